From an optimization exercise on the open Yosys and OpenROAD flow, aimed at small area, a short achievable clock period and few clock cycles per item; shortcuts taken in it are not production practice.
RTL that was checked went through simulation tests only; none was proved equivalent to the original.
Order is by start time. A run may have started before the one above it ended, and the first run may already hold edits.
Not every run is shown, and edits may drop behaviour that the tests do not exercise.
The RTL of runs 1 to 11 and 14 was laid out without a check of its function.
Power is estimated from default activity; no workload was simulated.

File: design/flow/config.mk
export PLATFORM = sky130hd
export DESIGN_NAME = cpu_top
export DESIGN_NICKNAME = cpu_top
export VERILOG_FILES = /design/flow/design.v
export SDC_FILE = /design/flow/constraint.sdc
export NUM_CORES = 4
export LEC_CHECK = 0
export CAP_MARGIN = 20
export CORE_MARGIN = 2
export CORE_UTILIZATION = 40
export PLACE_DENSITY = 0.6
export SLEW_MARGIN = 20
File: design/flow/constraint.sdc
create_clock -name core_clock -period 5.0 [get_ports {clk}]
set_input_delay 1.0000 -clock core_clock [delete_from_list [all_inputs] [get_ports {clk}]]
set_output_delay 1.0000 -clock core_clock [all_outputs]
set_load 0.01 [all_outputs]
File: design/flow/design.v
`default_nettype none
package cpu_pkg;
    localparam int data_width     = 16;
    localparam int addr_width     = 9;     
    localparam int reg_addr_width = 4;
    localparam int num_regs       = 16;
    localparam logic [3:0] reg_move = 4'b0010;
    localparam logic [2:0] op_load = 3'b000;
    localparam logic [2:0] op_jump = 3'b001;
    localparam logic [2:0] op_store = 3'b010;
    localparam logic [2:0] op_load_imm = 3'b011;
    localparam logic [2:0] op_branch = 3'b100;
    localparam logic [2:0] op_add_imm = 3'b101;
    localparam logic [2:0] op_sub_imm = 3'b110;
    localparam logic [2:0] op_reg = 3'b111;
    localparam logic [3:0] alu_add = 4'd0;
    localparam logic [3:0] alu_sub = 4'd1;
    localparam logic [3:0] alu_and = 4'd3;
    localparam logic [3:0] alu_or = 4'd4;
    localparam logic [3:0] alu_xor = 4'd5;
    localparam logic [3:0] alu_not = 4'd6;
    localparam logic [3:0] alu_neg = 4'd7;
    localparam logic [3:0] alu_cmp = 4'd8;
    localparam logic [1:0] cond_eq = 2'd0;
    localparam logic [1:0] cond_ne = 2'd1;
    localparam logic [1:0] cond_lt = 2'd2;
    localparam logic [1:0] cond_gt = 2'd3;
    localparam logic [1:0] bus_idle = 2'd0;
    localparam logic [1:0] bus_fetch = 2'd1;
    localparam logic [1:0] bus_data = 2'd2;
endpackage
`default_nettype wire
`default_nettype none
import cpu_pkg::*;
module cpu_top
(
    input  logic                  clk,
    input  logic                  rst,
    input  logic [data_width-1:0] mem_data_out,
    input  logic                  mem_cplt,
    output logic [addr_width-1:0] mem_addr,
    output logic [data_width-1:0] mem_data_in,
    output logic                  mem_r_en,
    output logic                  mem_w_en
);
    logic [8:0]  ba;         
    logic        bre;        
    logic        bwe;        
    logic        bdat;       
    logic        wst;        
    logic        wct;        
    logic [15:0] ir;
    logic [8:0]  pcn;        
    logic [1:0]  es;         
    logic [15:0] a;
    logic [15:0] b;
    logic [15:0] res;
    logic        wb_en;
    logic [3:0]  wb_rd;
    logic        f_eq;
    logic        f_lt;
    logic        f_gt;
    logic        init;       
    logic [15:0] regs [num_regs];
    logic [2:0]  wop;
    logic        w_ld;
    logic        w_st;
    logic        w_ct;
    logic        fdone;
    logic        ddone;
    assign wop   = mem_data_out[15:13];
    assign w_ld  = (wop == op_load);
    assign w_st  = (wop == op_store);
    assign w_ct  = (wop == op_jump) || (wop == op_branch);
    assign fdone = mem_cplt && !bdat;
    assign ddone = mem_cplt && bdat;
    assign mem_addr    = ba;
    assign mem_r_en    = bre;
    assign mem_w_en    = bwe;
    assign mem_data_in = a;
    logic       cond_met;
    logic       taken;
    logic [8:0] target;
    always_comb
    begin
        case (ir[12:11])
            cond_eq: cond_met = f_eq;
            cond_ne: cond_met = !f_eq;
            cond_lt: cond_met = f_lt;
            default: cond_met = f_gt;
        endcase
    end
    assign taken  = (ir[15:13] == op_jump) || cond_met;
    assign target = ba + ir[8:0];
    always_ff @(posedge clk or posedge rst)
    begin
        if (rst)
        begin
            ba   <= '0;
            bre  <= 1'b1;
            bwe  <= 1'b0;
            bdat <= 1'b0;
            wst  <= 1'b0;
            wct  <= 1'b0;
        end
        else if (fdone)
        begin
            if (w_ld)
            begin
                ba   <= mem_data_out[12:4];
                bdat <= 1'b1;
            end
            else if (w_st)
            begin
                ba   <= mem_data_out[12:4];
                bdat <= 1'b1;
                bre  <= 1'b0;
                wst  <= 1'b1;
            end
            else if (w_ct)
            begin
                bre <= 1'b0;
                wct <= 1'b1;
            end
            else
                ba <= ba + 1'b1;
        end
        else if (ddone)
        begin
            ba   <= pcn;
            bre  <= 1'b1;
            bwe  <= 1'b0;
            bdat <= 1'b0;
        end
        else if (wst)
        begin
            wst <= 1'b0;
            bwe <= 1'b1;
        end
        else if (wct)
        begin
            wct <= 1'b0;
            bre <= 1'b1;
            ba  <= taken ? target : pcn;
        end
    end
    always_ff @(posedge clk)
    begin
        if (fdone)
        begin
            ir  <= mem_data_out;
            pcn <= ba + 1'b1;
        end
    end
    logic [3:0]  raddr;
    logic [15:0] rval;
    assign raddr = (es == 2'd1) ? ir[3:0] : ir[7:4];
    assign rval  = (wb_en && wb_rd == raddr) ? res : regs[raddr];
    always_ff @(posedge clk)
    begin
        if (es == 2'd1)
            a <= rval;
        if (es == 2'd2)
            b <= rval;
    end
    logic [2:0]  op;
    logic [3:0]  fn;
    logic        is_reg;
    logic        is_mov;
    logic        is_neg;
    logic        inv;
    logic        writes;
    logic        is_cmp;
    logic [15:0] opb;
    logic [15:0] x;
    logic [15:0] y;
    logic [16:0] sum;
    logic [15:0] alu;
    assign op     = ir[15:13];
    assign fn     = ir[11:8];
    assign is_reg = (op == op_reg) && !ir[12];
    assign is_mov = (op == op_reg) && ir[12] && (fn == reg_move);
    assign is_neg = is_reg && (fn == alu_neg);
    assign is_cmp = is_reg && (fn == alu_cmp);
    assign inv    = (op == op_sub_imm) ||
                    (is_reg && (fn == alu_sub || fn == alu_neg || fn == alu_cmp));
    assign opb    = is_neg ? a : (op == op_reg) ? b : 16'(ir[12:4]);
    assign x      = is_neg ? 16'h0 : a;
    assign y      = inv ? ~opb : opb;
    assign sum    = {1'b0, x} + {1'b0, y} + 17'(inv);
    always_comb
    begin
        writes = 1'b0;
        alu    = sum[15:0];
        case (op)
            op_load_imm:
            begin
                writes = 1'b1;
                alu    = ir[12] ? {ir[11:4], a[7:0]} : {a[15:8], ir[11:4]};
            end
            op_add_imm,
            op_sub_imm:
                writes = 1'b1;
            op_reg:
            begin
                if (!ir[12])
                begin
                    case (fn)
                        alu_add, alu_sub, alu_neg: writes = 1'b1;
                        alu_and: begin writes = 1'b1; alu = a & b; end
                        alu_or:  begin writes = 1'b1; alu = a | b; end
                        alu_xor: begin writes = 1'b1; alu = a ^ b; end
                        alu_not: begin writes = 1'b1; alu = ~a; end
                        default: writes = 1'b0;
                    endcase
                end
                else if (fn == reg_move)
                begin
                    writes = 1'b1;
                    alu    = b;
                end
            end
            default:
                writes = 1'b0;
        endcase
    end
    always_ff @(posedge clk or posedge rst)
    begin
        if (rst)
        begin
            es    <= 2'd0;
            wb_en <= 1'b0;
            res   <= '0;
            f_eq  <= 1'b0;
            f_lt  <= 1'b0;
            f_gt  <= 1'b0;
            init  <= 1'b1;
        end
        else
        begin
            init  <= 1'b0;
            wb_en <= 1'b0;
            if (fdone)
                es <= 2'd1;
            else if (es != 2'd0)
                es <= es + 2'd1;
            if (ddone && !bwe)
            begin
                res   <= mem_data_out;
                wb_en <= 1'b1;
            end
            else if (es == 2'd3 && writes)
            begin
                res   <= alu;
                wb_en <= 1'b1;
            end
            if (es == 2'd3 && is_cmp)
            begin
                f_eq <= (a == b);
                f_lt <= !sum[16];
                f_gt <= sum[16] && (a != b);
            end
        end
    end
    always_ff @(posedge clk)
    begin
        wb_rd <= ir[3:0];
    end
    always_ff @(posedge clk)
    begin
        for (int i = 0; i < num_regs; i++)
            if (init || (wb_en && wb_rd == 4'(i)))
                regs[i] <= res;
    end
endmodule
`default_nettype wire
File: design/flow/run.sh
#!/bin/bash
# synth_recipe.tcl (not shown) runs the flow's synth.tcl, then flattens the netlist and writes it again
# the make line also repeats each setting of config.mk as NAME=value (left out here)
make -C /OpenROAD-flow-scripts/flow DESIGN_CONFIG=/design/flow/config.mk WORK_HOME=/design/flow/orfs CLKGATE_MAP_FILE= SYNTH_SCRIPT=/design/flow/synth_recipe.tcl finish
==> results of run 1 <==
==> metrics by stage <==
stage          setup WS (ps)  cell area (µm²)
6_report               682.5            19450
5_1_grt                392.4            19450
4_1_cts                758.1            19440
3_5_place_dp           789.4            18240
3_3_place_gp           922.4            18240
2_1_floorplan           1241            17020
==> synth_stat cells, types with 4 or more instances <==
master                      instances  area [µm²]
sky130_fd_sc_hd__dfxtp_1            4       80.08
sky130_fd_sc_hd__nor2_1           121       454.2
sky130_fd_sc_hd__o22ai_1           13       81.33
sky130_fd_sc_hd__clkbuf_1          44       165.2
sky130_fd_sc_hd__a21boi_0          14       105.1
sky130_fd_sc_hd__o21ai_0           79       395.4
sky130_fd_sc_hd__nand3_1           22       110.1
sky130_fd_sc_hd__mux2i_1           20       200.2
sky130_fd_sc_hd__o2111ai_1          6       52.55
sky130_fd_sc_hd__edfxtp_1         313        9399
sky130_fd_sc_hd__a21oi_1           97       485.5
sky130_fd_sc_hd__a22oi_1          112       840.8
sky130_fd_sc_hd__xor2_1            27       236.5
sky130_fd_sc_hd__nor3b_1            6       45.04
sky130_fd_sc_hd__xnor2_1           20       175.2
sky130_fd_sc_hd__o221ai_1           4       35.03
sky130_fd_sc_hd__nor2b_1            7       43.79
sky130_fd_sc_hd__buf_2             20       100.1
sky130_fd_sc_hd__buf_4              5       37.54
sky130_fd_sc_hd__mux2_2             4       45.04
sky130_fd_sc_hd__nand2_1          114       427.9
sky130_fd_sc_hd__o21ai_1            5       25.02
sky130_fd_sc_hd__ha_1              60       750.7
sky130_fd_sc_hd__o211ai_1          12       90.09
sky130_fd_sc_hd__nand3b_1           5       37.54
sky130_fd_sc_hd__nand2b_1           8       50.05
sky130_fd_sc_hd__nor4_1             5       31.28
sky130_fd_sc_hd__or2_2              5       31.28
sky130_fd_sc_hd__a31oi_1           21       131.4
sky130_fd_sc_hd__nand4_1           13       81.33
sky130_fd_sc_hd__inv_1             58       217.7
sky130_fd_sc_hd__a21o_1             8       60.06
sky130_fd_sc_hd__or4_1              5       37.54
sky130_fd_sc_hd__nor3_1            16       80.08
sky130_fd_sc_hd__o31ai_1            6       45.04
sky130_fd_sc_hd__or3_1             14       87.58
sky130_fd_sc_hd__dfrtp_1           35       875.8
sky130_fd_sc_hd__and3_1             5       31.28
sky130_fd_sc_hd__a211oi_1           6       45.04
==> routing by layer <==
metal	vias to the layer above	global-route usage
met4	0	0.09587
met3	118	0.03605
met1	6108	0.3247
met2	541	0.3793
li1	5497	-
met5	-	0
==> report_power, final <==
group	total (µW)	internal (µW)	switching [µW]
registers	5420	4550	871
clock network	2740	1550	1190
logic	3160	1260	1900
==> worst max path at each step <==
stage                     startpoint  endpoint  slack, ps  cells past startpoint
after global routing          ir[10]   res[15]        390                     15
after global placement        ir[10]   res[15]        920                     15
after floorplan               ir[11]      f_gt       1240                     17
final                         ir[10]   res[15]        680                     15
after detailed placement      ir[10]   res[15]        790                     15
after CTS                     ir[10]   res[15]        760                     15
==> logic make-up (layout without fill, tap and decap cells) <==
logic type / after synthesis / count (layout) / share of synthesized area
other cells: 1 / 2 / 0.0002203
simple gates: 365 / 365 / 0.1021
buf+inv: 133 / 218 / 0.03285
flops: 354 / 354 / 0.6113
xor+xnor: 47 / 47 / 0.02418
compound gates: 427 / 427 / 0.1665
mux: 25 / 25 / 0.01573
fa+ha+maj: 63 / 63 / 0.04704
==> area by class of cell <==
cell class,instances,area share
timing repair buffer,91,0.04092
clock buffer,45,0.05134
antenna,1,0.0001287
sequential,354,0.5352
clock inverter,24,0.01017
inverter,58,0.01126
multi-input combinational,928,0.3163
tap,539,0.03468
==> impl.org, run 1 <==
** CTS
- Count of instances resized after the clock tree is built :: 0
- Clock-pin slew was measured on the worst setup and hold paths at 60 ps.
- Latest clock arrival within the worst-skew pair :: 550 ps
- H-Tree Level Count :: 2
- The tree is rooted in a sky130_fd_sc_hd__clkbuf_16.
- Hold-fix buffers at CTS :: 0
- The clock passes through at most 3 buffers.
- TritonCTS built the clock tree.
- Number of CTS-inserted buffers :: 39
- Sinks on Clock Net :: 354
- Once the clock tree was built, the setup fixing pass inserted 0 buffers.

** Die
- For this configuration, the core starts out at a cell density of 0.4058.
- Chip Width :: 210.3 µm
- Number of top-level pins :: 46
- The floorplan step defined a die boundary enclosing 0.04423 mm².
- The floorplan step defined a core boundary enclosing 0.04195 mm².
- Die span in y :: 210.3 µm
- Number of rows in the core area :: 75

** Setup path
- Category of the worst setup path capture point :: flop
- The worst register-to-register path begins at ir[10].
- Type of element launching the critical path :: flop
- Grouping stages by cell kind, the critical path spends the most delay in compound AO/OA/AOI/OAI gates.
- The worst setup path is of the reg2reg kind.
- Largest driver fanout on the critical path :: 29
- Largest stage delay, worst path :: 710 ps
- Most repeated library cell on the critical path :: sky130_fd_sc_hd__a21oi_1
- The worst register-to-register path has a depth of 15.
- Worst path arrival time :: 4770 ps
- Critical path required time :: 5460 ps
- Slowest library cell on the worst path :: sky130_fd_sc_hd__edfxtp_1
- Together, buffers and inverters on the worst path number 1.
- Cell chain of the critical path :: nand4b_1 -> nor3_4 -> buf_4 -> a21oi_1 -> a21oi_1 -> xor2_1 -> ha_1 -> nand2_1 -> o21ai_0 -> nor2_1 -> a21oi_1 -> nand2_2 -> o311ai_4 -> xnor2_1 -> a211oi_2
- Register-to-register path setup slack :: 680 ps
- In this run the critical register-to-register path is captured at res[15].

** Finish
- Fill cells in the final layout number 3790.
- In the final layout, the share of cells above drive strength 1 is 0.09667.
- Highest-count cells in the layout ignoring fill and taps :: sky130_fd_sc_hd__edfxtp_1, sky130_fd_sc_hd__nor2_1, sky130_fd_sc_hd__nand2_1
- The sequential cells in the finished layout cover a total of 0.01041 mm².
- For this run, the share of the core covered by cells in the final layout is 0.4636.
- Most common library cell in the layout ignoring fill and taps :: sky130_fd_sc_hd__edfxtp_1
- Area Growth Syn to Fin :: 14.24%
- Post-layout net count :: 1553
- Register name with the most flops :: regs
- The register with the most flip-flops in the layout has 256 of them.
- Area occupied by multi-input gates :: 0.006152 mm²
- The finished layout holds 2040 standard cells, fillers aside.

** Min path
- The path with the worst hold slack has its endpoint at f_eq.
- Hold crit path type :: reg2reg
- Counting instances, the worst hold path has a depth of 1.
- In this run the most critical hold path is launched from f_eq.

** Global route
- The initial antenna violation count came to 1.
- Entering global routing, the biggest net connects 38 pins.
- Via count of the first global-routing pass :: 11800
- The first global-routing pass estimated 77.35 mm of wire.
- Global route total overflow :: 0
- Total global routing track utilization :: 0.2369

** Timing
- Setup violations remaining at the end of the flow were counted as 0.
- Hold violation total from the final report :: 0
- Setup repair after global routing left no endpoint under its margin.
- After layout, the minimum clock period comes to 4317 ps.
- Number of max-slew violations in the final report :: 0
- Measured slew at the worst slew-check pin :: 1119 ps
- Final clock period utilization by the worst path :: 0.8635
- The tightest hold path in the finished design has a slack of 503.4 ps.
- Setup total negative slack on the finished layout was measured at 0 ps.
- Tightest slew margin relative to the limit :: 0.2520
- Peak clock frequency supported by timing :: 0.2316 GHz
- Post-route clock skew :: 16.59 ps

** Synthesis
- Synthesis produced 1415 cells.
- The synthesized netlist occupies a cell area of 0.01702 mm².
- In this run, synthesis produced a sequential element count of 354.
- Seq/Total Area, Yosys :: 0.6113
- Among all flip-flop cells after synthesis, the most frequent one is sky130_fd_sc_hd__edfxtp_1.
- For this run, the number of Yosys warnings is 2.
- Number of distinct library cells after synthesis :: 89
- Mean cell area of the mapped netlist :: 12.03 µm²
- Share of synthesized flip-flops with an asynchronous set or reset :: 0.1045
- The number of nets in the synthesized netlist is 1496.
- Yosys mapped a number of flops with a built-in enable equal to 313.

** Placement
- During placement, the flow inserted port buffers numbering 45.
- Number of placed instances, taps included :: 1970
- Final estimated routing congestion in global placement :: 0.9305
- Post-DP HPWL :: 32.77 mm

** Route
- Antenna-violating nets left :: 0
- Average vias per placed instance :: 6.012
- Routed WL :: 52.68 mm
- Via count :: 12260
- Sum of met3 wire segment lengths after detailed routing :: 3.989 mm
- After detailed routing, the met2 layer carries 24.42 mm of wire.
- For this block, wires on met1 add up to 22.34 mm.
- Starting DRT DRC Count :: 1372
- The highest layer touched by signal routing is met4.
- After detailed routing, the number of remaining DRC violations is 0.
- Detail-routed net length per standard cell :: 25.82 µm
- For this run, the detailed router's first-pass iteration total came to 5.

** Power
- In this run the static leakage power is 0.007226 µW.
- Overall power consumption after layout is estimated at 11320 µW.
- Power density over cell area :: 582.0 mW/mm²
- VDD sags by at most 0.0003486 V.

** Outcome
- The flow ran to the end and the layout has no timing, DRC or antenna violations.

** Flow run
- The tool flagged a number of max-cap violations equal to 0.
==> run 2, diff against run 1 <==
--- a/design/flow/design.v
+++ b/design/flow/design.v
@@ -155,74 +155,83 @@
     logic [3:0]  raddr;
     logic [15:0] rval;
-    assign raddr = (es == 2'd1) ? ir[3:0] : ir[7:4];
-    assign rval  = (wb_en && wb_rd == raddr) ? res : regs[raddr];
-    always_ff @(posedge clk)
-    begin
-        if (es == 2'd1)
-            a <= rval;
-        if (es == 2'd2)
-            b <= rval;
-    end
+    always_ff @(posedge clk)
+    begin
+        if (fdone)
+            raddr <= mem_data_out[3:0];
+        else if (es == 2'd1)
+            raddr <= ir[7:4];
+    end
+    assign rval = (wb_en && wb_rd == raddr) ? res : regs[raddr];
     logic [2:0]  op;
     logic [3:0]  fn;
     logic        is_reg;
-    logic        is_mov;
-    logic        is_neg;
-    logic        inv;
-    logic        writes;
-    logic        is_cmp;
-    logic [15:0] opb;
-    logic [15:0] x;
-    logic [15:0] y;
-    logic [16:0] sum;
-    logic [15:0] alu;
+    logic        k_add, k_sub, k_and, k_or, k_xor, k_not, k_neg, k_cmp, k_mov;
+    logic        k_ldb, k_addi, k_subi;
     assign op     = ir[15:13];
     assign fn     = ir[11:8];
     assign is_reg = (op == op_reg) && !ir[12];
-    assign is_mov = (op == op_reg) && ir[12] && (fn == reg_move);
-    assign is_neg = is_reg && (fn == alu_neg);
-    assign is_cmp = is_reg && (fn == alu_cmp);
-    assign inv    = (op == op_sub_imm) ||
-                    (is_reg && (fn == alu_sub || fn == alu_neg || fn == alu_cmp));
-    assign opb    = is_neg ? a : (op == op_reg) ? b : 16'(ir[12:4]);
-    assign x      = is_neg ? 16'h0 : a;
-    assign y      = inv ? ~opb : opb;
-    assign sum    = {1'b0, x} + {1'b0, y} + 17'(inv);
+    assign k_add  = is_reg && (fn == alu_add);
+    assign k_sub  = is_reg && (fn == alu_sub);
+    assign k_and  = is_reg && (fn == alu_and);
+    assign k_or   = is_reg && (fn == alu_or);
+    assign k_xor  = is_reg && (fn == alu_xor);
+    assign k_not  = is_reg && (fn == alu_not);
+    assign k_neg  = is_reg && (fn == alu_neg);
+    assign k_cmp  = is_reg && (fn == alu_cmp);
+    assign k_mov  = (op == op_reg) && ir[12] && (fn == reg_move);
+    assign k_ldb  = (op == op_load_imm);
+    assign k_addi = (op == op_add_imm);
+    assign k_subi = (op == op_sub_imm);
+    logic d_keep_hi;     
+    logic d_keep_lo;     
+    logic d_b_reg;       
+    logic d_b_a;         
+    logic d_b_inv;       
+    logic d_cin;         
+    logic d_r_sum;       
+    logic d_r_and;
+    logic d_r_or;
+    logic d_r_xor;
+    logic d_cmp;
+    always_ff @(posedge clk)
+    begin
+        d_keep_hi <= !(k_neg || k_mov || (k_ldb && ir[12]));
+        d_keep_lo <= !(k_neg || k_mov || (k_ldb && !ir[12]));
+        d_b_reg   <= k_add || k_sub || k_and || k_or || k_xor || k_cmp || k_mov;
+        d_b_a     <= k_neg;
+        d_b_inv   <= k_sub || k_cmp || k_subi || k_neg || k_not;
+        d_cin     <= k_sub || k_cmp || k_subi || k_neg;
+        d_r_sum   <= k_add || k_sub || k_addi || k_subi || k_neg || k_mov;
+        d_r_and   <= k_and;
+        d_r_or    <= k_or || k_ldb;
+        d_r_xor   <= k_xor || k_not;
+        d_cmp     <= k_cmp;
+    end
+    logic [15:0] konst;
     always_comb
     begin
-        writes = 1'b0;
-        alu    = sum[15:0];
-        case (op)
-            op_load_imm:
-            begin
-                writes = 1'b1;
-                alu    = ir[12] ? {ir[11:4], a[7:0]} : {a[15:8], ir[11:4]};
-            end
-            op_add_imm,
-            op_sub_imm:
-                writes = 1'b1;
-            op_reg:
-            begin
-                if (!ir[12])
-                begin
-                    case (fn)
-                        alu_add, alu_sub, alu_neg: writes = 1'b1;
-                        alu_and: begin writes = 1'b1; alu = a & b; end
-                        alu_or:  begin writes = 1'b1; alu = a | b; end
-                        alu_xor: begin writes = 1'b1; alu = a ^ b; end
-                        alu_not: begin writes = 1'b1; alu = ~a; end
-                        default: writes = 1'b0;
-                    endcase
-                end
-                else if (fn == reg_move)
-                begin
-                    writes = 1'b1;
-                    alu    = b;
-                end
-            end
-            default:
-                writes = 1'b0;
-        endcase
-    end
+        if (ir[15:13] == op_load_imm)
+            konst = ir[12] ? {ir[11:4], 8'h00} : {8'h00, ir[11:4]};
+        else if (ir[15:13] == op_add_imm || ir[15:13] == op_sub_imm)
+            konst = 16'(ir[12:4]);
+        else
+            konst = 16'h0;
+    end
+    always_ff @(posedge clk)
+    begin
+        if (es == 2'd1)
+            a <= rval;
+        else if (es == 2'd2)
+            a <= a & {{8{d_keep_hi}}, {8{d_keep_lo}}};
+        if (es == 2'd2)
+            b <= (({16{d_b_reg}} & rval) | ({16{d_b_a}} & a) | konst) ^ {16{d_b_inv}};
+    end
+    logic [16:0] sum;
+    logic [15:0] alu;
+    logic        writes;
+    assign sum    = {1'b0, a} + {1'b0, b} + 17'(d_cin);
+    assign alu    = ({16{d_r_sum}} & sum[15:0]) | ({16{d_r_and}} & (a & b)) |
+                    ({16{d_r_or}} & (a | b)) | ({16{d_r_xor}} & (a ^ b));
+    assign writes = d_r_sum || d_r_and || d_r_or || d_r_xor;
     always_ff @(posedge clk or posedge rst)
     begin
@@ -255,9 +264,9 @@
                 wb_en <= 1'b1;
             end
-            if (es == 2'd3 && is_cmp)
-            begin
-                f_eq <= (a == b);
+            if (es == 2'd3 && d_cmp)
+            begin
+                f_eq <= &(a ^ b);
                 f_lt <= !sum[16];
-                f_gt <= sum[16] && (a != b);
+                f_gt <= sum[16] && !(&(a ^ b));
             end
         end
--- a/design/flow/config.mk
+++ b/design/flow/config.mk
@@ -10,3 +10,4 @@
 export CORE_UTILIZATION = 40
 export PLACE_DENSITY = 0.6
+export SETUP_SLACK_MARGIN = 2.2
 export SLEW_MARGIN = 20
==> impl.org, run 2 <==
** Die
- Effective utilization at floorplan :: 0.4035
- Number of rows in the core area :: 77
- The floorplan step defined a die boundary enclosing 0.04611 mm².
- Measured along the y axis, the die boundary spans 214.7 µm.
- Number of top-level pins :: 46
- Chip Width :: 214.7 µm
- Area of the placeable core :: 0.04403 mm²

** Finish
- After filler insertion, the fill cell instance count of the layout stands at 4033.
- Fraction of final layout cells with drive strength greater than 1 :: 0.1183
- Leaving out fill and tap cells, the most frequent cell in the layout is sky130_fd_sc_hd__edfxtp_1.
- Summing all flip-flop and latch instances after layout gives 0.01075 mm².
- Post-layout net count :: 1560
- Register name with the most flops :: regs
- Highest-count cells in the layout ignoring fill and taps :: sky130_fd_sc_hd__edfxtp_1, sky130_fd_sc_hd__nand2_1, sky130_fd_sc_hd__o21ai_0
- The finished cells cover 0.02036 mm².
- Max FFs per register :: 256
- Diode count :: 0
- Area Growth Syn to Fin :: 14.60%
- Area occupied by multi-input gates :: 0.006564 mm²

** Min path
- The worst hold path begins at ir[2].
- Along the worst hold path, the cell count comes to 0.
- Hold EP :: wb_rd[2]
- Hold crit path type :: reg2reg

** Setup path
- Worst path arrival time :: 3080 ps
- On the worst path, the slowest cell contributes a delay of 540 ps.
- The endpoint identified for the worst register-to-register timing path is a[8].
- Among all stages on the critical path, the largest delay is contributed by sky130_fd_sc_hd__edfxtp_1.
- In this design, the critical path's most frequently occurring cell is sky130_fd_sc_hd__a22o_1.
- The number of cells on the worst reg-to-reg path is 7.
- The number of buffers and inverters on the critical path is 1.
- Along the worst path, the maximum fanout reaches 17.
- The startpoint identified for the worst register-to-register timing path is raddr[2].
- Register-to-register path setup slack :: 2250 ps
- Broken down by cell family, the worst path's largest delay share belongs to compound AO/OA/AOI/OAI gates.
- Traced cell by cell, the critical path runs through buf_4 -> nor2b_2 -> a22o_1 -> a221o_1 -> a211oi_2 -> o31ai_1 -> a22o_1.
- Crit Path Class :: reg2reg
- Type of element launching the critical path :: flop
- Category of the worst setup path capture point :: flop
- STA puts the critical path data required time at 5320 ps.

** Synthesis
- Top cell type's share of synthesized area :: 0.5359
- Cell area after technology mapping :: 0.01776 mm²
- After synthesis, the netlist uses 87 different library cells.
- After synthesis, the mean cell area works out to 12.28 µm².
- sky130_fd_sc_hd__edfxtp_1 takes more of the synthesized area than any other cell.
- Xor and xnor area share after synthesis :: 0.02268
- Leading cell types by total area after synthesis :: sky130_fd_sc_hd__edfxtp_1, sky130_fd_sc_hd__dfrtp_1, sky130_fd_sc_hd__ha_1
- Counting every instance in the synthesized netlist gives 1447.
- Simple logic cell fraction of the synthesized area :: 0.1080
- Adder-Cell Fraction of Synth Area :: 0.03508
- Counting flops with an async set or reset pin after synthesis yields a share of 0.1003.
- Combinational family with the most area after synthesis :: compound AO/OA/AOI/OAI gates
- Top-count cell post-synth :: sky130_fd_sc_hd__edfxtp_1
- Warnings, synthesis :: 2
- Counting every net in the synthesized netlist gives 1514.
- The compound-gate portion of the synthesized area is 0.1536.
- Flop and latch count out of synthesis :: 369
- Top flip-flop cell by instance count after synthesis :: sky130_fd_sc_hd__edfxtp_1
- Synth top cells by count :: sky130_fd_sc_hd__edfxtp_1, sky130_fd_sc_hd__nand2_1, sky130_fd_sc_hd__o21ai_0
- Seq/Total Area, Yosys :: 0.6050
- Share of cell area taken by muxes after synthesis :: 0.03923
- Number of flops mapped to enable cells by yosys :: 317

** Global route
- Summed over all layers, the global routing overflow is 0.
- Via count of the first global-routing pass :: 12190
- The first global-routing pass estimated 79.46 mm of wire.
- The initial antenna violation count is 0.
- Total global routing track utilization :: 0.2295
- Pin count of the biggest net entering global routing :: 65

** Timing
- For the final routed database, the setup TNS stands at 0 ps.
- Measured slew at the worst slew-check pin :: 979.4 ps
- Timing would allow up to 0.3632 GHz.
- Setup repair after global routing could not meet its margin everywhere.
- Post-route clock skew :: 30.58 ps
- Final clock period utilization by the worst path :: 0.5506
- Setup violations remaining at the end of the flow were counted as 0.
- Tightest slew margin relative to the limit :: 0.3399
- Hold timing on the final database bottoms out at a slack of 393.2 ps.
- The max-slew violation count was 0.
- Hold violation total from the final report :: 0
- For the finished layout, the period the worst path requires is 2753 ps.

** Placement
- Instance area at placement :: 0.01893 mm²
- In this run the tool buffered the top-level ports with 45 buffer cells.
- Final estimated routing congestion in global placement :: 0.8687
- Once detailed placement completed, the half-perimeter wirelength came to 34.52 mm.

** CTS
- Buffers inserted to repair hold after CTS numbered 0.
- The H-tree was split into 2 levels.
- Clock tree from TritonCTS :: done
- Latest clock arrival within the worst-skew pair :: 570 ps
- Number of CTS-inserted buffers :: 39
- Root Buffer :: sky130_fd_sc_hd__clkbuf_16
- Largest buffer count on any clock path :: 3
- Worst-path clk slew :: 60 ps
- The tree built by TritonCTS fans out to 369 sinks.

** Power
- Across the VDD grid, the largest voltage drop is 0.0002977 V.
- Portion of total power attributed to sequential cells :: 0.458
- P_leak :: 0.007288 µW
- Cell internal power was estimated by the tool at 7698 µW.
- Power Total :: 11990 µW
- Relative contribution of combinational cells to total power :: 0.303
- Of the total power, the share spent switching nets is 0.3581.
- Reported net switching power :: 4294 µW
- Power spread over the standard cell area amounts to 589.1 mW/mm².
- The share of total power dissipated in the clock network is 0.238.

** Route
- For this run, design rule violations remaining after detail routing come to 0.
- The first TritonRoute pass finished after 7 iterations.
- Dividing the detail-routed via count by the number of cells gives 5.951.
- The final route contains 12580 vias.
- Detail-routed net length per standard cell :: 25.38 µm
- Starting DRT DRC Count :: 1231
- In this run the remaining antenna-violating nets after routing total 0.
- Wires add up to 53.65 mm.

** Outcome
- Status :: no timing/DRC/antenna violations

** Flow run
- Max Cap Violations :: 0
[run 2: cell count changes after synthesis, sizes merged, moves of 16 or more]
cell	delta
buf	+17
o21ai	+21
nand3	+16
nor2	-48
a21oi	-31
a22oi	-74
a221oi	+16
mux2i	+17
xor2	-16
mux2	+21
a22o	+19
nand2b	+19
[run 2: cell families after synthesis]
| group | Yosys count |
|---|---|
| other | 1 |
| AO/OA/AOI/OAI | 396 |
| XOR/XNOR | 46 |
| flip-flops | 369 |
| AND/OR/NAND/NOR | 378 |
| multiplexers | 64 |
| buffers and inverters | 145 |
| adder cells (fa/ha/maj) | 48 |
[run 2: layer usage]
| layer | vias to the layer above | wire length (µm) | track usage |
|---|---|---|---|
| met3 | 96 | 4362 | 0.04374 |
| li1 | 5612 | - | - |
| met2 | 609 | 25610 | 0.3763 |
| met5 | - | 0 | 0 |
| met1 | 6263 | 22030 | 0.3077 |
| met4 | 0 | 1646 | 0.07454 |
[run 2: layout make-up]
class	instances	share of cell area
flip-flops and latches	369	0.5280
clock buffers	47	0.05249
clock inverters	23	0.008358
multi-input cells	934	0.3224
repair buffers	90	0.04124
inverters	59	0.01112
well taps	592	0.03638
[run 2: worst reg2reg max path, cell delays in order, from the launching register on]
cell                       delay (ps)
sky130_fd_sc_hd__edfxtp_1         540
sky130_fd_sc_hd__buf_4            310
sky130_fd_sc_hd__nor2b_2          290
sky130_fd_sc_hd__a22o_1           280
sky130_fd_sc_hd__a221o_1          370
sky130_fd_sc_hd__a211oi_2         390
sky130_fd_sc_hd__o31ai_1          140
sky130_fd_sc_hd__a22o_1           200
[run 2: worst max path at each step]
stage / cells past startpoint / slack [ps] / endpoint / startpoint
4_1_cts: 7 / 2200 / b[3] / raddr[2]
5_1_grt: 8 / 2190 / a[2] / raddr[2]
6_report: 7 / 2250 / a[8] / raddr[2]
2_1_floorplan: 6 / 2320 / ba[3] / mem_cplt
3_3_place_gp: 5 / 1310 / ba[7] / mem_cplt
3_5_place_dp: 5 / 1260 / ba[7] / mem_cplt
[run 2: metrics by stage]
stage	worst slack, ps	utilization	std cells
floorplan	2315	-	1447
finish	2247	0.4624	2114
detailed placement	1261	0.4299	2033
global placement	1307	0.4289	2031
global route	2186	0.4624	2114
CTS	2204	0.4600	2111
[run 2: power groups by stage]
stage               logic [µW]  registers (µW)  clock network, µW
floorplan                 2320            5150                  0
global placement          3400            5510                  0
detailed placement        3440            5550                  0
CTS                       3540            5470               2890
global route              3920            5600               3000
finish                    3640            5500               2860
[run 2: repair_timing]
action / in CTS / in global routing
resized for setup: 10 / 17
cloned: 0 / 1
pin swaps: 0 / 3
setup endpoints to repair: 64 / 32
setup buffers: 8 / 2
==> run 3, diff against run 2 <==
--- a/design/flow/design.v
+++ b/design/flow/design.v
@@ -32,4 +32,42 @@
 `default_nettype wire
 `default_nettype none
+module ks_adder
+#(
+    parameter int W = 16
+)
+(
+    input  logic [W-1:0] a,
+    input  logic [W-1:0] b,
+    input  logic         ci,
+    output logic [W-1:0] sum,
+    output logic         co
+);
+    localparam int N = W + 1;     
+    localparam int L = $clog2(N);
+    logic [N-1:0] g [L+1];
+    logic [N-1:0] p [L+1];
+    assign g[0] = {a & b, ci};
+    assign p[0] = {a ^ b, 1'b0};
+    for (genvar l = 0; l < L; l++)
+    begin : g_lvl
+        for (genvar i = 0; i < N; i++)
+        begin : g_bit
+            if (i >= (1 << l))
+            begin : g_op
+                assign g[l+1][i] = g[l][i] | (p[l][i] & g[l][i-(1<<l)]);
+                assign p[l+1][i] = p[l][i] & p[l][i-(1<<l)];
+            end
+            else
+            begin : g_pass
+                assign g[l+1][i] = g[l][i];
+                assign p[l+1][i] = p[l][i];
+            end
+        end
+    end
+    assign sum = p[0][N-1:1] ^ g[L][N-2:0];
+    assign co  = g[L][N-1];
+endmodule
+`default_nettype wire
+`default_nettype none
 import cpu_pkg::*;
 module cpu_top
@@ -48,8 +86,8 @@
     logic        bwe;        
     logic        bdat;       
-    logic        wst;        
+    logic        stp;        
     logic        wct;        
     logic [15:0] ir;
-    logic [8:0]  pcn;        
+    logic [8:0]  pc;         
     logic [1:0]  es;         
     logic [15:0] a;
@@ -79,18 +117,38 @@
     assign mem_w_en    = bwe;
     assign mem_data_in = a;
-    logic       cond_met;
-    logic       taken;
-    logic [8:0] target;
-    always_comb
-    begin
-        case (ir[12:11])
-            cond_eq: cond_met = f_eq;
-            cond_ne: cond_met = !f_eq;
-            cond_lt: cond_met = f_lt;
-            default: cond_met = f_gt;
+    logic       w_cond;
+    logic       w_take;
+    logic       w_hold;
+    logic       i_cond;
+    logic       i_ct;
+    logic       i_ld;
+    logic       flag_pend;
+    logic [8:0] w_target;
+    logic [8:0] pc_next;
+    function automatic logic cond_of(input logic [1:0] c, input logic eq, input logic lt,
+                                     input logic gt);
+        case (c)
+            cond_eq: cond_of = eq;
+            cond_ne: cond_of = !eq;
+            cond_lt: cond_of = lt;
+            default: cond_of = gt;
         endcase
-    end
-    assign taken  = (ir[15:13] == op_jump) || cond_met;
-    assign target = ba + ir[8:0];
+    endfunction
+    assign flag_pend = (es == 2'd3) && d_cmp;     
+    assign w_cond    = cond_of(mem_data_out[12:11], f_eq, f_lt, f_gt);
+    assign w_take    = (wop == op_jump) || ((wop == op_branch) && w_cond && !flag_pend);
+    assign w_hold    = (wop == op_branch) && flag_pend;
+    ks_adder #(.W(9)) u_wadd
+    (
+        .a   (ba),
+        .b   (mem_data_out[8:0]),
+        .ci  (1'b0),
+        .sum (w_target),
+        .co  ()
+    );
+    assign i_cond  = cond_of(ir[12:11], f_eq, f_lt, f_gt);
+    assign i_ct    = (ir[15:13] == op_jump) || ((ir[15:13] == op_branch) && i_cond);
+    assign i_ld    = (ir[15:13] == op_load);
+    assign pc_next = pc + (i_ct ? ir[8:0] : 9'd1);
     always_ff @(posedge clk or posedge rst)
     begin
@@ -101,7 +159,15 @@
             bwe  <= 1'b0;
             bdat <= 1'b0;
-            wst  <= 1'b0;
+            stp  <= 1'b0;
             wct  <= 1'b0;
         end
+        else if (fdone && stp)
+        begin
+            ba   <= ir[12:4];
+            bre  <= 1'b0;
+            bwe  <= 1'b1;
+            bdat <= 1'b1;
+            stp  <= 1'b0;
+        end
         else if (fdone)
         begin
@@ -111,12 +177,7 @@
                 bdat <= 1'b1;
             end
-            else if (w_st)
-            begin
-                ba   <= mem_data_out[12:4];
-                bdat <= 1'b1;
-                bre  <= 1'b0;
-                wst  <= 1'b1;
-            end
-            else if (w_ct)
+            else if (w_take)
+                ba <= w_target;
+            else if (w_hold)
             begin
                 bre <= 1'b0;
@@ -125,16 +186,20 @@
             else
                 ba <= ba + 1'b1;
+            if (w_st)
+                stp <= 1'b1;
         end
         else if (ddone)
         begin
-            ba   <= pcn;
-            bre  <= 1'b1;
-            bwe  <= 1'b0;
-            bdat <= 1'b0;
-        end
-        else if (wst)
-        begin
-            wst <= 1'b0;
-            bwe <= 1'b1;
+            bre <= 1'b1;
+            bwe <= 1'b0;
+            if (bwe && i_ld)
+                ba <= ir[12:4];
+            else
+            begin
+                ba   <= pc_next;
+                bdat <= 1'b0;
+            end
+            if (bwe && (ir[15:13] == op_store))
+                stp <= 1'b1;
         end
         else if (wct)
@@ -142,5 +207,5 @@
             wct <= 1'b0;
             bre <= 1'b1;
-            ba  <= taken ? target : pcn;
+            ba  <= pc_next;
         end
     end
@@ -149,6 +214,6 @@
         if (fdone)
         begin
-            ir  <= mem_data_out;
-            pcn <= ba + 1'b1;
+            ir <= mem_data_out;
+            pc <= ba;
         end
     end
@@ -159,4 +224,6 @@
         if (fdone)
             raddr <= mem_data_out[3:0];
+        else if (ddone && bwe)
+            raddr <= ir[3:0];
         else if (es == 2'd1)
             raddr <= ir[7:4];
@@ -230,5 +297,12 @@
     logic [15:0] alu;
     logic        writes;
-    assign sum    = {1'b0, a} + {1'b0, b} + 17'(d_cin);
+    ks_adder #(.W(16)) u_add
+    (
+        .a   (a),
+        .b   (b),
+        .ci  (d_cin),
+        .sum (sum[15:0]),
+        .co  (sum[16])
+    );
     assign alu    = ({16{d_r_sum}} & sum[15:0]) | ({16{d_r_and}} & (a & b)) |
                     ({16{d_r_or}} & (a | b)) | ({16{d_r_xor}} & (a ^ b));
@@ -250,5 +324,5 @@
             init  <= 1'b0;
             wb_en <= 1'b0;
-            if (fdone)
+            if ((fdone && !stp) || (ddone && bwe))
                 es <= 2'd1;
             else if (es != 2'd0)
--- a/design/flow/config.mk
+++ b/design/flow/config.mk
@@ -10,4 +10,4 @@
 export CORE_UTILIZATION = 40
 export PLACE_DENSITY = 0.6
-export SETUP_SLACK_MARGIN = 2.2
+export SETUP_SLACK_MARGIN = 3.0
 export SLEW_MARGIN = 20
==> impl.org, run 3 <==
** Synthesis
- Top flip-flop cell by instance count after synthesis :: sky130_fd_sc_hd__edfxtp_1
- Flop and latch count out of synthesis :: 369
- For this run, the register share of the synthesized area comes to 0.6037.
- The average instance in the mapped netlist occupies 12.33 µm².
- Cell area after technology mapping :: 0.01780 mm²
- Number of flops mapped to enable cells by yosys :: 317
- Share of synthesized flip-flops with an asynchronous set or reset :: 0.1003
- Top cell type's share of synthesized area :: 0.5346
- Synth top cells by count :: sky130_fd_sc_hd__edfxtp_1, sky130_fd_sc_hd__nand2_1, sky130_fd_sc_hd__o21ai_0
- Leading cell types by total area after synthesis :: sky130_fd_sc_hd__edfxtp_1, sky130_fd_sc_hd__dfrtp_1, sky130_fd_sc_hd__ha_1
- After technology mapping, the gate count stands at 1444.
- Synthesized net count :: 1519
- During synthesis, Yosys emitted a total of 8 warnings.
- Number of distinct library cells after synthesis :: 84
- In the post-synthesis netlist, the cell with the most instances is sky130_fd_sc_hd__edfxtp_1.
- Largest area contributor in the netlist :: sky130_fd_sc_hd__edfxtp_1

** CTS
- In this run the number of H-tree levels came out at 2.
- TritonCTS built the clock tree.
- Sinks on Clock Net :: 369
- Worst-path clk slew :: 60 ps
- Hold-fix buffers at CTS :: 0
- Number of CTS-inserted buffers :: 41
- Root Buffer :: sky130_fd_sc_hd__clkbuf_16
- Largest buffer count on any clock path :: 3
- Latest clock arrival within the worst-skew pair :: 590 ps

** Global route
- The number of global-route vias before repair came to 13580.
- Met3 demand-to-capacity share in global routing :: 0.05520
- For this run, global-route usage on met2 was measured as 0.4142.
- For this run, global-route usage on met1 was measured as 0.3423.
- Entering global routing, the biggest net connects 38 pins.
- The total overflow left after global routing is 0.
- The initial antenna violation count came to 0.
- The first global-routing pass estimated 88.55 mm of wire.
- Highest-utilization routing layer at the global route stage :: met2
- Total global routing track utilization :: 0.2584

** Finish
- In the layout the commonest cells are sky130_fd_sc_hd__edfxtp_1, sky130_fd_sc_hd__buf_4, sky130_fd_sc_hd__nand2_1.
- The register with the most flip-flops in the layout has 256 of them.
- Once layout is complete, the utilization of the core stands at 0.5427.
- 0 antenna diodes ended up in the layout.
- Fin cells :: 2293
- Relative to the synthesized area, the layout overhead comes to 34.20%.
- Most common library cell in the layout ignoring fill and taps :: sky130_fd_sc_hd__edfxtp_1
- In the final layout, the share of cells above drive strength 1 is 0.3627.
- The final layout contains 1747 nets.
- Register name with the most flops :: regs

** Placement
- Buffers placed on the I/O ports in this run total 45.
- The congestion estimate from routability-driven global placement came to 0.9031.
- At the placement stage, the worst setup path has a slack of 1312 ps.
- Number of placed instances, taps included :: 2027
- Post-DP HPWL :: 36.49 mm

** Setup path
- The setup path with the least slack is of type reg2reg.
- STA puts the critical path data required time at 5500 ps.
- For the worst flop-to-flop path, the logic depth is 15.
- The worst register-to-register path has a setup slack of 2050 ps.
- Slowest library cell on the worst path :: sky130_fd_sc_hd__edfxtp_1
- The endpoint identified for the worst register-to-register timing path is ba[6].
- Data arrives at the worst endpoint at 3450 ps.
- Start of the worst register-to-register path :: ir[11]
- STA classifies the critical path endpoint as a flop.
- Worst Path Buf+Inv :: 2
- Of all nets on the critical path, the largest fanout is 6.
- For this run, the slowest stage of the critical path takes 440 ps.
- Cell chain of the critical path :: buf_6 -> xor2_1 -> nand3b_1 -> a21oi_4 -> nand2b_1 -> ha_4 -> inv_2 -> fa_2 -> nand2b_4 -> a21oi_4 -> o21a_1 -> o21a_1 -> o31ai_4 -> a221oi_2 -> nor2_1
- The worst setup path is launched from a flop.
- Kind of cell adding the most delay to the critical path :: compound AO/OA/AOI/OAI gates

** Route
- In the routed layout, each cell is associated on average with a via count of 6.079.
- Via count :: 13940
- The count of nets left with antenna violations once routing finished came out at 0.
- Starting DRT DRC Count :: 1577
- After detailed routing, the average wire length per cell comes to 26.71 µm.
- Number of remaining DRC errors :: 0
- Detailed-routing iteration count for the pre-antenna-repair pass :: 8
- After detailed routing, the total wire length is 61.24 mm.

** Die
- Die span in y :: 215.0 µm
- Number of rows in the core area :: 77
- Effective utilization at floorplan :: 0.4044
- The die is 215.0 µm wide.
- The total area inside the core boundary comes to 0.04403 mm².
- Area of the die :: 0.04621 mm²
- Number of top-level pins :: 46

** Timing
- Post-route clock skew :: 47.81 ps
- Dividing the final minimum period by the clock period gives 0.5896.
- The worst pin sits at a relative slew slack of 0.3335.
- Tmin final :: 2948 ps
- At the pin with the least slew margin, the transition time is 999.7 ps.
- Peak clock frequency supported by timing :: 0.3392 GHz
- Setup repair after global routing could not meet its margin everywhere.
- Number of max-slew violations in the final report :: 0
- Hold violation total from the final report :: 0
- Final critical-path setup slack :: 2052 ps
- Adding up every negative setup slack in the final design gives 0 ps.
- Setup violations remaining at the end of the flow were counted as 0.

** Min path
- Hold Crit Depth :: 0
- The startpoint identified for the worst hold timing path is ir[2].
- Hold EP :: wb_rd[2]
- Hold crit path type :: reg2reg

** Outcome
- The run finished with no timing, DRC or antenna violations.

** Power
- P_leak :: 0.008855 µW
- The design draws 14500 µW.
- Across the VDD grid, the largest voltage drop is 0.0004969 V.
- Power spread over the standard cell area amounts to 606.9 mW/mm².

** Flow run
- The tool flagged a number of max-cap violations equal to 0.
[run 3: cells by family after synthesis]
family                   share of synthesized area
adder cells (fa/ha/maj)                    0.04062
other                                    0.0002106
flip-flops                                  0.6037
XOR/XNOR                                   0.03078
buffers and inverters                      0.03577
AO/OA/AOI/OAI                               0.1613
AND/OR/NAND/NOR                            0.09150
multiplexers                               0.03619
[run 3: worst register-to-register path: stages (launching register included)]
cell	delay [ps]
sky130_fd_sc_hd__edfxtp_1	440
sky130_fd_sc_hd__buf_6	150
sky130_fd_sc_hd__xor2_1	160
sky130_fd_sc_hd__nand3b_1	160
sky130_fd_sc_hd__a21oi_4	290
sky130_fd_sc_hd__nand2b_1	140
sky130_fd_sc_hd__ha_4	180
sky130_fd_sc_hd__inv_2	50
sky130_fd_sc_hd__fa_2	190
sky130_fd_sc_hd__nand2b_4	130
sky130_fd_sc_hd__a21oi_4	60
sky130_fd_sc_hd__o21a_1	230
sky130_fd_sc_hd__o21a_1	210
sky130_fd_sc_hd__o31ai_4	270
sky130_fd_sc_hd__a221oi_2	100
sky130_fd_sc_hd__nor2_1	130
[run 3: how the worst max path moves through the flow]
stage                         from  endpoint  slack (ps)  cells after the start
after floorplan             ir[11]     ba[6]        2380                     14
after global routing        ir[11]     ba[6]        1910                     15
after global placement    raddr[0]      b[7]        1260                      8
after detailed placement  raddr[0]      b[7]        1310                      8
after CTS                 raddr[0]     b[13]        2130                     11
final                       ir[11]     ba[6]        2050                     15
[run 3: area by class of cell]
cell class	count	area (µm²)
clock inverters	18	140.1
fillers	3618	20130
repair inverters	1	7.507
flip-flops and latches	369	10760
inverters	60	242.7
repair buffers	270	2668
multi-input cells	929	8204
clock buffers	54	1127
well taps	592	740.7
[run 3: routing by layer]
layer	part of all wire	vias to the layer above
met4	0.044	0
met5	0	-
met1	0.40	7005
met2	0.47	756
li1	-	5994
met3	0.086	185
[run 3: power breakdown]
| group | switching [µW] | internal (µW) |
|---|---|---|
| Clock | 1280 | 1600 |
| Sequential | 849 | 4630 |
| Combinational | 3240 | 2900 |
| Total | 5370 | 9130 |
[run 3: per-stage QoR]
stage	hold slack (ps)	area [µm²]
final	405.8	23890
after global routing	431.9	23890
after CTS	413.8	22820
after floorplan	362.1	18170
after global placement	396.2	19170
after detailed placement	392.8	19200
[run 3: repair_timing]
action | CTS | global route
setup buffers | 133 | 55
pin swaps | 107 | 96
endpoints found under the setup margin | 206 | 128
resized for setup | 417 | 137
gates cloned | 5 | 1
==> run 4, diff against run 3 <==
==> design/flow/flow/run.sh (new file) <==
#!/bin/bash
# Standard layout, with plain buffers (not delay cells) on the ports.
export BUFFER_PORTS_ARGS="-buffer_cell sky130_fd_sc_hd__buf_2"
bash standard.sh > standard.log 2>&1
==> design/flow/standard.sh (new file) <==
#!/bin/bash
# synth_recipe.tcl (not shown) runs the flow's synth.tcl, then flattens the netlist and writes it again
# the make line also repeats each setting of config.mk as NAME=value (left out here)
make -C /OpenROAD-flow-scripts/flow DESIGN_CONFIG=/design/flow/config.mk WORK_HOME=/design/flow/orfs CLKGATE_MAP_FILE= SYNTH_SCRIPT=/design/flow/synth_recipe.tcl "${@:-finish}"
--- a/design/flow/config.mk
+++ b/design/flow/config.mk
@@ -10,4 +10,4 @@
 export CORE_UTILIZATION = 40
 export PLACE_DENSITY = 0.6
-export SETUP_SLACK_MARGIN = 3.0
+export SETUP_SLACK_MARGIN = 2.5
 export SLEW_MARGIN = 20
removed: design/flow/run.sh
==> impl.org, run 4 <==
** Outcome
- Status :: no timing/DRC/antenna violations

** Setup path
- Category of the worst setup path capture point :: flop
- STA classifies the critical path startpoint as a flop.
- Data arrives at the worst endpoint at 3290 ps.
- Critical path required time :: 5450 ps
- Largest driver fanout on the critical path :: 5
- Crit Path Class :: reg2reg

** Die
- In this run the standard cell core region covers 0.04403 mm².
- The floorplan step set the die height to 215.0 µm.
- The die is 215.0 µm wide.
- For this configuration, the core starts out at a cell density of 0.4044.
- The floorplan step defined a die boundary enclosing 0.04621 mm².
- Number of rows in the core area :: 77
- For this design the top-level I/O count stands at 46.

** Placement
- In this run, placement finished with an instance count of 2026.
- PortBufs :: 45
- Final estimated routing congestion in global placement :: 0.8817
- Post-DP HPWL :: 35.29 mm

** Synthesis
- Counting flops with a built-in enable in the synthesized netlist gives 317.
- The biggest area contributor in the post-synthesis netlist is sky130_fd_sc_hd__edfxtp_1.
- During synthesis, Yosys emitted a total of 8 warnings.
- Number of distinct library cells after synthesis :: 84
- Counting every instance in the synthesized netlist gives 1444.
- Yosys instantiated no cell more often than sky130_fd_sc_hd__edfxtp_1.
- The synthesized netlist occupies a cell area of 0.01780 mm².
- Top cell type's share of synthesized area :: 0.5346
- Counting every net in the synthesized netlist gives 1519.
- Seq/Total Area, Yosys :: 0.6037
- Sorting the synthesized cells by area gives the leading types as sky130_fd_sc_hd__edfxtp_1, sky130_fd_sc_hd__dfrtp_1, sky130_fd_sc_hd__ha_1.
- Flop and latch count out of synthesis :: 369
- Share of synthesized flip-flops with an asynchronous set or reset :: 0.1003
- Top flip-flop cell by instance count after synthesis :: sky130_fd_sc_hd__edfxtp_1
- Averaged over all synthesized cells, the footprint is 12.33 µm².
- Synth top cells by count :: sky130_fd_sc_hd__edfxtp_1, sky130_fd_sc_hd__nand2_1, sky130_fd_sc_hd__o21ai_0

** Timing
- Tightest slew margin relative to the limit :: 0.2412
- The worst path in the final design needs a cycle of 2845 ps, including I/O delays and setup.
- Peak clock frequency supported by timing :: 0.3515 GHz
- RSZ-0062 raised after global routing :: true
- The number of hold-slack violations in the final timing report came to 0.
- Number of max-slew violations in the final report :: 0
- Across all hold checks on the routed design, the worst slack comes to 422.5 ps.
- Measured slew at the worst slew-check pin :: 1135 ps
- In the finished design, the share of the clock period the worst path needs comes to 0.5690.
- Clock skew on the completed layout was measured at 24.59 ps.
- Final setup viols :: 0
- Setup TNS Final :: 0 ps

** CTS
- Clock tree from TritonCTS :: done
- At the later pin of the worst-skew pair, clock insertion delay measures 580 ps.
- The root buffer cell chosen for the clock tree is sky130_fd_sc_hd__clkbuf_16.
- Hold repair after CTS inserted 0 buffers.
- H-Tree Level Count :: 2
- Clock-pin slew was measured on the worst setup and hold paths at 60 ps.
- Largest buffer count on any clock path :: 3
- Number of CTS-inserted buffers :: 41
- The clock drives 369 sinks.

** Finish
- In the final layout, the multi-input gates occupy 0.007767 mm².
- Of the cells placed in the final design, the portion with a size suffix greater than 1 is 0.3134.
- regs holds more flip-flops than any other register.
- The number of antenna diodes in the final layout is 0.
- Most common library cell in the layout ignoring fill and taps :: sky130_fd_sc_hd__edfxtp_1
- Max FFs per register :: 256
- Area Growth Syn to Fin :: 28.14%
- Measured on the finished design, the core utilization comes to 0.5182.
- Post-layout net count :: 1697
- In the layout the commonest cells are sky130_fd_sc_hd__edfxtp_1, sky130_fd_sc_hd__nand2_1, sky130_fd_sc_hd__buf_4.
- Register area :: 0.01075 mm²
- Number of filler cells placed in the layout :: 3645
- Fin cells :: 2245

** Power
- P_leak :: 0.008465 µW
- IR analysis of the VDD net gives a maximum drop of 0.0003696 V.
- Of the total power, the share spent switching nets is 0.3661.
- Dividing total power by cell area gives a power density of 601.8 mW/mm².
- Of the total power, combinational logic draws 0.390.
- Portion of total power attributed to sequential cells :: 0.404
- Summed over all nets, the switching power comes to 5026 µW.
- Int Power :: 8703 µW
- The share of total power dissipated in the clock network is 0.206.

** Flow run
- Max-cap violations in this run came to 0.

** Global route
- Entering global routing, the biggest net connects 38 pins.
- The first global-routing pass estimated 84.76 mm of wire.
- Initial antenna violation count :: 0
- Via count of the first global-routing pass :: 12980
- Total global routing track utilization :: 0.2439
- After global routing the overflow that remains totals 0.

** Min path
- Hold crit path type :: reg2reg

** Route
- Starting DRT DRC Count :: 1616
- Routed WL :: 57.72 mm
- Antenna-violating nets left :: 0
- The first detailed-routing pass ran for 5 iterations.
- Dividing the detail-routed wire length by the instance count gives 25.71 µm.
- For this run, design rule violations remaining after detail routing come to 0.
- Via count :: 13500
- Average vias per placed instance :: 6.013
[run 4: cell counts after synthesis]
No cell type changed its count.
[run 4: per-stage QoR]
| stage | total power, µW | instance area, µm² | setup slack (ps) |
|---|---|---|---|
| floorplan | 7651 | 17850 | 2362 |
| global placement | 8979 | 18720 | 1438 |
| detailed placement | 9052 | 18740 | 1330 |
| CTS | 13080 | 22020 | 2190 |
| global route | 14300 | 22810 | 2007 |
| finish | 13730 | 22810 | 2155 |
[run 4: layer usage]
layer,vias to the layer above,global-route usage,part of all wire
met5,-,0,0
met4,0,0.08506,0.037
met3,131,0.04558,0.092
met2,765,0.4029,0.48
met1,6703,0.3232,0.39
li1,5901,-,-
[run 4: cells by family after synthesis]
kind of cell               after synthesis  share of synthesized area
and+or+nand+nor                        335                    0.09150
buffers and inverters                  146                    0.03577
xor gates and xnor gates                61                    0.03078
AOI/OAI and AO/OA                      423                     0.1613
DFF                                    369                     0.6037
muxes                                   53                    0.03619
adders and majority gates               56                    0.04062
other                                    1                  0.0002106
[run 4: power by group through the flow]
| stage | logic (µW) | registers, µW | clock network, µW |
|---|---|---|---|
| after floorplan | 2500 | 5150 | 0 |
| after global placement | 3410 | 5570 | 0 |
| after detailed placement | 3450 | 5600 | 0 |
| after CTS | 4750 | 5480 | 2850 |
| after global routing | 5680 | 5640 | 2970 |
| final | 5350 | 5550 | 2820 |
[run 4: worst max-delay path, cell delays in order, from the launching register on]
cell,delay [ps]
sky130_fd_sc_hd__edfxtp_1,410
sky130_fd_sc_hd__mux2_4,330
sky130_fd_sc_hd__a31oi_4,160
sky130_fd_sc_hd__a21oi_4,110
sky130_fd_sc_hd__nand2b_1,100
sky130_fd_sc_hd__ha_2,180
sky130_fd_sc_hd__inv_2,40
sky130_fd_sc_hd__fa_2,370
sky130_fd_sc_hd__nand2b_4,170
sky130_fd_sc_hd__a21oi_4,150
sky130_fd_sc_hd__o21a_1,180
sky130_fd_sc_hd__o21a_1,170
sky130_fd_sc_hd__o31ai_4,90
sky130_fd_sc_hd__a221oi_2,220
sky130_fd_sc_hd__nor2_1,60
[run 4: final timing paths]
check | from | end | slack (ps) | depth (start not counted)
setup reg to reg | ir[11] | ba[6] | 2150 | 14
min in group asynchronous | rst | ba[3] | 570 | 3
setup / recovery | ir[11] | ba[6] | 2150 | 14
max in group asynchronous | rst | res[2] | 4020 | 3
hold / removal | ir[3] | wb_rd[3] | 420 | 0
hold reg to reg | ir[3] | wb_rd[3] | 420 | 0
[run 4: timing repair]
action	CTS	global route
cloned	9	1
gates resized for setup	216	104
setup buffers	100	35
endpoints found under the setup margin	50	46
pin swaps	98	88
[run 4: layout make-up]
class / count / area share
Sequential cell: 369 / 0.4711
Tap cell: 592 / 0.03247
Clock buffer: 51 / 0.04662
Clock inverter: 23 / 0.007020
Timing Repair inverter: 1 / 0.0002194
Inverter: 60 / 0.01047
Timing Repair Buffer: 219 / 0.09164
Multi-Input combinational cell: 930 / 0.3405
==> run 5, diff against run 4 <==
--- a/design/flow/design.v
+++ b/design/flow/design.v
@@ -89,5 +89,6 @@
     logic        wct;        
     logic [15:0] ir;
-    logic [8:0]  pc;         
+    logic [8:0]  pcn;        
+    logic [8:0]  tgt;        
     logic [1:0]  es;         
     logic [15:0] a;
@@ -100,4 +101,6 @@
     logic        f_gt;
     logic        init;       
+    logic        writes;     
+    logic        d_cmp;      
     logic [15:0] regs [num_regs];
     logic [2:0]  wop;
@@ -150,5 +153,5 @@
     assign i_ct    = (ir[15:13] == op_jump) || ((ir[15:13] == op_branch) && i_cond);
     assign i_ld    = (ir[15:13] == op_load);
-    assign pc_next = pc + (i_ct ? ir[8:0] : 9'd1);
+    assign pc_next = i_ct ? tgt : pcn;
     always_ff @(posedge clk or posedge rst)
     begin
@@ -214,6 +217,7 @@
         if (fdone)
         begin
-            ir <= mem_data_out;
-            pc <= ba;
+            ir  <= mem_data_out;
+            pcn <= ba + 1'b1;
+            tgt <= w_target;
         end
     end
@@ -229,5 +233,13 @@
             raddr <= ir[7:4];
     end
-    assign rval = (wb_en && wb_rd == raddr) ? res : regs[raddr];
+    assign rval = regs[raddr];
+    logic fwd1;
+    always_ff @(posedge clk)
+    begin
+        if (fdone)
+            fwd1 <= (es == 2'd3) && writes && (ir[3:0] == mem_data_out[3:0]);
+        else if (ddone && bwe)
+            fwd1 <= 1'b0;
+    end
     logic [2:0]  op;
     logic [3:0]  fn;
@@ -260,5 +272,4 @@
     logic d_r_or;
     logic d_r_xor;
-    logic d_cmp;
     always_ff @(posedge clk)
     begin
@@ -288,5 +299,5 @@
     begin
         if (es == 2'd1)
-            a <= rval;
+            a <= fwd1 ? res : rval;
         else if (es == 2'd2)
             a <= a & {{8{d_keep_hi}}, {8{d_keep_lo}}};
@@ -296,5 +307,4 @@
     logic [16:0] sum;
     logic [15:0] alu;
-    logic        writes;
     ks_adder #(.W(16)) u_add
     (
--- a/design/flow/config.mk
+++ b/design/flow/config.mk
@@ -10,4 +10,4 @@
 export CORE_UTILIZATION = 40
 export PLACE_DENSITY = 0.6
-export SETUP_SLACK_MARGIN = 2.5
+export SETUP_SLACK_MARGIN = 2.2
 export SLEW_MARGIN = 20
==> impl.org, run 5 <==
** Finish
- Fin cells :: 2166
- After the last flow step, the layout net total stands at 1600.
- In the final layout, the share of cells above drive strength 1 is 0.1462.
- Area Growth Syn to Fin :: 13.08%
- Register name with the most flops :: regs
- The library cell used most frequently in the layout, excluding fill and tap cells, is sky130_fd_sc_hd__edfxtp_1.
- Diode count :: 0
- Max FFs per register :: 256
- Post-layout utilization of the core :: 0.4585
- Highest-count cells in the layout ignoring fill and taps :: sky130_fd_sc_hd__edfxtp_1, sky130_fd_sc_hd__a21oi_1, sky130_fd_sc_hd__nand2_1

** Timing
- The number of hold-slack violations in the final timing report is 0.
- Measured slew at the worst slew-check pin :: 1124 ps
- Number of max-slew violations in the final report :: 0
- The worst pin sits at a relative slew slack of 0.2489.
- RSZ-0062 raised after global routing :: true
- Setup TNS Final :: 0 ps
- Tmin final :: 2790 ps
- The clock arrives with 28.89 ps of skew.
- For this run, the top clock speed supported by timing is 0.3584 GHz.
- Worst-case hold slack :: 432.6 ps
- Setup violations remaining at the end of the flow were counted as 0.
- Dividing the final minimum period by the clock period gives 0.5580.

** Die
- The initialized floorplan defines 78 standard-cell rows.
- Die span in y :: 218.5 µm
- Number of top-level pins :: 46
- Chip Width :: 218.5 µm
- The initial utilization of the core area, before any placement, comes to 0.4054.
- Area of the placeable core :: 0.04538 mm²
- The die covers 0.04773 mm².

** Setup path
- Grouping stages by cell kind, the critical path spends the most delay in compound AO/OA/AOI/OAI gates.
- The number of buffers and inverters on the critical path is 2.
- Register-to-register path setup slack :: 2210 ps
- The setup path with the least slack is of type reg2reg.
- Category of the worst setup path capture point :: flop
- Along the worst path, the maximum fanout reaches 17.
- Type of element launching the critical path :: flop
- Beginning of the critical path :: raddr[3]
- The startpoint identified for the worst register-to-register timing path is raddr[3].
- The worst register-to-register path ends at b[9].
- The signal on the critical path passes through buf_6 -> inv_2 -> o2bb2ai_1 -> a222oi_1 -> o21ai_1 -> a31oi_1 -> xnor2_1.
- Slowest library cell on the worst path :: sky130_fd_sc_hd__edfxtp_1
- Data on the critical path is required at its endpoint by 5270 ps.
- Worst path arrival time :: 3060 ps
- On the worst path, the slowest cell contributes a delay of 590 ps.
- The worst register-to-register path has a depth of 7.

** Power
- Worst IR drop on VDD :: 0.0003012 V
- Power density over cell area :: 661.1 mW/mm²
- P_leak :: 0.007495 µW
- Overall power consumption after layout is estimated at 13750 µW.

** Synthesis
- Cell area after technology mapping :: 0.01840 mm²
- Flop and latch count out of synthesis :: 379
- Yosys mapped the design onto 89 distinct sky130hd cell types.
- In the synthesized netlist the dominant register cell turns out to be sky130_fd_sc_hd__edfxtp_1.
- The synthesized design contains 327 enable-type register cells.
- Synthesized net count :: 1566
- Of the post-synthesis cell area, the dominant cell type holds 0.5337.
- Share of synthesized flip-flops with an asynchronous set or reset :: 0.09763
- By area the synthesized netlist is led by sky130_fd_sc_hd__edfxtp_1, sky130_fd_sc_hd__dfrtp_1, sky130_fd_sc_hd__ha_1.
- Mean cell area of the mapped netlist :: 12.27 µm²
- Number of instances in the synthesized netlist :: 1500
- By count the netlist is led by sky130_fd_sc_hd__edfxtp_1, sky130_fd_sc_hd__a21oi_1, sky130_fd_sc_hd__nand2_1.
- Seq/Total Area, Yosys :: 0.6005
- The largest total area in the synthesized netlist belongs to sky130_fd_sc_hd__edfxtp_1.
- For this run, the number of Yosys warnings is 8.
- Top-count cell post-synth :: sky130_fd_sc_hd__edfxtp_1

** Min path
- Counting instances, the worst hold path has a depth of 0.
- The worst hold path belongs to the class reg2reg.
- The worst hold path begins at ir[2].
- The worst hold path terminates at wb_rd[2].

** CTS
- H-Tree Level Count :: 2
- In this run, CTS created clock tree buffers numbering 41.
- Clock-pin slew was measured on the worst setup and hold paths at 60 ps.
- Root Buffer :: sky130_fd_sc_hd__clkbuf_16
- Clock latency on the worst-skew pair, taken at its later pin, is 570 ps.
- The clock net in this run drives a total of 379 sinks.
- The number of hold buffers added after CTS was 0.
- Largest buffer count on any clock path :: 3
- TritonCTS built the clock tree.

** Global route
- Pin count of the biggest net entering global routing :: 85
- Via count of the first global-routing pass :: 13000
- Summed over all layers, the global routing overflow is 0.
- Initial antenna violation count :: 1
- The first global-routing pass estimated 84.10 mm of wire.
- For this run, the total global-route usage over all layers was measured as 0.2363.

** Placement
- Routability-driven placement finished with a final weighted congestion of 0.8998.
- Number of placed instances, taps included :: 2075
- PortBufs :: 45
- Post-DP HPWL :: 36.27 mm

** Outcome
- Status :: no timing/DRC/antenna violations

** Route
- Before antenna repair, the detailed router went through 6 iterations.
- Once detail routing completed, the nets flagged for antenna violations numbered 0.
- After detailed routing, the average wire length per cell comes to 26.04 µm.
- Number of remaining DRC errors :: 0
- Average vias per placed instance :: 6.216
- The final route contains 13460 vias.
- Routed WL :: 56.41 mm
- Starting DRT DRC Count :: 1668

** Flow run
- Across the run, the number of max-cap violations was 0.
[run 5: changes by cell type in the layout (fill, tap and decap cells not counted), moves of 17 or more]
cell / change
sky130_fd_sc_hd__a21oi_1: +41
sky130_fd_sc_hd__buf_6: -30
sky130_fd_sc_hd__buf_4: -79
sky130_fd_sc_hd__a22oi_2: -19
sky130_fd_sc_hd__mux2i_1: +19
sky130_fd_sc_hd__a31oi_1: +27
sky130_fd_sc_hd__nand2_1: -30
sky130_fd_sc_hd__nand3_1: +17
[run 5: repair_timing]
action | in CTS | in global routing
gates cloned | 1 | 0
resized for setup | 8 | 15
endpoints found under the setup margin | 37 | 23
pin swaps | 0 | 0
setup buffers | 10 | 4
endpoints found under the hold margin | 0 | 0
[run 5: cell type report]
class	instances	area (µm²)
clock inverters	28	259.0
fillers	4094	24580
well taps	600	750.7
flip-flops and latches	379	11050
inverters	60	234.0
repair buffers	86	589.3
multi-input cells	965	6870
clock buffers	47	1049
repair inverters	1	5.005
[run 5: stage by stage]
stage               cell area (µm²)  worst slack, ps
floorplan                     18420             2124
global placement              19280             1508
detailed placement            19280             1443
CTS                           20700             2141
global route                  20810             2172
finish                        20810             2210
[run 5: worst max path at each step]
stage	endpoint	cells after the start	slack, ps
after detailed placement	ba[6]	8	1440
after floorplan	ba[6]	8	2120
after CTS	b[6]	7	2140
after global routing	b[9]	7	2170
after global placement	ba[6]	8	1510
final	b[9]	7	2210
[run 5: where the power goes]
part           switching (µW)  internal (µW)  total [µW]
registers                1060           4900        5950
logic                    2950           1840        4790
clock network            1280           1720        3010
total                    5290           8460       13800
[run 5: per-layer routing]
metal  global-route usage  up-vias  wire, µm
li1                     -     5865         -
met1               0.3381     6836     24260
met2               0.3703      686     25960
met3              0.04036       76      5098
met4              0.06576        0      1098
met5                    0        -         0
[run 5: logic make-up (layout without fill, tap and decap cells)]
| family | Yosys count | count (layout) | share of synthesized area |
|---|---|---|---|
| AO/OA/AOI/OAI | 455 | 455 | 0.1700 |
| XOR/XNOR | 47 | 47 | 0.02237 |
| adder cells (fa/ha/maj) | 47 | 47 | 0.03278 |
| buffers and inverters | 156 | 222 | 0.03516 |
| flip-flops | 379 | 379 | 0.6005 |
| multiplexers | 67 | 67 | 0.04162 |
| other | 1 | 1 | 0.0002038 |
| AND/OR/NAND/NOR | 348 | 348 | 0.09738 |
==> run 6, diff against run 5 <==
--- a/design/flow/config.mk
+++ b/design/flow/config.mk
@@ -10,4 +10,4 @@
 export CORE_UTILIZATION = 40
 export PLACE_DENSITY = 0.6
-export SETUP_SLACK_MARGIN = 2.2
+export SETUP_SLACK_MARGIN = 2.6
 export SLEW_MARGIN = 20
==> impl.org, run 6 <==
** Outcome
- The flow ran to the end and the layout has no timing, DRC or antenna violations.

** Synthesis
- Of the post-synthesis cell area, the dominant cell type holds 0.5337.
- Cell area after technology mapping :: 0.01840 mm²
- In the synthesized netlist the async set-or-reset flop fraction comes to 0.09763.
- Number of flops mapped to enable cells by yosys :: 327
- The number of different library cells used by synthesis comes to 89.
- Synthesized net count :: 1566
- Synthesis inferred 379 register bits.
- Leading cell types by total area after synthesis :: sky130_fd_sc_hd__edfxtp_1, sky130_fd_sc_hd__dfrtp_1, sky130_fd_sc_hd__ha_1
- Seq/Total Area, Yosys :: 0.6005
- Top flip-flop cell by instance count after synthesis :: sky130_fd_sc_hd__edfxtp_1
- Among all cell types in the netlist, the one instantiated most often is sky130_fd_sc_hd__edfxtp_1.
- Synth top cells by count :: sky130_fd_sc_hd__edfxtp_1, sky130_fd_sc_hd__a21oi_1, sky130_fd_sc_hd__nand2_1
- Warnings, synthesis :: 8
- The synthesized design spends more area on one cell type than any other, namely sky130_fd_sc_hd__edfxtp_1.
- In the synthesized netlist, the number of instances is 1500.
- Averaged over all synthesized cells, the footprint is 12.27 µm².

** Route
- The pre-antenna-repair detailed-routing pass consisted of 6 iterations.
- After detailed routing, the average wire length per cell comes to 26.82 µm.
- Using the TritonRoute via totals, the vias-per-cell ratio works out to 6.206.
- The detail route stage leaves a number of antenna-violating nets equal to 0.
- Starting DRT DRC Count :: 2011
- Number of remaining DRC errors :: 0
- Routed WL :: 60.03 mm
- Via count :: 13890

** Timing
- The max-slew violation count came to 0.
- Final clock period utilization by the worst path :: 0.5187
- Headroom to the max-slew limit came out at 0.3036.
- Tmin final :: 2593 ps
- Post-route clock skew :: 38.15 ps
- Setup TNS Final :: 0 ps
- Peak clock frequency supported by timing :: 0.3856 GHz
- Final setup viols :: 0
- The number of hold-slack violations in the final timing report was 0.
- Measured slew at the worst slew-check pin :: 1043 ps
- RSZ-0062 raised after global routing :: true

** CTS
- Clock-pin slew was measured on the worst setup and hold paths at 60 ps.
- The later pin in the worst-skew pair is clocked with a latency of 590 ps.
- In this run, post-CTS hold repair placed 0 buffers.
- Counting the buffers created by CTS gives 41.
- Sinks on Clock Net :: 379
- H-Tree Level Count :: 2
- Clock tree from TritonCTS :: done
- The root buffer cell chosen for the clock tree is sky130_fd_sc_hd__clkbuf_16.
- The clock passes through at most 3 buffers.

** Die
- For this configuration, the core starts out at a cell density of 0.4054.
- In this run the standard cell core region covers 0.04538 mm².
- Number of rows in the core area :: 78
- The floorplan step defined a die boundary enclosing 0.04773 mm².
- The floorplan step set the die width to 218.5 µm.
- Pin placement for this block handled 46 I/O pins.
- In this run the vertical extent of the chip is 218.5 µm.

** Global route
- Initial antenna violation count :: 0
- Pin count of the biggest net entering global routing :: 42
- Total global routing track utilization :: 0.2468
- Global-route wire length before repair :: 86.77 mm
- Via count of the first global-routing pass :: 13250
- After global routing the overflow that remains totals 0.

** Setup path
- The critical path is of the reg2reg type.
- In this run the worst path has a maximum fanout of 21.
- Critical path required time :: 5280 ps
- Category of the worst setup path capture point :: flop
- Worst path arrival time :: 2870 ps
- The worst setup path is launched from a flop.

** Finish
- Most common library cell in the layout ignoring fill and taps :: sky130_fd_sc_hd__edfxtp_1
- Post-layout utilization of the core :: 0.4913
- In the layout the commonest cells are sky130_fd_sc_hd__edfxtp_1, sky130_fd_sc_hd__a21oi_1, sky130_fd_sc_hd__buf_4.
- Diode count :: 0
- The final layout contains 1678 nets.
- More flip-flops sit in one register than any other, and that register is regs.
- Fill cells in the final layout number 3986.
- Max FFs per register :: 256
- Of the cells placed in the final design, the portion with a size suffix greater than 1 is 0.2350.
- Compared with the post-synthesis result, the final layout area differs by 21.19%.

** Min path
- Hold crit path type :: reg2reg

** Power
- In this run the static leakage power is 0.008120 µW.
- The completed layout was analyzed and its total power is 14970 µW.
- Power density over cell area :: 671.2 mW/mm²
- IR analysis of the VDD net gives a maximum drop of 0.0003201 V.

** Flow run
- Max Cap Violations :: 0

** Placement
- Final estimated routing congestion in global placement :: 0.9062
- PortBufs :: 45
- Post-DP HPWL :: 36.12 mm
-- run 6: cells by family (layout without fill, tap and decap cells) --
kind of cell,count (synthesis),after routing,synth area share
AOI/OAI and AO/OA,455,455,0.1700
DFF,379,379,0.6005
and+or+nand+nor,348,348,0.09738
buffers and inverters,156,294,0.03516
muxes,67,67,0.04162
adders and majority gates,47,47,0.03278
xor gates and xnor gates,47,47,0.02237
other,1,1,0.0002038
-- run 6: power by group --
group | switching (µW) | internal, µW | leakage, µW
combinational | 3510 | 2590 | 0.00375
clock | 1280 | 1690 | 0.000620
sequential | 998 | 4900 | 0.00375
total | 5790 | 9170 | 0.00812
-- run 6: per-layer routing --
layer	share of wire	global-route usage
met3	0.096	0.05150
met2	0.46	0.3816
met1	0.42	0.3470
met4	0.027	0.07868
met5	0	0
-- run 6: path summary, 6_finish.rpt --
path / start / end / slack (ps) / cells past startpoint
min in group asynchronous: rst / ba[6] / 660 / 2
hold / removal: ir[2] / wb_rd[2] / 430 / 0
setup / recovery: raddr[0] / b[15] / 2410 / 8
setup reg to reg: raddr[0] / b[15] / 2410 / 8
hold reg to reg: ir[2] / wb_rd[2] / 430 / 0
max in group asynchronous: rst / bdat / 3680 / 2
-- run 6: stage by stage --
stage	hold slack (ps)	worst slack (ps)	cells	instance area, µm²
6_report	425.7	2407	2238	22300
5_1_grt	438.8	2392	2238	22300
4_1_cts	428.2	2414	2184	21410
3_5_place_dp	412.6	1691	2070	19280
3_3_place_gp	417.5	1806	2070	19280
2_1_floorplan	390.7	2124	1500	18440
-- run 6: layout make-up --
| class | instances | area, µm² | share of cell area |
|---|---|---|---|
| Clock buffer | 54 | 1085 | 0.04865 |
| Clock inverter | 15 | 192.7 | 0.008642 |
| Inverter | 60 | 237.7 | 0.01066 |
| Multi-Input combinational cell | 965 | 7470 | 0.3350 |
| Sequential cell | 379 | 11050 | 0.4956 |
| Tap cell | 600 | 750.7 | 0.03367 |
| Timing Repair Buffer | 165 | 1510 | 0.06773 |
-- run 6: worst max-delay path, cell delays in order (launching register included) --
cell and delay (ps):
sky130_fd_sc_hd__edfxtp_1 380, sky130_fd_sc_hd__buf_6 160, sky130_fd_sc_hd__buf_12 160, sky130_fd_sc_hd__inv_2 420
sky130_fd_sc_hd__a22o_1 240, sky130_fd_sc_hd__a32oi_1 50, sky130_fd_sc_hd__o211ai_1 480, sky130_fd_sc_hd__a31oi_1 200
sky130_fd_sc_hd__xnor2_1 190
-- run 6: what timing repair did --
action                     CTS  global route
setup buffers               39            49
resized for setup           78            85
cloned                       6             4
pin swaps                   36            44
setup endpoints to repair   57            93
==> run 7, diff against run 6 <==
--- a/design/flow/design.v
+++ b/design/flow/design.v
@@ -222,16 +222,21 @@
         end
     end
-    logic [3:0]  raddr;
+    logic [15:0] rsel;
     logic [15:0] rval;
     always_ff @(posedge clk)
     begin
         if (fdone)
-            raddr <= mem_data_out[3:0];
+            rsel <= 16'd1 << mem_data_out[3:0];
         else if (ddone && bwe)
-            raddr <= ir[3:0];
+            rsel <= 16'd1 << ir[3:0];
         else if (es == 2'd1)
-            raddr <= ir[7:4];
+            rsel <= 16'd1 << ir[7:4];
+    end
+    always_comb
+    begin
+        rval = '0;
+        for (int i = 0; i < num_regs; i++)
+            rval = rval | ({16{rsel[i]}} & regs[i]);
     end
-    assign rval = regs[raddr];
     logic fwd1;
     always_ff @(posedge clk)
@@ -264,6 +269,6 @@
     logic d_keep_hi;     
     logic d_keep_lo;     
+    logic d_neg_a;       
     logic d_b_reg;       
-    logic d_b_a;         
     logic d_b_inv;       
     logic d_cin;         
@@ -274,9 +279,9 @@
     always_ff @(posedge clk)
     begin
-        d_keep_hi <= !(k_neg || k_mov || (k_ldb && ir[12]));
-        d_keep_lo <= !(k_neg || k_mov || (k_ldb && !ir[12]));
+        d_keep_hi <= !(k_mov || (k_ldb && ir[12]));
+        d_keep_lo <= !(k_mov || (k_ldb && !ir[12]));
+        d_neg_a   <= k_neg;
         d_b_reg   <= k_add || k_sub || k_and || k_or || k_xor || k_cmp || k_mov;
-        d_b_a     <= k_neg;
-        d_b_inv   <= k_sub || k_cmp || k_subi || k_neg || k_not;
+        d_b_inv   <= k_sub || k_cmp;
         d_cin     <= k_sub || k_cmp || k_subi || k_neg;
         d_r_sum   <= k_add || k_sub || k_addi || k_subi || k_neg || k_mov;
@@ -289,10 +294,10 @@
     always_comb
     begin
-        if (ir[15:13] == op_load_imm)
-            konst = ir[12] ? {ir[11:4], 8'h00} : {8'h00, ir[11:4]};
-        else if (ir[15:13] == op_add_imm || ir[15:13] == op_sub_imm)
-            konst = 16'(ir[12:4]);
-        else
-            konst = 16'h0;
+        case (ir[15:13])
+            op_load_imm: konst = ir[12] ? {ir[11:4], 8'h00} : {8'h00, ir[11:4]};
+            op_add_imm:  konst = {7'b0, ir[12:4]};
+            op_sub_imm:  konst = ~{7'b0, ir[12:4]};
+            default:     konst = k_not ? 16'hffff : 16'h0;
+        endcase
     end
     always_ff @(posedge clk)
@@ -301,14 +306,18 @@
             a <= fwd1 ? res : rval;
         else if (es == 2'd2)
-            a <= a & {{8{d_keep_hi}}, {8{d_keep_lo}}};
-        if (es == 2'd2)
-            b <= (({16{d_b_reg}} & rval) | ({16{d_b_a}} & a) | konst) ^ {16{d_b_inv}};
+            a <= (a & {{8{d_keep_hi}}, {8{d_keep_lo}}}) ^ {16{d_neg_a}};
+        if (es == 2'd1)
+            b <= konst;
+        else if (es == 2'd2 && d_b_reg)
+            b <= rval;
     end
     logic [16:0] sum;
     logic [15:0] alu;
+    logic [15:0] y;
+    assign y = b ^ {16{d_b_inv}};
     ks_adder #(.W(16)) u_add
     (
         .a   (a),
-        .b   (b),
+        .b   (y),
         .ci  (d_cin),
         .sum (sum[15:0]),
@@ -350,7 +359,7 @@
             if (es == 2'd3 && d_cmp)
             begin
-                f_eq <= &(a ^ b);
+                f_eq <= (a == b);
                 f_lt <= !sum[16];
-                f_gt <= sum[16] && !(&(a ^ b));
+                f_gt <= sum[16] && (a != b);
             end
         end
--- a/design/flow/config.mk
+++ b/design/flow/config.mk
@@ -10,4 +10,4 @@
 export CORE_UTILIZATION = 40
 export PLACE_DENSITY = 0.6
-export SETUP_SLACK_MARGIN = 2.6
+export SETUP_SLACK_MARGIN = 2.7
 export SLEW_MARGIN = 20
==> impl.org, run 7 <==
** Power
- Of the total power, the share spent switching nets is 0.3661.
- The analysis attributes to net switching a power of 5081 µW.
- Worst IR drop on VDD :: 0.0002850 V
- Power density over cell area :: 647.0 mW/mm²
- Int Power :: 8796 µW
- Clock power share :: 0.211
- P_leak :: 0.007947 µW
- Portion of total power attributed to sequential cells :: 0.439
- Relative contribution of combinational cells to total power :: 0.350

** Setup path
- Critical path required time :: 5450 ps
- Grouping stages by cell kind, the critical path spends the most delay in simple AND/OR/NAND/NOR gates.
- STA classifies the critical path startpoint as a primary input.
- In this design, the critical path's most frequently occurring cell is sky130_fd_sc_hd__nand2_1.
- Worst path arrival time :: 2920 ps
- The slowest stage of the critical path belongs to the cell sky130_fd_sc_hd__or2_2.
- Walking the worst path, the cells encountered are buf_2 -> nand2_1 -> or2_2 -> nand3_1 -> nor4b_1 -> a2111oi_0 -> nand2_1.
- Category of the worst setup path capture point :: flop
- Crit Path Class :: in2reg
- Largest stage delay, worst path :: 460 ps
- Worst Path Buf+Inv :: 1
- Of all nets on the critical path, the largest fanout is 17.

** Timing
- The number of hold-slack violations in the final timing report is 0.
- Setup TNS Final :: 0 ps
- Peak clock frequency supported by timing :: 0.4058 GHz
- Tightest slew margin relative to the limit :: 0.2864
- Measured slew at the worst slew-check pin :: 1070 ps
- Clock skew on the completed layout was measured at 25.36 ps.
- Setup violations remaining at the end of the flow were counted as 0.
- The max-slew violation count came to 0.
- In the finished design, the share of the clock period the worst path needs comes to 0.4928.
- Tmin final :: 2464 ps
- RSZ-0062 raised after global routing :: true

** Synthesis
- Top-count cell post-synth :: sky130_fd_sc_hd__edfxtp_1
- Of all flip-flops after synthesis, the portion carrying an async set or reset was 0.09463.
- Each instance of the synthesized netlist takes up on average 12.71 µm².
- For this run, the leading register cell type out of synthesis is sky130_fd_sc_hd__edfxtp_1.
- Synthesized net count :: 1512
- Leading cell types by total area after synthesis :: sky130_fd_sc_hd__edfxtp_1, sky130_fd_sc_hd__dfrtp_1, sky130_fd_sc_hd__ha_1
- Cell area after technology mapping :: 0.01818 mm²
- The share of the Yosys chip area taken by registers is 0.6276.
- Flop and latch count out of synthesis :: 391
- The share of synthesized area in the top cell type comes to 0.5600.
- Warnings, synthesis :: 8
- Ranked by instance count, the synthesized netlist is headed by sky130_fd_sc_hd__edfxtp_1, sky130_fd_sc_hd__nand2_1, sky130_fd_sc_hd__nor2_1.
- Largest area contributor in the netlist :: sky130_fd_sc_hd__edfxtp_1
- Number of flops mapped to enable cells by yosys :: 339
- Number of distinct library cells after synthesis :: 68
- In the synthesized netlist, the number of instances is 1430.

** Placement
- After detailed placement, the total cell area comes to 0.01911 mm².
- At the end of routability-driven placement, the weighted congestion stood at 0.9133.
- Post-DP HPWL :: 33.26 mm
- PortBufs :: 45

** CTS
- Latest clock arrival within the worst-skew pair :: 580 ps
- CTS built an H-tree with a depth of 2.
- Clock tree from TritonCTS :: done
- Number of CTS-inserted buffers :: 42
- Counting every sink on the clock net gives 391.
- The root buffer cell chosen for the clock tree is sky130_fd_sc_hd__clkbuf_16.
- Largest buffer count on any clock path :: 3
- Clock-pin slew was measured on the worst setup and hold paths at 60 ps.

** Finish
- Most common library cell in the layout ignoring fill and taps :: sky130_fd_sc_hd__edfxtp_1
- Diode count :: 0
- Ranked by flip-flop count, first place goes to regs.
- Summing all non-filler instances in the final layout gives an area of 0.02145 mm².
- Area Growth Syn to Fin :: 17.99%
- Highest-count cells in the layout ignoring fill and taps :: sky130_fd_sc_hd__edfxtp_1, sky130_fd_sc_hd__nand2_1, sky130_fd_sc_hd__nor2_1
- The register with the most flip-flops in the layout has 256 of them.
- Of the cells placed in the final design, the portion with a size suffix greater than 1 is 0.1996.
- After the last flow step, the layout net total stands at 1617.

** Die
- Area of the placeable core :: 0.04509 mm²
- The floorplan step defined a die boundary enclosing 0.04717 mm².
- Number of top-level pins :: 46
- Chip Width :: 217.2 µm
- Number of rows in the core area :: 78
- Measured along the y axis, the die boundary spans 217.2 µm.
- Effective utilization at floorplan :: 0.4032

** Global route
- Global-route wire length before repair :: 78.86 mm
- The number of global-route vias before repair came to 12100.
- In the global route stage, overall resource usage came out at 0.2265.
- Global route total overflow :: 0
- Entering global routing, the biggest net connects 64 pins.
- The initial antenna violation count was 1.

** Route
- For this run, design rule violations remaining after detail routing come to 0.
- The count of nets left with antenna violations once routing finished came out at 0.
- In this run, the number of DRC markers left after iteration 0 of detailed routing was 1650.
- The final route contains 12850 vias.
- Average vias per placed instance :: 5.925
- Detail-routed net length per standard cell :: 25.09 µm
- Detailed-routing iteration count for the pre-antenna-repair pass :: 6
- Routed WL :: 54.39 mm

** Outcome
- The run finished with no timing, DRC or antenna violations.

** Flow run
- Max Cap Violations :: 0

** Min path
- Hold crit path type :: reg2reg
-- run 7: cell types whose count changed after synthesis, sizes merged, moves of 16 or more --
cell    delta
a21oi     -48
a221oi    +56
a22o      +36
ha        +16
mux2      -20
nor2      +38
nor2b     -27
xor2      +16
-- run 7: kinds of logic (layout without fill, tap and decap cells) --
group / after synthesis / after routing / share of synthesized area
compound gates: 416 / 416 / 0.1661
xor+xnor: 64 / 64 / 0.03084
fa+ha+maj: 63 / 63 / 0.04419
buf+inv: 147 / 285 / 0.03111
flops: 391 / 391 / 0.6276
mux: 31 / 31 / 0.01797
other cells: 1 / 1 / 0.0002063
simple gates: 317 / 317 / 0.08198
-- run 7: worst register-to-register path, cell delays in order, from the launching register on --
cell                       delay [ps]
sky130_fd_sc_hd__edfxtp_1         440
sky130_fd_sc_hd__xor2_1           190
sky130_fd_sc_hd__ha_1             320
sky130_fd_sc_hd__nor2b_4          140
sky130_fd_sc_hd__o31a_4           300
sky130_fd_sc_hd__a41oi_4          230
sky130_fd_sc_hd__o21ai_1          120
sky130_fd_sc_hd__xnor2_1          210
sky130_fd_sc_hd__o221ai_1         130
sky130_fd_sc_hd__mux2_2           270
-- run 7: timing repair --
item / 4_1_cts / 5_1_grt
cloned: 1 / 1
endpoints found under the hold margin: 0 / 0
hold buffers: 0 / 0
endpoints found under the setup margin: 116 / 82
setup buffers: 52 / 32
pin swaps: 19 / 22
resized for setup: 45 / 38
-- run 7: through the flow --
stage | power (µW) | util | setup WS [ps] | hold WS, ps | instances
final | 13880 | 0.4757 | 2536 | 444.5 | 2168
after global routing | 14570 | 0.4757 | 2441 | 453.4 | 2168
after CTS | 13480 | 0.4655 | 2562 | 440.0 | 2135
after detailed placement | 10160 | 0.4238 | 1880 | 425.4 | 2005
after global placement | 10050 | 0.4238 | 1925 | 421.4 | 2005
after floorplan | 8602 | - | 2339 | 390.4 | 1430
-- run 7: area by class of cell --
| class | instances | area, µm² |
|---|---|---|
| Multi-Input combinational cell | 892 | 6654 |
| Timing Repair inverter | 2 | 12.51 |
| Sequential cell | 391 | 11420 |
| Clock inverter | 22 | 175.2 |
| Fill cell | 3994 | 23640 |
| Timing Repair Buffer | 148 | 1105 |
| Tap cell | 600 | 750.7 |
| Clock buffer | 55 | 1110 |
| Inverter | 58 | 221.5 |
-- run 7: worst paths after layout --
check / startpoint / end / slack (ps) / cells past startpoint
max: mem_cplt / res[15] / 2540 / 7
min: ir[3] / wb_rd[3] / 440 / 0
max reg2reg: b[1] / res[9] / 2540 / 9
min reg2reg: ir[3] / wb_rd[3] / 440 / 0
max in group asynchronous: rst / ba[0] / 3730 / 2
min in group asynchronous: rst / res[1] / 620 / 2
-- run 7: per-layer routing --
| metal | part of all wire | track usage |
|---|---|---|
| met5 | 0.00018 | 0 |
| met4 | 0.033 | 0.08242 |
| met3 | 0.090 | 0.04626 |
| met2 | 0.46 | 0.3496 |
| met1 | 0.42 | 0.3170 |
-- run 7: power by group through the flow --
| stage | Combinational, µW | Sequential, µW | Clock [µW] |
|---|---|---|---|
| 5_1_grt | 5290 | 6190 | 3090 |
| 3_3_place_gp | 3660 | 6390 | 0 |
| 6_report | 4850 | 6090 | 2930 |
| 3_5_place_dp | 3710 | 6450 | 0 |
| 2_1_floorplan | 2950 | 5650 | 0 |
| 4_1_cts | 4340 | 6180 | 2960 |
==> run 8, diff against run 7 <==
--- a/design/flow/design.v
+++ b/design/flow/design.v
@@ -94,5 +94,4 @@
     logic [15:0] a;
     logic [15:0] b;
-    logic [15:0] res;
     logic        wb_en;
     logic [3:0]  wb_rd;
@@ -304,8 +303,4 @@
     begin
         if (es == 2'd1)
-            a <= fwd1 ? res : rval;
-        else if (es == 2'd2)
-            a <= (a & {{8{d_keep_hi}}, {8{d_keep_lo}}}) ^ {16{d_neg_a}};
-        if (es == 2'd1)
             b <= konst;
         else if (es == 2'd2 && d_b_reg)
@@ -333,5 +328,5 @@
             es    <= 2'd0;
             wb_en <= 1'b0;
-            res   <= '0;
+            a     <= '0;
             f_eq  <= 1'b0;
             f_lt  <= 1'b0;
@@ -349,12 +344,16 @@
             if (ddone && !bwe)
             begin
-                res   <= mem_data_out;
+                a     <= mem_data_out;
                 wb_en <= 1'b1;
             end
             else if (es == 2'd3 && writes)
             begin
-                res   <= alu;
+                a     <= alu;
                 wb_en <= 1'b1;
             end
+            else if (es == 2'd1 && !fwd1)
+                a <= rval;
+            else if (es == 2'd2)
+                a <= (a & {{8{d_keep_hi}}, {8{d_keep_lo}}}) ^ {16{d_neg_a}};
             if (es == 2'd3 && d_cmp)
             begin
@@ -373,5 +372,5 @@
         for (int i = 0; i < num_regs; i++)
             if (init || (wb_en && wb_rd == 4'(i)))
-                regs[i] <= res;
+                regs[i] <= a;
     end
 endmodule
--- a/design/flow/config.mk
+++ b/design/flow/config.mk
@@ -10,4 +10,4 @@
 export CORE_UTILIZATION = 40
 export PLACE_DENSITY = 0.6
-export SETUP_SLACK_MARGIN = 2.7
+export SETUP_SLACK_MARGIN = 2.8
 export SLEW_MARGIN = 20
==> impl.org, run 8 <==
** Placement
- Number of placed instances, taps included :: 1980
- Post-DP HPWL :: 33.57 mm
- Final estimated routing congestion in global placement :: 0.8902
- Buffers placed on the I/O ports in this run total 45.

** Synthesis
- Counting distinct cell types in the post-synthesis netlist gives 73.
- Top flip-flop cell by instance count after synthesis :: sky130_fd_sc_hd__edfxtp_1
- The average instance in the mapped netlist occupies 12.48 µm².
- The share of the Yosys chip area taken by registers is 0.6259.
- Of all flip-flops after synthesis, the portion carrying an async set or reset was 0.09867.
- Top cell type's share of synthesized area :: 0.5555
- sky130_fd_sc_hd__edfxtp_1 is the most common cell in the netlist.
- Number of flops mapped to enable cells by yosys :: 323
- Cell area after technology mapping :: 0.01746 mm²
- Number of instances in the synthesized netlist :: 1399
- Leading cell types by total area after synthesis :: sky130_fd_sc_hd__edfxtp_1, sky130_fd_sc_hd__dfrtp_1, sky130_fd_sc_hd__ha_1
- The synthesized design contains 375 register bits.
- The number of nets in the synthesized netlist is 1481.
- Of all cell types, the one taking the most synthesized area is sky130_fd_sc_hd__edfxtp_1.
- Warnings, synthesis :: 8
- Ranked by instance count, the synthesized netlist is headed by sky130_fd_sc_hd__edfxtp_1, sky130_fd_sc_hd__nand2_1, sky130_fd_sc_hd__nor2_1.

** CTS
- Hold-fix buffers at CTS :: 0
- Root Buffer :: sky130_fd_sc_hd__clkbuf_16
- In this run the deepest clock path goes through 3 buffers.
- Sinks on Clock Net :: 375
- Buffers inserted during clock tree synthesis total 40.
- Latest clock arrival within the worst-skew pair :: 560 ps
- The H-tree generated during clock tree synthesis spans 2 levels.
- After clock tree synthesis, the clock-pin slew on the worst setup and hold paths is 60 ps.
- TritonCTS built the clock tree.

** Timing
- For the final routed database, the setup TNS stands at 0 ps.
- RSZ-0062 raised after global routing :: true
- Peak clock frequency supported by timing :: 0.3708 GHz
- Number of max-slew violations in the final report :: 0
- Final clock period utilization by the worst path :: 0.5393
- Hold violation total from the final report :: 0
- Clock skew on the completed layout was measured at 16.76 ps.
- Measured slew at the worst slew-check pin :: 991.5 ps
- Counting I/O delays and the setup requirement, the final critical path takes 2697 ps.
- Setup violations remaining at the end of the flow were counted as 0.
- Tightest slew margin relative to the limit :: 0.3381

** Die
- For this configuration, the core starts out at a cell density of 0.4053.
- Die span in y :: 212.9 µm
- The die covers 0.04534 mm².
- In this run the count of I/O pins placed on the die edge is 46.
- Chip Width :: 212.9 µm
- Area of the placeable core :: 0.04308 mm²
- Number of rows in the core area :: 76

** Route
- Antenna-violating nets left :: 0
- Detailed-routing iteration count for the pre-antenna-repair pass :: 5
- Starting DRT DRC Count :: 1615
- After detailed routing, the number of remaining DRC violations is 0.
- Routed WL :: 58.04 mm
- Detail-routed net length per standard cell :: 26.96 µm
- Using the TritonRoute via totals, the vias-per-cell ratio works out to 6.031.
- The detailed router placed 12990 vias in this run.

** Global route
- For this run, global-route usage on met1 was measured as 0.3385.
- Global-route wire length before repair :: 84.53 mm
- In the global route stage, met3 resource usage came out at 0.04957.
- Total global routing track utilization :: 0.2575
- Met2 routing resource usage after global routing :: 0.4274
- The total overflow left after global routing is 0.
- Initial antenna violation count :: 2
- Pin count of the biggest net entering global routing :: 38
- The number of global-route vias before repair came to 12820.
- The layer flagged by global routing as most heavily used is met2.

** Finish
- Most common library cell in the layout ignoring fill and taps :: sky130_fd_sc_hd__edfxtp_1
- The repair_antennas step left the layout with diodes totalling 0.
- The final layout contains 1622 nets.
- In the layout the commonest cells are sky130_fd_sc_hd__edfxtp_1, sky130_fd_sc_hd__buf_4, sky130_fd_sc_hd__nand2_1.
- In the final layout, the share of cells above drive strength 1 is 0.2526.
- regs holds more flip-flops than any other register.
- Area occupied by multi-input gates :: 0.006748 mm²
- Number of filler cells placed in the layout :: 3774
- The register with the most flip-flops in the layout has 256 of them.
- Area Growth Syn to Fin :: 22.88%
- For this run, the number of standard cells in the final layout without fillers is 2153.
- Register area :: 0.01100 mm²

** Setup path
- Crit Path Class :: reg2reg
- The worst setup path is launched from a flop.
- Critical path required time :: 5430 ps
- Worst path arrival time :: 3120 ps
- Largest driver fanout on the critical path :: 3
- Category of the worst setup path capture point :: flop

** Power
- Power density over cell area :: 700.1 mW/mm²
- Portion of total power attributed to sequential cells :: 0.372
- Of the total power, the share spent switching nets is 0.3890.
- Int Power :: 9178 µW
- The share of total power dissipated in combinational logic is 0.441.
- Clock power share :: 0.187
- Reported net switching power :: 5843 µW
- Across the VDD grid, the largest voltage drop is 0.0003286 V.
- For this design the static power due to leakage is 0.007851 µW.

** Min path
- Hold crit path type :: reg2reg

** Outcome
- Status :: no timing/DRC/antenna violations

** Flow run
- Max Cap Violations :: 0
==> run 8: cell type report <==
| type | count | share of cell area |
|---|---|---|
| multi-input cells | 881 | 0.3145 |
| flip-flops and latches | 375 | 0.5125 |
| inverters | 58 | 0.01050 |
| well taps | 585 | 0.03411 |
| repair buffers | 183 | 0.07144 |
| clock buffers | 56 | 0.05138 |
| repair inverters | 1 | 0.0003499 |
| clock inverters | 14 | 0.005248 |
==> run 8: routing by layer <==
layer  share of wire  wire (µm)
met5         0.00031         18
met1            0.40      23010
met4           0.036       2086
met3           0.092       5353
met2            0.48      27570
==> run 8: power groups by stage <==
stage	Combinational, µW	Clock, µW	Sequential, µW
2_1_floorplan	3330	0	5430
3_3_place_gp	4760	0	5780
3_5_place_dp	4820	0	5840
4_1_cts	6280	2840	5550
5_1_grt	7100	2970	5670
6_report	6620	2820	5590
==> run 8: timing repair <==
item / CTS / global route
resized for setup: 165 / 43
cloned: 4 / 0
pin swaps: 42 / 16
setup buffers: 87 / 12
setup endpoints to repair: 127 / 104
==> run 8: cell families (layout without fill, tap and decap cells) <==
logic type               Yosys count  after routing  synth area share
flip-flops                       375            375            0.6259
AO/OA/AOI/OAI                    402            402            0.1629
buffers and inverters            143            312           0.03210
multiplexers                      17             17          0.009745
AND/OR/NAND/NOR                  335            335           0.09158
XOR/XNOR                          63             63           0.03160
adder cells (fa/ha/maj)           63             63           0.04600
other                              1              1         0.0002148
==> run 8: path summary, 6_finish.rpt <==
| kind | start | endpoint | slack, ps | cells past startpoint |
|---|---|---|---|---|
| max in group asynchronous | rst | a[15] | 3620 | 2 |
| max reg2reg | b[0] | f_gt | 2300 | 10 |
| max | b[0] | f_gt | 2300 | 10 |
| min | ir[3] | wb_rd[3] | 430 | 0 |
| min in group asynchronous | rst | bwe | 670 | 2 |
| min reg2reg | ir[3] | wb_rd[3] | 430 | 0 |
==> run 8: critical path, stage by stage, from the launching register on <==
cell and delay [ps]:
sky130_fd_sc_hd__edfxtp_1 460, sky130_fd_sc_hd__xor2_1 190, sky130_fd_sc_hd__ha_1 320, sky130_fd_sc_hd__a211oi_2 240, sky130_fd_sc_hd__o21bai_2 130, sky130_fd_sc_hd__o211ai_1 210, sky130_fd_sc_hd__buf_4 170, sky130_fd_sc_hd__a21oi_4 60
sky130_fd_sc_hd__o31a_1 370, sky130_fd_sc_hd__a2111oi_4 330, sky130_fd_sc_hd__nor2_1 90
==> run 8: through the flow <==
| step | utilization | hold WS, ps | total power, µW | area [µm²] | setup WS [ps] |
|---|---|---|---|---|---|
| floorplan | - | 380.8 | 8763 | 17660 | 2304 |
| global route | 0.4981 | 439.6 | 15740 | 21460 | 2140 |
| global placement | 0.4312 | 424.7 | 10550 | 18570 | 1702 |
| CTS | 0.4908 | 433.1 | 14680 | 21140 | 2394 |
| finish | 0.4981 | 432.9 | 15020 | 21460 | 2303 |
| detailed placement | 0.4312 | 417.9 | 10660 | 18570 | 1631 |
==> run 9, diff against run 8 <==
--- a/design/flow/config.mk
+++ b/design/flow/config.mk
@@ -9,5 +9,7 @@
 export CORE_MARGIN = 2
 export CORE_UTILIZATION = 40
+export CTS_BUF_LIST = sky130_fd_sc_hd__clkbuf_8
+export CTS_CLUSTER_SIZE = 20
 export PLACE_DENSITY = 0.6
-export SETUP_SLACK_MARGIN = 2.8
+export SETUP_SLACK_MARGIN = 2.6
 export SLEW_MARGIN = 20
==> impl.org, run 9 <==
** CTS
- After clock tree synthesis, the clock-pin slew on the worst setup and hold paths is 60 ps.
- H-Tree Level Count :: 3
- The clock net in this run drives a total of 375 sinks.
- The later pin in the worst-skew pair is clocked with a latency of 640 ps.
- In this run the deepest clock path goes through 3 buffers.
- Number of CTS-inserted buffers :: 66
- Hold-fix buffers at CTS :: 0
- Clock tree synthesis selected as its root buffer the cell sky130_fd_sc_hd__clkbuf_8.
- TritonCTS built the clock tree.

** Timing
- The number of hold-slack violations in the final timing report came to 0.
- On the final layout, the worst clock skew is 37.06 ps.
- The smallest clock period supported by the final layout is computed as 2592 ps.
- Adding up every negative setup slack in the final design gives 0 ps.
- Setup violations remaining at the end of the flow were counted as 0.
- For the pin with the worst max-slew slack, the measured transition is 1052 ps.
- Number of max-slew violations in the final report :: 0
- Timing would allow up to 0.3858 GHz.
- Setup repair after global routing could not meet its margin everywhere.
- Tightest slew margin relative to the limit :: 0.2967
- Of the available clock period, the critical path in the final layout requires 0.5183.

** Power
- Of the total power, combinational logic draws 0.432.
- Of the total power, the clock network draws 0.182.
- Power spread over the standard cell area amounts to 688.6 mW/mm².
- Reported net switching power :: 5738 µW
- The share of total power dissipated in sequential elements is 0.387.
- The internal portion of the total power is 8631 µW.
- Worst IR drop on VDD :: 0.0002809 V
- Of the total power, the share spent switching nets is 0.3993.
- Power comes to 14370 µW.
- P_leak :: 0.007744 µW

** Route
- Antenna-violating nets left :: 0
- For this run, design rule violations remaining after detail routing come to 0.
- Detailed-routing iteration count for the pre-antenna-repair pass :: 5
- Detail-routed net length per standard cell :: 26.22 µm
- Average vias per placed instance :: 5.988
- Summed over all layers, the routed wires come to 57.06 mm.
- In this run, the number of DRC markers left after iteration 0 of detailed routing was 1298.
- Via count :: 13030

** Setup path
- The critical path is of the reg2reg type.
- The number of cells on the worst reg-to-reg path is 10.
- Largest driver fanout on the critical path :: 3
- In this run the register-to-register setup slack is 2410 ps.
- Worst path arrival time :: 3100 ps
- Critical path required time :: 5500 ps
- Category of the worst setup path capture point :: flop
- Type of element launching the critical path :: flop

** Global route
- Global-route wire length before repair :: 82.63 mm
- Initial antenna violation count :: 1
- Pin count of the biggest net entering global routing :: 38
- Global route total overflow :: 0
- Total global routing track utilization :: 0.2529
- Via count of the first global-routing pass :: 12860

** Synthesis
- sky130_fd_sc_hd__edfxtp_1 is the most common cell in the netlist.
- The share of the Yosys chip area taken by registers is 0.6259.
- Flop and latch count out of synthesis :: 375
- Share of synthesized flip-flops with an asynchronous set or reset :: 0.09867
- Top flip-flop cell by instance count after synthesis :: sky130_fd_sc_hd__edfxtp_1
- Of the post-synthesis cell area, the dominant cell type holds 0.5555.
- Synthesized net count :: 1481
- Cell area after technology mapping :: 0.01746 mm²
- During synthesis, Yosys emitted a total of 8 warnings.
- By area the synthesized netlist is led by sky130_fd_sc_hd__edfxtp_1, sky130_fd_sc_hd__dfrtp_1, sky130_fd_sc_hd__ha_1.
- Number of flops mapped to enable cells by yosys :: 323
- Number of distinct library cells after synthesis :: 73
- Ranked by instance count, the synthesized netlist is headed by sky130_fd_sc_hd__edfxtp_1, sky130_fd_sc_hd__nand2_1, sky130_fd_sc_hd__nor2_1.
- Mean cell area of the mapped netlist :: 12.48 µm²
- Synthesis produced a netlist whose cell count is 1399.
- Summed over all instances, the cell type with the most area after synthesis is sky130_fd_sc_hd__edfxtp_1.

** Die
- During I/O placement, the number of pins put on the boundary was 46.
- The die is 212.9 µm wide.
- The die covers 0.04534 mm².
- In this run the vertical extent of the chip is 212.9 µm.
- The floorplan step defined a core boundary enclosing 0.04308 mm².
- Number of rows in the core area :: 76
- For this configuration, the core starts out at a cell density of 0.4053.

** Min path
- The worst hold path was traced through 0 stages.
- Hold crit path type :: reg2reg

** Finish
- Compared with the post-synthesis result, the final layout area differs by 19.52%.
- In the layout the commonest cells are sky130_fd_sc_hd__edfxtp_1, sky130_fd_sc_hd__nand2_1, sky130_fd_sc_hd__buf_4.
- Register area :: 0.01098 mm²
- The multi-input combinational cells in the finished layout cover a total of 0.006490 mm².
- Most common library cell in the layout ignoring fill and taps :: sky130_fd_sc_hd__edfxtp_1
- Fraction of final layout cells with drive strength greater than 1 :: 0.2269
- The layout has 3815 filler cells.
- Post-layout net count :: 1629
- The repair_antennas step left the layout with diodes totalling 0.
- Register name with the most flops :: regs
- The register with the most flip-flops in the layout has 256 of them.

** Placement
- The congestion estimate from routability-driven global placement came to 0.8993.
- PortBufs :: 45
- Detailed placement ended at an HPWL of 33.38 mm.

** Flow run
- The tool flagged a number of max-cap violations equal to 0.

** Outcome
- The flow ran to the end and the layout has no timing, DRC or antenna violations.
==> run 9: routing by layer <==
layer  share of wire  global-route usage  up-vias
met5               0                   0        -
met4           0.042              0.1075        0
li1                -                   -     5693
met2            0.47              0.4151      644
met1            0.40              0.3320     6547
met3           0.080             0.04280      145
==> run 9: power groups by stage <==
stage	Combinational (µW)	Clock [µW]	Sequential, µW
floorplan	3310	0	5430
global placement	4810	0	5700
detailed placement	4900	0	5750
CTS	5710	2650	5530
global route	6700	2780	5640
finish	6200	2610	5550
==> run 9: kinds of logic (layout without fill, tap and decap cells) <==
family	after synthesis	count (layout)	share of synthesized area
multiplexers	17	17	0.009745
other	1	1	0.0002148
XOR/XNOR	63	63	0.03160
AO/OA/AOI/OAI	402	403	0.1629
AND/OR/NAND/NOR	335	335	0.09158
flip-flops	375	375	0.6259
buffers and inverters	143	334	0.03210
adder cells (fa/ha/maj)	63	63	0.04600
==> run 9: timing repair <==
item	in CTS	in global routing
endpoints found under the setup margin	62	44
setup buffers	46	32
pin swaps	13	16
gates resized for setup	74	48
cloned	2	2
==> run 9: area by class of cell <==
type | count | area share
Clock buffer | 67 | 0.04419
Clock inverter | 45 | 0.01205
Inverter | 58 | 0.01079
Multi-Input combinational cell | 882 | 0.3110
Sequential cell | 375 | 0.5262
Tap cell | 585 | 0.03507
Timing Repair Buffer | 163 | 0.06050
Timing Repair inverter | 1 | 0.0002398
==> run 9: worst paths after layout <==
path | end | startpoint
setup / recovery | f_gt | b[0]
hold / removal | wb_rd[1] | ir[1]
setup reg to reg | f_gt | b[0]
hold reg to reg | wb_rd[1] | ir[1]
min in group asynchronous | a[7] | rst
max in group asynchronous | a[15] | rst
==> run 9: stage by stage <==
stage / cells / hold WS (ps) / area [µm²] / util / worst slack, ps
6_report: 2176 / 436.9 / 20870 / 0.4845 / 2408
5_1_grt: 2176 / 440.5 / 20870 / 0.4845 / 2341
4_1_cts: 2142 / 435.5 / 20430 / 0.4742 / 2388
3_5_place_dp: 1982 / 425.0 / 18580 / 0.4313 / 1639
3_3_place_gp: 1981 / 432.5 / 18550 / 0.4306 / 1732
2_1_floorplan: 1399 / 380.8 / 17630 / - / 2303
==> run 9: worst max-delay path, stage by stage (launching register included) <==
cell                        delay (ps)
sky130_fd_sc_hd__edfxtp_1          480
sky130_fd_sc_hd__xor2_1            190
sky130_fd_sc_hd__ha_1              310
sky130_fd_sc_hd__a211oi_2          270
sky130_fd_sc_hd__o21bai_2          120
sky130_fd_sc_hd__o211ai_1          160
sky130_fd_sc_hd__buf_4             160
sky130_fd_sc_hd__a21oi_4            50
sky130_fd_sc_hd__o31a_1            300
sky130_fd_sc_hd__a2111oi_4         320
sky130_fd_sc_hd__nor2_1             90
==> run 10, diff against run 9 <==
--- a/design/flow/design.v
+++ b/design/flow/design.v
@@ -96,5 +96,7 @@
     logic        wb_en;
     logic [3:0]  wb_rd;
-    logic        f_eq;
+    logic        f_eq;       
+    logic        f_c;        
+    logic        f_v;        
     logic        f_lt;
     logic        f_gt;
@@ -138,4 +140,6 @@
     endfunction
     assign flag_pend = (es == 2'd3) && d_cmp;     
+    assign f_lt      = f_v && !f_c;
+    assign f_gt      = f_c && !f_eq;
     assign w_cond    = cond_of(mem_data_out[12:11], f_eq, f_lt, f_gt);
     assign w_take    = (wop == op_jump) || ((wop == op_branch) && w_cond && !flag_pend);
@@ -305,14 +309,12 @@
             b <= konst;
         else if (es == 2'd2 && d_b_reg)
-            b <= rval;
+            b <= rval ^ {16{d_b_inv}};
     end
     logic [16:0] sum;
     logic [15:0] alu;
-    logic [15:0] y;
-    assign y = b ^ {16{d_b_inv}};
     ks_adder #(.W(16)) u_add
     (
         .a   (a),
-        .b   (y),
+        .b   (b),
         .ci  (d_cin),
         .sum (sum[15:0]),
@@ -330,6 +332,6 @@
             a     <= '0;
             f_eq  <= 1'b0;
-            f_lt  <= 1'b0;
-            f_gt  <= 1'b0;
+            f_c   <= 1'b0;
+            f_v   <= 1'b0;
             init  <= 1'b1;
         end
@@ -358,7 +360,7 @@
             if (es == 2'd3 && d_cmp)
             begin
-                f_eq <= (a == b);
-                f_lt <= !sum[16];
-                f_gt <= sum[16] && (a != b);
+                f_eq <= &(a ^ b);     
+                f_c  <= sum[16];
+                f_v  <= 1'b1;
             end
         end
--- a/design/flow/config.mk
+++ b/design/flow/config.mk
@@ -9,6 +9,4 @@
 export CORE_MARGIN = 2
 export CORE_UTILIZATION = 40
-export CTS_BUF_LIST = sky130_fd_sc_hd__clkbuf_8
-export CTS_CLUSTER_SIZE = 20
 export PLACE_DENSITY = 0.6
 export SETUP_SLACK_MARGIN = 2.6
==> impl.org, run 10 <==
** Outcome
- The run finished with no timing, DRC or antenna violations.

** Synthesis
- Top flip-flop cell by instance count after synthesis :: sky130_fd_sc_hd__edfxtp_1
- Among all cell types in the netlist, the one instantiated most often is sky130_fd_sc_hd__edfxtp_1.
- Counting flops with a built-in enable in the synthesized netlist gives 323.
- Cell area after technology mapping :: 0.01727 mm²
- Number of distinct library cells after synthesis :: 72
- Share of synthesized flip-flops with an asynchronous set or reset :: 0.09867
- Number of instances in the synthesized netlist :: 1374
- The synthesized design contains 375 register bits.
- Synth top cells by count :: sky130_fd_sc_hd__edfxtp_1, sky130_fd_sc_hd__nand2_1, sky130_fd_sc_hd__nor2_1
- After synthesis, the cell types taking the most area are sky130_fd_sc_hd__edfxtp_1, sky130_fd_sc_hd__dfrtp_1, sky130_fd_sc_hd__ha_1.
- Yosys printed 8 warnings.
- Synthesized net count :: 1440
- Seq/Total Area, Yosys :: 0.6329
- The biggest area contributor in the post-synthesis netlist is sky130_fd_sc_hd__edfxtp_1.
- Of the post-synthesis cell area, the dominant cell type holds 0.5617.
- After synthesis, the mean cell area works out to 12.57 µm².

** Route
- The count of nets left with antenna violations once routing finished came out at 0.
- After detailed routing, the total wire length is 53.53 mm.
- After detailed routing, the number of remaining DRC violations is 0.
- Detail-routed net length per standard cell :: 25.49 µm
- After the first detailed-routing iteration, the DRC count stood at 1293.
- Detailed routing inserted a total of 12440 vias.
- Detailed-routing iteration count for the pre-antenna-repair pass :: 5
- Dividing the detail-routed via count by the number of cells gives 5.925.

** Finish
- The library cell used most frequently in the layout, excluding fill and tap cells, is sky130_fd_sc_hd__edfxtp_1.
- Diode count :: 0
- The register with the most flip-flops in the layout has 256 of them.
- Register name with the most flops :: regs
- Post-layout net count :: 1548
- Fraction of final layout cells with drive strength greater than 1 :: 0.2119
- For this run, the share of the core covered by cells in the final layout is 0.4799.
- Area Growth Syn to Fin :: 19.20%
- Once layout is complete, the cells apart from fillers number 2100.
- The finished cells cover 0.02058 mm².
- The top cell types in the final layout, fill and taps aside, are sky130_fd_sc_hd__edfxtp_1, sky130_fd_sc_hd__nand2_1, sky130_fd_sc_hd__buf_4.

** Global route
- Met3 demand-to-capacity share in global routing :: 0.03531
- Met2 routing resource usage after global routing :: 0.3912
- For this run, global-route usage on met1 was measured as 0.3313.
- Pin count of the biggest net entering global routing :: 38
- The layer flagged by global routing as most heavily used is met2.
- The number of global-route vias before repair came to 11890.
- The first global-routing pass estimated 78.69 mm of wire.
- Global route total overflow :: 0
- The initial antenna violation count came to 0.
- Total global routing track utilization :: 0.2401

** Timing
- Final setup viols :: 0
- At the pin with the least slew margin, the transition time is 1139 ps.
- Hold violation total from the final report :: 0
- The worst pin sits at a relative slew slack of 0.2395.
- Setup slack closes at 2450 ps.
- Dividing the final minimum period by the clock period gives 0.5100.
- The smallest clock period supported by the final layout is computed as 2550 ps.
- The max-slew violation count is 0.
- Setup repair after global routing could not meet its margin everywhere.
- Static timing analysis puts the maximum clock frequency at 0.3922 GHz.
- Across the routed clock network, the largest skew measured is 13.31 ps.
- Summed over all failing endpoints, the final setup total negative slack is 0 ps.

** CTS
- Number of CTS-inserted buffers :: 41
- Clock tree from TritonCTS :: done
- Worst-path clk slew :: 60 ps
- Root Buffer :: sky130_fd_sc_hd__clkbuf_16
- Sinks on Clock Net :: 375
- The H-tree generated during clock tree synthesis spans 2 levels.
- In this run the deepest clock path goes through 3 buffers.
- For this design, the CTS-stage hold fixing added 0 buffers.
- Clock latency on the worst-skew pair, taken at its later pin, is 570 ps.

** Die
- The die is 211.8 µm tall.
- The initial utilization of the core area, before any placement, comes to 0.4026.
- In this run the core area contains 76 standard-cell rows.
- The floorplan step defined a die boundary enclosing 0.04484 mm².
- Chip Width :: 211.8 µm
- Area of the placeable core :: 0.04289 mm²
- For this design the top-level I/O count stands at 46.

** Power
- Relative contribution of combinational cells to total power :: 0.401
- Int Power :: 9011 µW
- Power spread over the standard cell area amounts to 701.8 mW/mm².
- Worst IR drop on VDD :: 0.0003544 V
- Clock power share :: 0.219
- Of the total power, the share spent switching nets is 0.3762.
- The share of total power dissipated in sequential elements is 0.380.
- The analysis attributes to cell leakage a power of 0.007514 µW.
- Reported net switching power :: 5434 µW

** Setup path
- Critical path required time :: 5460 ps
- The worst setup path is launched from a flop.
- The worst setup path is captured at a flop.
- The worst setup path is of the reg2reg kind.
- At the worst endpoint, the arrival time is 3010 ps.
- In this run the worst path has a maximum fanout of 3.

** Min path
- The tightest min-delay check is of the reg2reg type.

** Placement
- Setup slack after placement :: 1642 ps
- Post-DP HPWL :: 31.40 mm
- Number of placed instances, taps included :: 1954
- PortBufs :: 45
- The congestion estimate from routability-driven global placement came to 0.8507.
- The placed instances occupy a cell area of 0.01824 mm².

** Flow run
- The tool flagged a number of max-cap violations equal to 0.
==> run 10: routing by layer <==
| layer | routed length (µm) | vias to the layer above |
|---|---|---|
| met5 | 0 | - |
| met4 | 1479 | 0 |
| met1 | 22040 | 6266 |
| met3 | 4572 | 95 |
| li1 | - | 5481 |
| met2 | 25440 | 601 |
==> run 10: area by class of cell <==
type,count,area (µm²)
well taps,585,732.0
inverters,58,221.5
clock buffers,50,1131
fillers,3798,22300
multi-input cells,858,6120
flip-flops and latches,375,10980
repair buffers,147,1095
repair inverters,1,7.507
clock inverters,26,296.5
==> run 10: stage by stage <==
stage,total power (µW),hold WS (ps)
6_report,14440,430.7
2_1_floorplan,8638,381.8
5_1_grt,15160,439.1
3_5_place_dp,10400,408.8
3_3_place_gp,10270,416.1
4_1_cts,14080,423.8
==> run 10: critical path, cell delays in order (launching register included) <==
cell                       delay (ps)
sky130_fd_sc_hd__edfxtp_1         470
sky130_fd_sc_hd__fa_2             460
sky130_fd_sc_hd__a211o_1          310
sky130_fd_sc_hd__a211o_1          280
sky130_fd_sc_hd__o211ai_1         200
sky130_fd_sc_hd__a211oi_2         160
sky130_fd_sc_hd__o31ai_2          270
sky130_fd_sc_hd__mux2i_1          220
sky130_fd_sc_hd__nand2_1           60
==> run 10: timing repair <==
item,4_1_cts,5_1_grt
pin swaps,4,13
resized for setup,52,42
setup buffers,49,19
setup endpoints to repair,68,57
cloned,1,0
==> run 10: power groups by stage <==
| stage | logic [µW] | registers, µW | clock network, µW |
|---|---|---|---|
| after floorplan | 3280 | 5360 | 0 |
| after global placement | 4470 | 5800 | 0 |
| after detailed placement | 4540 | 5860 | 0 |
| after CTS | 5340 | 5520 | 3220 |
| after global routing | 6230 | 5590 | 3340 |
| final | 5790 | 5490 | 3170 |
==> run 10: worst paths after layout <==
kind	to	slack (ps)	from	depth (start not counted)
max	a[15]	2450	b[0]	8
min	wb_rd[0]	430	ir[0]	0
max reg2reg	a[15]	2450	b[0]	8
min reg2reg	wb_rd[0]	430	ir[0]	0
max in group asynchronous	a[14]	3650	rst	2
min in group asynchronous	ba[0]	640	rst	2
==> run 10: kinds of logic (layout without fill, tap and decap cells) <==
logic type      count (synthesis)  count (layout)  share of synthesized area
compound gates                414             414                     0.1683
flops                         375             375                     0.6329
simple gates                  317             317                    0.08681
buf+inv                       141             282                    0.03500
xor+xnor                       61              61                    0.03094
fa+ha+maj                      47              47                    0.03493
mux                            18              18                    0.01087
other cells                     1               1                  0.0002172
==> run 11, diff against run 10 <==
--- a/design/flow/config.mk
+++ b/design/flow/config.mk
@@ -8,6 +8,6 @@
 export CAP_MARGIN = 20
 export CORE_MARGIN = 2
-export CORE_UTILIZATION = 40
-export PLACE_DENSITY = 0.6
+export CORE_UTILIZATION = 60
+export PLACE_DENSITY = 0.75
 export SETUP_SLACK_MARGIN = 2.6
 export SLEW_MARGIN = 20
==> impl.org, run 11 <==
** Route
- For this run, design rule violations remaining after detail routing come to 0.
- The detail route stage leaves a number of antenna-violating nets equal to 0.
- Average vias per placed instance :: 6.782
- Routed WL :: 51.93 mm
- Detail-routed net length per standard cell :: 27.20 µm
- Starting DRT DRC Count :: 1955
- Via count :: 12950
- For this run, the detailed router's first-pass iteration total came to 8.

** Timing
- Final clock period utilization by the worst path :: 0.5080
- Final setup viols :: 0
- The max-slew violation count is 0.
- For the pin with the worst max-slew slack, the measured transition is 1026 ps.
- In this run the tightest slew margin relative to its limit is 0.3153.
- The number of hold-slack violations in the final timing report is 0.
- Peak clock frequency supported by timing :: 0.3937 GHz
- Counting I/O delays and the setup requirement, the final critical path takes 2540 ps.
- For the final routed database, the setup TNS stands at 0 ps.
- In the post-route analysis, the smallest setup slack over all paths is 2460 ps.
- Setup repair after global routing could not meet its margin everywhere.
- Worst-case hold slack :: 411.2 ps
- Post-route clock skew :: 16.29 ps

** Power
- Worst IR drop on VDD :: 0.0004728 V
- Cell internal power was estimated by the tool at 8972 µW.
- For this design the total switching power over the nets is 5473 µW.
- The share of total power dissipated in sequential elements is 0.387.
- Switching part of the total :: 0.3789
- For this design the ratio of total power to cell area is 707.2 mW/mm².
- Of the total power, combinational logic draws 0.419.
- The share of total power dissipated in the clock network is 0.194.
- The analysis attributes to cell leakage a power of 0.007536 µW.

** Finish
- The register with the most flip-flops in the final layout is regs.
- Of the cells placed in the final design, the portion with a size suffix greater than 1 is 0.2216.
- Summed area of non-filler cells in the final layout :: 0.02043 mm²
- Max FFs per register :: 256
- Fin cells :: 1909
- Most common library cell in the layout ignoring fill and taps :: sky130_fd_sc_hd__edfxtp_1
- At the end of the flow, the number of nets in the layout was 1562.
- The number of antenna diodes in the final layout is 0.
- The top cell types in the final layout, fill and taps aside, are sky130_fd_sc_hd__edfxtp_1, sky130_fd_sc_hd__buf_4, sky130_fd_sc_hd__nand2_1.
- Area Growth Syn to Fin :: 18.30%

** Global route
- The first global-routing pass estimated 76.00 mm of wire.
- The number of global-route vias before repair came to 12300.
- The total overflow left after global routing is 0.
- The initial antenna violation count is 2.
- Entering global routing, the biggest net connects 38 pins.
- In the global route stage, overall resource usage came out at 0.3384.

** Die
- In this run the count of I/O pins placed on the die edge is 46.
- Die span in y :: 173.6 µm
- The die covers 0.03015 mm².
- Chip Width :: 173.6 µm
- The core region is 0.02855 mm².
- Effective utilization at floorplan :: 0.6048
- The floorplan has 62 rows.

** CTS
- H-Tree Level Count :: 2
- TritonCTS built the clock tree.
- Hold-fix buffers at CTS :: 0
- Counting every sink on the clock net gives 375.
- Latest clock arrival within the worst-skew pair :: 540 ps
- The root buffer cell chosen for the clock tree is sky130_fd_sc_hd__clkbuf_16.
- Largest buffer count on any clock path :: 3
- Clock-pin slew was measured on the worst setup and hold paths at 60 ps.
- Buffers inserted during clock tree synthesis total 39.

** Flow run
- Across the run, the number of max-cap violations was 0.

** Synthesis
- Flop and latch count out of synthesis :: 375
- The Yosys step of the flow raised 8 warnings.
- Number of flops mapped to enable cells by yosys :: 323
- Top cell type's share of synthesized area :: 0.5617
- Number of instances in the synthesized netlist :: 1374
- Largest area contributor in the netlist :: sky130_fd_sc_hd__edfxtp_1
- Number of distinct library cells after synthesis :: 72
- By count the netlist is led by sky130_fd_sc_hd__edfxtp_1, sky130_fd_sc_hd__nand2_1, sky130_fd_sc_hd__nor2_1.
- Among all flip-flop cells after synthesis, the most frequent one is sky130_fd_sc_hd__edfxtp_1.
- Leading cell types by total area after synthesis :: sky130_fd_sc_hd__edfxtp_1, sky130_fd_sc_hd__dfrtp_1, sky130_fd_sc_hd__ha_1
- Share of synthesized flip-flops with an asynchronous set or reset :: 0.09867
- In this run the cell area of the synthesized design comes to 0.01727 mm².
- Mean cell area of the mapped netlist :: 12.57 µm²
- Seq/Total Area, Yosys :: 0.6329
- Yosys instantiated no cell more often than sky130_fd_sc_hd__edfxtp_1.
- Counting every net in the synthesized netlist gives 1440.

** Placement
- Instance area at placement :: 0.01791 mm²
- Once placement completed, the tool counted placed cells totaling 1741.
- Input and output buffers added on the ports amount to 45.
- Once detailed placement completed, the half-perimeter wirelength came to 29.68 mm.
- Before CTS, the worst setup slack after placement is 1652 ps.
- Routability-driven placement finished with a final weighted congestion of 0.8996.

** Setup path
- Worst reg2reg endpoint :: a[15]
- Largest driver fanout on the critical path :: 6
- STA classifies the critical path endpoint as a flop.
- Critical path required time :: 5420 ps
- In this run the critical register-to-register path is launched from a[0].
- Register-to-register path setup slack :: 2460 ps
- Worst path arrival time :: 2960 ps
- Type of element launching the critical path :: flop
- For the worst flop-to-flop path, the logic depth is 8.
- Crit Path Class :: reg2reg

** Min path
- The min-delay analysis places its worst path in the category reg2reg.
- For hold timing, the worst endpoint is wb_rd[3].
- The startpoint identified for the worst hold timing path is ir[3].
- Counting instances, the worst hold path has a depth of 0.

** Outcome
- Status :: no timing/DRC/antenna violations
[run 11: cell counts after synthesis]
Identical to the previous run, type by type.
[run 11: metal layers]
| layer | part of all wire | GRT usage |
|---|---|---|
| met2 | 0.47 | 0.5492 |
| met4 | 0.046 | 0.1299 |
| met5 | 0.00052 | 0 |
| met1 | 0.37 | 0.4568 |
| met3 | 0.12 | 0.06645 |
[run 11: logic make-up (layout without fill, tap and decap cells)]
group	after synthesis	after routing	share of synthesized area
AOI/OAI and AO/OA	414	414	0.1683
muxes	18	18	0.01087
and+or+nand+nor	317	317	0.08681
xor gates and xnor gates	61	61	0.03094
adders and majority gates	47	47	0.03493
other	1	1	0.0002172
buffers and inverters	141	292	0.03500
DFF	375	375	0.6329
[run 11: critical path, stage by stage, from the launching register on]
cell	delay (ps)
sky130_fd_sc_hd__dfrtp_4	510
sky130_fd_sc_hd__fa_2	390
sky130_fd_sc_hd__a211o_1	300
sky130_fd_sc_hd__a211o_1	300
sky130_fd_sc_hd__o211ai_1	170
sky130_fd_sc_hd__a211oi_2	150
sky130_fd_sc_hd__o31ai_2	310
sky130_fd_sc_hd__mux2i_1	230
sky130_fd_sc_hd__nand2_1	60
[run 11: stage by stage]
step	power [µW]	util
global placement	10060	0.6268
CTS	13870	0.7032
detailed placement	10220	0.6274
global route	15040	0.7155
finish	14450	0.7155
floorplan	8638	-
[run 11: how the worst max path moves through the flow]
stage	start	to	slack, ps
global placement	mem_cplt	a[15]	1760
finish	a[0]	a[15]	2460
floorplan	mem_cplt	ba[8]	2440
global route	a[0]	a[15]	2390
detailed placement	mem_cplt	a[15]	1650
CTS	d_r_sum	a[15]	2450
[run 11: cell type report]
| class | count | area [µm²] |
|---|---|---|
| Sequential cell | 375 | 10980 |
| Fill cell | 1921 | 8122 |
| Multi-Input combinational cell | 858 | 6203 |
| Timing Repair Buffer | 163 | 1310 |
| Clock buffer | 47 | 1037 |
| Tap cell | 384 | 480.5 |
| Inverter | 58 | 226.5 |
| Clock inverter | 23 | 182.7 |
| Timing Repair inverter | 1 | 5.005 |
[run 11: power groups by stage]
| stage | clock (µW) | sequential [µW] | combinational (µW) |
|---|---|---|---|
| 2_1_floorplan | 0 | 5360 | 3280 |
| 3_3_place_gp | 0 | 5990 | 4070 |
| 3_5_place_dp | 0 | 6060 | 4160 |
| 4_1_cts | 2790 | 5540 | 5530 |
| 5_1_grt | 2920 | 5670 | 6450 |
| 6_report | 2810 | 5590 | 6050 |
[run 11: timing repair]
item,CTS,global route
setup buffers,76,21
resized for setup,58,55
endpoints found under the hold margin,0,0
setup endpoints to repair,51,72
pin swaps,13,28
cloned,1,0
==> run 12, diff against run 11 <==
--- a/design/flow/design.v
+++ b/design/flow/design.v
@@ -44,5 +44,5 @@
 );
     localparam int N = W + 1;     
-    localparam int L = $clog2(N);
+    localparam int L = (N <= 2) ? 1 : (N <= 4) ? 2 : (N <= 8) ? 3 : (N <= 16) ? 4 : (N <= 32) ? 5 : 6;
     logic [N-1:0] g [L+1];
     logic [N-1:0] p [L+1];
--- a/design/flow/config.mk
+++ b/design/flow/config.mk
@@ -8,6 +8,6 @@
 export CAP_MARGIN = 20
 export CORE_MARGIN = 2
-export CORE_UTILIZATION = 60
-export PLACE_DENSITY = 0.75
+export CORE_UTILIZATION = 40
+export PLACE_DENSITY = 0.6
 export SETUP_SLACK_MARGIN = 2.6
 export SLEW_MARGIN = 20
==> impl.org, run 12 <==
** Outcome
- Status :: no timing/DRC/antenna violations

** Synthesis
- Leading cell types by total area after synthesis :: sky130_fd_sc_hd__edfxtp_1, sky130_fd_sc_hd__dfrtp_1, sky130_fd_sc_hd__ha_1
- Of the post-synthesis cell area, the dominant cell type holds 0.5617.
- After synthesis the netlist holds a flip-flop and latch count of 375.
- Cell area after technology mapping :: 0.01727 mm²
- Seq/Total Area, Yosys :: 0.6329
- Top-count cell post-synth :: sky130_fd_sc_hd__edfxtp_1
- Number of flops mapped to enable cells by yosys :: 323
- Share of synthesized flip-flops with an asynchronous set or reset :: 0.09867
- The netlist uses 72 different library cells.
- Largest area contributor in the netlist :: sky130_fd_sc_hd__edfxtp_1
- For this run, the leading register cell type out of synthesis is sky130_fd_sc_hd__edfxtp_1.
- Counting every instance in the synthesized netlist gives 1374.
- The average instance in the mapped netlist occupies 12.57 µm².
- The number of nets handed over by synthesis was 1440.
- For this run, the number of Yosys warnings is 8.
- Synth top cells by count :: sky130_fd_sc_hd__edfxtp_1, sky130_fd_sc_hd__nand2_1, sky130_fd_sc_hd__nor2_1

** Min path
- The worst hold path terminates at wb_rd[0].
- Startpoint of the worst hold path :: ir[0]
- The worst hold path was traced through 0 stages.
- The worst hold path belongs to the class reg2reg.

** CTS
- The H-tree was split into 2 levels.
- The later pin in the worst-skew pair is clocked with a latency of 570 ps.
- Clock tree synthesis found a total of 375 sinks.
- TritonCTS built the clock tree.
- Root Buffer :: sky130_fd_sc_hd__clkbuf_16
- Largest buffer count on any clock path :: 3
- Hold-fix buffers at CTS :: 0
- Number of CTS-inserted buffers :: 41
- Worst-path clk slew :: 60 ps

** Timing
- Post-route clock skew :: 13.31 ps
- Hold violation total from the final report :: 0
- The worst path meets setup with 2450 ps of slack.
- The max-slew violation count is 0.
- Final clock period utilization by the worst path :: 0.5100
- Adding up every negative setup slack in the final design gives 0 ps.
- Tightest slew margin relative to the limit :: 0.2395
- At the pin with the least slew margin, the transition time is 1139 ps.
- Worst-case hold slack :: 430.7 ps
- Timing would allow up to 0.3922 GHz.
- Final setup viols :: 0
- Tmin final :: 2550 ps
- Setup repair after global routing could not meet its margin everywhere.

** Power
- P_leak :: 0.007514 µW
- Power Total :: 14440 µW
- The worst-case IR drop observed on VDD is 0.0003544 V.
- Dividing total power by cell area gives a power density of 701.8 mW/mm².

** Setup path
- Worst reg2reg endpoint :: a[15]
- The worst setup path is captured at a flop.
- Worst path arrival time :: 3010 ps
- STA classifies the critical path startpoint as a flop.
- Critical path required time :: 5460 ps
- Across all register-to-register paths, the minimum setup slack is 2450 ps.
- The worst register-to-register path begins at b[0].
- The worst setup path is of the reg2reg kind.
- In this design, the stage delay of the slowest critical-path cell is 470 ps.
- The slowest stage of the critical path belongs to the cell sky130_fd_sc_hd__edfxtp_1.
- Along the worst path, the maximum fanout reaches 3.
- Most repeated library cell on the critical path :: sky130_fd_sc_hd__a211o_1
- Cell chain of the critical path :: fa_2 -> a211o_1 -> a211o_1 -> o211ai_1 -> a211oi_2 -> o31ai_2 -> mux2i_1 -> nand2_1
- Beginning of the critical path :: b[0]
- For the worst flop-to-flop path, the logic depth is 8.

** Finish
- Registers take 0.01098 mm².
- Fraction of final layout cells with drive strength greater than 1 :: 0.2119
- Number of filler cells placed in the layout :: 3798
- The multi-input combinational cells in the finished layout cover a total of 0.006120 mm².
- 0 antenna diodes ended up in the layout.
- Register name with the most flops :: regs
- Area Growth Syn to Fin :: 19.20%
- For this run, the post-layout net count is 1548.
- The register with the most flip-flops in the layout has 256 of them.
- Leaving out fill and tap cells, the most frequent cell in the layout is sky130_fd_sc_hd__edfxtp_1.
- Fin cells :: 2100
- Highest-count cells in the layout ignoring fill and taps :: sky130_fd_sc_hd__edfxtp_1, sky130_fd_sc_hd__nand2_1, sky130_fd_sc_hd__buf_4

** Global route
- Via count of the first global-routing pass :: 11890
- Initial antenna violation count :: 0
- Global route total overflow :: 0
- Pin count of the biggest net entering global routing :: 38
- Total global routing track utilization :: 0.2401
- The first global-routing pass estimated 78.69 mm of wire.

** Placement
- Input and output buffers added on the ports amount to 45.
- Final estimated routing congestion in global placement :: 0.8507
- Setup slack after placement :: 1642 ps
- Post-DP HPWL :: 31.40 mm
- Number of placed instances, taps included :: 1954

** Route
- Routed WL :: 53.53 mm
- Number of remaining DRC errors :: 0
- Average vias per placed instance :: 5.925
- Detailed-routing iteration count for the pre-antenna-repair pass :: 5
- Starting DRT DRC Count :: 1293
- Via count :: 12440
- Dividing the detail-routed wire length by the instance count gives 25.49 µm.
- The count of nets left with antenna violations once routing finished came out at 0.

** Die
- 46 I/O pins were placed.
- Row generation in the floorplan step produced 76 rows.
- Chip Width :: 211.8 µm
- Area of the placeable core :: 0.04289 mm²
- Area of the die :: 0.04484 mm²
- Effective utilization at floorplan :: 0.4026
- The die is 211.8 µm tall.

** Flow run
- The tool flagged a number of max-cap violations equal to 0.
-- run 12: stage by stage --
stage | utilization | area [µm²]
2_1_floorplan | - | 17360
3_3_place_gp | 0.4253 | 18240
3_5_place_dp | 0.4253 | 18240
4_1_cts | 0.4720 | 20240
5_1_grt | 0.4799 | 20580
6_report | 0.4799 | 20580
-- run 12: layout make-up --
cell class                 count  share of cell area
tap                          585             0.03556
timing repair buffer         147             0.05319
clock inverter                26             0.01441
inverter                      58             0.01076
sequential                   375              0.5334
multi-input combinational    858              0.2973
timing repair inverter         1           0.0003647
clock buffer                  50             0.05495
-- run 12: where the power goes --
part	switching, µW	internal, µW
Clock	1290	1880
Combinational	3490	2300
Sequential	660	4830
Total	5430	9010
-- run 12: worst max-delay path by stage --
stage	end	slack, ps	cells past startpoint
6_report	a[15]	2450	8
5_1_grt	a[15]	2350	8
4_1_cts	a[5]	2470	7
3_5_place_dp	a[15]	1640	8
3_3_place_gp	a[15]	1670	8
2_1_floorplan	ba[8]	2440	9
-- run 12: kinds of logic (layout without fill, tap and decap cells) --
| kind of cell | after synthesis | in the layout | share of synthesized area |
|---|---|---|---|
| adder cells (fa/ha/maj) | 47 | 47 | 0.03493 |
| buffers and inverters | 141 | 282 | 0.03500 |
| flip-flops | 375 | 375 | 0.6329 |
| XOR/XNOR | 61 | 61 | 0.03094 |
| AND/OR/NAND/NOR | 317 | 317 | 0.08681 |
| multiplexers | 18 | 18 | 0.01087 |
| AO/OA/AOI/OAI | 414 | 414 | 0.1683 |
| other | 1 | 1 | 0.0002172 |
-- run 12: per-layer routing --
metal | vias up | track usage | part of all wire
li1 | 5481 | - | -
met1 | 6266 | 0.3313 | 0.41
met2 | 601 | 0.3912 | 0.48
met3 | 95 | 0.03531 | 0.085
met4 | 0 | 0.07771 | 0.028
met5 | - | 0 | 0
-- run 12: repair_timing --
item,4_1_cts,5_1_grt
setup endpoints to repair,68,57
setup buffers,49,19
pin swaps,4,13
resized for setup,52,42
cloned,1,0
-- run 12: worst max-delay path, delay by kind of cell (launching register included) --
family,cells,cell delay [ps]
simple gates,1,60
flops,1,470
fa+ha+maj,1,460
mux,1,220
compound gates,5,1220
Testbench counts for the RTL of run 12, summed over its fixed seeds: cycles 104,806, instrs 21,628.
==> run 13, diff against run 12 <==
--- a/design/flow/config.mk
+++ b/design/flow/config.mk
@@ -10,4 +10,4 @@
 export CORE_UTILIZATION = 40
 export PLACE_DENSITY = 0.6
-export SETUP_SLACK_MARGIN = 2.6
+export SETUP_SLACK_MARGIN = 2.45
 export SLEW_MARGIN = 20
==> impl.org, run 13 <==
** Outcome
- The run finished with no timing, DRC or antenna violations.

** Finish
- Ranked by flip-flop count, first place goes to regs.
- 0 antenna diodes ended up in the layout.
- The library cell used most frequently in the layout, excluding fill and tap cells, is sky130_fd_sc_hd__edfxtp_1.
- Number of filler cells placed in the layout :: 3857
- Fraction of final layout cells with drive strength greater than 1 :: 0.1753
- The area growth from synthesis to layout is 16.32%.
- Highest-count cells in the layout ignoring fill and taps :: sky130_fd_sc_hd__edfxtp_1, sky130_fd_sc_hd__nor2_1, sky130_fd_sc_hd__nand2_1
- The register with the most flip-flops in the layout has 256 of them.
- The final layout contains 1523 nets.

** CTS
- TritonCTS built the clock tree.
- Sinks on Clock Net :: 375
- Number of CTS-inserted buffers :: 40
- Largest buffer count on any clock path :: 3
- Worst-path clk slew :: 60 ps
- Hold repair after CTS inserted 0 buffers.
- The H-tree was split into 2 levels.
- Root Buffer :: sky130_fd_sc_hd__clkbuf_16
- Latest clock arrival within the worst-skew pair :: 570 ps

** Setup path
- Kind of cell adding the most delay to the critical path :: compound AO/OA/AOI/OAI gates
- The slowest stage of the critical path belongs to the cell sky130_fd_sc_hd__dfrtp_4.
- The critical path contains buffers and inverters numbering 2 combined.
- The signal on the critical path passes through buf_4 -> inv_1 -> ha_1 -> a21o_1 -> a21oi_1 -> o211ai_1 -> o31ai_1 -> xnor2_1 -> a21oi_1 -> o21ai_0.
- STA puts the critical path data required time at 5470 ps.
- Most repeated library cell on the critical path :: sky130_fd_sc_hd__a21oi_1
- For this run, the slowest stage of the critical path takes 490 ps.
- WP depth :: 10
- Crit Path Class :: reg2reg
- Counting cells, the worst reg-to-reg path comes to 10.
- In this run the worst path has a maximum fanout of 4.
- Type of element launching the critical path :: flop
- Worst path arrival time :: 2970 ps
- STA classifies the critical path endpoint as a flop.

** Synthesis
- In this run the cell area of the synthesized design comes to 0.01727 mm².
- Warnings, synthesis :: 8
- After synthesis, the most frequently instantiated cells are sky130_fd_sc_hd__edfxtp_1, sky130_fd_sc_hd__nand2_1, sky130_fd_sc_hd__nor2_1.
- For this run, asynchronously set or reset flops after synthesis account for 0.09867.
- The netlist uses 72 different library cells.
- Top flip-flop cell by instance count after synthesis :: sky130_fd_sc_hd__edfxtp_1
- Number of instances in the synthesized netlist :: 1374
- In this run, synthesis produced a sequential element count of 375.
- Of the post-synthesis cell area, the dominant cell type holds 0.5617.
- Mean cell area of the mapped netlist :: 12.57 µm²
- Number of flops mapped to enable cells by yosys :: 323
- Synthesized net count :: 1440
- Yosys attributes the largest share of cell area to sky130_fd_sc_hd__edfxtp_1, sky130_fd_sc_hd__dfrtp_1, sky130_fd_sc_hd__ha_1.
- Largest area contributor in the netlist :: sky130_fd_sc_hd__edfxtp_1
- Top-count cell post-synth :: sky130_fd_sc_hd__edfxtp_1
- For this run, the register share of the synthesized area comes to 0.6329.

** Route
- Antenna-violating nets left :: 0
- Detail-routed net length per standard cell :: 25.49 µm
- Detailed-routing iteration count for the pre-antenna-repair pass :: 5
- Average vias per placed instance :: 5.916
- Starting DRT DRC Count :: 1323
- Across all layers, the routed design uses 12270 vias.
- Number of remaining DRC errors :: 0
- Routed WL :: 52.88 mm

** Timing
- Hold violation total from the final report :: 0
- Final clock period utilization by the worst path :: 0.4998
- Post-route clock skew :: 23.46 ps
- The max-slew violation count came to 0.
- Setup TNS Final :: 0 ps
- Tmin final :: 2499 ps
- In this run the tightest slew margin relative to its limit is 0.2068.
- Peak clock frequency supported by timing :: 0.4002 GHz
- For the pin with the worst max-slew slack, the measured transition is 1188 ps.
- Final setup viols :: 0
- RSZ-0062 raised after global routing :: true

** Global route
- Initial antenna violation count :: 0
- Global-route wire length before repair :: 77.17 mm
- The number of global-route vias before repair was 11840.
- Pin count of the biggest net entering global routing :: 38
- For this run, the total global-route usage over all layers was measured as 0.2357.
- Global route total overflow :: 0

** Die
- The die is 211.8 µm wide.
- The die covers 0.04484 mm².
- Number of rows in the core area :: 76
- Number of top-level pins :: 46
- Effective utilization at floorplan :: 0.4026
- Area of the placeable core :: 0.04289 mm²
- Die span in y :: 211.8 µm

** Power
- Worst IR drop on VDD :: 0.0003414 V
- Power Total :: 13840 µW
- Power density over cell area :: 688.9 mW/mm²
- For this design the static power due to leakage is 0.007344 µW.

** Placement
- PortBufs :: 45
- Routability-driven placement finished with a final weighted congestion of 0.9616.
- Post-DP HPWL :: 31.60 mm

** Min path
- In this run the worst hold path is classified as reg2reg.
- The worst hold path passes through 0 cells.

** Flow run
- The tool flagged a number of max-cap violations equal to 0.
==> run 13: cell types whose count changed in the layout (fill, tap and decap cells not counted), sizes merged <==
cell and delta:
clkinv +8, buf -22, clkinvlp -4, clkbuf -8
==> run 13: cell type report <==
type | instances | area, µm² | area share
Clock buffer | 43 | 1044 | 0.05196
Timing Repair Buffer | 124 | 882.1 | 0.04392
Multi-Input combinational cell | 858 | 5921 | 0.2948
Inverter | 58 | 221.5 | 0.01103
Tap cell | 585 | 732.0 | 0.03644
Clock inverter | 31 | 316.6 | 0.01576
Sequential cell | 375 | 10970 | 0.5461
==> run 13: logic make-up after synthesis <==
family / synth area share
compound gates: 0.1683
buf+inv: 0.03500
mux: 0.01087
fa+ha+maj: 0.03493
other cells: 0.0002172
flops: 0.6329
simple gates: 0.08681
xor+xnor: 0.03094
==> run 13: what timing repair did <==
item,in CTS,in global routing
gates resized for setup,21,28
pin swaps,1,5
setup buffers,16,27
setup endpoints to repair,30,33
gates cloned,0,1
==> run 13: report_power, final <==
part	leakage [µW]	total, µW	internal [µW]	switching [µW]
Clock	0.000666	3050	1780	1270
Sequential	0.00363	5530	4820	716
Combinational	0.00304	5250	2040	3210
==> run 13: through the flow <==
step | std cells | hold WS [ps] | setup WS, ps | instance area, µm² | utilization
final | 2074 | 428.7 | 2501 | 20080 | 0.4683
after global routing | 2074 | 447.5 | 2401 | 20080 | 0.4683
after CTS | 2046 | 432.0 | 2344 | 19760 | 0.4607
after detailed placement | 1956 | 416.1 | 1987 | 18220 | 0.4248
after global placement | 1955 | 422.2 | 2032 | 18200 | 0.4243
after floorplan | 1374 | 381.8 | 2439 | 17310 | -
==> run 13: final timing paths <==
path                       start  slack (ps)  endpoint
setup / recovery            a[0]        2500      a[6]
hold / removal             ir[0]         430  wb_rd[0]
setup reg to reg            a[0]        2500      a[6]
hold reg to reg            ir[0]         430  wb_rd[0]
max in group asynchronous    rst        3600      a[4]
min in group asynchronous    rst         670     ba[2]
==> run 13: routing by layer <==
metal / up-vias / GRT usage / wire length (µm)
met5: - / 0 / 0
met4: 0 / 0.07698 / 1986
met3: 121 / 0.04139 / 4039
met2: 587 / 0.3912 / 25150
met1: 6126 / 0.3142 / 21700
li1: 5436 / - / -
==> run 13: worst register-to-register path, cell delays in order, from the launching register on <==
cell and delay [ps]:
sky130_fd_sc_hd__dfrtp_4 490, sky130_fd_sc_hd__buf_4 180, sky130_fd_sc_hd__inv_1 80, sky130_fd_sc_hd__ha_1 250
sky130_fd_sc_hd__a21o_1 180, sky130_fd_sc_hd__a21oi_1 270, sky130_fd_sc_hd__o211ai_1 230, sky130_fd_sc_hd__o31ai_1 300
sky130_fd_sc_hd__xnor2_1 160, sky130_fd_sc_hd__a21oi_1 80, sky130_fd_sc_hd__o21ai_0 190
==> run 14, diff against run 13 <==
--- a/design/flow/design.v
+++ b/design/flow/design.v
@@ -43,13 +43,13 @@
     output logic         co
 );
-    localparam int N = W + 1;     
-    localparam int L = (N <= 2) ? 1 : (N <= 4) ? 2 : (N <= 8) ? 3 : (N <= 16) ? 4 : (N <= 32) ? 5 : 6;
-    logic [N-1:0] g [L+1];
-    logic [N-1:0] p [L+1];
-    assign g[0] = {a & b, ci};
-    assign p[0] = {a ^ b, 1'b0};
+    localparam int L = (W <= 2) ? 1 : (W <= 4) ? 2 : (W <= 8) ? 3 : (W <= 16) ? 4 : (W <= 32) ? 5 : 6;
+    logic [W-1:0] g [L+1];
+    logic [W-1:0] p [L+1];
+    logic [W:0]   c;
+    assign g[0] = a & b;
+    assign p[0] = a ^ b;
     for (genvar l = 0; l < L; l++)
     begin : g_lvl
-        for (genvar i = 0; i < N; i++)
+        for (genvar i = 0; i < W; i++)
         begin : g_bit
             if (i >= (1 << l))
@@ -65,6 +65,11 @@
         end
     end
-    assign sum = p[0][N-1:1] ^ g[L][N-2:0];
-    assign co  = g[L][N-1];
+    assign c[0] = ci;
+    for (genvar i = 0; i < W; i++)
+    begin : g_c
+        assign c[i+1] = g[L][i] | (p[L][i] & ci);
+    end
+    assign sum = p[0] ^ c[W-1:0];
+    assign co  = c[W];
 endmodule
 `default_nettype wire
==> impl.org, run 14 <==
** Outcome
- The run finished with no timing, DRC or antenna violations.

** Route
- Routed WL :: 52.56 mm
- Detailed-routing iteration count for the pre-antenna-repair pass :: 5
- Uppermost layer routed :: met4
- In the routed layout, each cell is associated on average with a via count of 6.043.
- After detailed routing, the wire length on met1 is 22.39 mm.
- Detailed routing placed a total of 3.996 mm of wire on met3.
- In the detailed route, the total length drawn on met2 is 24.73 mm.
- The final route contains 12320 vias.
- Dividing the detail-routed wire length by the instance count gives 25.79 µm.
- Number of remaining DRC errors :: 0
- Starting DRT DRC Count :: 1359
- Antenna-violating nets left :: 0

** Setup path
- Start of the worst register-to-register path :: a[4]
- Counting cells, the worst reg-to-reg path comes to 10.
- At the worst endpoint, the arrival time is 3000 ps.
- Crit Path Class :: reg2reg
- STA puts the critical path data required time at 5430 ps.
- STA classifies the critical path startpoint as a flop.
- Largest driver fanout on the critical path :: 20
- Register-to-register path setup slack :: 2430 ps
- Category of the worst setup path capture point :: flop
- Worst reg2reg endpoint :: a[15]

** Placement
- Routability-driven placement finished with a final weighted congestion of 0.9041.
- Post-DP HPWL :: 31.45 mm
- The number of placed instances, taps included, is 1886.
- PortBufs :: 45

** Synthesis
- After synthesis, the cell types taking the most area are sky130_fd_sc_hd__edfxtp_1, sky130_fd_sc_hd__dfrtp_1, sky130_fd_sc_hd__ha_1.
- Top cell type's share of synthesized area :: 0.5650
- Share of synthesized flip-flops with an asynchronous set or reset :: 0.09867
- Top-count cell post-synth :: sky130_fd_sc_hd__edfxtp_1
- The synthesized netlist occupies a cell area of 0.01717 mm².
- Top flip-flop cell by instance count after synthesis :: sky130_fd_sc_hd__edfxtp_1
- Number of instances in the synthesized netlist :: 1353
- Of the synthesized area, sequential elements account for 0.6365.
- Number of flops mapped to enable cells by yosys :: 323
- Synth top cells by count :: sky130_fd_sc_hd__edfxtp_1, sky130_fd_sc_hd__nand2_1, sky130_fd_sc_hd__nor2_1
- Synthesis instantiated 79 different standard cells from the library.
- Mean cell area of the mapped netlist :: 12.69 µm²
- Largest area contributor in the netlist :: sky130_fd_sc_hd__edfxtp_1
- Synthesized net count :: 1419
- Flop and latch count out of synthesis :: 375
- Warnings, synthesis :: 8

** CTS
- Clock-pin slew was measured on the worst setup and hold paths at 60 ps.
- TritonCTS created 41 clock buffers.
- Latest clock arrival within the worst-skew pair :: 560 ps
- The clock drives 375 sinks.
- Hold-fix buffers at CTS :: 0
- Largest buffer count on any clock path :: 3
- Clock tree synthesis selected as its root buffer the cell sky130_fd_sc_hd__clkbuf_16.
- Clock tree from TritonCTS :: done
- H-Tree Level Count :: 2

** Timing
- The number of hold-slack violations in the final timing report is 0.
- Number of max-slew violations in the final report :: 0
- Setup violations remaining at the end of the flow were counted as 0.
- Setup TNS Final :: 0 ps
- Headroom to the max-slew limit came out at 0.1982.
- Post-route clock skew :: 15.54 ps
- Measured slew at the worst slew-check pin :: 1198 ps
- Final clock period utilization by the worst path :: 0.5140
- Derived from the worst setup path, the maximum achievable clock frequency is 0.3891 GHz.
- Setup repair after global routing could not meet its margin everywhere.
- Worst-case hold slack :: 443.5 ps
- Tmin final :: 2570 ps

** Die
- The floorplan step set the die height to 211.2 µm.
- The initial utilization of the core area, before any placement, comes to 0.4075.
- Number of top-level pins :: 46
- The total area inside the core boundary comes to 0.04213 mm².
- From left edge to right edge, the die measures 211.2 µm.
- The die covers 0.04459 mm².
- The initialized floorplan defines 75 standard-cell rows.

** Power
- Of the total power, registers draw 0.388.
- Dividing total power by cell area gives a power density of 696.1 mW/mm².
- The share of total power dissipated in combinational logic is 0.400.
- P_leak :: 0.007294 µW
- Of the total power, the clock network draws 0.212.
- Switching part of the total :: 0.3780
- Summing internal, switching and leakage power gives 14200 µW.
- The worst-case IR drop observed on VDD is 0.0003342 V.
- Reported net switching power :: 5367 µW
- Int Power :: 8831 µW

** Finish
- The register with the most flip-flops in the final layout is regs.
- From synthesis to final layout, the design area changed by 18.81%.
- Diode count :: 0
- Summing all flip-flop and latch instances after layout gives 0.01096 mm².
- The multi-input combinational cells in the finished layout cover a total of 0.006107 mm².
- Fin cells :: 2038
- Highest-count cells in the layout ignoring fill and taps :: sky130_fd_sc_hd__edfxtp_1, sky130_fd_sc_hd__buf_4, sky130_fd_sc_hd__nor2_1
- Fill cells in the final layout number 3748.
- Most common library cell in the layout ignoring fill and taps :: sky130_fd_sc_hd__edfxtp_1
- For this run, the post-layout net count is 1533.
- The register with the most flip-flops in the layout has 256 of them.
- In the final layout, the share of cells above drive strength 1 is 0.2021.

** Global route
- Initial antenna violation count :: 1
- The first global-routing pass estimated 77.45 mm of wire.
- Global route total overflow :: 0
- Entering global routing, the biggest net connects 38 pins.
- Total global routing track utilization :: 0.2345
- Via count of the first global-routing pass :: 11950

** Min path
- The worst hold path terminates at wb_rd[0].
- In this run the worst hold path is classified as reg2reg.
- Startpoint of the worst hold path :: ir[0]
- Hold Crit Depth :: 0

** Flow run
- Across the run, the number of max-cap violations was 0.
run 14: changes by cell type after synthesis, sizes merged, moves of 7 or more:
cell	previous run	this run
a211o	12	3
a22oi	58	65
nand2	94	87
nor2	94	86
o221ai	3	10
run 14: final cells by class:
| cell class | instances | share of cell area |
|---|---|---|
| inverter | 58 | 0.01098 |
| sequential | 375 | 0.5373 |
| multi-input combinational | 843 | 0.2994 |
| timing repair buffer | 146 | 0.05324 |
| tap | 539 | 0.03306 |
| clock buffer | 51 | 0.05263 |
| clock inverter | 24 | 0.01288 |
| timing repair inverter | 2 | 0.0004907 |
run 14: layer usage:
layer  GRT usage  up-vias
met5           0        -
met4     0.07382        0
met3     0.02929       94
met2      0.3795      565
met1      0.3304     6205
li1            -     5452
run 14: repair_timing:
item | CTS | global route
endpoints found under the hold margin | 0 | 0
setup buffers | 54 | 20
resized for setup | 25 | 41
cloned | 1 | 1
endpoints found under the setup margin | 59 | 64
pin swaps | 4 | 10
run 14: how the worst max path moves through the flow:
stage / start / to / depth (start not counted)
floorplan: mem_data_out[0] / ba[8] / 10
global placement: mem_cplt / ba[3] / 9
detailed placement: mem_cplt / rsel[11] / 7
CTS: a[10] / a[15] / 9
global route: a[4] / a[15] / 10
finish: a[4] / a[15] / 10
run 14: critical path, cell delays in order (launching register included):
cell and delay [ps]:
sky130_fd_sc_hd__dfrtp_1 380, sky130_fd_sc_hd__buf_12 170, sky130_fd_sc_hd__inv_1 80, sky130_fd_sc_hd__ha_1 340, sky130_fd_sc_hd__or2_2 350, sky130_fd_sc_hd__o31a_1 130
sky130_fd_sc_hd__nand4_1 140, sky130_fd_sc_hd__nand2_1 140, sky130_fd_sc_hd__or3_1 370, sky130_fd_sc_hd__a311oi_1 280, sky130_fd_sc_hd__nor3_1 70
run 14: cell families after synthesis:
| logic type | share of synthesized area |
|---|---|
| fa+ha+maj | 0.03513 |
| other cells | 0.0002184 |
| buf+inv | 0.03025 |
| simple gates | 0.08950 |
| compound gates | 0.1670 |
| mux | 0.01028 |
| flops | 0.6365 |
| xor+xnor | 0.03112 |
run 14: per-stage QoR:
stage | area (µm²) | setup slack, ps | util
2_1_floorplan | 17300 | 2347 | -
3_3_place_gp | 18160 | 1828 | 0.4310
3_5_place_dp | 18170 | 1773 | 0.4313
4_1_cts | 20050 | 2343 | 0.4758
5_1_grt | 20400 | 2390 | 0.4841
6_report | 20400 | 2430 | 0.4841
run 14: power groups by stage:
stage	clock network (µW)	logic, µW	registers (µW)
2_1_floorplan	0	3280	5350
3_3_place_gp	0	4330	5940
3_5_place_dp	0	4370	5990
4_1_cts	3050	5200	5570
5_1_grt	3180	6120	5610
6_report	3010	5680	5510
==> run 15, diff against run 14 <==
--- a/design/flow/design.v
+++ b/design/flow/design.v
@@ -43,13 +43,13 @@
     output logic         co
 );
-    localparam int L = (W <= 2) ? 1 : (W <= 4) ? 2 : (W <= 8) ? 3 : (W <= 16) ? 4 : (W <= 32) ? 5 : 6;
-    logic [W-1:0] g [L+1];
-    logic [W-1:0] p [L+1];
-    logic [W:0]   c;
-    assign g[0] = a & b;
-    assign p[0] = a ^ b;
+    localparam int N = W + 1;     
+    localparam int L = (N <= 2) ? 1 : (N <= 4) ? 2 : (N <= 8) ? 3 : (N <= 16) ? 4 : (N <= 32) ? 5 : 6;
+    logic [N-1:0] g [L+1];
+    logic [N-1:0] p [L+1];
+    assign g[0] = {a & b, ci};
+    assign p[0] = {a ^ b, 1'b0};
     for (genvar l = 0; l < L; l++)
     begin : g_lvl
-        for (genvar i = 0; i < W; i++)
+        for (genvar i = 0; i < N; i++)
         begin : g_bit
             if (i >= (1 << l))
@@ -65,11 +65,6 @@
         end
     end
-    assign c[0] = ci;
-    for (genvar i = 0; i < W; i++)
-    begin : g_c
-        assign c[i+1] = g[L][i] | (p[L][i] & ci);
-    end
-    assign sum = p[0] ^ c[W-1:0];
-    assign co  = c[W];
+    assign sum = p[0][N-1:1] ^ g[L][N-2:0];
+    assign co  = g[L][N-1];
 endmodule
 `default_nettype wire
--- a/design/flow/config.mk
+++ b/design/flow/config.mk
@@ -9,4 +9,6 @@
 export CORE_MARGIN = 2
 export CORE_UTILIZATION = 40
+export CTS_CLUSTER_DIAMETER = 100
+export CTS_CLUSTER_SIZE = 25
 export PLACE_DENSITY = 0.6
 export SETUP_SLACK_MARGIN = 2.45
==> impl.org, run 15 <==
** Outcome
- Status :: no timing/DRC/antenna violations

** Finish
- The register with the most flip-flops in the layout has 256 of them.
- The filler cells instantiated in the layout total 3927.
- Diode count :: 0
- Highest-count cells in the layout ignoring fill and taps :: sky130_fd_sc_hd__edfxtp_1, sky130_fd_sc_hd__nor2_1, sky130_fd_sc_hd__nand2_1
- From synthesis to final layout, the design area changed by 11.40%.
- Fraction of final layout cells with drive strength greater than 1 :: 0.1472
- Post-layout net count :: 1493
- Summing all multi-input logic gate instances after layout gives 0.005933 mm².
- Most common library cell in the layout ignoring fill and taps :: sky130_fd_sc_hd__edfxtp_1
- Register name with the most flops :: regs
- Registers take 0.01097 mm².

** Route
- For this block, the routed nets add up to 51.52 mm of wire.
- Using the TritonRoute via totals, the vias-per-cell ratio works out to 5.960.
- The routed layout has 12070 vias.
- Number of remaining DRC errors :: 0
- The first routing iteration left 1343 violations.
- Dividing the detail-routed wire length by the instance count gives 25.44 µm.
- In this run the remaining antenna-violating nets after routing total 0.
- The first detailed-routing pass took 7 iterations.

** Power
- Reported net switching power :: 4908 µW
- P_leak :: 0.006899 µW
- For this design the ratio of total power to cell area is 648.7 mW/mm².
- Switching part of the total :: 0.3933
- The share of total power dissipated in sequential elements is 0.442.
- Clock power share :: 0.139
- IR analysis of the VDD net gives a maximum drop of 0.0003385 V.
- Relative contribution of combinational cells to total power :: 0.420
- Int Power :: 7570 µW

** Synthesis
- The most used flip-flop cell after synthesis is sky130_fd_sc_hd__edfxtp_1.
- Synthesized net count :: 1440
- Seq/Total Area, Yosys :: 0.6329
- The largest total area in the synthesized netlist belongs to sky130_fd_sc_hd__edfxtp_1.
- Leading cell types by total area after synthesis :: sky130_fd_sc_hd__edfxtp_1, sky130_fd_sc_hd__dfrtp_1, sky130_fd_sc_hd__ha_1
- The synthesized design contains 375 register bits.
- Synth top cells by count :: sky130_fd_sc_hd__edfxtp_1, sky130_fd_sc_hd__nand2_1, sky130_fd_sc_hd__nor2_1
- Top cell type's share of synthesized area :: 0.5617
- After technology mapping, the gate count stands at 1374.
- Share of synthesized flip-flops with an asynchronous set or reset :: 0.09867
- Top-count cell post-synth :: sky130_fd_sc_hd__edfxtp_1
- After synthesis, the netlist uses 72 different library cells.
- Number of flops mapped to enable cells by yosys :: 323
- Averaged over all synthesized cells, the footprint is 12.57 µm².
- Cell area after technology mapping :: 0.01727 mm²
- Warnings, synthesis :: 8

** Timing
- The worst path meets setup with 2519 ps of slack.
- Tightest slew margin relative to the limit :: 0.1983
- Final clock period utilization by the worst path :: 0.4963
- The number of hold-slack violations in the final timing report is 0.
- Static timing analysis puts the maximum clock frequency at 0.4030 GHz.
- Across the routed clock network, the largest skew measured is 18.81 ps.
- The max-slew violation count was 0.
- For the final routed database, the setup TNS stands at 0 ps.
- RSZ-0062 raised after global routing :: true
- Measured slew at the worst slew-check pin :: 1201 ps
- Counting I/O delays and the setup requirement, the final critical path takes 2481 ps.
- Final setup viols :: 0

** Global route
- Global-route wire length before repair :: 75.76 mm
- Via count of the first global-routing pass :: 11530
- Pin count of the biggest net entering global routing :: 38
- Total global routing track utilization :: 0.2294
- The initial antenna violation count came to 0.
- Global route total overflow :: 0

** Die
- The die covers 0.04484 mm².
- The floorplan step defined a core boundary enclosing 0.04289 mm².
- Effective utilization at floorplan :: 0.4026
- 46 I/O pins were placed.
- Measured along the y axis, the die boundary spans 211.8 µm.
- Number of rows in the core area :: 76
- Chip Width :: 211.8 µm

** CTS
- Root Buffer :: sky130_fd_sc_hd__clkbuf_16
- H-Tree Level Count :: 1
- TritonCTS built the clock tree.
- Worst-path clk slew :: 110 ps
- Counting every sink on the clock net gives 375.
- Number of CTS-inserted buffers :: 19
- Latest clock arrival within the worst-skew pair :: 540 ps
- Largest buffer count on any clock path :: 3

** Min path
- Hold crit path type :: reg2reg

** Placement
- Timing analysis after detailed placement gives a worst setup slack of 1987 ps.
- The congestion estimate from routability-driven global placement came to 0.9616.
- PortBufs :: 45
- The wire-length estimate of the detail-placed layout is 31.60 mm.

** Setup path
- STA classifies the critical path startpoint as a flop.
- Critical path required time :: 5440 ps
- Register-to-register path setup slack :: 2520 ps
- Worst path arrival time :: 2920 ps
- The critical path in this run is classified as reg2reg.
- The worst setup path is captured at a flop.
- Along the worst path, the maximum fanout reaches 4.

** Flow run
- Max-cap violations in this run came to 0.
## run 15: critical path: stages, from the launching register on
cell                       delay (ps)
sky130_fd_sc_hd__dfrtp_4          520
sky130_fd_sc_hd__fa_2             420
sky130_fd_sc_hd__a211o_1          300
sky130_fd_sc_hd__a211o_1          270
sky130_fd_sc_hd__o211ai_1         160
sky130_fd_sc_hd__a211oi_2         150
sky130_fd_sc_hd__o31ai_2          270
sky130_fd_sc_hd__mux2i_1          230
sky130_fd_sc_hd__nand2_1           60
## run 15: cell type report
cell class | instances | share of cell area
clock buffer | 30 | 0.02687
clock inverter | 4 | 0.002017
tap | 585 | 0.03805
timing repair buffer | 115 | 0.04274
sequential | 375 | 0.5703
multi-input combinational | 858 | 0.3085
inverter | 58 | 0.01151
## run 15: worst paths after layout
kind / startpoint / to / depth (start not counted)
setup / recovery: a[0] / a[15] / 8
hold / removal: ir[0] / wb_rd[0] / 0
setup reg to reg: a[0] / a[15] / 8
hold reg to reg: ir[0] / wb_rd[0] / 0
max in group asynchronous: rst / a[10] / 2
min in group asynchronous: rst / ba[2] / 2
## run 15: power by group through the flow
stage / Sequential [µW] / Clock (µW) / Combinational (µW)
2_1_floorplan: 5360 / 0 / 3250
3_3_place_gp: 5820 / 0 / 4440
3_5_place_dp: 5860 / 0 / 4480
4_1_cts: 5680 / 1750 / 4720
5_1_grt: 5620 / 1850 / 5680
6_report: 5510 / 1730 / 5240
## run 15: cells by family after synthesis
family                     count (synthesis)  synth area share
other                                      1         0.0002172
muxes                                     18           0.01087
and+or+nand+nor                          317           0.08681
buffers and inverters                    141           0.03500
adders and majority gates                 47           0.03493
DFF                                      375            0.6329
xor gates and xnor gates                  61           0.03094
AOI/OAI and AO/OA                        414            0.1683
## run 15: layer usage
layer	vias up	global-route usage	part of all wire
met5	-	0	0
met4	0	0.06459	0.030
met3	92	0.02730	0.069
met2	541	0.3892	0.48
met1	6091	0.3113	0.42
li1	5345	-	-
## run 15: repair_timing
item | 4_1_cts | 5_1_grt
cloned | 0 | 0
setup buffers | 13 | 22
pin swaps | 0 | 6
resized for setup | 21 | 31
hold buffers | 0 | 0
endpoints found under the setup margin | 33 | 31
hold endpoints to repair | 0 | 0
## run 15: per-stage QoR
stage | std cells | total power [µW] | instance area, µm² | hold WS [ps] | utilization
2_1_floorplan | 1374 | 8606 | 17310 | 381.8 | -
3_3_place_gp | 1955 | 10260 | 18200 | 422.2 | 0.4243
3_5_place_dp | 1956 | 10340 | 18220 | 416.1 | 0.4248
4_1_cts | 2003 | 12160 | 18920 | 441.5 | 0.4411
5_1_grt | 2025 | 13150 | 19230 | 459.7 | 0.4485
6_report | 2025 | 12480 | 19230 | 438.1 | 0.4485
Testbench counts for the RTL of run 15, summed over its fixed seeds: cycles 104,806, instrs 21,628.
==> run 16, diff against run 15 <==
--- a/design/flow/design.v
+++ b/design/flow/design.v
@@ -233,5 +233,5 @@
         else if (ddone && bwe)
             rsel <= 16'd1 << ir[3:0];
-        else if (es == 2'd1)
+        else
             rsel <= 16'd1 << ir[7:4];
     end
@@ -306,8 +306,5 @@
     always_ff @(posedge clk)
     begin
-        if (es == 2'd1)
-            b <= konst;
-        else if (es == 2'd2 && d_b_reg)
-            b <= rval ^ {16{d_b_inv}};
+        b <= d_b_reg ? (rval ^ {16{d_b_inv}}) : konst;
     end
     logic [16:0] sum;
==> impl.org, run 16 <==
** Outcome
- Status :: no timing/DRC/antenna violations

** Synthesis
- Warnings, synthesis :: 8
- Number of flops mapped to enable cells by yosys :: 291
- After technology mapping, the gate count stands at 1362.
- Yosys mapped the design onto 71 distinct sky130hd cell types.
- Largest area contributor in the netlist :: sky130_fd_sc_hd__edfxtp_1
- Share of synthesized flip-flops with an asynchronous set or reset :: 0.09867
- In this run, synthesis produced a sequential element count of 375.
- Leading cell types by total area after synthesis :: sky130_fd_sc_hd__edfxtp_1, sky130_fd_sc_hd__dfxtp_1, sky130_fd_sc_hd__dfrtp_1
- Of the post-synthesis cell area, the dominant cell type holds 0.5184.
- The commonest cells after synthesis are sky130_fd_sc_hd__edfxtp_1, sky130_fd_sc_hd__a21oi_1, sky130_fd_sc_hd__nand2_1.
- Counting every net in the synthesized netlist gives 1428.
- Cell area after technology mapping :: 0.01686 mm²
- Of the synthesized area, sequential elements account for 0.6293.
- In the synthesized netlist the dominant register cell turns out to be sky130_fd_sc_hd__edfxtp_1.
- Top-count cell post-synth :: sky130_fd_sc_hd__edfxtp_1
- A synthesized cell averages 12.38 µm².

** Setup path
- Kind of cell adding the most delay to the critical path :: compound AO/OA/AOI/OAI gates
- Register-to-register path setup slack :: 2430 ps
- The worst register-to-register path ends at a[14].
- Along the worst path, the maximum fanout reaches 7.
- Worst path arrival time :: 3020 ps
- WP depth :: 9
- Cell chain of the critical path :: inv_1 -> ha_1 -> a211oi_2 -> o21ai_1 -> a21oi_2 -> nor2_1 -> a211o_1 -> or3_1 -> a31oi_1
- In this design, the stage delay of the slowest critical-path cell is 550 ps.
- Start of the worst register-to-register path :: a[0]
- STA classifies the critical path endpoint as a flop.
- Worst Path Buf+Inv :: 1
- Type of element launching the critical path :: flop
- Critical path required time :: 5450 ps
- The slowest stage of the critical path is the sky130_fd_sc_hd__dfrtp_4 cell.
- R2R cell count :: 9
- The worst setup path is of the reg2reg kind.

** Finish
- Highest-count cells in the layout ignoring fill and taps :: sky130_fd_sc_hd__edfxtp_1, sky130_fd_sc_hd__nand2_1, sky130_fd_sc_hd__a21oi_1
- Post-layout net count :: 1456
- Number of filler cells placed in the layout :: 3867
- For this run, the number of standard cells in the final layout without fillers is 1942.
- Summed area of non-filler cells in the final layout :: 0.01857 mm²
- The register with the most flip-flops in the layout has 256 of them.
- Register name with the most flops :: regs
- Leaving out fill and tap cells, the most frequent cell in the layout is sky130_fd_sc_hd__edfxtp_1.
- Fraction of final layout cells with drive strength greater than 1 :: 0.1383
- 0 antenna diodes ended up in the layout.
- Relative to the synthesized area, the layout overhead comes to 10.15%.

** Timing
- At the pin with the least slew margin, the transition time is 1121 ps.
- Tightest slew margin relative to the limit :: 0.2514
- Adding up every negative setup slack in the final design gives 0 ps.
- The max-slew violation count is 0.
- Derived from the worst setup path, the maximum achievable clock frequency is 0.3890 GHz.
- Across all hold checks on the routed design, the worst slack comes to 434.3 ps.
- Final setup viols :: 0
- Post-route clock skew :: 24.13 ps
- RSZ-0062 raised after global routing :: true
- The clock period could shrink to 2571 ps.
- Hold violation total from the final report :: 0
- Final clock period utilization by the worst path :: 0.5141
- Setup slack on the critical path of the routed design comes to 2429 ps.

** Min path
- Hold EP :: wb_rd[0]
- In this run the worst hold path is classified as reg2reg.
- Hold Crit Depth :: 0
- The startpoint identified for the worst hold timing path is ir[0].

** Die
- In this run the standard cell core region covers 0.04176 mm².
- Number of top-level pins :: 46
- Die span in y :: 209.3 µm
- The initial utilization of the core area, before any placement, comes to 0.4037.
- Chip Width :: 209.3 µm
- Number of rows in the core area :: 75
- Area of the die :: 0.04380 mm²

** Placement
- Including well taps, the total number of placed cells is 1886.
- Summed over all nets, the half-perimeter wirelength after detailed placement is 31.17 mm.
- Final estimated routing congestion in global placement :: 0.9317
- At the placement stage, the worst setup path has a slack of 1809 ps.
- Instance area at placement :: 0.01771 mm²
- During placement, the flow inserted port buffers numbering 45.

** Flow run
- Max Cap Violations :: 0

** Power
- Int Power :: 6707 µW
- Dividing total power by cell area gives a power density of 579.6 mW/mm².
- Worst IR drop on VDD :: 0.0003579 V
- Clock power share :: 0.167
- The share of total power dissipated in combinational logic is 0.341.
- Portion of total power attributed to sequential cells :: 0.493
- Switching part of the total :: 0.3768
- Reported net switching power :: 4055 µW
- The analysis attributes to cell leakage a power of 0.006761 µW.

** Global route
- Initial antenna violation count :: 0
- Global-route wire length before repair :: 73.66 mm
- Total global routing track utilization :: 0.2257
- For this run the aggregate overflow at the end of global routing stands at 0.
- Entering global routing, the biggest net connects 38 pins.
- The number of global-route vias before repair came to 11380.

** CTS
- Latest clock arrival within the worst-skew pair :: 540 ps
- Number of CTS-inserted buffers :: 19
- TritonCTS built the clock tree.
- After clock tree synthesis, the clock-pin slew on the worst setup and hold paths is 110 ps.
- Hold-fix buffers at CTS :: 0
- Largest buffer count on any clock path :: 3
- Root Buffer :: sky130_fd_sc_hd__clkbuf_16
- Clock tree synthesis found a total of 375 sinks.
- CTS built an H-tree with a depth of 1.

** Route
- Average vias per placed instance :: 6.068
- Detailed routing inserted a total of 11790 vias.
- After detailed routing, the average wire length per cell comes to 26.10 µm.
- Sum of met3 wire segment lengths after detailed routing :: 4.038 mm
- Detailed routing placed a total of 23.71 mm of wire on met2.
- Detailed-routing iteration count for the pre-antenna-repair pass :: 5
- M1 WL :: 21.27 mm
- Antenna-violating nets left :: 0
- Routed WL :: 50.68 mm
- Starting DRT DRC Count :: 1113
- Number of remaining DRC errors :: 0
- Uppermost layer routed :: met4
## run 16: worst reg2reg max path, delay by kind of cell, from the launching register on
family | cells | cell delay, ps
AO/OA/AOI/OAI | 5 | 1140
adder cells (fa/ha/maj) | 1 | 270
buffers and inverters | 1 | 80
flip-flops | 1 | 550
AND/OR/NAND/NOR | 2 | 440
## run 16: timing repair
item | CTS | global route
pin swaps | 1 | 6
setup buffers | 5 | 16
hold endpoints to repair | 0 | 0
resized for setup | 22 | 31
endpoints found under the setup margin | 51 | 24
cloned | 1 | 0
## run 16: power groups by stage
stage,Clock (µW),Combinational [µW],Sequential [µW]
6_report,1790,3670,5300
5_1_grt,1920,4000,5400
4_1_cts,1830,3400,5360
3_5_place_dp,0,3310,5440
3_3_place_gp,0,3280,5390
2_1_floorplan,0,2260,5090
## run 16: stage by stage
| stage | utilization | total power, µW |
|---|---|---|
| after floorplan | - | 7350 |
| after global placement | 0.4241 | 8667 |
| after detailed placement | 0.4241 | 8741 |
| after CTS | 0.4399 | 10590 |
| after global routing | 0.4446 | 11310 |
| final | 0.4446 | 10760 |
## run 16: cell families after synthesis
| kind of cell | synth area share |
|---|---|
| AOI/OAI and AO/OA | 0.1718 |
| DFF | 0.6293 |
| and+or+nand+nor | 0.08439 |
| buffers and inverters | 0.03674 |
| xor gates and xnor gates | 0.03221 |
| adders and majority gates | 0.03578 |
| muxes | 0.009574 |
| other | 0.0002225 |
## run 16: area by class of cell
cell class | count | area [µm²] | share of cell area
timing repair buffer | 95 | 601.8 | 0.03241
timing repair inverter | 1 | 5.005 | 0.0002695
sequential | 375 | 10660 | 0.5739
tap | 539 | 674.4 | 0.03632
inverter | 66 | 252.7 | 0.01361
clock inverter | 4 | 61.31 | 0.003302
clock buffer | 30 | 516.7 | 0.02783
multi-input combinational | 832 | 5801 | 0.3124
## run 16: worst max-delay path by stage
stage	slack (ps)	to	startpoint
2_1_floorplan	2310	ba[7]	mem_cplt
3_3_place_gp	1850	ba[7]	mem_cplt
3_5_place_dp	1810	ba[7]	mem_cplt
4_1_cts	2280	a[14]	a[0]
5_1_grt	2350	a[14]	a[0]
6_report	2430	a[14]	a[0]
## run 16: metal layers
metal | up-vias | track usage
met4 | 0 | 0.06700
met1 | 5937 | 0.3128
met5 | - | 0
li1 | 5238 | -
met2 | 514 | 0.3716
met3 | 96 | 0.03112
Testbench counts for the RTL of run 16, summed over its fixed seeds: cycles 104,806, instrs 21,628.
==> run 17, diff against run 16 <==
--- a/design/flow/design.v
+++ b/design/flow/design.v
@@ -318,7 +318,23 @@
         .co  (sum[16])
     );
-    assign alu    = ({16{d_r_sum}} & sum[15:0]) | ({16{d_r_and}} & (a & b)) |
-                    ({16{d_r_or}} & (a | b)) | ({16{d_r_xor}} & (a ^ b));
+    logic [15:0] a_other;
+    logic        a_sum;
+    assign alu     = ({16{d_r_and}} & (a & b)) | ({16{d_r_or}} & (a | b)) |
+                     ({16{d_r_xor}} & (a ^ b));
+    assign a_sum   = (es == 2'd3) && d_r_sum && !(ddone && !bwe);
     assign writes = d_r_sum || d_r_and || d_r_or || d_r_xor;
+    always_comb
+    begin
+        if (ddone && !bwe)
+            a_other = mem_data_out;
+        else if (es == 2'd3 && writes)
+            a_other = alu;
+        else if (es == 2'd1 && !fwd1)
+            a_other = rval;
+        else if (es == 2'd2)
+            a_other = (a & {{8{d_keep_hi}}, {8{d_keep_lo}}}) ^ {16{d_neg_a}};
+        else
+            a_other = a;
+    end
     always_ff @(posedge clk or posedge rst)
     begin
@@ -341,18 +357,7 @@
             else if (es != 2'd0)
                 es <= es + 2'd1;
-            if (ddone && !bwe)
-            begin
-                a     <= mem_data_out;
-                wb_en <= 1'b1;
-            end
-            else if (es == 2'd3 && writes)
-            begin
-                a     <= alu;
+            if ((ddone && !bwe) || (es == 2'd3 && writes))
                 wb_en <= 1'b1;
-            end
-            else if (es == 2'd1 && !fwd1)
-                a <= rval;
-            else if (es == 2'd2)
-                a <= (a & {{8{d_keep_hi}}, {8{d_keep_lo}}}) ^ {16{d_neg_a}};
+            a <= a_sum ? sum[15:0] : a_other;
             if (es == 2'd3 && d_cmp)
             begin
==> impl.org, run 17 <==
** Timing
- Final setup viols :: 0
- Setup TNS Final :: 0 ps
- Tightest slew margin relative to the limit :: 0.2483
- Peak clock frequency supported by timing :: 0.4058 GHz
- The worst path in the final design needs a cycle of 2464 ps, including I/O delays and setup.
- Hold violation total from the final report :: 0
- RSZ-0062 raised after global routing :: true
- Final clock period utilization by the worst path :: 0.4928
- Clock skew on the completed layout was measured at 25.11 ps.
- Number of max-slew violations in the final report :: 0
- At the pin with the least slew margin, the transition time is 1125 ps.

** Die
- In this run the horizontal extent of the chip is 209.6 µm.
- Effective utilization at floorplan :: 0.4041
- Number of rows in the core area :: 75
- Measured along the y axis, the die boundary spans 209.6 µm.
- After floorplanning, the core was sized to cover 0.04185 mm².
- Area of the die :: 0.04394 mm²
- Pin placement for this block handled 46 I/O pins.

** Route
- For this run, the detailed router's first-pass iteration total came to 6.
- Number of remaining DRC errors :: 0
- For this block, the routed nets add up to 50.65 mm of wire.
- M1 WL :: 21.51 mm
- Via count :: 11930
- Signal routing reaches up to met4.
- Average vias per placed instance :: 6.105
- Routed wire length on met2 :: 22.77 mm
- Dividing the detail-routed wire length by the instance count gives 25.92 µm.
- Starting DRT DRC Count :: 1325
- The routed design uses 4.712 mm of met3 wire.
- Antenna-violating nets left :: 0

** CTS
- CTS built an H-tree with a depth of 1.
- The number of clock buffers added by TritonCTS is 20.
- Root Buffer :: sky130_fd_sc_hd__clkbuf_16
- Clock-pin slew was measured on the worst setup and hold paths at 100 ps.
- The clock reaches the later pin of the worst-skew pair after 550 ps.
- TritonCTS built the clock tree.
- Sinks on Clock Net :: 375
- Largest buffer count on any clock path :: 3

** Synthesis
- Counting every net in the synthesized netlist gives 1434.
- Top cell type's share of synthesized area :: 0.5167
- In the synthesized netlist the dominant register cell turns out to be sky130_fd_sc_hd__edfxtp_1.
- The Yosys step of the flow raised 8 warnings.
- Cell area after technology mapping :: 0.01691 mm²
- Of the synthesized area, sequential elements account for 0.6272.
- Averaged over all synthesized cells, the footprint is 12.36 µm².
- Synth top cells by count :: sky130_fd_sc_hd__edfxtp_1, sky130_fd_sc_hd__nand2_1, sky130_fd_sc_hd__nor2_1
- Share of synthesized flip-flops with an asynchronous set or reset :: 0.09867
- Number of instances in the synthesized netlist :: 1368
- By instance count, the leading cell after synthesis is sky130_fd_sc_hd__edfxtp_1.
- The biggest area contributor in the post-synthesis netlist is sky130_fd_sc_hd__edfxtp_1.
- Counting flops and latches in the post-synthesis netlist gives 375.
- Leading cell types by total area after synthesis :: sky130_fd_sc_hd__edfxtp_1, sky130_fd_sc_hd__dfxtp_1, sky130_fd_sc_hd__dfrtp_1
- After synthesis, the netlist uses 78 different library cells.
- Counting flops with a built-in enable in the synthesized netlist gives 291.

** Power
- Dividing total power by cell area gives a power density of 603.1 mW/mm².
- P_leak :: 0.006825 µW
- Worst IR drop on VDD :: 0.0002447 V
- Power comes to 11310 µW.

** Setup path
- Largest stage delay, worst path :: 370 ps
- Together, buffers and inverters on the worst path number 2.
- WP depth :: 11
- Kind of cell adding the most delay to the critical path :: compound AO/OA/AOI/OAI gates
- Category of the worst setup path capture point :: flop
- Critical path required time :: 5450 ps
- In this run the critical register-to-register path is launched from rsel[3].
- At the worst endpoint, the arrival time is 2920 ps.
- The worst setup path is of the in2reg kind.
- R2R cell count :: 7
- Type of element launching the critical path :: primary input
- Slowest library cell on the worst path :: sky130_fd_sc_hd__fa_2
- In this run the critical register-to-register path is captured at a[14].
- Register-to-register path setup slack :: 2540 ps
- Largest driver fanout on the critical path :: 5
- The critical path goes through buf_4 -> ha_4 -> inv_2 -> fa_2 -> nor2b_2 -> o2111a_1 -> a211oi_4 -> a22oi_2 -> nor4b_2 -> o31a_1 -> a211oi_2.

** Finish
- Max FFs per register :: 256
- Post-layout net count :: 1467
- Register name with the most flops :: regs
- Fraction of final layout cells with drive strength greater than 1 :: 0.1456
- The layout has 3850 filler cells.
- Leaving out fill and tap cells, the most frequent cells in the layout are sky130_fd_sc_hd__edfxtp_1, sky130_fd_sc_hd__nand2_1, sky130_fd_sc_hd__nor2_1.
- From synthesis to final layout, the design area changed by 10.90%.
- The repair_antennas step left the layout with diodes totalling 0.
- Most common library cell in the layout ignoring fill and taps :: sky130_fd_sc_hd__edfxtp_1

** Global route
- Entering global routing, the biggest net connects 41 pins.
- Global route total overflow :: 0
- Global-route wire length before repair :: 73.69 mm
- Initial antenna violation count :: 0
- Via count of the first global-routing pass :: 11180
- Total global routing track utilization :: 0.2254

** Min path
- Hold crit path type :: reg2reg
- For hold timing, the worst endpoint is wb_rd[3].
- The worst hold path was traced through 0 stages.
- Startpoint of the worst hold path :: ir[3]

** Placement
- Post-DP HPWL :: 31.17 mm
- Buffers placed on the I/O ports in this run total 45.
- Final estimated routing congestion in global placement :: 0.8904

** Outcome
- Status :: no timing/DRC/antenna violations

** Flow run
- Max Cap Violations :: 0
run 17: changes by cell type after synthesis, sizes merged, moves of 7 or more:
| cell | previous run | this run |
|---|---|---|
| a211oi | 6 | 17 |
| a221oi | 50 | 57 |
| a22oi | 56 | 48 |
| nand2 | 86 | 105 |
| a21oi | 87 | 63 |
| nand3 | 53 | 39 |
| nor2 | 75 | 84 |
run 17: worst max-delay path by stage:
stage | from | to | slack [ps]
3_5_place_dp | mem_data_out[0] | ba[8] | 1910
5_1_grt | mem_cplt | a[13] | 2340
2_1_floorplan | mem_data_out[0] | ba[8] | 2300
3_3_place_gp | mem_data_out[0] | ba[8] | 1950
6_report | mem_data_out[0] | ba[8] | 2540
4_1_cts | rsel[9] | a[0] | 2450
run 17: kinds of logic after synthesis:
logic type / synth area share
AO/OA/AOI/OAI: 0.1717
XOR/XNOR: 0.03263
adder cells (fa/ha/maj): 0.03566
buffers and inverters: 0.03596
flip-flops: 0.6272
multiplexers: 0.009617
other: 0.0002217
AND/OR/NAND/NOR: 0.08700
run 17: cell type report:
cell class,instances,area [µm²],area share
Timing Repair inverter,1,5.005,0.0002668
Clock inverter,5,75.07,0.004002
Sequential cell,375,10660,0.5685
Timing Repair Buffer,93,600.6,0.03202
Clock buffer,31,541.8,0.02888
Tap cell,539,674.4,0.03595
Multi-Input combinational cell,838,5922,0.3157
Inverter,72,274.0,0.01461
run 17: what timing repair did:
action                                  in CTS  in global routing
cloned                                       0                  1
hold buffers                                 0                  0
setup buffers                               17                  8
endpoints found under the setup margin      48                 32
pin swaps                                    2                  8
resized for setup                           36                 25
run 17: through the flow:
step	instance area, µm²	utilization	worst slack [ps]	cells	hold slack [ps]
floorplan	16970	-	2300	1368	390.4
global placement	17780	0.4249	1950	1892	433.6
detailed placement	17780	0.4249	1909	1892	430.2
CTS	18580	0.4440	2453	1945	453.2
global route	18760	0.4482	2337	1954	476.3
finish	18760	0.4482	2536	1954	459.8
run 17: metal layers:
layer	global-route usage	up-vias
li1	-	5273
met1	0.3284	5968
met2	0.3484	588
met3	0.03726	101
met4	0.06530	0
met5	0	-
run 17: power breakdown:
part           total (µW)  internal (µW)  switching (µW)
Clock                1810            785            1020
Sequential           5510           4670             842
Combinational        3990           1540            2460
Testbench counts for the RTL of run 17, summed over its fixed seeds: cycles 104,806, instrs 21,628.
==> run 18, diff against run 17 <==
--- a/design/flow/config.mk
+++ b/design/flow/config.mk
@@ -12,4 +12,4 @@
 export CTS_CLUSTER_SIZE = 25
 export PLACE_DENSITY = 0.6
-export SETUP_SLACK_MARGIN = 2.45
+export SETUP_SLACK_MARGIN = 2.75
 export SLEW_MARGIN = 20
==> impl.org, run 18 <==
** CTS
- In this run, post-CTS hold repair placed 0 buffers.
- Number of CTS-inserted buffers :: 19
- In this run the number of H-tree levels came out at 1.
- Largest buffer count on any clock path :: 3
- Clock tree from TritonCTS :: done
- Root Buffer :: sky130_fd_sc_hd__clkbuf_16
- Worst-path clk slew :: 120 ps
- For the worst-skew pair, the clock arrives at the later sink with an insertion delay of 570 ps.
- Sinks on Clock Net :: 375

** Power
- Portion of total power attributed to sequential cells :: 0.421
- Of the total power, combinational logic draws 0.438.
- Int Power :: 7706 µW
- Worst IR drop on VDD :: 0.0003312 V
- Of the total power, the share spent switching nets is 0.3861.
- P_leak :: 0.007431 µW
- The design draws 12550 µW.
- Power density over cell area :: 623.5 mW/mm²
- Reported net switching power :: 4847 µW
- Clock power share :: 0.141

** Placement
- Once detailed placement completed, the half-perimeter wirelength came to 31.70 mm.
- Number of placed instances, taps included :: 1898
- Timing analysis after detailed placement gives a worst setup slack of 1885 ps.
- In this run the tool buffered the top-level ports with 45 buffer cells.
- Routability-driven placement finished with a final weighted congestion of 0.9585.

** Timing
- Hold violation total from the final report :: 0
- Final clock period utilization by the worst path :: 0.4996
- Tmin final :: 2498 ps
- Number of max-slew violations in the final report :: 0
- Summed over all failing endpoints, the final setup total negative slack is 0 ps.
- Tightest slew margin relative to the limit :: 0.2283
- Across the routed clock network, the largest skew measured is 33.65 ps.
- Timing would allow up to 0.4003 GHz.
- Final setup viols :: 0
- At the pin with the least slew margin, the transition time is 1156 ps.
- Setup repair after global routing could not meet its margin everywhere.
- Worst-case hold slack :: 476.1 ps
- Setup slack on the critical path of the routed design comes to 2502 ps.

** Setup path
- Worst path arrival time :: 2940 ps
- On the critical path the largest part of the delay comes from compound AO/OA/AOI/OAI gates.
- The critical path is of the reg2reg type.
- For the worst setup path, the data required time is 5440 ps.
- The worst setup path is captured at a flop.
- WP depth :: 7
- Worst Path Buf+Inv :: 0
- Crit path capture :: a[15]
- Type of element launching the critical path :: flop
- The endpoint identified for the worst register-to-register timing path is a[15].
- Largest driver fanout on the critical path :: 5
- Start of the worst register-to-register path :: a[5]
- The critical path goes through ha_4 -> or4_1 -> o22a_1 -> a41o_1 -> a221oi_4 -> or3_1 -> nand3_1.
- Counting cells, the worst reg-to-reg path comes to 7.
- Register-to-register path setup slack :: 2500 ps
- In this run the worst setup path begins at a[5].
- Among all stages on the critical path, the largest delay is contributed by sky130_fd_sc_hd__dfrtp_4.
- On the worst path, the slowest cell contributes a delay of 520 ps.

** Finish
- Diode count :: 0
- In the final design database the tool counted 1556 nets.
- The register with the most flip-flops in the layout has 256 of them.
- From synthesis to final layout, the design area changed by 19.04%.
- Counting the fill cells in the layout gives 3710.
- The multi-input combinational cells in the finished layout cover a total of 0.006382 mm².
- More flip-flops sit in one register than any other, and that register is regs.
- Fraction of final layout cells with drive strength greater than 1 :: 0.2389
- Register area :: 0.01070 mm²
- In the layout the commonest cells are sky130_fd_sc_hd__edfxtp_1, sky130_fd_sc_hd__buf_4, sky130_fd_sc_hd__nand2_1.
- Most common library cell in the layout ignoring fill and taps :: sky130_fd_sc_hd__edfxtp_1
- The finished layout holds 2042 standard cells, fillers aside.

** Synthesis
- Warnings, synthesis :: 8
- The cell area that synthesis handed to floorplanning was 0.01691 mm².
- Share of synthesized flip-flops with an asynchronous set or reset :: 0.09867
- Number of instances in the synthesized netlist :: 1368
- Of the synthesized area, sequential elements account for 0.6272.
- Averaged over all synthesized cells, the footprint is 12.36 µm².
- For this run, the leading register cell type out of synthesis is sky130_fd_sc_hd__edfxtp_1.
- Synth top cells by count :: sky130_fd_sc_hd__edfxtp_1, sky130_fd_sc_hd__nand2_1, sky130_fd_sc_hd__nor2_1
- Top cell type's share of synthesized area :: 0.5167
- In this run, distinct cell masters in the synthesized netlist total 78.
- Number of flops mapped to enable cells by yosys :: 291
- Synthesized net count :: 1434
- Largest area contributor in the netlist :: sky130_fd_sc_hd__edfxtp_1
- Flop and latch count out of synthesis :: 375
- Among all cell types in the netlist, the one instantiated most often is sky130_fd_sc_hd__edfxtp_1.
- After synthesis, the cell types taking the most area are sky130_fd_sc_hd__edfxtp_1, sky130_fd_sc_hd__dfxtp_1, sky130_fd_sc_hd__dfrtp_1.

** Route
- Number of remaining DRC errors :: 0
- For this block, the initial DRC count from the detailed router was 1535.
- Via count :: 12470
- Antenna-violating nets left :: 0
- Average vias per placed instance :: 6.108
- Dividing the detail-routed wire length by the instance count gives 27.23 µm.
- The routed design has 55.61 mm of wire.
- Detailed-routing iteration count for the pre-antenna-repair pass :: 7

** Die
- Area of the placeable core :: 0.04185 mm²
- 46 I/O pins were placed.
- The floorplan has 75 rows.
- Die span in y :: 209.6 µm
- The die covers 0.04394 mm².
- Chip Width :: 209.6 µm
- For this configuration, the core starts out at a cell density of 0.4041.

** Global route
- Global-route wire length before repair :: 79.23 mm
- Initial antenna violation count :: 0
- The number of global-route vias before repair was 11840.
- Entering global routing, the biggest net connects 38 pins.
- Total global routing track utilization :: 0.2462
- Summed over all layers, the global routing overflow is 0.

** Min path
- The tightest min-delay check is of the reg2reg type.

** Outcome
- Status :: no timing/DRC/antenna violations

** Flow run
- The tool flagged a number of max-cap violations equal to 0.
## run 18: through the flow
stage / area (µm²) / utilization
2_1_floorplan: 17050 / -
3_3_place_gp: 17880 / 0.4271
3_5_place_dp: 17880 / 0.4273
4_1_cts: 19500 / 0.4660
5_1_grt: 20130 / 0.4810
6_report: 20130 / 0.4810
## run 18: area by class of cell
type	instances	share of cell area
clock buffer	30	0.02616
clock inverter	4	0.001864
multi-input combinational	839	0.3170
tap	539	0.03350
timing repair inverter	1	0.0003729
sequential	375	0.5314
inverter	72	0.01361
timing repair buffer	182	0.07607
## run 18: worst reg2reg max path: cells and delay by family, from the launching register on
family / cells / cell delay, ps
AOI/OAI and AO/OA: 3 / 910
and+or+nand+nor: 3 / 750
DFF: 1 / 520
adders and majority gates: 1 / 190
## run 18: kinds of logic (layout without fill, tap and decap cells)
kind of cell / after synthesis / count (layout) / synth area share
AO/OA/AOI/OAI: 401 / 401 / 0.1717
XOR/XNOR: 63 / 63 / 0.03263
adder cells (fa/ha/maj): 47 / 47 / 0.03566
buffers and inverters: 155 / 289 / 0.03596
flip-flops: 375 / 375 / 0.6272
multiplexers: 16 / 16 / 0.009617
other: 1 / 1 / 0.0002217
AND/OR/NAND/NOR: 310 / 311 / 0.08700
## run 18: how the worst min path moves through the flow
stage               slack (ps)       end  startpoint  cells after the start
floorplan                  390  wb_rd[1]       ir[1]                      0
global placement           440  wb_rd[0]       ir[0]                      0
detailed placement         450  wb_rd[1]       ir[1]                      0
CTS                        470  wb_rd[1]       ir[1]                      0
global route               480  wb_rd[1]       ir[1]                      0
finish                     480  wb_rd[0]       ir[0]                      0
## run 18: routing by layer
layer | vias to the layer above | wire, µm | GRT usage
met1 | 6293 | 23390 | 0.3451
li1 | 5442 | - | -
met5 | - | 0 | 0
met3 | 98 | 4626 | 0.03681
met4 | 0 | 1366 | 0.04818
met2 | 640 | 26230 | 0.4100
## run 18: power by group through the flow
stage	combinational, µW	clock, µW	sequential (µW)
floorplan	2560	0	5230
global placement	3610	0	5540
detailed placement	3640	0	5590
CTS	4860	1790	5270
global route	5850	1890	5370
finish	5500	1770	5290
## run 18: what timing repair did
item | CTS | global route
endpoints found under the setup margin | 130 | 79
setup buffers | 78 | 29
gates resized for setup | 113 | 87
gates cloned | 3 | 0
pin swaps | 19 | 41
==> run 19, diff against run 18 <==
--- a/design/flow/config.mk
+++ b/design/flow/config.mk
@@ -12,4 +12,4 @@
 export CTS_CLUSTER_SIZE = 25
 export PLACE_DENSITY = 0.6
-export SETUP_SLACK_MARGIN = 2.75
+export SETUP_SLACK_MARGIN = 2.6
 export SLEW_MARGIN = 20
==> impl.org, run 19 <==
** Die
- Effective utilization at floorplan :: 0.4041
- In this run the count of I/O pins placed on the die edge is 46.
- The die is 209.6 µm tall.
- Number of rows in the core area :: 75
- Chip Width :: 209.6 µm
- Area of the placeable core :: 0.04185 mm²
- Area of the die :: 0.04394 mm²

** Timing
- RSZ-0062 raised after global routing :: true
- At the pin with the least slew margin, the transition time is 1007 ps.
- Final critical-path setup slack :: 2560 ps
- Peak clock frequency supported by timing :: 0.4098 GHz
- Final setup viols :: 0
- Hold violation total from the final report :: 0
- In the final timing run, aggregate negative setup slack is 0 ps.
- Number of max-slew violations in the final report :: 0
- Post-route clock skew :: 32.04 ps
- Final clock period utilization by the worst path :: 0.4880
- In this run the tightest slew margin relative to its limit is 0.3267.
- Tmin final :: 2440 ps

** Placement
- Final estimated routing congestion in global placement :: 0.9129
- Post-DP HPWL :: 31.23 mm
- In this run the tool buffered the top-level ports with 45 buffer cells.
- Timing analysis after detailed placement gives a worst setup slack of 1886 ps.

** Synthesis
- Seq/Total Area, Yosys :: 0.6272
- Top cell type's share of synthesized area :: 0.5167
- In the post-synthesis netlist, the biggest area contributors are sky130_fd_sc_hd__edfxtp_1, sky130_fd_sc_hd__dfxtp_1, sky130_fd_sc_hd__dfrtp_1.
- Counting every instance in the synthesized netlist gives 1368.
- A synthesized cell averages 12.36 µm².
- Synth top cells by count :: sky130_fd_sc_hd__edfxtp_1, sky130_fd_sc_hd__nand2_1, sky130_fd_sc_hd__nor2_1
- Synthesized net count :: 1434
- The synthesized design contains 291 enable-type register cells.
- For this run, asynchronously set or reset flops after synthesis account for 0.09867.
- Warnings, synthesis :: 8
- In this run, distinct cell masters in the synthesized netlist total 78.
- Top flip-flop cell by instance count after synthesis :: sky130_fd_sc_hd__edfxtp_1
- Cell area after technology mapping :: 0.01691 mm²
- Flop and latch count out of synthesis :: 375
- Largest area contributor in the netlist :: sky130_fd_sc_hd__edfxtp_1
- Top-count cell post-synth :: sky130_fd_sc_hd__edfxtp_1

** Route
- Via count :: 12050
- In the routed design, unresolved DRC markers number 0.
- In this run, the number of DRC markers left after iteration 0 of detailed routing was 1485.
- The first detailed-routing pass ran for 8 iterations.
- Routed WL :: 51.45 mm
- Dividing the detail-routed wire length by the instance count gives 26.05 µm.
- Average vias per placed instance :: 6.100
- Antenna-violating nets left :: 0

** Setup path
- Among all stages on the critical path, the largest delay is contributed by sky130_fd_sc_hd__or4_4.
- The worst setup path is launched from a flop.
- On the worst path, the slowest cell contributes a delay of 530 ps.
- Of all nets on the critical path, the largest fanout is 4.
- Cell chain of the critical path :: ha_4 -> or4_4 -> o22a_4 -> a41o_1 -> a221oi_2 -> or3_1 -> nand3_1
- Category of the worst setup path capture point :: flop
- Critical path required time :: 5440 ps
- Worst path arrival time :: 2880 ps
- Crit Path Class :: reg2reg
- The kind of cell with the highest combined delay along the critical path is compound AO/OA/AOI/OAI gates.
- The critical path contains buffers and inverters numbering 0 combined.

** Finish
- The multi-input combinational cells in the finished layout cover a total of 0.006091 mm².
- Area Growth Syn to Fin :: 13.39%
- The register with the most flip-flops in the layout has 256 of them.
- Fraction of final layout cells with drive strength greater than 1 :: 0.1818
- The filler cells instantiated in the layout total 3813.
- 0 antenna diodes ended up in the layout.
- Register name with the most flops :: regs
- Highest-count cells in the layout ignoring fill and taps :: sky130_fd_sc_hd__edfxtp_1, sky130_fd_sc_hd__nand2_1, sky130_fd_sc_hd__nor2_1
- The library cell used most frequently in the layout, excluding fill and tap cells, is sky130_fd_sc_hd__edfxtp_1.
- Register area :: 0.01069 mm²
- For this run, the post-layout net count is 1497.

** CTS
- No sink is reached through more buffers than the 3 on the longest clock path.
- Worst-path clk slew :: 100 ps
- Number of CTS-inserted buffers :: 19
- Hold-fix buffers at CTS :: 0
- Latest clock arrival within the worst-skew pair :: 560 ps
- In this run the number of H-tree levels came out at 1.
- Sinks on Clock Net :: 375
- Clock tree from TritonCTS :: done
- In this run the clock root is driven by a sky130_fd_sc_hd__clkbuf_16.

** Power
- Across the VDD grid, the largest voltage drop is 0.0002937 V.
- Power Total :: 11610 µW
- P_leak :: 0.006990 µW
- Power density over cell area :: 605.6 mW/mm²

** Global route
- The number of global-route vias before repair was 11330.
- The first global-routing pass estimated 74.83 mm of wire.
- Total global routing track utilization :: 0.2301
- Global route total overflow :: 0
- Initial antenna violation count :: 2
- Pin count of the biggest net entering global routing :: 38

** Outcome
- Status :: no timing/DRC/antenna violations

** Flow run
- Max-cap violations in this run came to 0.

** Min path
- Hold crit path type :: reg2reg
## run 19: cell types whose count changed in the layout (fill, tap and decap cells not counted), sizes merged
cell    previous run  this run
clkbuf            31        25
clkinv             2         1
nor2              85        84
buf              180       122
bufbuf             1         0
## run 19: cell type report
cell class                      count  area share
Tap cell                          539     0.03517
Clock buffer                       23     0.02610
Timing Repair Buffer              124     0.04763
Clock inverter                      3    0.001762
Multi-Input combinational cell    838      0.3176
Sequential cell                   375      0.5572
Timing Repair inverter              1   0.0002610
Inverter                           72     0.01429
## run 19: cells by family after synthesis
logic type	after synthesis	synth area share
flip-flops	375	0.6272
buffers and inverters	155	0.03596
AND/OR/NAND/NOR	310	0.08700
other	1	0.0002217
AO/OA/AOI/OAI	401	0.1717
multiplexers	16	0.009617
XOR/XNOR	63	0.03263
adder cells (fa/ha/maj)	47	0.03566
## run 19: power breakdown
| part | internal [µW] | switching, µW |
|---|---|---|
| clock | 727 | 989 |
| combinational | 1800 | 2670 |
| sequential | 4680 | 743 |
| total | 7210 | 4410 |
## run 19: per-layer routing
metal	vias up	part of all wire	track usage
li1	5319	-	-
met1	6083	0.43	0.3303
met2	551	0.46	0.3668
met3	90	0.078	0.03471
met4	4	0.027	0.05992
met5	-	0.00051	0
## run 19: worst paths after layout
| check | endpoint | start | slack, ps | cells past startpoint |
|---|---|---|---|---|
| max | a[15] | a[5] | 2560 | 7 |
| min reg2reg | wb_rd[2] | ir[2] | 450 | 0 |
| max reg2reg | a[15] | a[5] | 2560 | 7 |
| min in group asynchronous | ba[4] | rst | 650 | 2 |
| min | wb_rd[2] | ir[2] | 450 | 0 |
| max in group asynchronous | a[9] | rst | 3660 | 2 |
## run 19: per-stage QoR
stage	utilization	hold WS, ps	cell area, µm²	std cells
3_3_place_gp	0.4262	432.8	17840	1897
5_1_grt	0.4582	464.7	19180	1975
6_report	0.4582	453.1	19180	1975
4_1_cts	0.4498	454.8	18830	1958
3_5_place_dp	0.4262	428.8	17840	1897
2_1_floorplan	-	390.4	17010	1368
## run 19: timing repair
action,4_1_cts,5_1_grt
setup buffers,34,16
gates cloned,1,1
setup endpoints to repair,56,91
resized for setup,60,60
pin swaps,12,22
==> run 20, diff against run 19 <==
--- a/design/flow/design.v
+++ b/design/flow/design.v
@@ -318,23 +318,7 @@
         .co  (sum[16])
     );
-    logic [15:0] a_other;
-    logic        a_sum;
-    assign alu     = ({16{d_r_and}} & (a & b)) | ({16{d_r_or}} & (a | b)) |
-                     ({16{d_r_xor}} & (a ^ b));
-    assign a_sum   = (es == 2'd3) && d_r_sum && !(ddone && !bwe);
+    assign alu    = ({16{d_r_sum}} & sum[15:0]) | ({16{d_r_and}} & (a & b)) |
+                    ({16{d_r_or}} & (a | b)) | ({16{d_r_xor}} & (a ^ b));
     assign writes = d_r_sum || d_r_and || d_r_or || d_r_xor;
-    always_comb
-    begin
-        if (ddone && !bwe)
-            a_other = mem_data_out;
-        else if (es == 2'd3 && writes)
-            a_other = alu;
-        else if (es == 2'd1 && !fwd1)
-            a_other = rval;
-        else if (es == 2'd2)
-            a_other = (a & {{8{d_keep_hi}}, {8{d_keep_lo}}}) ^ {16{d_neg_a}};
-        else
-            a_other = a;
-    end
     always_ff @(posedge clk or posedge rst)
     begin
@@ -357,7 +341,18 @@
             else if (es != 2'd0)
                 es <= es + 2'd1;
-            if ((ddone && !bwe) || (es == 2'd3 && writes))
+            if (ddone && !bwe)
+            begin
+                a     <= mem_data_out;
+                wb_en <= 1'b1;
+            end
+            else if (es == 2'd3 && writes)
+            begin
+                a     <= alu;
                 wb_en <= 1'b1;
-            a <= a_sum ? sum[15:0] : a_other;
+            end
+            else if (es == 2'd1 && !fwd1)
+                a <= rval;
+            else if (es == 2'd2)
+                a <= (a & {{8{d_keep_hi}}, {8{d_keep_lo}}}) ^ {16{d_neg_a}};
             if (es == 2'd3 && d_cmp)
             begin
==> impl.org, run 20 <==
** Finish
- Fraction of final layout cells with drive strength greater than 1 :: 0.1560
- Max FFs per register :: 256
- Area Growth Syn to Fin :: 11.42%
- Register name with the most flops :: regs
- Leaving out fill and tap cells, the most frequent cell in the layout is sky130_fd_sc_hd__edfxtp_1.
- Post-layout net count :: 1470
- Diode count :: 0
- Highest-count cells in the layout ignoring fill and taps :: sky130_fd_sc_hd__edfxtp_1, sky130_fd_sc_hd__nand2_1, sky130_fd_sc_hd__a21oi_1
- Once layout is done, the placed cells without fillers occupy 0.01878 mm².
- Counting the fill cells in the layout gives 3816.
- The finished layout holds 1956 standard cells, fillers aside.

** Die
- The die is 209.3 µm tall.
- Chip Width :: 209.3 µm
- The floorplan has 75 rows.
- The initial utilization of the core area, before any placement, comes to 0.4037.
- Number of top-level pins :: 46
- Area of the placeable core :: 0.04176 mm²
- The die covers 0.04380 mm².

** Placement
- Summing all placed instances gives a cell area of 0.01773 mm².
- Final estimated routing congestion in global placement :: 0.8790
- OpenSTA, run right after detailed placement, puts the worst setup slack at 1752 ps.
- After legalization and detailed placement, the total HPWL measured 31.36 mm.
- In this run the tool buffered the top-level ports with 45 buffer cells.
- The number of placed instances, taps included, is 1887.

** Flow run
- Max-cap violations in this run came to 0.

** Route
- Average vias per placed instance :: 6.086
- After detailed routing, the total wire length is 51.31 mm.
- Antenna-violating nets left :: 0
- The final route contains 11900 vias.
- For this run, the detailed router's first-pass iteration total came to 5.
- After detailed routing, the average wire length per cell comes to 26.23 µm.
- Number of remaining DRC errors :: 0
- In this run, the number of DRC markers left after iteration 0 of detailed routing was 1350.

** CTS
- H-Tree Level Count :: 1
- Number of CTS-inserted buffers :: 19
- Largest buffer count on any clock path :: 3
- Hold-fix buffers at CTS :: 0
- Clock tree synthesis selected as its root buffer the cell sky130_fd_sc_hd__clkbuf_16.
- TritonCTS built the clock tree.
- Sinks on Clock Net :: 375
- Clock latency on the worst-skew pair, taken at its later pin, is 560 ps.
- After clock tree synthesis, the clock-pin slew on the worst setup and hold paths is 100 ps.

** Timing
- In the post-route analysis, the smallest setup slack over all paths is 2521 ps.
- Counting I/O delays and the setup requirement, the final critical path takes 2479 ps.
- RSZ-0062 raised after global routing :: true
- Number of max-slew violations in the final report :: 0
- Hold violation total from the final report :: 0
- Setup violations remaining at the end of the flow were counted as 0.
- Setup TNS Final :: 0 ps
- The worst pin sits at a relative slew slack of 0.3211.
- At the pin with the least slew margin, the transition time is 1017 ps.
- Final clock period utilization by the worst path :: 0.4958
- On the final layout, the worst clock skew is 29.29 ps.
- Peak clock frequency supported by timing :: 0.4034 GHz

** Synthesis
- The number of nets handed over by synthesis was 1428.
- After synthesis, the share of flip-flops with an asynchronous set or reset is 0.09867.
- Sorting the synthesized cells by area gives the leading types as sky130_fd_sc_hd__edfxtp_1, sky130_fd_sc_hd__dfxtp_1, sky130_fd_sc_hd__dfrtp_1.
- Top flip-flop cell by instance count after synthesis :: sky130_fd_sc_hd__edfxtp_1
- Mean cell area of the mapped netlist :: 12.38 µm²
- Synth top cells by count :: sky130_fd_sc_hd__edfxtp_1, sky130_fd_sc_hd__a21oi_1, sky130_fd_sc_hd__nand2_1
- Number of distinct library cells after synthesis :: 71
- Seq/Total Area, Yosys :: 0.6293
- Number of instances in the synthesized netlist :: 1362
- Largest area contributor in the netlist :: sky130_fd_sc_hd__edfxtp_1
- The most common cell in the synthesized netlist is sky130_fd_sc_hd__edfxtp_1.
- The Yosys step of the flow raised 8 warnings.
- Synthesis inferred 375 register bits.
- Number of flops mapped to enable cells by yosys :: 291
- Top cell type's share of synthesized area :: 0.5184
- Cell area after technology mapping :: 0.01686 mm²

** Setup path
- Largest driver fanout on the critical path :: 5
- Crit Path Class :: reg2reg
- STA classifies the critical path startpoint as a flop.
- Measured in cells, the most critical reg-to-reg path has a length of 9.
- Crit path capture :: a[14]
- Beginning of the critical path :: a[0]
- The startpoint identified for the worst register-to-register timing path is a[0].
- The endpoint identified for the worst register-to-register timing path is a[14].
- Category of the worst setup path capture point :: flop
- Worst path arrival time :: 2940 ps
- In this run the register-to-register setup slack is 2520 ps.
- Critical path required time :: 5460 ps

** Global route
- Initial antenna violation count :: 0
- The number of global-route vias before repair was 11380.
- Entering global routing, the biggest net connects 38 pins.
- Global-route wire length before repair :: 75.06 mm
- Total global routing track utilization :: 0.2313
- Summed over all layers, the global routing overflow is 0.

** Power
- Summed over all cells, the static leakage comes to 0.006845 µW.
- The worst-case IR drop observed on VDD is 0.0002638 V.
- Power spread over the standard cell area amounts to 580.7 mW/mm².

** Outcome
- Status :: no timing/DRC/antenna violations

** Min path
- Hold crit path type :: reg2reg
## run 20: cell types whose count changed after synthesis, sizes merged, moves of 6 or more
cell,change
nand3,+14
a211oi,-11
a22oi,+8
a21oi,+24
a221oi,-7
nand2,-19
buf,+6
inv,-6
nor2,-9
## run 20: repair_timing
item | in CTS | in global routing
pin swaps | 3 | 12
hold endpoints to repair | 0 | 0
setup buffers | 15 | 19
gates resized for setup | 42 | 44
gates cloned | 1 | 0
endpoints found under the setup margin | 54 | 77
## run 20: critical path, stage by stage, from the launching register on
cell                       delay (ps)
sky130_fd_sc_hd__dfrtp_4          540
sky130_fd_sc_hd__inv_1             80
sky130_fd_sc_hd__ha_2             300
sky130_fd_sc_hd__a211oi_4         260
sky130_fd_sc_hd__o21ai_2           90
sky130_fd_sc_hd__a21oi_2          190
sky130_fd_sc_hd__nor2_1            70
sky130_fd_sc_hd__a211o_1          310
sky130_fd_sc_hd__or3_1            380
sky130_fd_sc_hd__a31oi_1          160
## run 20: cell families after synthesis
family | Yosys count | share of synthesized area
AO/OA/AOI/OAI | 411 | 0.1718
XOR/XNOR | 62 | 0.03221
adder cells (fa/ha/maj) | 47 | 0.03578
buffers and inverters | 155 | 0.03674
flip-flops | 375 | 0.6293
multiplexers | 16 | 0.009574
other | 1 | 0.0002225
AND/OR/NAND/NOR | 295 | 0.08439
## run 20: worst min-delay path by stage
stage / start / end / slack [ps] / depth (start not counted)
6_report: ir[0] / wb_rd[0] / 440 / 0
5_1_grt: ir[0] / wb_rd[0] / 480 / 0
4_1_cts: ir[0] / wb_rd[0] / 450 / 0
3_5_place_dp: ir[0] / wb_rd[0] / 420 / 0
3_3_place_gp: ir[0] / wb_rd[0] / 420 / 0
2_1_floorplan: ir[1] / wb_rd[1] / 390 / 0
## run 20: routing by layer
layer / vias up / track usage / share of wire
met2: 512 / 0.3709 / 0.46
li1: 5272 / - / -
met5: - / 0 / 0
met3: 84 / 0.03023 / 0.078
met4: 0 / 0.07192 / 0.030
met1: 6036 / 0.3289 / 0.43
## run 20: report_power, final
part,leakage [µW],total [µW],internal (µW),switching [µW]
Combinational,0.00288,3920,1460,2460
Sequential,0.00370,5220,4580,644
Clock,0.000266,1760,742,1020
Total,0.00684,10900,6780,4130
## run 20: stage by stage
stage / utilization / power, µW / hold slack (ps)
floorplan: - / 7356 / 390.4
global placement: 0.4246 / 8676 / 423.6
detailed placement: 0.4246 / 8759 / 416.6
CTS: 0.4429 / 10660 / 447.9
global route: 0.4498 / 11440 / 481.4
finish: 0.4498 / 10910 / 443.1
## run 20: final cells by class
type	instances	area, µm²	share of cell area
clock buffers	31	520.5	0.02771
clock inverters	3	36.28	0.001932
inverters	66	252.7	0.01346
multi-input cells	832	5872	0.3126
flip-flops and latches	375	10670	0.5681
well taps	539	674.4	0.03590
repair buffers	109	750.7	0.03997
repair inverters	1	5.005	0.0002665
Testbench counts for the RTL of run 20, summed over its fixed seeds: cycles 104,806, instrs 21,628.
==> run 21, diff against run 20 <==
--- a/design/flow/design.v
+++ b/design/flow/design.v
@@ -90,5 +90,4 @@
     logic [15:0] ir;
     logic [8:0]  pcn;        
-    logic [8:0]  tgt;        
     logic [1:0]  es;         
     logic [15:0] a;
@@ -129,5 +128,4 @@
     logic       flag_pend;
     logic [8:0] w_target;
-    logic [8:0] pc_next;
     function automatic logic cond_of(input logic [1:0] c, input logic eq, input logic lt,
                                      input logic gt);
@@ -156,5 +154,4 @@
     assign i_ct    = (ir[15:13] == op_jump) || ((ir[15:13] == op_branch) && i_cond);
     assign i_ld    = (ir[15:13] == op_load);
-    assign pc_next = i_ct ? tgt : pcn;
     always_ff @(posedge clk or posedge rst)
     begin
@@ -187,4 +184,5 @@
             else if (w_hold)
             begin
+                ba  <= w_target;
                 bre <= 1'b0;
                 wct <= 1'b1;
@@ -203,5 +201,5 @@
             else
             begin
-                ba   <= pc_next;
+                ba   <= pcn;
                 bdat <= 1'b0;
             end
@@ -213,5 +211,6 @@
             wct <= 1'b0;
             bre <= 1'b1;
-            ba  <= pc_next;
+            if (!i_ct)
+                ba <= pcn;
         end
     end
@@ -221,6 +220,5 @@
         begin
             ir  <= mem_data_out;
-            pcn <= ba + 1'b1;
-            tgt <= w_target;
+            pcn <= w_take ? w_target : ba + 1'b1;
         end
     end
@@ -318,7 +316,23 @@
         .co  (sum[16])
     );
-    assign alu    = ({16{d_r_sum}} & sum[15:0]) | ({16{d_r_and}} & (a & b)) |
-                    ({16{d_r_or}} & (a | b)) | ({16{d_r_xor}} & (a ^ b));
+    logic [15:0] a_other;
+    logic        a_sum;
+    assign alu     = ({16{d_r_and}} & (a & b)) | ({16{d_r_or}} & (a | b)) |
+                     ({16{d_r_xor}} & (a ^ b));
+    assign a_sum   = (es == 2'd3) && d_r_sum && !(ddone && !bwe);
     assign writes = d_r_sum || d_r_and || d_r_or || d_r_xor;
+    always_comb
+    begin
+        if (ddone && !bwe)
+            a_other = mem_data_out;
+        else if (es == 2'd3 && writes)
+            a_other = alu;
+        else if (es == 2'd1 && !fwd1)
+            a_other = rval;
+        else if (es == 2'd2)
+            a_other = (a & {{8{d_keep_hi}}, {8{d_keep_lo}}}) ^ {16{d_neg_a}};
+        else
+            a_other = a;
+    end
     always_ff @(posedge clk or posedge rst)
     begin
@@ -341,18 +355,7 @@
             else if (es != 2'd0)
                 es <= es + 2'd1;
-            if (ddone && !bwe)
-            begin
-                a     <= mem_data_out;
+            if ((ddone && !bwe) || (es == 2'd3 && writes))
                 wb_en <= 1'b1;
-            end
-            else if (es == 2'd3 && writes)
-            begin
-                a     <= alu;
-                wb_en <= 1'b1;
-            end
-            else if (es == 2'd1 && !fwd1)
-                a <= rval;
-            else if (es == 2'd2)
-                a <= (a & {{8{d_keep_hi}}, {8{d_keep_lo}}}) ^ {16{d_neg_a}};
+            a <= a_sum ? sum[15:0] : a_other;
             if (es == 2'd3 && d_cmp)
             begin
==> impl.org, run 21 <==
** Finish
- After the last flow step, the layout net total stands at 1510.
- The repair_antennas step left the layout with diodes totalling 0.
- After the flow finishes, the layout carries non-filler instances totaling 1989.
- Compared with the post-synthesis result, the final layout area differs by 13.61%.
- Number of filler cells placed in the layout :: 3728
- Register area :: 0.01041 mm²
- Register name with the most flops :: regs
- Fraction of final layout cells with drive strength greater than 1 :: 0.1853
- Post-layout utilization of the core :: 0.4627
- The multi-input combinational cells in the finished layout cover a total of 0.006286 mm².
- Most common library cell in the layout ignoring fill and taps :: sky130_fd_sc_hd__edfxtp_1
- Highest-count cells in the layout ignoring fill and taps :: sky130_fd_sc_hd__edfxtp_1, sky130_fd_sc_hd__nand2_1, sky130_fd_sc_hd__a22oi_1
- The register with the most flip-flops in the layout has 256 of them.

** Setup path
- Start of the worst register-to-register path :: a[5]
- The most numerous cell type found on the critical path is sky130_fd_sc_hd__o21a_1.
- STA puts the critical path data required time at 5450 ps.
- The number of cells on the worst reg-to-reg path is 7.
- In this run the critical register-to-register path is captured at a[13].
- Setup slack on the worst reg-to-reg path comes out at 2610 ps.
- The signal on the critical path passes through ha_2 -> or3_1 -> o221a_4 -> o21a_1 -> o211a_1 -> o21a_1 -> o32ai_2.
- Worst path arrival time :: 2850 ps
- Largest driver fanout on the critical path :: 12
- Largest stage delay, worst path :: 580 ps
- Category of the worst setup path capture point :: flop
- Slowest library cell on the worst path :: sky130_fd_sc_hd__dfrtp_4
- Type of element launching the critical path :: flop
- The critical path is of the reg2reg type.

** Die
- Measured along the x axis, the die boundary spans 208.6 µm.
- Die span in y :: 208.6 µm
- For this configuration, the core starts out at a cell density of 0.4073.
- Number of rows in the core area :: 74
- 46 I/O pins were placed.
- The region available for standard cell placement spans 0.04111 mm².
- The die covers 0.04351 mm².

** Timing
- Final clock period utilization by the worst path :: 0.4782
- The number of hold-slack violations in the final timing report was 0.
- Number of max-slew violations in the final report :: 0
- Post-route clock skew :: 22.07 ps
- Headroom to the max-slew limit came out at 0.3014.
- Setup violations remaining at the end of the flow were counted as 0.
- Summed over all failing endpoints, the final setup total negative slack is 0 ps.
- Setup repair after global routing could not meet its margin everywhere.
- Timing would allow up to 0.4182 GHz.
- Measured slew at the worst slew-check pin :: 1045 ps
- For the finished layout, the period the worst path requires is 2391 ps.
- Final critical-path setup slack :: 2609 ps

** Route
- Detailed-routing iteration count for the pre-antenna-repair pass :: 6
- Dividing the detail-routed via count by the number of cells gives 6.028.
- Number of remaining DRC errors :: 0
- The routed design has 51.27 mm of wire.
- Dividing the detail-routed wire length by the instance count gives 25.78 µm.
- Starting DRT DRC Count :: 1235
- The detailed router placed 11990 vias in this run.
- Once detail routing completed, the nets flagged for antenna violations numbered 0.

** Global route
- Pin count of the biggest net entering global routing :: 38
- The total overflow left after global routing is 0.
- The first global-routing pass estimated 75.09 mm of wire.
- Via count of the first global-routing pass :: 11440
- The initial antenna violation count is 2.
- Total global routing track utilization :: 0.2298

** Synthesis
- Flop and latch count out of synthesis :: 366
- Of the post-synthesis cell area, the dominant cell type holds 0.5058.
- Combinational family with the most area after synthesis :: compound AO/OA/AOI/OAI gates
- The mapped netlist covers 0.01674 mm².
- Synthesized net count :: 1457
- Number of flops mapped to enable cells by yosys :: 282
- The largest total area in the synthesized netlist belongs to sky130_fd_sc_hd__edfxtp_1.
- Of the total synthesized cell area, the portion taken by XOR and XNOR cells is 0.03296.
- Mean cell area of the mapped netlist :: 12.04 µm²
- Ranked by total cell area, the synthesized netlist is headed by sky130_fd_sc_hd__edfxtp_1, sky130_fd_sc_hd__dfxtp_1, sky130_fd_sc_hd__dfrtp_1.
- Top-count cell post-synth :: sky130_fd_sc_hd__edfxtp_1
- Warnings, synthesis :: 8
- Share of synthesized flip-flops with an asynchronous set or reset :: 0.1011
- The portion of synthesized area spent on multiplexers is 0.01285.
- Number of instances in the synthesized netlist :: 1391
- Complex-gate fraction of the synthesized area :: 0.1725
- Simple logic cell fraction of the synthesized area :: 0.09416
- Counting distinct cell types in the post-synthesis netlist gives 79.
- Seq/Total Area, Yosys :: 0.6174
- Sorting the synthesized cells by how often they occur yields sky130_fd_sc_hd__edfxtp_1, sky130_fd_sc_hd__nand2_1, sky130_fd_sc_hd__a22oi_1.
- In the synthesized netlist the dominant register cell turns out to be sky130_fd_sc_hd__edfxtp_1.
- Of the total synthesized cell area, the portion taken by full adders, half adders and majority gates is 0.03602.

** Min path
- Hold crit path type :: reg2reg
- Hold EP :: wb_rd[1]
- The worst hold path passes through 0 cells.
- In this run the most critical hold path is launched from ir[1].

** Placement
- Final estimated routing congestion in global placement :: 0.8619
- In this run the tool buffered the top-level ports with 45 buffer cells.
- Number of placed instances, taps included :: 1901
- Setup slack after placement :: 1383 ps
- Post-DP HPWL :: 30.73 mm

** CTS
- TritonCTS built the clock tree.
- Largest buffer count on any clock path :: 3
- The tree is rooted in a sky130_fd_sc_hd__clkbuf_16.
- Latest clock arrival within the worst-skew pair :: 550 ps
- Number of CTS-inserted buffers :: 19
- Sinks on Clock Net :: 366
- CTS built an H-tree with a depth of 1.
- After clock tree synthesis, the clock-pin slew on the worst setup and hold paths is 100 ps.

** Power
- For this design the ratio of total power to cell area is 532.8 mW/mm².
- P_leak :: 0.006760 µW
- VDD sags by at most 0.0002481 V.

** Flow run
- Max-cap violations in this run came to 0.

** Outcome
- Status :: no timing/DRC/antenna violations
[run 21: cell count changes in the layout (fill, tap and decap cells not counted), moves of 12 or more]
cell,before,now
sky130_fd_sc_hd__a221oi_1,50,32
sky130_fd_sc_hd__nor2_1,71,92
sky130_fd_sc_hd__nand2_1,84,109
sky130_fd_sc_hd__a21oi_1,83,66
sky130_fd_sc_hd__a22o_1,43,22
sky130_fd_sc_hd__a22oi_1,56,98
sky130_fd_sc_hd__ha_1,37,25
sky130_fd_sc_hd__inv_1,62,49
sky130_fd_sc_hd__o21ai_0,47,61
sky130_fd_sc_hd__nand3_1,53,32
[run 21: where the power goes]
part,leakage (µW),total [µW],switching (µW),internal (µW)
registers,0.00357,4950,540,4410
logic,0.00292,3440,2100,1340
clock network,0.000271,1740,998,742
total,0.00676,10100,3640,6490
[run 21: metrics by stage]
stage / hold WS [ps] / instance area [µm²] / total power, µW
after floorplan: 390.4 / 16910 / 6730
after global placement: 437.6 / 17650 / 7703
after detailed placement: 426.1 / 17650 / 7796
after CTS: 452.9 / 18740 / 9871
after global routing: 479.3 / 19020 / 10610
final: 460.0 / 19020 / 10130
[run 21: area by class of cell]
type,instances,share of cell area
flip-flops and latches,366,0.5474
inverters,55,0.01131
clock inverters,4,0.002434
multi-input cells,881,0.3305
repair inverters,1,0.0002631
repair buffers,120,0.04598
clock buffers,30,0.02717
well taps,532,0.03500
[run 21: worst max-delay path by stage]
stage / startpoint / to / slack [ps] / depth (start not counted)
6_report: a[5] / a[13] / 2610 / 7
5_1_grt: init / regs[2][7] / 2520 / 2
4_1_cts: a[2] / f_c / 2570 / 9
3_5_place_dp: mem_cplt / a[2] / 1380 / 7
3_3_place_gp: mem_cplt / a[15] / 1510 / 7
2_1_floorplan: mem_cplt / ba[8] / 2420 / 9
[run 21: cells by family (layout without fill, tap and decap cells)]
group                    Yosys count  in the layout
AO/OA/AOI/OAI                    411            411
flip-flops                       366            366
AND/OR/NAND/NOR                  338            338
buffers and inverters            144            210
XOR/XNOR                          63             63
adder cells (fa/ha/maj)           47             47
multiplexers                      21             21
other                              1              1
[run 21: repair_timing]
action | CTS | global route
hold buffers | 0 | 0
endpoints found under the setup margin | 67 | 66
gates cloned | 1 | 0
setup buffers | 39 | 14
pin swaps | 19 | 9
gates resized for setup | 80 | 33
[run 21: critical path: cells and delay by family (launching register included)]
| family | cells | cell delay (ps) |
|---|---|---|
| AO/OA/AOI/OAI | 5 | 1050 |
| adder cells (fa/ha/maj) | 1 | 250 |
| flip-flops | 1 | 580 |
| AND/OR/NAND/NOR | 1 | 400 |
[run 21: layer usage]
layer  track usage  share of wire  routed length, µm  vias to the layer above
met4       0.05517          0.027               1386                        2
met1        0.3309           0.42              21670                     6002
li1              -              -                  -                     5354
met3       0.03216          0.091               4669                       82
met5             0        0.00023                 12                        -
met2        0.3690           0.46              23540                      550
Testbench counts for the RTL of run 21, summed over its fixed seeds: cycles 104,806, instrs 21,628.
==> run 22, diff against run 21 <==
--- a/design/flow/config.mk
+++ b/design/flow/config.mk
@@ -12,4 +12,4 @@
 export CTS_CLUSTER_SIZE = 25
 export PLACE_DENSITY = 0.6
-export SETUP_SLACK_MARGIN = 2.6
+export SETUP_SLACK_MARGIN = 2.7
 export SLEW_MARGIN = 20
==> impl.org, run 22 <==
** Outcome
- Status :: no timing/DRC/antenna violations

** Timing
- Number of max-slew violations in the final report :: 0
- RSZ-0062 raised after global routing :: true
- Setup violations remaining at the end of the flow were counted as 0.
- Based on the critical path, the design can be clocked at up to 0.4081 GHz.
- Setup TNS Final :: 0 ps
- Measured slew at the worst slew-check pin :: 969.3 ps
- Counting I/O delays and the setup requirement, the final critical path takes 2450 ps.
- The number of hold-slack violations in the final timing report was 0.
- The worst pin sits at a relative slew slack of 0.3538.
- Post-route clock skew :: 34.84 ps
- Across all hold checks on the routed design, the worst slack comes to 455.3 ps.
- Final clock period utilization by the worst path :: 0.4901

** Finish
- Diode count :: 0
- Counting flops per register, the top entry is regs.
- Post-layout utilization of the core :: 0.4806
- Fin cells :: 2029
- Highest-count cells in the layout ignoring fill and taps :: sky130_fd_sc_hd__edfxtp_1, sky130_fd_sc_hd__nand2_1, sky130_fd_sc_hd__a22oi_1
- Most common library cell in the layout ignoring fill and taps :: sky130_fd_sc_hd__edfxtp_1
- The register with the most flip-flops in the layout has 256 of them.
- Area Growth Syn to Fin :: 18.00%
- Number of filler cells placed in the layout :: 3691
- Post-layout net count :: 1550
- In the final layout, the share of cells above drive strength 1 is 0.2258.

** Power
- Portion of total power attributed to sequential cells :: 0.462
- Clock power share :: 0.165
- Power Total :: 10630 µW
- For this design the static power due to leakage is 0.007097 µW.
- Across the VDD grid, the largest voltage drop is 0.0002468 V.
- Reported net switching power :: 3831 µW
- Of the total power, the share spent switching nets is 0.3603.
- For this design the ratio of total power to cell area is 538.1 mW/mm².
- Relative contribution of combinational cells to total power :: 0.372
- The internal portion of the total power is 6800 µW.

** Global route
- Pin count of the biggest net entering global routing :: 38
- Global route total overflow :: 0
- Global-route wire length before repair :: 76.27 mm
- The number of global-route vias before repair was 11590.
- The initial antenna violation count is 0.
- For this run, the total global-route usage over all layers was measured as 0.2353.

** Route
- The first routing iteration left 1513 violations.
- Antenna-violating nets left :: 0
- After detailed routing, the met2 layer carries 23.83 mm of wire.
- Number of remaining DRC errors :: 0
- Routed WL :: 53.20 mm
- In the final routing, the length of wire on met1 measures 22.90 mm.
- Sum of met3 wire segment lengths after detailed routing :: 4.762 mm
- Detail-routed net length per standard cell :: 26.22 µm
- Average vias per placed instance :: 6.070
- Detailed-routing iteration count for the pre-antenna-repair pass :: 6
- Via count :: 12320
- The highest metal layer carrying signal wires in the routed design is met4.

** Setup path
- At the worst endpoint, the arrival time is 1450 ps.
- Together, buffers and inverters on the worst path number 3.
- Register-to-register path setup slack :: 2560 ps
- Among the stages of the critical path, the cell type that occurs most often is sky130_fd_sc_hd__buf_6.
- Worst reg2reg endpoint :: a[13]
- The critical path in this run is classified as reg2out.
- R2R cell count :: 7
- For this design, the slowest cell found on the critical path is sky130_fd_sc_hd__dfrtp_4.
- Type of element launching the critical path :: flop
- In this design, the stage delay of the slowest critical-path cell is 520 ps.
- Cell chain of the critical path :: buf_6 -> buf_6 -> buf_6
- The kind of cell with the highest combined delay along the critical path is flip-flops.
- In this run the worst path has a maximum fanout of 3.
- For the worst setup path, the data required time is 4000 ps.
- In this run the critical register-to-register path is launched from a[5].
- STA classifies the critical path endpoint as an output port.

** Min path
- Hold crit path type :: reg2reg
- For hold timing, the worst endpoint is wb_rd[2].
- Hold Crit Depth :: 0
- Startpoint of the worst hold path :: ir[2]

** Synthesis
- The synthesized design contains 282 enable-type register cells.
- Counting instances in the post-synthesis netlist gives the leading cell types as sky130_fd_sc_hd__edfxtp_1, sky130_fd_sc_hd__nand2_1, sky130_fd_sc_hd__a22oi_1.
- The Yosys step of the flow raised 8 warnings.
- Number of distinct library cells after synthesis :: 79
- Summing every instance area after synthesis gives 0.01674 mm².
- Of the post-synthesis cell area, the dominant cell type holds 0.5058.
- Top-count cell post-synth :: sky130_fd_sc_hd__edfxtp_1
- Number of instances in the synthesized netlist :: 1391
- After synthesis the netlist holds a flip-flop and latch count of 366.
- Leading cell types by total area after synthesis :: sky130_fd_sc_hd__edfxtp_1, sky130_fd_sc_hd__dfxtp_1, sky130_fd_sc_hd__dfrtp_1
- Share of synthesized flip-flops with an asynchronous set or reset :: 0.1011
- The number of nets handed over by synthesis was 1457.
- The biggest area contributor in the post-synthesis netlist is sky130_fd_sc_hd__edfxtp_1.
- In the synthesized netlist the dominant register cell turns out to be sky130_fd_sc_hd__edfxtp_1.
- Mean cell area of the mapped netlist :: 12.04 µm²
- The share of the Yosys chip area taken by registers is 0.6174.

** Placement
- PortBufs :: 45
- Once placement completed, the tool counted placed cells totaling 1903.
- Post-DP HPWL :: 31.24 mm
- At the end of routability-driven placement, the weighted congestion stood at 0.8693.

** Die
- Effective utilization at floorplan :: 0.4073
- The region available for standard cell placement spans 0.04111 mm².
- Number of top-level pins :: 46
- Measured along the y axis, the die boundary spans 208.6 µm.
- Measured along the x axis, the die boundary spans 208.6 µm.
- Number of rows in the core area :: 74
- The floorplan step defined a die boundary enclosing 0.04351 mm².

** Flow run
- Max-cap violations in this run came to 0.

** CTS
- Clock tree from TritonCTS :: done
- Root Buffer :: sky130_fd_sc_hd__clkbuf_16
- CTS built an H-tree with a depth of 1.
- Counting along the longest clock path gives a buffer depth of 3.
- In this run, CTS created clock tree buffers numbering 19.
- Worst-path clk slew :: 100 ps
- The tree built by TritonCTS fans out to 366 sinks.
- For the worst-skew pair, the clock arrives at the later sink with an insertion delay of 560 ps.
[run 22: kinds of logic after synthesis]
kind of cell | synth area share
other cells | 0.0002240
flops | 0.6174
simple gates | 0.09416
fa+ha+maj | 0.03602
xor+xnor | 0.03296
compound gates | 0.1725
buf+inv | 0.03385
mux | 0.01285
[run 22: power by group through the flow]
stage               sequential [µW]  clock (µW)  combinational [µW]
floorplan                      4890           0                1870
global placement               5100           0                2660
detailed placement             5140           0                2710
CTS                            4910        1770                3390
global route                   4990        1860                4240
finish                         4920        1760                3960
[run 22: area by class of cell]
cell class              instances  area, µm²  area share
multi-input cells             881       6518      0.3299
well taps                     532      665.6     0.03369
clock inverters                 3      45.04    0.002280
repair inverters                1      5.005   0.0002533
repair buffers                160       1373     0.06948
flip-flops and latches        366      10410      0.5271
inverters                      55      215.2     0.01089
clock buffers                  31      520.5     0.02635
[run 22: layer usage]
metal  up-vias  global-route usage
met4         0             0.07241
met1      6187              0.3370
li1       5452                   -
met3        82             0.04479
met2       595              0.3637
met5         -                   0
[run 22: worst max path at each step]
stage / depth (start not counted) / start / to
final: 3 / a[0] / mem_data_in[0]
after global placement: 7 / mem_cplt / a[3]
after floorplan: 9 / mem_cplt / ba[8]
after detailed placement: 7 / mem_cplt / a[3]
after CTS: 9 / a[0] / f_c
after global routing: 9 / a[1] / a[13]
[run 22: timing repair]
item | in CTS | in global routing
gates cloned | 1 | 5
hold buffers | 0 | 0
endpoints found under the setup margin | 117 | 52
gates resized for setup | 104 | 69
pin swaps | 23 | 23
setup buffers | 53 | 33
[run 22: metrics by stage]
stage | area (µm²) | worst slack, ps
5_1_grt | 19760 | 2509
2_1_floorplan | 16980 | 2418
4_1_cts | 19090 | 2530
3_5_place_dp | 17740 | 1365
6_report | 19760 | 2550
3_3_place_gp | 17720 | 1519
[run 22: worst reg2reg max path, cell delays in order, from the launching register on]
cell and delay (ps):
sky130_fd_sc_hd__dfrtp_4 530, sky130_fd_sc_hd__ha_1 280, sky130_fd_sc_hd__or3_1 430, sky130_fd_sc_hd__o221a_4 280, sky130_fd_sc_hd__o21a_1 220, sky130_fd_sc_hd__o211a_1 230, sky130_fd_sc_hd__o21a_1 180, sky130_fd_sc_hd__o32ai_2 190
==> run 23, diff against run 22 <==
--- a/design/flow/config.mk
+++ b/design/flow/config.mk
@@ -12,4 +12,4 @@
 export CTS_CLUSTER_SIZE = 25
 export PLACE_DENSITY = 0.6
-export SETUP_SLACK_MARGIN = 2.7
+export SETUP_SLACK_MARGIN = 2.55
 export SLEW_MARGIN = 20
==> impl.org, run 23 <==
** Global route
- Summed over all layers, the global routing overflow is 0.
- Highest-utilization routing layer at the global route stage :: met2
- The first global-routing pass estimated 74.12 mm of wire.
- Across every metal layer, demand over resource in global routing totals 0.2285.
- Pin count of the biggest net entering global routing :: 38
- Via count of the first global-routing pass :: 11380
- Met3 demand-to-capacity share in global routing :: 0.03862
- Met2 routing resource usage after global routing :: 0.3615
- In the global route stage, met1 resource usage came out at 0.3237.
- Initial antenna violation count :: 0

** Finish
- After the flow finishes, the layout carries non-filler instances totaling 1985.
- Registers take 0.01041 mm².
- Number of filler cells placed in the layout :: 3750
- regs holds more flip-flops than any other register.
- The multi-input combinational cells in the finished layout cover a total of 0.006292 mm².
- Highest-count cells in the layout ignoring fill and taps :: sky130_fd_sc_hd__edfxtp_1, sky130_fd_sc_hd__nand2_1, sky130_fd_sc_hd__a22oi_1
- In the final layout, the share of cells above drive strength 1 is 0.1818.
- Compared with the post-synthesis result, the final layout area differs by 13.33%.
- The register with the most flip-flops in the layout has 256 of them.
- The net count of the finished layout is 1505.
- Leaving out fill and tap cells, the most frequent cell in the layout is sky130_fd_sc_hd__edfxtp_1.

** Setup path
- The worst setup path is of the reg2out kind.
- In this run the critical register-to-register path is captured at a[14].
- Largest driver fanout on the critical path :: 10
- Data on the critical path is required at its endpoint by 4000 ps.
- Following the worst setup path forward leads to its endpoint at mem_data_in[2].
- At the worst endpoint, the arrival time is 1460 ps.
- R2R cell count :: 9
- In this run the worst setup path begins at a[2].
- Category of the worst setup path capture point :: output port
- The worst setup path is launched from a flop.
- In this run the critical register-to-register path is launched from a[0].
- Register-to-register path setup slack :: 2580 ps

** Placement
- Post-DP HPWL :: 31.01 mm
- Number of placed instances, taps included :: 1901
- Routability-driven placement finished with a final weighted congestion of 0.8481.
- Setup slack after placement :: 1413 ps
- The count of buffers added on input and output ports is 45.

** Route
- Detailed-routing iteration count for the pre-antenna-repair pass :: 6
- Detailed routing inserted a total of 12070 vias.
- For this run, design rule violations remaining after detail routing come to 0.
- Antenna-violating nets left :: 0
- The detailed router finished its first iteration with 1284 violations.
- Detail-routed net length per standard cell :: 25.95 µm
- Wires add up to 51.50 mm.
- Average vias per placed instance :: 6.079

** Timing
- Final critical-path setup slack :: 2542 ps
- Final clock period utilization by the worst path :: 0.4916
- For the pin with the worst max-slew slack, the measured transition is 1093 ps.
- Setup repair after global routing could not meet its margin everywhere.
- Post-route clock skew :: 36.75 ps
- Peak clock frequency supported by timing :: 0.4069 GHz
- Headroom to the max-slew limit came out at 0.2699.
- Tmin final :: 2458 ps
- Setup TNS Final :: 0 ps
- Number of max-slew violations in the final report :: 0
- Final setup viols :: 0
- Final hold analysis gives a worst-case slack of 470.0 ps.
- The number of hold-slack violations in the final timing report came to 0.

** Die
- Chip Width :: 208.6 µm
- The total area inside the core boundary comes to 0.04111 mm².
- Row generation in the floorplan step produced 74 rows.
- For this configuration, the core starts out at a cell density of 0.4073.
- The floorplan step defined a die boundary enclosing 0.04351 mm².
- For this design the top-level I/O count stands at 46.
- Die span in y :: 208.6 µm

** Power
- Overall power consumption after layout is estimated at 10130 µW.
- The worst-case IR drop observed on VDD is 0.0002430 V.
- P_leak :: 0.006735 µW
- Power density over cell area :: 534.1 mW/mm²

** Synthesis
- Synthesized net count :: 1457
- Leading cell types by total area after synthesis :: sky130_fd_sc_hd__edfxtp_1, sky130_fd_sc_hd__dfxtp_1, sky130_fd_sc_hd__dfrtp_1
- Largest area contributor in the netlist :: sky130_fd_sc_hd__edfxtp_1
- Flop and latch count out of synthesis :: 366
- Warnings, synthesis :: 8
- Top-count cell post-synth :: sky130_fd_sc_hd__edfxtp_1
- Mean cell area of the mapped netlist :: 12.04 µm²
- Summing every instance area after synthesis gives 0.01674 mm².
- Of all flip-flops after synthesis, the portion carrying an async set or reset was 0.1011.
- After synthesis, the netlist uses 79 different library cells.
- For this run, the leading register cell type out of synthesis is sky130_fd_sc_hd__edfxtp_1.
- The synthesized design contains 282 enable-type register cells.
- Of the synthesized area, sequential elements account for 0.6174.
- Number of instances in the synthesized netlist :: 1391
- Top cell type's share of synthesized area :: 0.5058
- By count the netlist is led by sky130_fd_sc_hd__edfxtp_1, sky130_fd_sc_hd__nand2_1, sky130_fd_sc_hd__a22oi_1.

** CTS
- The tree is rooted in a sky130_fd_sc_hd__clkbuf_16.
- Clock tree from TritonCTS :: done
- Clock-pin slew was measured on the worst setup and hold paths at 110 ps.
- No sink is reached through more buffers than the 3 on the longest clock path.
- Number of CTS-inserted buffers :: 19
- H-Tree Level Count :: 1
- After clock tree synthesis, the flow added hold-fix buffers numbering 0.
- Sinks on Clock Net :: 366
- Latest clock arrival within the worst-skew pair :: 570 ps

** Min path
- Hold crit path type :: reg2reg

** Outcome
- The flow ran to the end and the layout has no timing, DRC or antenna violations.

** Flow run
- The tool flagged a number of max-cap violations equal to 0.
run 23: layer usage:
layer  part of all wire  wire length, µm
met2               0.45            23320
met3              0.090             4624
met5                  0                0
met1               0.42            21850
met4              0.033             1700
run 23: how the worst min path moves through the flow:
| stage | to | startpoint | cells past startpoint |
|---|---|---|---|
| final | f_v | f_v | 1 |
| after global routing | wb_rd[3] | ir[3] | 0 |
| after CTS | f_v | f_v | 1 |
| after detailed placement | wb_rd[3] | ir[3] | 0 |
| after global placement | wb_rd[2] | ir[2] | 0 |
| after floorplan | wb_rd[1] | ir[1] | 0 |
run 23: logic make-up (layout without fill, tap and decap cells):
kind of cell,after synthesis,in the layout,synth area share
AOI/OAI and AO/OA,411,412,0.1725
DFF,366,366,0.6174
buffers and inverters,144,204,0.03385
other,1,2,0.0002240
and+or+nand+nor,338,338,0.09416
xor gates and xnor gates,63,63,0.03296
adders and majority gates,47,47,0.03602
muxes,21,21,0.01285
run 23: metrics by stage:
step,util,cell area (µm²)
6_report,0.4616,18970
2_1_floorplan,-,16870
5_1_grt,0.4615,18970
3_3_place_gp,0.4287,17620
3_5_place_dp,0.4288,17630
4_1_cts,0.4510,18540
run 23: layout make-up:
type / instances / area share
multi-input combinational: 882 / 0.3316
tap: 532 / 0.03508
sequential: 366 / 0.5484
clock buffer: 31 / 0.02855
timing repair inverter: 1 / 0.0002638
clock inverter: 3 / 0.002506
timing repair buffer: 114 / 0.04207
inverter: 55 / 0.01134
antenna: 1 / 0.0001319
run 23: worst max-delay path, stage by stage, from the launching register on:
cell	delay, ps
sky130_fd_sc_hd__dfrtp_4	530
sky130_fd_sc_hd__buf_4	210
sky130_fd_sc_hd__buf_2	160
run 23: what timing repair did:
item	4_1_cts	5_1_grt
resized for setup	54	53
setup buffers	22	25
hold endpoints to repair	0	0
setup endpoints to repair	60	39
pin swaps	11	11
gates cloned	1	1
run 23: power breakdown:
group          switching (µW)  internal, µW
combinational            2120          1310
clock                    1010           770
sequential                511          4410
==> run 24, diff against run 23 <==
--- a/design/flow/config.mk
+++ b/design/flow/config.mk
@@ -12,4 +12,4 @@
 export CTS_CLUSTER_SIZE = 25
 export PLACE_DENSITY = 0.6
-export SETUP_SLACK_MARGIN = 2.55
+export SETUP_SLACK_MARGIN = 2.5
 export SLEW_MARGIN = 20
==> impl.org, run 24 <==
** Finish
- Diode count :: 0
- Highest-count cells in the layout ignoring fill and taps :: sky130_fd_sc_hd__edfxtp_1, sky130_fd_sc_hd__nand2_1, sky130_fd_sc_hd__a22oi_1
- Post-layout net count :: 1489
- Register name with the most flops :: regs
- Fraction of final layout cells with drive strength greater than 1 :: 0.1546
- Leaving out fill and tap cells, the most frequent cell in the layout is sky130_fd_sc_hd__edfxtp_1.
- After routing the design area is 0.01865 mm².
- After filler insertion, the fill cell instance count of the layout stands at 3742.
- Max FFs per register :: 256
- Relative to the synthesized area, the layout overhead comes to 11.40%.
- Fin cells :: 1968

** Timing
- The max-slew violation count was 0.
- Tmin final :: 2493 ps
- Across the routed clock network, the largest skew measured is 24.90 ps.
- Setup slack on the critical path of the routed design comes to 2507 ps.
- The number of hold-slack violations in the final timing report is 0.
- RSZ-0062 raised after global routing :: true
- The worst pin sits at a relative slew slack of 0.2774.
- Final clock period utilization by the worst path :: 0.4987
- Timing would allow up to 0.4011 GHz.
- Measured slew at the worst slew-check pin :: 1081 ps
- Setup TNS Final :: 0 ps
- Setup violations remaining at the end of the flow were counted as 0.

** Die
- From left edge to right edge, the die measures 208.6 µm.
- Number of top-level pins :: 46
- The initialized floorplan defines 74 standard-cell rows.
- The initial utilization of the core area, before any placement, comes to 0.4073.
- Area of the die :: 0.04351 mm²
- In this run the standard cell core region covers 0.04111 mm².
- Measured along the y axis, the die boundary spans 208.6 µm.

** Power
- The share of total power dissipated in sequential elements is 0.509.
- Of the total power, the clock network draws 0.179.
- Internal power comes to 6310 µW.
- Reported net switching power :: 3508 µW
- Summed over all cells, the static leakage comes to 0.006616 µW.
- Relative contribution of combinational cells to total power :: 0.312
- Of the total power, the share spent switching nets is 0.3573.
- IR analysis of the VDD net gives a maximum drop of 0.0002252 V.
- The design draws 9817 µW.
- Power density over cell area :: 526.4 mW/mm²

** Route
- The first detailed-routing pass ran for 6 iterations.
- Detail-routed net length per standard cell :: 25.47 µm
- Average vias per placed instance :: 6.032
- Via count :: 11870
- For this run, design rule violations remaining after detail routing come to 0.
- Once detail routing completed, the nets flagged for antenna violations numbered 0.
- Summed over all layers, the routed wires come to 50.12 mm.
- For this block, the initial DRC count from the detailed router was 1147.

** Global route
- The initial antenna violation count came to 0.
- Entering global routing, the biggest net connects 38 pins.
- Global-route wire length before repair :: 73.15 mm
- Global route total overflow :: 0
- In the global route stage, overall resource usage came out at 0.2234.
- The number of global-route vias before repair came to 11190.

** Synthesis
- Largest area contributor in the netlist :: sky130_fd_sc_hd__edfxtp_1
- Warnings, synthesis :: 8
- The mapped netlist covers 0.01674 mm².
- Top flip-flop cell by instance count after synthesis :: sky130_fd_sc_hd__edfxtp_1
- Share of synthesized flip-flops with an asynchronous set or reset :: 0.1011
- Leading cell types by total area after synthesis :: sky130_fd_sc_hd__edfxtp_1, sky130_fd_sc_hd__dfxtp_1, sky130_fd_sc_hd__dfrtp_1
- Synth top cells by count :: sky130_fd_sc_hd__edfxtp_1, sky130_fd_sc_hd__nand2_1, sky130_fd_sc_hd__a22oi_1
- In the post-synthesis netlist, the cell with the most instances is sky130_fd_sc_hd__edfxtp_1.
- The share of synthesized area in the top cell type comes to 0.5058.
- The synthesized netlist contains 79 unique library cells.
- Seq/Total Area, Yosys :: 0.6174
- The number of nets in the synthesized netlist is 1457.
- Flop and latch count out of synthesis :: 366
- Averaged over all synthesized cells, the footprint is 12.04 µm².
- Number of instances in the synthesized netlist :: 1391
- Counting flops with a built-in enable in the synthesized netlist gives 282.

** CTS
- No sink is reached through more buffers than the 3 on the longest clock path.
- In this run, CTS created clock tree buffers numbering 19.
- The clock reaches the later pin of the worst-skew pair after 540 ps.
- Sinks on Clock Net :: 366
- The cell sitting at the root of the clock tree is a sky130_fd_sc_hd__clkbuf_16.
- Hold-fix buffers at CTS :: 0
- TritonCTS built the clock tree.
- H-Tree Level Count :: 1
- After clock tree synthesis, the clock-pin slew on the worst setup and hold paths is 100 ps.

** Placement
- PortBufs :: 45
- Number of placed instances, taps included :: 1901
- Once detailed placement completed, the half-perimeter wirelength came to 30.92 mm.
- Final estimated routing congestion in global placement :: 0.8621
- Setup slack after placement :: 1357 ps
- Instance area at placement :: 0.01764 mm²

** Setup path
- R2R cell count :: 9
- The critical path goes through inv_1 -> ha_2 -> nor2b_2 -> o31a_1 -> o221a_2 -> o21a_1 -> o211a_1 -> o21a_1 -> o32ai_2.
- Category of the worst setup path capture point :: flop
- The worst setup path is launched from a flop.
- The slowest stage of the critical path belongs to the cell sky130_fd_sc_hd__dfrtp_2.
- Kind of cell adding the most delay to the critical path :: compound AO/OA/AOI/OAI gates
- WP depth :: 9
- By instance count, the cell type seen most on the critical path is sky130_fd_sc_hd__o21a_1.
- Worst Path Buf+Inv :: 1
- For the worst setup path, the data required time is 5450 ps.
- Largest driver fanout on the critical path :: 6
- For the worst setup path, the data arrival time is 2940 ps.
- The critical path is of the reg2reg type.
- Largest stage delay, worst path :: 440 ps

** Outcome
- Status :: no timing/DRC/antenna violations

** Min path
- Hold crit path type :: reg2reg
- Hold Crit Depth :: 1

** Flow run
- Max-cap violations in this run came to 0.
-- run 24: per-stage QoR --
| stage | utilization | hold slack, ps |
|---|---|---|
| after detailed placement | 0.4291 | 441.8 |
| after global placement | 0.4284 | 442.2 |
| after floorplan | - | 390.4 |
| after CTS | 0.4490 | 468.0 |
| after global routing | 0.4537 | 485.2 |
| final | 0.4537 | 467.1 |
-- run 24: routing by layer --
layer,share of wire,GRT usage,vias up
li1,-,-,5311
met1,0.44,0.3289,6033
met4,0.018,0.04261,0
met5,0,0,-
met2,0.46,0.3589,473
met3,0.079,0.02675,53
-- run 24: cells by family (layout without fill, tap and decap cells) --
kind of cell    Yosys count  after routing  synth area share
buf+inv                 144            189           0.03385
other cells               1              1         0.0002240
fa+ha+maj                47             47           0.03602
xor+xnor                 63             63           0.03296
mux                      21             21           0.01285
flops                   366            366            0.6174
simple gates            338            338           0.09416
compound gates          411            411            0.1725
-- run 24: power groups by stage --
stage / registers, µW / clock network (µW) / logic (µW)
after floorplan: 4890 / 0 / 1820
after global placement: 5120 / 0 / 2580
after detailed placement: 5160 / 0 / 2630
after CTS: 5010 / 1770 / 2880
after global routing: 5090 / 1880 / 3320
final: 5000 / 1760 / 3060
-- run 24: timing repair --
| item | 4_1_cts | 5_1_grt |
|---|---|---|
| resized for setup | 39 | 25 |
| setup buffers | 19 | 12 |
| pin swaps | 9 | 5 |
| setup endpoints to repair | 58 | 46 |
| gates cloned | 1 | 0 |
-- run 24: cell type report --
class | instances | area, µm² | area share
sequential | 366 | 10400 | 0.5574
multi-input combinational | 881 | 6128 | 0.3286
timing repair buffer | 99 | 673.1 | 0.03609
tap | 532 | 665.6 | 0.03569
clock buffer | 30 | 526.8 | 0.02824
inverter | 55 | 210.2 | 0.01127
clock inverter | 4 | 46.29 | 0.002482
timing repair inverter | 1 | 5.005 | 0.0002683
-- run 24: worst paths after layout --
kind	startpoint	end	slack (ps)
max in group asynchronous	rst	a[3]	3610
setup reg to reg	a[1]	a[13]	2510
hold reg to reg	f_v	f_v	470
hold / removal	f_v	f_v	470
setup / recovery	a[1]	a[13]	2510
min in group asynchronous	rst	ba[1]	630
-- run 24: worst reg2reg max path, delay by kind of cell, from the launching register on --
kind	cells	cell delay, ps
and+or+nand+nor	1	180
DFF	1	440
AOI/OAI and AO/OA	6	1400
buffers and inverters	1	60
adders and majority gates	1	310

==> separate check: timing with driven ports <==
The results above use ideal ports. As a check the final layouts listed here were re-extracted and re-timed, cells and wires unchanged.
Step 1 sets driving cells, clkbuf_16 on the clock port and buf_2 on the other inputs (assumed; they add their load-dependent delay and slew).
Step 2 adds t to the input delays and takes it off the output delays; t is the mean of the earliest and latest rising clock arrival at the registers after step 1. Input paths then give back, and output paths get back, about the clock's delay inside the block.
a / b / c = no drivers / after step 1 / after step 2; a / b = the first two.
| run | shift t [ns] | setup WS [ns] | worst data-port slew with drivers (ns) |
|---|---|---|---|
| run 1 | 0.589 | 0.683 / 0.683 / 0.683 | 0.05 |
| run 2 | 0.607 | 2.247 / 2.192 / 1.675 | 0.04 |
| run 3 | 0.627 | 2.052 / 2.052 / 1.514 | 0.05 |
| run 4 | 0.615 | 2.155 / 2.155 / 1.953 | 0.06 |
| run 5 | 0.613 | 2.210 / 2.210 / 1.801 | 0.03 |
| run 6 | 0.625 | 2.407 / 2.407 / 1.862 | 0.07 |
| run 7 | 0.624 | 2.536 / 2.543 / 1.928 | 0.04 |
| run 8 | 0.599 | 2.303 / 2.303 / 2.056 | 0.06 |
| run 9 | 0.671 | 2.408 / 2.408 / 2.022 | 0.04 |
| run 10 | 0.619 | 2.450 / 2.450 / 2.105 | 0.05 |
| run 11 | 0.580 | 2.460 / 2.460 / 2.103 | 0.04 |
| run 12 | 0.619 | 2.450 / 2.450 / 2.105 | 0.05 |
| run 13 | 0.607 | 2.501 / 2.501 / 2.048 | 0.05 |
| run 14 | 0.603 | 2.430 / 2.430 / 1.912 | 0.05 |
| run 15 | 0.581 | 2.519 / 2.519 / 2.050 | 0.05 |
| run 16 | 0.578 | 2.429 / 2.429 / 2.064 | 0.04 |
| run 17 | 0.587 | 2.536 / 2.529 / 1.966 | 0.05 |
| run 18 | 0.603 | 2.502 / 2.471 / 2.010 | 0.06 |
| run 19 | 0.595 | 2.560 / 2.560 / 2.026 | 0.05 |
| run 20 | 0.597 | 2.521 / 2.521 / 2.127 | 0.04 |
| run 21 | 0.585 | 2.609 / 2.563 / 2.089 | 0.05 |
| run 22 | 0.587 | 2.550 / 2.502 / 2.126 | 0.06 |
| run 23 | 0.599 | 2.542 / 2.492 / 2.025 | 0.05 |
| run 24 | 0.586 | 2.507 / 2.507 / 1.953 | 0.05 |
After both steps every run listed still meets setup and hold. For run 7, which loses most, drivers alone change the setup slack by +0.007 ns; drivers and shift together by -0.608 ns.
